From an optimization exercise on the open Yosys and OpenROAD flow, aimed at small area, a short achievable clock period and few clock cycles per item; shortcuts taken in it are not production practice. Where RTL was checked, it was by simulation tests only, not by an equivalence proof against the original. The runs stand in the order in which they began. Some may have run side by side, so a run need not build on the results above it, and the first need not be the original design. Some runs may be left out. An edit can pass the tests and still lose a function that they never use. The RTL of runs 9, 10, 13 and 21 was laid out without a check of its function. No activity file was given, so power comes from the tool's default toggle rates.

[flow/design.v]
package eeg_pkg;
    localparam int OPERAND_W     = 31;
    localparam int COEF_W        = 32;
    localparam int WIDTH_DEFAULT = 32;
    typedef struct packed {
        logic [OPERAND_W-1:0] first_value;
        logic [OPERAND_W-1:0] second_value;
    } t_eeg_req;
    typedef struct packed {
        logic signed [COEF_W-1:0] coef_larger;
        logic signed [COEF_W-1:0] coef_smaller;
        logic [OPERAND_W-1:0]     divisor;
    } t_eeg_rsp;
    typedef struct packed {
        logic load;
        logic div_init;
        logic div_step;
        logic mul;
        logic upd;
        logic out_load;
    } t_eeg_cmd;
    typedef struct packed {
        logic r1_zero;
    } t_eeg_sts;
endpackage
module eeg_ctrl #(
    parameter int WIDTH = eeg_pkg::WIDTH_DEFAULT
) (
    input  logic              i_clk,
    input  logic              i_rst_n,
    input  logic              i_req_valid,
    output logic              o_req_stall,
    output logic              o_rsp_valid,
    input  logic              i_rsp_stall,
    input  eeg_pkg::t_eeg_sts i_sts,
    output eeg_pkg::t_eeg_cmd o_cmd
);
    localparam int STEP_LIMIT = 2 * WIDTH;
    localparam int STEP_W     = $clog2(STEP_LIMIT + 1);
    localparam int BIT_W      = $clog2(eeg_pkg::OPERAND_W);
    typedef enum logic [2:0] {
        S_IDLE,
        S_CHECK,
        S_DIV,
        S_MUL,
        S_UPD
    } t_state;
    t_state            r_state;
    logic [STEP_W-1:0] r_step;
    logic [BIT_W-1:0]  r_bit;
    logic              r_rsp_valid;
    logic              w_done;
    logic              w_rsp_free;
    assign w_done     = i_sts.r1_zero || (r_step == STEP_W'(STEP_LIMIT));
    assign w_rsp_free = !r_rsp_valid || !i_rsp_stall;
    always_comb begin
        o_cmd = '0;
        unique case (r_state)
            S_IDLE:  o_cmd.load = i_req_valid;
            S_CHECK: begin
                o_cmd.out_load = w_done && w_rsp_free;
                o_cmd.div_init = !w_done;
            end
            S_DIV:   o_cmd.div_step = 1'b1;
            S_MUL:   o_cmd.mul = 1'b1;
            S_UPD:   o_cmd.upd = 1'b1;
            default: o_cmd = '0;
        endcase
    end
    always_ff @(posedge i_clk) begin
        if (!i_rst_n) begin
            r_state     <= S_IDLE;
            r_step      <= '0;
            r_bit       <= '0;
            r_rsp_valid <= 1'b0;
        end else begin
            if (o_cmd.out_load) begin
                r_rsp_valid <= 1'b1;
            end else if (!i_rsp_stall) begin
                r_rsp_valid <= 1'b0;
            end
            unique case (r_state)
                S_IDLE: begin
                    if (i_req_valid) begin
                        r_step  <= '0;
                        r_state <= S_CHECK;
                    end
                end
                S_CHECK: begin
                    if (!w_done) begin
                        r_bit   <= '0;
                        r_state <= S_DIV;
                    end else if (w_rsp_free) begin
                        r_state <= S_IDLE;
                    end
                end
                S_DIV: begin
                    r_bit <= r_bit + BIT_W'(1);
                    if (r_bit == BIT_W'(eeg_pkg::OPERAND_W - 1)) begin
                        r_state <= S_MUL;
                    end
                end
                S_MUL: r_state <= S_UPD;
                S_UPD: begin
                    r_step  <= r_step + STEP_W'(1);
                    r_state <= S_CHECK;
                end
                default: r_state <= S_IDLE;
            endcase
        end
    end
    assign o_req_stall = (r_state != S_IDLE);
    assign o_rsp_valid = r_rsp_valid;
endmodule
module eeg_dp (
    input  logic              i_clk,
    input  eeg_pkg::t_eeg_cmd i_cmd,
    input  eeg_pkg::t_eeg_req i_req,
    output eeg_pkg::t_eeg_sts o_sts,
    output eeg_pkg::t_eeg_rsp o_rsp
);
    logic [eeg_pkg::OPERAND_W-1:0] r_r0;
    logic [eeg_pkg::OPERAND_W-1:0] r_r1;
    logic [eeg_pkg::COEF_W-1:0]    r_x0;
    logic [eeg_pkg::COEF_W-1:0]    r_x1;
    logic [eeg_pkg::COEF_W-1:0]    r_y0;
    logic [eeg_pkg::COEF_W-1:0]    r_y1;
    logic [eeg_pkg::OPERAND_W-1:0] r_rem;
    logic [eeg_pkg::OPERAND_W-1:0] r_quo;
    logic [eeg_pkg::COEF_W-1:0]    r_px;
    logic [eeg_pkg::COEF_W-1:0]    r_py;
    eeg_pkg::t_eeg_rsp             r_rsp;
    logic [eeg_pkg::OPERAND_W:0]   w_trial;
    logic                 w_ge;
    logic [eeg_pkg::COEF_W-1:0]    w_quo_ext;
    assign w_trial   = {r_rem, r_quo[eeg_pkg::OPERAND_W-1]} - {1'b0, r_r1};
    assign w_ge      = ~w_trial[eeg_pkg::OPERAND_W];
    assign w_quo_ext = {{(eeg_pkg::COEF_W-eeg_pkg::OPERAND_W){1'b0}}, r_quo};
    always_ff @(posedge i_clk) begin
        if (i_cmd.load) begin
            if (i_req.first_value >= i_req.second_value) begin
                r_r0 <= i_req.first_value;
                r_r1 <= i_req.second_value;
            end else begin
                r_r0 <= i_req.second_value;
                r_r1 <= i_req.first_value;
            end
            r_x0 <= eeg_pkg::COEF_W'(1);
            r_x1 <= '0;
            r_y0 <= '0;
            r_y1 <= eeg_pkg::COEF_W'(1);
        end else if (i_cmd.upd) begin
            r_r0 <= r_r1;
            r_r1 <= r_rem;
            r_x0 <= r_x1;
            r_x1 <= r_x0 - r_px;
            r_y0 <= r_y1;
            r_y1 <= r_y0 - r_py;
        end
    end
    always_ff @(posedge i_clk) begin
        if (i_cmd.div_init) begin
            r_rem <= '0;
            r_quo <= r_r0;
        end else if (i_cmd.div_step) begin
            r_rem <= w_ge ? w_trial[eeg_pkg::OPERAND_W-1:0] : {r_rem[eeg_pkg::OPERAND_W-2:0], r_quo[eeg_pkg::OPERAND_W-1]};
            r_quo <= {r_quo[eeg_pkg::OPERAND_W-2:0], w_ge};
        end
    end
    always_ff @(posedge i_clk) begin
        if (i_cmd.mul) begin
            r_px <= w_quo_ext * r_x1;
            r_py <= w_quo_ext * r_y1;
        end
    end
    always_ff @(posedge i_clk) begin
        if (i_cmd.out_load) begin
            r_rsp.coef_larger  <= r_x0;
            r_rsp.coef_smaller <= r_y0;
            r_rsp.divisor      <= r_r0;
        end
    end
    assign o_sts.r1_zero = (r_r1 == '0);
    assign o_rsp         = r_rsp;
endmodule
module extended_euclid_gcd_unit #(
    parameter int WIDTH = eeg_pkg::WIDTH_DEFAULT
) (
    input  logic              i_clk,
    input  logic              i_rst_n,
    input  logic              i_req_valid,
    output logic              o_req_stall,
    input  logic [61:0]       i_req,
    output logic              o_rsp_valid,
    input  logic              i_rsp_stall,
    output logic [94:0]       o_rsp
);
    eeg_pkg::t_eeg_cmd w_cmd;
    eeg_pkg::t_eeg_sts w_sts;
    eeg_pkg::t_eeg_req w_req;
    eeg_pkg::t_eeg_rsp w_rsp;
    assign w_req = i_req;
    assign o_rsp = w_rsp;
    eeg_ctrl #(
        .WIDTH (WIDTH)
    ) u_ctrl (
        .i_clk       (i_clk),
        .i_rst_n     (i_rst_n),
        .i_req_valid (i_req_valid),
        .o_req_stall (o_req_stall),
        .o_rsp_valid (o_rsp_valid),
        .i_rsp_stall (i_rsp_stall),
        .i_sts       (w_sts),
        .o_cmd       (w_cmd)
    );
    eeg_dp u_dp (
        .i_clk (i_clk),
        .i_cmd (w_cmd),
        .i_req (w_req),
        .o_sts (w_sts),
        .o_rsp (w_rsp)
    );
endmodule
[flow/run.sh]
#!/bin/bash
# synth_recipe.tcl (not shown) runs the flow's synth.tcl, then flattens the netlist and writes it again
# the make line also repeats each setting of config.mk as NAME=value (left out here)
make -C /OpenROAD-flow-scripts/flow DESIGN_CONFIG=/design/flow/config.mk WORK_HOME=/design/flow/orfs CLKGATE_MAP_FILE= SYNTH_SCRIPT=/design/flow/synth_recipe.tcl finish
[flow/config.mk]
export PLATFORM = sky130hd
export DESIGN_NAME = extended_euclid_gcd_unit
export DESIGN_NICKNAME = extended_euclid_gcd_unit
export VERILOG_FILES = /design/flow/design.v
export SDC_FILE = /design/flow/constraint.sdc
export NUM_CORES = 4
export LEC_CHECK = 0
export CAP_MARGIN = 20
export CORE_MARGIN = 2
export CORE_UTILIZATION = 40
export SLEW_MARGIN = 20
[flow/constraint.sdc]
create_clock -name core_clock -period 8.0 [get_ports {i_clk}]
set_input_delay 1.6000 -clock core_clock [delete_from_list [all_inputs] [get_ports {i_clk}]]
set_output_delay 1.6000 -clock core_clock [all_outputs]
set_load 0.01 [all_outputs]
==> results.py, run 1 <==
metrics = {
    "timing": {
        "rsz0062_at_grt": "false",
        "skew_ps": 22.7,
        "fin_ws_ps": 264,
        "slew_headroom": 0.212,
        "final.period_utilization": 0.967,
        "fin_crit_ps": 7740,
        "worst_pin_slew_ps": 1180,
        "drv_slew": 0,
        "setup_violations": 0,
        "fmaxAchievable_ghz": 0.129,
        "setup_tns_ps": 0,
        "hold_viol_final": 0,
    },
    "routing": {
        "drt_iter0_markers": 2571,
        "ant_nets": 0,
        "dr.pass1.iters": 5,
        "via_per_inst": 5.26,
        "drcViolationCount": 0,
        "num_vias": 39800,
        "wl_per_cell_um": 19.7,
        "wl_um": 149000,
    },
    "yosys": {
        "avgSynthCellArea_sq_um": 9.23,
        "synth-seq-area-share": 0.209,
        "syn_nets": 7006,
        "synthSimpleGateAreaFrac": 0.175,
        "synth_comb_area_leader": "adder cells",
        "synthXorXnorAreaFrac": 0.0413,
        "syn-cell-area_sq_mm": 0.0531,
        "synth_compound_area_frac": 0.0790,
        "synth_ff_type": "edfxtp_1",
        "yosys_warnings": 2,
        "synth_edf_count": 252,
        "ys_seq_elements": 427,
        "synthArstFlopShare": 0,
        "syn-instance-count": 5751,
        "synth_fa_ha_area_frac": 0.396,
        "yosysUniqueCellTypes": 80,
        "synthMuxAreaShare": 0.0114,
    },
    "global_routing": {
        "globalRouteMet1Util": 0.291,
        "use_met3": 0.0192,
        "grt_pass1_vias": 42200,
        "grt_pass1_wl_um": 241000,
        "grt_overflow_total": 0,
        "grt_antenna_before_repair": 5,
        "grt_use_total": 0.226,
        "grt.busiest_layer": "met2",
        "grt_max_degree": 94,
        "grt_use_met2": 0.394,
    },
    "cts": {
        "ctsLongestPathBuffers": 3,
        "clk_pin_slew_ps": 70,
        "cts_buffers": 51,
        "cts_resized": 0,
        "insertion_delay_ps": 630,
        "cts.root.buffer_cell": "clkbuf_16",
        "postCtsHoldBufs": 0,
        "h-tree-depth": 2,
        "cts_tree": "done",
        "cts_sinks": 427,
        "cts_setup_buffers": 0,
    },
    "floorplanning": {
        "core_sq_mm": 0.132,
        "die_w_um": 368,
        "die_y_um": 368,
        "pin_count": 163,
        "initial_utilization": 0.403,
        "dieArea_sq_mm": 0.136,
        "rows": 133,
    },
    "layout": {
        "final_net_count": 7029,
        "fin_util": 0.445,
        "area_growth_pct": 10.3,
        "drive_gt1_frac": 0.0500,
        "layout_commonest_cell": "inv_1",
        "most-common-layout-cells": "907 x inv_1, 896 x nand2_1, 821 x fa_1, 513 x and2_1, 368 x ha_1",
    },
    "power": {
        "p_per_area_mw_per_mm2": 201,
        "ir_worst_vdd_uv": 195,
        "leakagePower_uw": 0.0266,
    },
    "setup_path": {
        "critPathKind": "reg -> reg",
        "crit_arrival_ps": 8090,
        "worst_setup_path_end_kind": "register",
        "worstPathRequired_ps": 8350,
        "crit_path_start_kind": "register",
        "crit_fanout": 17,
    },
    "place": {
        "hpwl_um": 117000,
        "place_ws_ps": 303,
        "routabilityCongestion": 0.899,
        "portBuffers": 162,
    },
    "min_path": {
        "hold_class": "reg -> reg",
    },
    "run_status": {
        "outcome": "complete, no violations",
    },
    "flow_run": {
        "cap_violations": 0,
    },
}
kinds of logic after synthesis:
family / Yosys count
multiplexers: 56
AND/OR/NAND/NOR: 1959
AO/OA/AOI/OAI: 632
flip-flops: 427
adder cells (fa/ha/maj): 1189
XOR/XNOR: 250
buffers and inverters: 1238
report_power, final:
| part | leakage [uW] | switching (uW) | internal [uW] |
|---|---|---|---|
| Sequential | 0.00377 | 391 | 2750 |
| Clock | 0.000836 | 1050 | 1410 |
| Combinational | 0.0220 | 3730 | 2430 |
| Total | 0.0266 | 5170 | 6590 |
cell usage after synthesis, types with 5 or more instances:
library cell  count  share of area
o2111ai_1         6        0.00099
a221oi_1         32         0.0053
inv_1           909          0.064
nor3_1          142          0.013
nand2_1         900          0.064
o21a_1           21         0.0030
o211ai_1         12         0.0017
edfxtp_1        252           0.14
dfxtp_1         175          0.066
ha_1            368          0.087
nand3_1         124          0.012
or3_1             5        0.00059
and4_1            6        0.00099
o21ai_0         137          0.013
mux2_2           31         0.0066
a21o_1           61         0.0086
nand4_1          21         0.0025
o31ai_1          12         0.0017
and3_1           18         0.0021
xor2_1           68          0.011
buf_1            27         0.0019
o21bai_1         15         0.0021
a21oi_1         172          0.016
o311ai_0         32         0.0053
and2_1          516          0.061
o21ai_1          12         0.0011
fa_1            821           0.31
nor2_1          161          0.011
a31oi_1           9         0.0011
a211oi_1         46         0.0065
a21boi_0          7        0.00099
xnor2_1         182          0.030
nand2b_1         19         0.0022
nor4_1            9         0.0011
nor2b_1          20         0.0024
mux2i_1          24         0.0045
clkbuf_1        298          0.021
stage by stage:
stage	power, uW	hold WS, ps	cells	cell area (sq um)
finish	11800	446	7573	58500
global route	12700	457	7572	58500
CTS	11900	453	7570	58500
detailed placement	9340	434	7475	56800
global placement	9270	433	7475	56800
floorplan	7310	408	5751	53100
area by class of cell:
cell class | instances | area, sq um
multi-input cells | 4086 | 37400
well taps | 1755 | 2200
clock inverters | 27 | 315
fillers | 12600 | 73100
diodes | 2 | 5.00
flip-flops and latches | 427 | 11100
inverters | 909 | 3410
clock buffers | 68 | 1400
repair buffers | 299 | 2710
registers in the layout, indices dropped and copies added (netlist names):
register	cells
u_dp.r_rsp	95
u_dp.r_px	32
u_dp.r_py	32
u_dp.r_x0	32
u_dp.r_x1	32
u_dp.r_y0	32
u_dp.r_y1	32
u_dp.r_quo	31
u_dp.r_r0	31
u_dp.r_r1	31
u_dp.r_rem	31
u_ctrl.r_step	7
u_ctrl.r_bit	5
u_ctrl.r_state	3
u_ctrl.r_rsp_valid	1
path summary, 6_finish.rpt:
| kind | startpoint | endpoint | slack (ps) | cells after the start |
|---|---|---|---|---|
| max | u_dp.r_quo[11] | u_dp.r_py[31] | 260 | 22 |
| min | u_dp.r_y0[0] | u_dp.r_rsp[31] | 450 | 0 |
| max reg2reg | u_dp.r_quo[11] | u_dp.r_py[31] | 260 | 22 |
| min reg2reg | u_dp.r_y0[0] | u_dp.r_rsp[31] | 450 | 0 |
routing by layer:
layer	share of wire	vias up	wire length, um
met5	0.00019	-	29
met4	0.041	4	6080
met3	0.043	241	6390
met2	0.50	1032	74700
met1	0.42	20300	62100
li1	-	18200	-
critical path, stage by stage (launching register included):
cell and delay [ps]:
edfxtp_1 950, buf_4 340, and2_1 170, fa_1 430, fa_1 400, fa_1 490
inv_1 50, fa_1 470, inv_1 50, fa_1 460, ha_1 300, fa_1 510
fa_1 420, ha_1 340, a21o_1 190, a21o_1 170, a21oi_1 220, o31ai_1 140
a21oi_1 400, and3b_1 270, o41ai_2 410, o21ai_1 140, xnor2_1 140
Testbench counts, summed over its fixed seeds: cycles 602,610, items 1,200.
==> run 2, diff against run 1 <==
==> flow/design.v (replaced) <==
package eeg_pkg;
    localparam int OPERAND_W = 31;
    localparam int COEF_W    = 32;
endpackage
module eeg_ctrl (
    input  logic i_clk,
    input  logic i_rst_n,
    input  logic i_req_valid,
    output logic o_req_stall,
    output logic o_rsp_valid,
    input  logic i_rsp_stall,
    input  logic i_r1_zero,    
    input  logic i_ge1,        
    input  logic i_ge2,        
    output logic o_load,       
    output logic o_go_up,      
    output logic o_sub,        
    output logic o_last,       
    output logic o_init        
);
    logic [4:0] r_lvl;
    logic       r_up;
    logic       r_busy;
    logic       w_take;
    assign o_load  = i_req_valid && !r_busy;
    assign o_go_up = r_up && i_ge2;
    assign o_sub   = i_ge1 && !o_go_up;
    assign o_last  = !o_go_up && (r_lvl == 5'd0);
    assign o_init  = o_load || (o_last && r_up && !i_ge1);
    assign o_rsp_valid = r_busy && i_r1_zero;
    assign o_req_stall = r_busy;
    assign w_take      = o_rsp_valid && !i_rsp_stall;
    always_ff @(posedge i_clk) begin
        if (o_load) begin
            r_lvl <= 5'd0;
        end else if (o_go_up) begin
            r_lvl <= r_lvl + 5'd1;
        end else if (!o_last) begin
            r_lvl <= r_lvl - 5'd1;
        end
        r_up <= o_load || o_go_up || o_last;
    end
    always_ff @(posedge i_clk) begin
        if (!i_rst_n) begin
            r_busy <= 1'b0;
        end else if (o_load) begin
            r_busy <= 1'b1;
        end else if (w_take) begin
            r_busy <= 1'b0;
        end
    end
endmodule
module eeg_dp (
    input  logic        i_clk,
    input  logic [30:0] i_a,
    input  logic [30:0] i_b,
    input  logic        i_load,
    input  logic        i_go_up,
    input  logic        i_sub,
    input  logic        i_last,
    input  logic        i_init,
    output logic        o_r1_zero,
    output logic        o_ge1,
    output logic        o_ge2,
    output logic [94:0] o_rsp
);
    logic [30:0] r_r0, r_sr;
    logic [31:0] r_x0, r_sx, r_y0, r_sy;
    logic [31:0] w_dr;
    logic [30:0] w_remr;
    logic [31:0] w_remx, w_remy;
    assign w_dr   = {1'b0, r_r0} - {1'b0, r_sr};
    assign o_ge1  = !w_dr[31];
    assign o_ge2  = !r_sr[30] && (r_r0 >= {r_sr[29:0], 1'b0});
    assign w_remr = i_sub ? w_dr[30:0] : r_r0;
    assign w_remx = i_sub ? r_x0 - r_sx : r_x0;
    assign w_remy = i_sub ? r_y0 - r_sy : r_y0;
    always_ff @(posedge i_clk) begin
        if (i_load) begin
            r_r0 <= i_a;
            r_sr <= i_b;
        end else if (i_go_up) begin
            r_sr <= {r_sr[29:0], 1'b0};
        end else if (i_last) begin
            r_r0 <= r_sr;
            r_sr <= w_remr;
        end else begin
            r_r0 <= w_remr;
            r_sr <= {1'b0, r_sr[30:1]};
        end
    end
    always_ff @(posedge i_clk) begin
        if (i_init) begin
            r_x0 <= 32'd1;
            r_sx <= 32'd0;
            r_y0 <= 32'd0;
            r_sy <= 32'd1;
        end else if (i_go_up) begin
            r_sx <= {r_sx[30:0], 1'b0};
            r_sy <= {r_sy[30:0], 1'b0};
        end else if (i_last) begin
            r_x0 <= r_sx;
            r_sx <= w_remx;
            r_y0 <= r_sy;
            r_sy <= w_remy;
        end else begin
            r_x0 <= w_remx;
            r_sx <= {r_sx[31], r_sx[31:1]};
            r_y0 <= w_remy;
            r_sy <= {r_sy[31], r_sy[31:1]};
        end
    end
    assign o_r1_zero = (r_sr == 31'd0);
    assign o_rsp     = {r_x0, r_y0, r_r0};
endmodule
module extended_euclid_gcd_unit (
    input  logic        i_clk,
    input  logic        i_rst_n,
    input  logic        i_req_valid,
    output logic        o_req_stall,
    input  logic [61:0] i_req,
    output logic        o_rsp_valid,
    input  logic        i_rsp_stall,
    output logic [94:0] o_rsp
);
    logic w_load, w_go_up, w_sub, w_last, w_init;
    logic w_r1_zero, w_ge1, w_ge2;
    eeg_ctrl u_ctrl (
        .i_clk       (i_clk),
        .i_rst_n     (i_rst_n),
        .i_req_valid (i_req_valid),
        .o_req_stall (o_req_stall),
        .o_rsp_valid (o_rsp_valid),
        .i_rsp_stall (i_rsp_stall),
        .i_r1_zero   (w_r1_zero),
        .i_ge1       (w_ge1),
        .i_ge2       (w_ge2),
        .o_load      (w_load),
        .o_go_up     (w_go_up),
        .o_sub       (w_sub),
        .o_last      (w_last),
        .o_init      (w_init)
    );
    eeg_dp u_dp (
        .i_clk     (i_clk),
        .i_a       (i_req[61:31]),
        .i_b       (i_req[30:0]),
        .i_load    (w_load),
        .i_go_up   (w_go_up),
        .i_sub     (w_sub),
        .i_last    (w_last),
        .i_init    (w_init),
        .o_r1_zero (w_r1_zero),
        .o_ge1     (w_ge1),
        .o_ge2     (w_ge2),
        .o_rsp     (o_rsp)
    );
endmodule
==> results.py, run 2 <==
metrics = {
    "setup_path": {
        "worst_setup_path_end_kind": "register",
        "crit_fanout": 67,
        "critPathKind": "reg -> reg",
        "slowest_stage": "nand2_1",
        "worstPathRequired_ps": 8180,
        "crit_chain": "inv_1 > ha_1 > a2111oi_0 > a211oi_1 > o311ai_1 > a31oi_4 > inv_4 > nand2_1 > buf_4 > o21ai_0 > a21oi_1 > a21oi_1 > o21ai_0",
        "crit_path_start_kind": "register",
        "crit_arrival_ps": 5150,
        "critPathMaxStageDelay_ps": 740,
    },
    "global_routing": {
        "grt.busiest_layer": "met2",
        "grt_antenna_before_repair": 0,
        "use_met3": 0.0342,
        "grt_pass1_wl_um": 80900,
        "globalRouteMet1Util": 0.322,
        "grt_overflow_total": 0,
        "grt_use_total": 0.242,
        "grt_max_degree": 83,
        "grt_use_met2": 0.405,
        "grt_pass1_vias": 15200,
    },
    "floorplanning": {
        "die_w_um": 203,
        "pin_count": 163,
        "rows": 72,
        "die_y_um": 203,
        "core_sq_mm": 0.0387,
        "initial_utilization": 0.407,
        "dieArea_sq_mm": 0.0410,
    },
    "timing": {
        "hold_viol_final": 0,
        "worst_pin_slew_ps": 1160,
        "slew_headroom": 0.225,
        "drv_slew": 0,
        "setup_violations": 0,
        "skew_ps": 10.4,
        "fmaxAchievable_ghz": 0.201,
        "fin_crit_ps": 4970,
        "rsz0062_at_grt": "false",
        "final.period_utilization": 0.621,
        "setup_tns_ps": 0,
    },
    "cts": {
        "cts_buffers": 17,
        "postCtsHoldBufs": 0,
        "cts.root.buffer_cell": "clkbuf_16",
        "insertion_delay_ps": 460,
        "clk_pin_slew_ps": 80,
        "ctsLongestPathBuffers": 2,
        "cts_sinks": 197,
        "h-tree-depth": 4,
        "cts_resized": 0,
        "cts_tree": "done",
        "cts_setup_buffers": 0,
    },
    "routing": {
        "drt_iter0_markers": 1106,
        "ant_nets": 0,
        "num_vias": 15800,
        "drcViolationCount": 0,
        "dr.pass1.iters": 5,
        "wl_um": 50500,
        "via_per_inst": 5.88,
        "wl_per_cell_um": 18.8,
    },
    "layout": {
        "most-common-layout-cells": "235 x nor2_1, 234 x a21oi_1, 186 x nand2_1, 166 x o21ai_0, 166 x dfxtp_1",
        "diodes": 0,
        "final_cells": 2687,
        "layout_commonest_cell": "nor2_1",
        "drive_gt1_frac": 0.0401,
        "fin_util": 0.472,
        "area_growth_pct": 16.0,
        "postLayoutCellArea_sq_mm": 0.0183,
        "final_net_count": 2352,
    },
    "place": {
        "place_inst": 2654,
        "hpwl_um": 35800,
        "routabilityCongestion": 0.912,
        "portBuffers": 162,
        "placed_area_sq_mm": 0.0177,
    },
    "flow_run": {
        "cap_violations": 0,
    },
    "yosys": {
        "yosysMostFrequentCell": "nor2_1",
        "avgSynthCellArea_sq_um": 7.56,
        "syn-cell-area_sq_mm": 0.0158,
        "ys_seq_elements": 197,
        "yosys_warnings": 2,
        "synth_ff_type": "dfxtp_1",
        "syn_nets": 2281,
        "syn-instance-count": 2085,
        "yosysUniqueCellTypes": 83,
        "yosys.area.top_type": "dfxtp_1",
        "synth_edf_count": 31,
        "synthArstFlopShare": 0,
        "synth-seq-area-share": 0.270,
        "netlist_top_cells_count": "237 x nor2_1, 234 x a21oi_1, 187 x nand2_1, 166 x dfxtp_1, 166 x o21ai_0",
        "ys_top_cells_by_area": "dfxtp_1 21%, ha_1 10%, a21oi_1 7.4%",
        "synth_top_cell_area_share": 0.211,
    },
    "min_path": {
        "hold_class": "reg -> reg",
    },
    "run_status": {
        "outcome": "complete, no violations",
    },
}
==> run 2: kinds of logic (layout without fill, tap and decap cells) <==
family,Yosys count,after routing,synth area share
AO/OA/AOI/OAI,749,749,0.305
AND/OR/NAND/NOR,627,627,0.177
buffers and inverters,245,329,0.0617
flip-flops,197,197,0.270
adder cells (fa/ha/maj),130,130,0.105
XOR/XNOR,74,74,0.0411
multiplexers,63,63,0.0404
==> run 2: worst max-delay path: cells and delay by family (launching register included) <==
family,cells,cell delay (ps)
AOI/OAI and AO/OA,8,2010
adders and majority gates,1,310
and+or+nand+nor,1,740
DFF,1,400
buffers and inverters,3,1190
==> run 2: path summary, 6_finish.rpt <==
| path | start | end | slack [ps] | cells past startpoint |
|---|---|---|---|---|
| worst max-delay path | u_dp.r_sr[3] | u_dp.r_r0[20] | 3030 | 13 |
| worst min-delay path | u_dp.r_sy[20] | u_dp.r_sy[21] | 450 | 2 |
| worst max register to register | u_dp.r_sr[3] | u_dp.r_r0[20] | 3030 | 13 |
| worst min register to register | u_dp.r_sy[20] | u_dp.r_sy[21] | 450 | 2 |
==> run 2: area by class of cell <==
cell class | count | area (sq um)
multi-input cells | 1643 | 10600
repair buffers | 180 | 1770
well taps | 518 | 648
clock inverters | 14 | 144
fillers | 3897 | 20400
clock buffers | 18 | 439
flip-flops and latches | 197 | 4250
inverters | 117 | 442
==> run 2: metal layers <==
metal	wire length, um	part of all wire	up-vias
met2	23500	0.47	451
li1	-	-	7758
met5	0	0	-
met3	2580	0.051	70
met4	1190	0.024	0
met1	23300	0.46	7513
==> run 2: metrics by stage <==
stage	setup WS (ps)	hold slack (ps)
floorplan	4230	432
global placement	3150	440
detailed placement	3140	444
CTS	3100	456
global route	2700	471
finish	3030	455
Testbench counts for the RTL of run 2, summed over its fixed seeds: cycles 68,627, items 1,200.
Power of run 2 is left out: the tool's default activity adds up to more than one toggle a clock period on the data nets, which glitch-free logic cannot reach.
==> run 3, diff against run 2 <==
--- a/flow/config.mk
+++ b/flow/config.mk
@@ -5,6 +5,7 @@
 export SDC_FILE = /design/flow/constraint.sdc
 export NUM_CORES = 4
 export LEC_CHECK = 0
+export ABC_CLOCK_PERIOD_IN_PS = 3000
 export CAP_MARGIN = 20
 export CORE_MARGIN = 2
 export CORE_UTILIZATION = 40
==> results.py, run 3 <==
metrics = {
    "run_status": {
        "outcome": "complete, no violations",
    },
    "routing": {
        "via_per_inst": 5.88,
        "dr.pass1.iters": 5,
        "wl_um": 50500,
        "drcViolationCount": 0,
        "drt_iter0_markers": 1106,
        "num_vias": 15800,
        "wl_per_cell_um": 18.8,
        "ant_nets": 0,
    },
    "yosys": {
        "yosysUniqueCellTypes": 83,
        "synth_edf_count": 31,
        "synth-seq-area-share": 0.270,
        "avgSynthCellArea_sq_um": 7.56,
        "synth_top_cell_area_share": 0.211,
        "syn-instance-count": 2085,
        "synth_ff_type": "dfxtp_1",
        "syn_nets": 2281,
        "ys_seq_elements": 197,
        "yosys_warnings": 2,
        "netlist_top_cells_count": "237 x nor2_1, 234 x a21oi_1, 187 x nand2_1, 166 x dfxtp_1, 166 x o21ai_0",
        "yosys.area.top_type": "dfxtp_1",
        "syn-cell-area_sq_mm": 0.0158,
        "synthArstFlopShare": 0,
        "yosysMostFrequentCell": "nor2_1",
        "ys_top_cells_by_area": "dfxtp_1 21%, ha_1 10%, a21oi_1 7.4%",
    },
    "cts": {
        "cts_setup_buffers": 0,
        "cts.root.buffer_cell": "clkbuf_16",
        "postCtsHoldBufs": 0,
        "h-tree-depth": 4,
        "insertion_delay_ps": 460,
        "clk_pin_slew_ps": 80,
        "cts_tree": "done",
        "cts_buffers": 17,
        "cts_sinks": 197,
        "cts_resized": 0,
        "ctsLongestPathBuffers": 2,
    },
    "setup_path": {
        "critPathMaxStageDelay_ps": 740,
        "slowest_stage": "nand2_1",
        "crit_chain": "inv_1 > ha_1 > a2111oi_0 > a211oi_1 > o311ai_1 > a31oi_4 > inv_4 > nand2_1 > buf_4 > o21ai_0 > a21oi_1 > a21oi_1 > o21ai_0",
        "worstPathRequired_ps": 8180,
        "path_buf_inv": 3,
        "critPathKind": "reg -> reg",
        "crit_path_start_kind": "register",
        "cp_top_family": "compound AO/OA/AOI/OAI gates",
        "r2r-start": "u_dp.r_sr[3]",
        "rr_worst_depth": 13,
        "worst_setup_path_end_kind": "register",
        "crit_arrival_ps": 5150,
        "crit_fanout": 67,
        "r2r_slack_ps": 3030,
        "regToRegEndpoint": "u_dp.r_r0[20]",
    },
    "timing": {
        "worst_pin_slew_ps": 1160,
        "slew_headroom": 0.225,
        "drv_slew": 0,
        "setup_violations": 0,
        "fmaxAchievable_ghz": 0.201,
        "fin_crit_ps": 4970,
        "rsz0062_at_grt": "false",
        "final.period_utilization": 0.621,
        "hold_viol_final": 0,
        "skew_ps": 10.4,
        "setup_tns_ps": 0,
    },
    "place": {
        "portBuffers": 162,
        "hpwl_um": 35800,
        "place_inst": 2654,
        "routabilityCongestion": 0.912,
    },
    "layout": {
        "final_net_count": 2352,
        "area_growth_pct": 16.0,
        "drive_gt1_frac": 0.0401,
        "layout_commonest_cell": "nor2_1",
        "diodes": 0,
        "final_cells": 2687,
        "most-common-layout-cells": "235 x nor2_1, 234 x a21oi_1, 186 x nand2_1, 166 x o21ai_0, 166 x dfxtp_1",
        "fin_util": 0.472,
    },
    "min_path": {
        "hold_end": "u_dp.r_sy[21]",
        "min_from": "u_dp.r_sy[20]",
        "hold_depth": 2,
        "hold_class": "reg -> reg",
    },
    "floorplanning": {
        "rows": 72,
        "die_w_um": 203,
        "initial_utilization": 0.407,
        "core_sq_mm": 0.0387,
        "dieArea_sq_mm": 0.0410,
        "pin_count": 163,
        "die_y_um": 203,
    },
    "flow_run": {
        "cap_violations": 0,
    },
    "global_routing": {
        "grt_pass1_vias": 15200,
        "grt_overflow_total": 0,
        "grt_antenna_before_repair": 0,
        "grt_max_degree": 83,
        "grt_use_total": 0.242,
        "grt_pass1_wl_um": 80900,
    },
}
run 3: cell counts after synthesis:
No cell type changed its count.
run 3: cell type report:
cell class              count  area, sq um
clock inverters            14          144
multi-input cells        1643        10600
flip-flops and latches    197         4250
inverters                 117          442
fillers                  3897        20400
clock buffers              18          439
repair buffers            180         1770
well taps                 518          648
run 3: worst max path at each step:
stage | startpoint | to | slack, ps | cells past startpoint
2_1_floorplan | u_dp.r_r0[4] | u_ctrl.r_lvl[4] | 4230 | 15
3_3_place_gp | u_dp.r_sr[3] | u_dp.r_r0[20] | 3150 | 13
3_5_place_dp | u_dp.r_r0[4] | u_dp.r_r0[20] | 3140 | 12
4_1_cts | u_dp.r_sr[3] | u_dp.r_r0[20] | 3100 | 13
5_1_grt | u_dp.r_r0[4] | u_dp.r_r0[20] | 2700 | 12
6_report | u_dp.r_sr[3] | u_dp.r_r0[20] | 3030 | 13
run 3: kinds of logic after synthesis:
| family | synth area share |
|---|---|
| compound gates | 0.305 |
| xor+xnor | 0.0411 |
| fa+ha+maj | 0.105 |
| buf+inv | 0.0617 |
| flops | 0.270 |
| mux | 0.0404 |
| simple gates | 0.177 |
run 3: routing by layer:
layer  GRT usage  wire length (um)  part of all wire  vias to the layer above
met4      0.0779              1190             0.024                        0
li1            -                 -                 -                     7758
met1       0.322             23300              0.46                     7513
met5           0                 0                 0                        -
met3      0.0342              2580             0.051                       70
met2       0.405             23500              0.47                      451
run 3: worst register-to-register path: cells and delay by family, from the launching register on:
family / cells / cell delay [ps]
adder cells (fa/ha/maj): 1 / 310
flip-flops: 1 / 400
buffers and inverters: 3 / 1210
AND/OR/NAND/NOR: 1 / 750
AO/OA/AOI/OAI: 8 / 2010
run 3: per-stage QoR:
step,cell area (sq um),hold slack [ps],worst slack (ps)
2_1_floorplan,15800,432,4230
3_3_place_gp,17700,440,3150
3_5_place_dp,17700,444,3140
4_1_cts,18300,456,3100
5_1_grt,18300,471,2700
6_report,18300,455,3030
Power of run 3 is left out for the same reason.
==> run 4, diff against run 3 <==
--- a/flow/config.mk
+++ b/flow/config.mk
@@ -5,7 +5,7 @@
 export SDC_FILE = /design/flow/constraint.sdc
 export NUM_CORES = 4
 export LEC_CHECK = 0
-export ABC_CLOCK_PERIOD_IN_PS = 3000
+export ABC_AREA = 1
 export CAP_MARGIN = 20
 export CORE_MARGIN = 2
 export CORE_UTILIZATION = 40
==> results.py, run 4 <==
metrics = {
    "timing": {
        "setup_tns_ps": 0,
        "fin_ws_ps": 3270,
        "fmaxAchievable_ghz": 0.212,
        "hold_viol_final": 0,
        "slew_headroom": 0.303,
        "fin_crit_ps": 4730,
        "worst_pin_slew_ps": 1050,
        "final.period_utilization": 0.591,
        "skew_ps": 18.2,
        "rsz0062_at_grt": "false",
        "drv_slew": 0,
        "hold_ws_ps": 469,
        "setup_violations": 0,
    },
    "setup_path": {
        "crit_start": "u_dp.r_sr[1]",
        "path_common_cell": "nand2_1",
        "cp.depth": 16,
        "critPathMaxStageDelay_ps": 820,
        "cp_top_family": "simple AND/OR/NAND/NOR gates",
        "crit_fanout": 91,
        "worstPathRequired_ps": 8370,
        "r2r-start": "u_dp.r_sr[1]",
        "rr_worst_depth": 16,
        "worst_setup_path_end_kind": "register",
        "crit_arrival_ps": 5090,
        "slowest_stage": "nand2_4",
        "critPathKind": "reg -> reg",
        "crit_path_start_kind": "register",
        "crit_chain": "inv_1 > ha_1 > inv_1 > nor2_1 > o21ai_0 > nand3_1 > nand2_1 > nand2_1 > nand2_1 > nand2_2 > nand2_8 > buf_4 > nand4_1 > nand2_4 > buf_4 > a21oi_1",
        "path_buf_inv": 4,
    },
    "yosys": {
        "syn-cell-area_sq_mm": 0.0189,
        "ys_seq_elements": 197,
        "syn_nets": 3548,
        "synth_edf_count": 31,
        "synth_top_cell_area_share": 0.246,
        "avgSynthCellArea_sq_um": 5.64,
        "yosysUniqueCellTypes": 36,
        "yosysMostFrequentCell": "nand2_1",
        "synth_ff_type": "dfxtp_1",
        "synthArstFlopShare": 0,
        "yosys.area.top_type": "nand2_1",
        "syn-instance-count": 3352,
        "synth-seq-area-share": 0.225,
        "netlist_top_cells_count": "1242 x nand2_1, 630 x inv_1, 438 x nand3_1, 235 x a21oi_1, 166 x dfxtp_1",
        "yosys_warnings": 2,
        "ys_top_cells_by_area": "nand2_1 25%, dfxtp_1 18%, inv_1 13%",
    },
    "cts": {
        "cts_buffers": 17,
        "clk_pin_slew_ps": 80,
        "insertion_delay_ps": 510,
        "cts_tree": "done",
        "postCtsHoldBufs": 0,
        "cts.root.buffer_cell": "clkbuf_16",
        "ctsLongestPathBuffers": 2,
        "cts_resized": 0,
        "h-tree-depth": 4,
        "cts_sinks": 197,
        "cts_setup_buffers": 0,
    },
    "routing": {
        "num_vias": 20600,
        "drcViolationCount": 0,
        "wl_um": 68100,
        "dr.pass1.iters": 21,
        "via_per_inst": 5.08,
        "drt_iter0_markers": 1468,
        "ant_nets": 0,
        "wl_per_cell_um": 16.8,
    },
    "floorplanning": {
        "pin_count": 163,
        "rows": 79,
        "dieArea_sq_mm": 0.0491,
        "core_sq_mm": 0.0467,
        "initial_utilization": 0.405,
        "die_w_um": 221,
        "die_y_um": 221,
    },
    "flow_run": {
        "cap_violations": 0,
    },
    "global_routing": {
        "grt_max_degree": 104,
        "grt_overflow_total": 0,
        "grt_pass1_vias": 20000,
        "grt_pass1_wl_um": 109000,
        "grt_antenna_before_repair": 0,
        "grt_use_total": 0.279,
    },
    "min_path": {
        "min_from": "u_dp.r_sr[19]",
        "hold_depth": 2,
        "hold_class": "reg -> reg",
    },
    "layout": {
        "diodes": 0,
        "area_growth_pct": 13.4,
        "fin_util": 0.460,
        "multi_input_area_sq_mm": 0.0117,
        "most-common-layout-cells": "1241 x nand2_1, 630 x inv_1, 438 x nand3_1, 235 x a21oi_1, 166 x dfxtp_1",
        "layout_commonest_cell": "nand2_1",
        "num-fill-cells": 5158,
        "final_net_count": 3631,
        "drive_gt1_frac": 0.0194,
        "seq_area_sq_mm": 0.00425,
    },
    "place": {
        "hpwl_um": 51400,
        "place_ws_ps": 3360,
        "routabilityCongestion": 0.974,
        "portBuffers": 162,
    },
    "run_status": {
        "outcome": "complete, no violations",
    },
}
run 4: changes by cell type after synthesis, sizes merged, moves of 21 or more:
cell,change
a211oi,-57
a21o,-46
a311oi,-21
a31oi,-21
buf,+43
clkbuf,-58
inv,+520
mux2i,-58
nand2,+1062
nand3,+380
nor2,-84
o211ai,-34
o21a,-27
o21ai,-132
run 4: kinds of logic (layout without fill, tap and decap cells):
group,Yosys count,count (layout),share of synthesized area
compound gates,289,289,0.0783
xor+xnor,47,47,0.0218
fa+ha+maj,130,130,0.0876
buf+inv,751,847,0.159
flops,197,197,0.225
simple gates,1938,1938,0.428
run 4: path summary, 6_finish.rpt:
path,to,slack [ps]
min reg2reg,u_dp.r_sr[20],470
min,u_dp.r_sr[20],470
max,u_dp.r_y0[15],3270
max reg2reg,u_dp.r_y0[15],3270
run 4: through the flow:
stage / area (sq um) / instances
finish: 21400 / 4055
global route: 21400 / 4055
CTS: 21400 / 4055
detailed placement: 20800 / 4023
global placement: 20800 / 4023
floorplan: 18900 / 3352
run 4: worst register-to-register path, delay by kind of cell, from the launching register on:
family / cells / cell delay (ps)
buffers and inverters: 4 / 1370
adders and majority gates: 1 / 320
DFF: 1 / 420
and+or+nand+nor: 9 / 2190
AOI/OAI and AO/OA: 2 / 310
run 4: cell type report:
class | instances | area share
clock buffers | 19 | 0.0211
well taps | 607 | 0.0354
inverters | 638 | 0.112
clock inverters | 13 | 0.00683
repair buffers | 177 | 0.0809
multi-input cells | 2404 | 0.545
flip-flops and latches | 197 | 0.198
run 4: per-layer routing:
layer  GRT usage  wire, um  up-vias  part of all wire
met2       0.481     32200      551              0.47
li1            -         -    10600                 -
met3      0.0402      3560       90             0.052
met4      0.0948      1820        0             0.027
met5           0         0        -                 0
met1       0.356     30500     9385              0.45
Power of run 4 is left out for the same reason.
==> run 5, diff against run 4 <==
--- a/flow/config.mk
+++ b/flow/config.mk
@@ -5,8 +5,8 @@
 export SDC_FILE = /design/flow/constraint.sdc
 export NUM_CORES = 4
 export LEC_CHECK = 0
-export ABC_AREA = 1
 export CAP_MARGIN = 20
 export CORE_MARGIN = 2
 export CORE_UTILIZATION = 40
+export SETUP_SLACK_MARGIN = 4
 export SLEW_MARGIN = 20
==> results.py, run 5 <==
metrics = {
    "layout": {
        "seq_area_sq_mm": 0.00425,
        "most-common-layout-cells": "234 x a21oi_1, 234 x nor2_1, 184 x nand2_1, 166 x o21ai_0, 166 x dfxtp_1",
        "fin_util": 0.480,
        "multi_input_area_sq_mm": 0.0107,
        "diodes": 0,
        "final_net_count": 2373,
        "num-fill-cells": 3884,
        "area_growth_pct": 17.9,
        "drive_gt1_frac": 0.0534,
    },
    "timing": {
        "final.period_utilization": 0.499,
        "fin_crit_ps": 3990,
        "worst_pin_slew_ps": 1140,
        "skew_ps": 9.89,
        "slew_headroom": 0.237,
        "fin_ws_ps": 4010,
        "rsz0062_at_grt": "true",
        "fmaxAchievable_ghz": 0.251,
        "setup_tns_ps": 0,
        "hold_viol_final": 0,
        "drv_slew": 0,
        "setup_violations": 0,
    },
    "floorplanning": {
        "dieArea_sq_mm": 0.0410,
        "core_sq_mm": 0.0387,
        "pin_count": 163,
        "rows": 72,
        "initial_utilization": 0.407,
        "die_y_um": 203,
        "die_w_um": 203,
    },
    "yosys": {
        "yosys_warnings": 2,
        "yosysUniqueCellTypes": 83,
        "yosysMostFrequentCell": "nor2_1",
        "syn_nets": 2281,
        "netlist_top_cells_count": "237 x nor2_1, 234 x a21oi_1, 187 x nand2_1, 166 x dfxtp_1, 166 x o21ai_0",
        "synth_top_cell_area_share": 0.211,
        "syn-cell-area_sq_mm": 0.0158,
        "synth_comb_area_leader": "compound AO/OA/AOI/OAI gates",
        "ys_top_cells_by_area": "dfxtp_1 21%, ha_1 10%, a21oi_1 7.4%",
        "synthXorXnorAreaFrac": 0.0411,
        "ys_seq_elements": 197,
        "synthArstFlopShare": 0,
        "syn-instance-count": 2085,
        "synth_compound_area_frac": 0.305,
        "yosys.area.top_type": "dfxtp_1",
        "synth-seq-area-share": 0.270,
        "synthMuxAreaShare": 0.0404,
        "synth_ff_type": "dfxtp_1",
        "synthSimpleGateAreaFrac": 0.177,
        "synth_fa_ha_area_frac": 0.105,
        "synth_edf_count": 31,
        "avgSynthCellArea_sq_um": 7.56,
    },
    "routing": {
        "ant_nets": 0,
        "drt_iter0_markers": 1111,
        "dr.pass1.iters": 7,
        "via_per_inst": 5.91,
        "wl_um": 52400,
        "drcViolationCount": 0,
        "num_vias": 16000,
        "wl_per_cell_um": 19.3,
    },
    "min_path": {
        "hold_end": "u_dp.r_sy[21]",
        "hold_depth": 2,
        "min_from": "u_dp.r_sy[20]",
        "hold_class": "reg -> reg",
    },
    "cts": {
        "cts_tree": "done",
        "clk_pin_slew_ps": 80,
        "cts_sinks": 197,
        "h-tree-depth": 4,
        "insertion_delay_ps": 460,
        "cts.root.buffer_cell": "clkbuf_16",
        "cts_buffers": 17,
        "ctsLongestPathBuffers": 2,
    },
    "setup_path": {
        "crit_start": "u_dp.r_sr[3]",
        "crit_arrival_ps": 4260,
        "rr_worst_depth": 10,
        "worstPathRequired_ps": 8270,
        "regToRegEndpoint": "u_dp.r_y0[22]",
        "r2r_slack_ps": 4010,
        "crit_fanout": 16,
        "critPathKind": "reg -> reg",
        "worst_setup_path_end_kind": "register",
        "r2r-start": "u_dp.r_sr[3]",
        "crit_path_start_kind": "register",
    },
    "global_routing": {
        "grt_pass1_wl_um": 81700,
        "grt_use_total": 0.245,
        "grt_pass1_vias": 15200,
        "grt_max_degree": 83,
        "grt_overflow_total": 0,
        "grt_antenna_before_repair": 0,
    },
    "place": {
        "hpwl_um": 35800,
        "routabilityCongestion": 0.912,
        "portBuffers": 162,
        "place_ws_ps": 3140,
    },
    "run_status": {
        "outcome": "complete, no violations",
    },
    "flow_run": {
        "cap_violations": 0,
    },
}
run 5: cell types whose count changed in the layout (fill, tap and decap cells not counted), sizes merged, moves of 34 or more:
cell    change
nand3     -380
o211ai     +34
a211oi     +57
nand2    -1062
a21o       +47
nor2       +84
o21ai     +133
mux2i      +58
inv       -520
run 5: repair_timing:
action / in CTS / in global routing
gates cloned: 2 / 2
pin swaps: 4 / 4
hold buffers: 0 / 0
setup endpoints to repair: 217 / 168
resized for setup: 11 / 19
setup buffers: 12 / 6
endpoints found under the hold margin: 0 / 0
run 5: cell families after synthesis:
family,Yosys count
adders and majority gates,130
buffers and inverters,245
xor gates and xnor gates,74
and+or+nand+nor,627
AOI/OAI and AO/OA,749
muxes,63
DFF,197
run 5: worst max path at each step:
stage	to	slack [ps]	depth (start not counted)
floorplan	u_ctrl.r_lvl[4]	4230	15
global placement	u_dp.r_r0[20]	3150	13
detailed placement	u_dp.r_r0[20]	3140	12
CTS	u_dp.r_sy[12]	3920	12
global route	u_dp.r_y0[24]	3820	9
finish	u_dp.r_y0[22]	4010	10
run 5: worst max-delay path: stages (launching register included):
cell,delay (ps)
dfxtp_1,390
inv_1,120
ha_1,320
a2111oi_0,530
a211oi_2,190
o311ai_2,460
a31oi_4,260
buf_4,220
buf_4,170
nor2_2,880
a2111oi_0,260
run 5: through the flow:
step	std cells	hold slack, ps	cell area (sq um)
2_1_floorplan	2085	432	15800
3_3_place_gp	2654	440	17700
3_5_place_dp	2654	444	17700
4_1_cts	2700	456	18400
5_1_grt	2708	471	18600
6_report	2708	456	18600
run 5: metal layers:
metal / part of all wire / wire length, um / vias up / track usage
met4: 0.027 / 1400 / 0 / 0.0821
met5: 0 / 0 / - / 0
li1: - / - / 7808 / -
met1: 0.46 / 24000 / 7631 / 0.326
met2: 0.47 / 24400 / 499 / 0.408
met3: 0.049 / 2570 / 71 / 0.0343
run 5: final cells by class:
class	count	share of cell area
clock buffer	18	0.0236
clock inverter	14	0.00774
inverter	117	0.0242
multi-input combinational	1646	0.576
sequential	197	0.229
tap	518	0.0349
timing repair buffer	198	0.105
Power of run 5 is left out for the same reason.
==> run 6, diff against run 5 <==
==> flow/design.v (replaced) <==
package eeg_pkg;
    localparam int OPERAND_W = 31;
    localparam int COEF_W    = 32;
endpackage
module eeg_ctrl (
    input  logic       i_clk,
    input  logic       i_rst_n,
    input  logic       i_req_valid,
    output logic       o_req_stall,
    output logic       o_rsp_valid,
    input  logic       i_rsp_stall,
    input  logic       i_b_zero,     
    input  logic       i_rem_zero,   
    input  logic       i_ge1,        
    input  logic       i_ge2,        
    output logic       o_load,       
    output logic       o_go_up,      
    output logic       o_lvl0,       
    output logic [3:0] o_ccmd        
);
    logic [4:0] r_lvl;
    logic       r_lvl0;
    logic       r_up;
    logic       r_busy;
    logic       r_done1;
    logic       r_done2;
    logic       w_take;
    logic [3:0] r_ccmd;
    assign o_load  = i_req_valid && !r_busy;
    assign o_go_up = r_busy && r_up && i_ge2;
    assign o_lvl0  = r_lvl0;
    assign o_ccmd  = r_ccmd;
    assign o_rsp_valid = r_done2;
    assign o_req_stall = r_busy;
    assign w_take      = r_done2 && !i_rsp_stall;
    always_ff @(posedge i_clk) begin
        if (o_load) begin
            r_lvl  <= 5'd0;
            r_lvl0 <= 1'b1;
            r_up   <= 1'b1;
        end else if (o_go_up) begin
            r_lvl  <= r_lvl + 5'd1;
            r_lvl0 <= 1'b0;
            r_up   <= 1'b1;
        end else if (!r_lvl0) begin
            r_lvl  <= r_lvl - 5'd1;
            r_lvl0 <= (r_lvl == 5'd1);
            r_up   <= 1'b0;
        end else begin
            r_up   <= 1'b1;
        end
    end
    always_ff @(posedge i_clk) begin
        r_ccmd[3] <= o_load || (r_lvl0 && r_up && !i_ge1);
        r_ccmd[2] <= o_go_up;
        r_ccmd[1] <= r_lvl0;
        r_ccmd[0] <= i_ge1;
    end
    always_ff @(posedge i_clk) begin
        if (!i_rst_n) begin
            r_busy  <= 1'b0;
            r_done1 <= 1'b0;
            r_done2 <= 1'b0;
        end else if (o_load) begin
            r_busy  <= 1'b1;
            r_done1 <= i_b_zero;
            r_done2 <= 1'b0;
        end else if (w_take) begin
            r_busy  <= 1'b0;
            r_done1 <= 1'b0;
            r_done2 <= 1'b0;
        end else begin
            r_done1 <= r_done1 || (r_busy && r_lvl0 && i_rem_zero);
            r_done2 <= r_done1;
        end
    end
endmodule
module eeg_dp (
    input  logic        i_clk,
    input  logic [30:0] i_a,
    input  logic [30:0] i_b,
    input  logic        i_load,
    input  logic        i_go_up,
    input  logic        i_lvl0,
    input  logic [3:0]  i_ccmd,
    output logic        o_b_zero,
    output logic        o_rem_zero,
    output logic        o_ge1,
    output logic        o_ge2,
    output logic [94:0] o_rsp
);
    logic [30:0] r_r0, r_sr;
    logic [31:0] r_x0, r_sx, r_y0, r_sy;
    logic [31:0] w_dr;
    logic [31:0] w_dx, w_dy;
    logic        w_ge1;
    assign w_dr  = {1'b0, r_r0} - {1'b0, r_sr};
    assign w_ge1 = !w_dr[31];
    assign o_ge1 = w_ge1;
    assign o_ge2 = !r_sr[30] && (r_r0 >= {r_sr[29:0], 1'b0});
    always_ff @(posedge i_clk) begin
        if (i_load) begin
            r_r0 <= i_a;
            r_sr <= i_b;
        end else if (i_go_up) begin
            r_sr <= {r_sr[29:0], 1'b0};
        end else if (i_lvl0) begin
            r_r0 <= r_sr;
            r_sr <= w_ge1 ? w_dr[30:0] : r_r0;
        end else begin
            if (w_ge1) r_r0 <= w_dr[30:0];
            r_sr <= {1'b0, r_sr[30:1]};
        end
    end
    logic w_c_init, w_c_up, w_c_lvl0, w_c_sub;
    assign {w_c_init, w_c_up, w_c_lvl0, w_c_sub} = i_ccmd;
    assign w_dx = r_x0 - r_sx;
    assign w_dy = r_y0 - r_sy;
    always_ff @(posedge i_clk) begin
        if (w_c_init) begin
            r_x0 <= 32'd1;
            r_sx <= 32'd0;
            r_y0 <= 32'd0;
            r_sy <= 32'd1;
        end else if (w_c_up) begin
            r_sx <= {r_sx[30:0], 1'b0};
            r_sy <= {r_sy[30:0], 1'b0};
        end else if (w_c_lvl0) begin
            r_x0 <= r_sx;
            r_sx <= w_c_sub ? w_dx : r_x0;
            r_y0 <= r_sy;
            r_sy <= w_c_sub ? w_dy : r_y0;
        end else begin
            if (w_c_sub) begin
                r_x0 <= w_dx;
                r_y0 <= w_dy;
            end
            r_sx <= {r_sx[31], r_sx[31:1]};
            r_sy <= {r_sy[31], r_sy[31:1]};
        end
    end
    assign o_b_zero   = (i_b == 31'd0);
    assign o_rem_zero = (r_r0 == r_sr) || (r_r0 == 31'd0);
    assign o_rsp      = {r_x0, r_y0, r_r0};
endmodule
module extended_euclid_gcd_unit (
    input  logic        i_clk,
    input  logic        i_rst_n,
    input  logic        i_req_valid,
    output logic        o_req_stall,
    input  logic [61:0] i_req,
    output logic        o_rsp_valid,
    input  logic        i_rsp_stall,
    output logic [94:0] o_rsp
);
    logic       w_load, w_go_up, w_lvl0;
    logic [3:0] w_ccmd;
    logic       w_b_zero, w_rem_zero, w_ge1, w_ge2;
    eeg_ctrl u_ctrl (
        .i_clk       (i_clk),
        .i_rst_n     (i_rst_n),
        .i_req_valid (i_req_valid),
        .o_req_stall (o_req_stall),
        .o_rsp_valid (o_rsp_valid),
        .i_rsp_stall (i_rsp_stall),
        .i_b_zero    (w_b_zero),
        .i_rem_zero  (w_rem_zero),
        .i_ge1       (w_ge1),
        .i_ge2       (w_ge2),
        .o_load      (w_load),
        .o_go_up     (w_go_up),
        .o_lvl0      (w_lvl0),
        .o_ccmd      (w_ccmd)
    );
    eeg_dp u_dp (
        .i_clk      (i_clk),
        .i_a        (i_req[61:31]),
        .i_b        (i_req[30:0]),
        .i_load     (w_load),
        .i_go_up    (w_go_up),
        .i_lvl0     (w_lvl0),
        .i_ccmd     (w_ccmd),
        .o_b_zero   (w_b_zero),
        .o_rem_zero (w_rem_zero),
        .o_ge1      (w_ge1),
        .o_ge2      (w_ge2),
        .o_rsp      (o_rsp)
    );
endmodule
--- a/flow/config.mk
+++ b/flow/config.mk
@@ -8,5 +8,5 @@
 export CAP_MARGIN = 20
 export CORE_MARGIN = 2
 export CORE_UTILIZATION = 40
-export SETUP_SLACK_MARGIN = 4
+export SETUP_SLACK_MARGIN = 5
 export SLEW_MARGIN = 20
==> results.py, run 6 <==
metrics = {
    "run_status": {
        "outcome": "complete, no violations",
    },
    "setup_path": {
        "critPathKind": "reg -> reg",
        "worstPathRequired_ps": 8310,
        "crit_arrival_ps": 3570,
        "r2r_slack_ps": 4730,
        "crit_fanout": 14,
        "crit_chain": "ha_1 > nor2b_1 > o21ai_2 > a21boi_2 > o31ai_4 > a21boi_4 > o21ai_2 > a211oi_4 > o21bai_4 > and2_4 > inv_8 > mux2i_2 > a21oi_1",
        "r2r-start": "u_dp.r_r0[1]",
        "path_common_cell": "o21ai_2",
        "slowest_stage": "edfxtp_1",
        "crit_path_start_kind": "register",
        "path_buf_inv": 1,
        "critPathMaxStageDelay_ps": 440,
        "rr_worst_depth": 13,
        "worst_setup_path_end_kind": "register",
        "cp_top_family": "compound AO/OA/AOI/OAI gates",
        "regToRegEndpoint": "u_dp.r_r0[5]",
    },
    "routing": {
        "wl_per_cell_um": 19.9,
        "ant_nets": 0,
        "via_per_inst": 5.87,
        "wl_um": 55700,
        "drcViolationCount": 0,
        "drt_iter0_markers": 1321,
        "dr.pass1.iters": 7,
        "num_vias": 16500,
    },
    "timing": {
        "worst_pin_slew_ps": 1030,
        "setup_tns_ps": 0,
        "drv_slew": 0,
        "hold_viol_final": 0,
        "slew_headroom": 0.311,
        "hold_ws_ps": 465,
        "fin_crit_ps": 3270,
        "setup_violations": 0,
        "rsz0062_at_grt": "true",
        "fmaxAchievable_ghz": 0.306,
        "skew_ps": 18.2,
        "final.period_utilization": 0.409,
    },
    "cts": {
        "cts_tree": "done",
        "cts.root.buffer_cell": "clkbuf_16",
        "clk_pin_slew_ps": 60,
        "h-tree-depth": 1,
        "cts_buffers": 27,
        "ctsLongestPathBuffers": 3,
        "cts_sinks": 204,
        "insertion_delay_ps": 560,
    },
    "layout": {
        "fin_util": 0.559,
        "area_growth_pct": 38.1,
        "final_cells": 2804,
        "drive_gt1_frac": 0.244,
        "layout_commonest_cell": "nor2_1",
        "diodes": 0,
        "most-common-layout-cells": "211 x nor2_1, 178 x a21oi_1, 139 x nand2_1, 135 x buf_4, 113 x inv_1",
        "final_net_count": 2462,
    },
    "yosys": {
        "synth_ff_type": "dfxtp_1",
        "synth-seq-area-share": 0.281,
        "syn-cell-area_sq_mm": 0.0156,
        "synth_edf_count": 31,
        "ys_top_cells_by_area": "dfxtp_1 22%, ha_1 10%, a21oi_1 7.1%",
        "ys_seq_elements": 204,
        "syn_nets": 2206,
        "avgSynthCellArea_sq_um": 7.77,
        "netlist_top_cells_count": "221 x nor2_1, 220 x a21oi_1, 173 x dfxtp_1, 145 x o21ai_0, 143 x nand2_1",
        "yosysMostFrequentCell": "nor2_1",
        "yosys.area.top_type": "dfxtp_1",
        "synthArstFlopShare": 0,
        "synth_top_cell_area_share": 0.222,
        "yosysUniqueCellTypes": 87,
        "syn-instance-count": 2011,
        "yosys_warnings": 2,
    },
    "place": {
        "hpwl_um": 35000,
        "routabilityCongestion": 0.927,
        "portBuffers": 162,
        "place_inst": 2590,
    },
    "global_routing": {
        "grt_pass1_wl_um": 84200,
        "grt_pass1_vias": 15600,
        "grt_overflow_total": 0,
        "grt_antenna_before_repair": 0,
        "grt_max_degree": 94,
        "grt_use_total": 0.254,
    },
    "floorplanning": {
        "dieArea_sq_mm": 0.0406,
        "initial_utilization": 0.405,
        "core_sq_mm": 0.0386,
        "rows": 72,
        "die_y_um": 202,
        "die_w_um": 202,
        "pin_count": 163,
    },
    "min_path": {
        "hold_class": "reg -> reg",
        "hold_end": "u_dp.r_sy[22]",
        "hold_depth": 2,
        "min_from": "u_dp.r_sy[21]",
    },
    "flow_run": {
        "cap_violations": 0,
    },
}
[run 6: changes by cell type in the layout (fill, tap and decap cells not counted), moves of 41 or more]
| cell | before | now |
|---|---|---|
| a21oi_1 | 234 | 178 |
| clkdlybuf4s50_1 | 162 | 65 |
| buf_4 | 29 | 135 |
| ha_4 | 0 | 41 |
| o21ai_0 | 166 | 104 |
| dfxtp_2 | 0 | 58 |
| dlygate4sd2_1 | 0 | 88 |
| nand2_1 | 184 | 139 |
| ha_1 | 126 | 76 |
| dfxtp_1 | 166 | 106 |
[run 6: metrics by stage]
stage	setup slack, ps	cell area [sq um]
3_3_place_gp	3990	17600
4_1_cts	4880	19800
6_report	4730	21600
2_1_floorplan	4940	15700
3_5_place_dp	3960	17600
5_1_grt	4610	21600
[run 6: routing by layer]
metal / GRT usage / vias to the layer above / wire length (um)
li1: - / 7898 / -
met1: 0.327 / 7803 / 23500
met2: 0.418 / 614 / 25800
met3: 0.0505 / 149 / 4110
met4: 0.0974 / 0 / 2290
met5: 0 / - / 0
[run 6: worst max path at each step]
stage | end | start | slack (ps) | cells after the start
2_1_floorplan | u_dp.r_r0[22] | u_dp.r_r0[1] | 4940 | 16
3_3_place_gp | u_dp.r_sr[20] | u_dp.r_r0[15] | 3990 | 11
3_5_place_dp | u_dp.r_sr[20] | u_dp.r_r0[17] | 3960 | 11
4_1_cts | u_dp.r_sr[4] | u_dp.r_r0[21] | 4880 | 16
5_1_grt | u_dp.r_sr[15] | u_dp.r_sr[1] | 4610 | 15
6_report | u_dp.r_r0[5] | u_dp.r_r0[1] | 4730 | 13
[run 6: what timing repair did]
item                                    4_1_cts  5_1_grt
gates resized for setup                     291      261
gates cloned                                  7        2
setup buffers                                81       76
hold buffers                                  0        0
pin swaps                                    40       98
endpoints found under the setup margin      244      163
[run 6: cell families after synthesis]
group	share of synthesized area
multiplexers	0.0554
XOR/XNOR	0.0376
AO/OA/AOI/OAI	0.286
flip-flops	0.281
buffers and inverters	0.0632
adder cells (fa/ha/maj)	0.105
AND/OR/NAND/NOR	0.171
[run 6: area by class of cell]
class                   instances  area, sq um
flip-flops and latches        204         4500
fillers                      3558        17000
multi-input cells            1563        11900
repair buffers                334         3000
well taps                     518          648
clock inverters                17          168
repair inverters                3         30.0
inverters                     134          528
clock buffers                  31          753
[run 6: worst register-to-register path, delay by kind of cell, from the launching register on]
kind	cells	cell delay [ps]
flops	1	440
simple gates	2	470
fa+ha+maj	1	320
compound gates	8	1290
buf+inv	1	200
mux	1	290
Testbench counts for the RTL of run 6, summed over its fixed seeds: cycles 69,827, items 1,200.
Power of run 6 is not shown: the default activity estimate is doubtful for this run.
==> run 7, diff against run 6 <==
--- a/flow/config.mk
+++ b/flow/config.mk
@@ -8,5 +8,5 @@
 export CAP_MARGIN = 20
 export CORE_MARGIN = 2
 export CORE_UTILIZATION = 40
-export SETUP_SLACK_MARGIN = 5
+export SETUP_SLACK_MARGIN = 4.5
 export SLEW_MARGIN = 20
==> results.py, run 7 <==
metrics = {
    "run_status": {
        "outcome": "complete, no violations",
    },
    "global_routing": {
        "grt_antenna_before_repair": 0,
        "grt_overflow_total": 0,
        "grt_pass1_vias": 14800,
        "grt_pass1_wl_um": 78500,
        "grt_max_degree": 100,
        "grt_use_total": 0.233,
    },
    "routing": {
        "ant_nets": 0,
        "drt_iter0_markers": 1348,
        "num_vias": 15400,
        "dr.pass1.iters": 7,
        "via_per_inst": 5.78,
        "drcViolationCount": 0,
        "wl_um": 48900,
        "wl_per_cell_um": 18.4,
    },
    "cts": {
        "h-tree-depth": 1,
        "cts_buffers": 26,
        "cts.root.buffer_cell": "clkbuf_16",
        "cts_sinks": 204,
        "postCtsHoldBufs": 0,
        "ctsLongestPathBuffers": 3,
        "insertion_delay_ps": 550,
        "clk_pin_slew_ps": 60,
        "cts_tree": "done",
    },
    "layout": {
        "diodes": 0,
        "most-common-layout-cells": "218 x nor2_1, 217 x a21oi_1, 166 x dfxtp_1, 162 x clkdlybuf4s50_1, 143 x nand2_1",
        "drive_gt1_frac": 0.0745,
        "area_growth_pct": 21.2,
        "layout_commonest_cell": "nor2_1",
        "postLayoutCellArea_sq_mm": 0.0189,
        "final_net_count": 2324,
    },
    "yosys": {
        "synth_ff_type": "dfxtp_1",
        "synth-seq-area-share": 0.281,
        "yosysUniqueCellTypes": 87,
        "yosysMostFrequentCell": "nor2_1",
        "syn_nets": 2206,
        "ys_seq_elements": 204,
        "netlist_top_cells_count": "221 x nor2_1, 220 x a21oi_1, 173 x dfxtp_1, 145 x o21ai_0, 143 x nand2_1",
        "syn-instance-count": 2011,
        "synth_edf_count": 31,
        "synthArstFlopShare": 0,
        "yosys.area.top_type": "dfxtp_1",
        "yosys_warnings": 2,
        "syn-cell-area_sq_mm": 0.0156,
        "synth_top_cell_area_share": 0.222,
        "ys_top_cells_by_area": "dfxtp_1 22%, ha_1 10%, a21oi_1 7.1%",
        "avgSynthCellArea_sq_um": 7.77,
    },
    "timing": {
        "hold_ws_ps": 461,
        "slew_headroom": 0.289,
        "fmaxAchievable_ghz": 0.295,
        "skew_ps": 14.3,
        "rsz0062_at_grt": "true",
        "setup_tns_ps": 0,
        "final.period_utilization": 0.423,
        "fin_crit_ps": 3390,
        "hold_viol_final": 0,
        "drv_slew": 0,
        "setup_violations": 0,
        "worst_pin_slew_ps": 1060,
    },
    "setup_path": {
        "crit_arrival_ps": 3670,
        "crit_fanout": 29,
        "worstPathRequired_ps": 8290,
        "critPathKind": "reg -> reg",
        "worst_setup_path_end_kind": "register",
        "crit_path_start_kind": "register",
    },
    "min_path": {
        "hold_class": "reg -> reg",
    },
    "floorplanning": {
        "rows": 72,
        "die_w_um": 202,
        "core_sq_mm": 0.0386,
        "dieArea_sq_mm": 0.0406,
        "die_y_um": 202,
        "pin_count": 163,
        "initial_utilization": 0.405,
    },
    "place": {
        "portBuffers": 162,
        "placed_area_sq_mm": 0.0176,
        "hpwl_um": 34100,
        "routabilityCongestion": 0.909,
    },
    "flow_run": {
        "cap_violations": 0,
    },
}
[run 7: cell counts after synthesis]
No cell type changed its count.
[run 7: area by class of cell]
class | count | area, sq um
Clock buffer | 36 | 769
Timing Repair Buffer | 204 | 1990
Inverter | 134 | 519
Multi-Input combinational cell | 1559 | 10400
Tap cell | 518 | 648
Clock inverter | 10 | 150
Fill cell | 3882 | 19600
Sequential cell | 204 | 4410
[run 7: path summary, 6_finish.rpt]
path	cells after the start	end	from	slack [ps]
worst max register to register	13	u_dp.r_r0[13]	u_dp.r_r0[1]	4610
worst min-delay path	2	u_dp.r_sy[22]	u_dp.r_sy[21]	460
worst max-delay path	13	u_dp.r_r0[13]	u_dp.r_r0[1]	4610
worst min register to register	2	u_dp.r_sy[22]	u_dp.r_sy[21]	460
[run 7: logic make-up after synthesis]
family,synth area share
xor gates and xnor gates,0.0376
AOI/OAI and AO/OA,0.286
adders and majority gates,0.105
muxes,0.0554
DFF,0.281
buffers and inverters,0.0632
and+or+nand+nor,0.171
[run 7: worst max-delay path, stage by stage (launching register included)]
cell      delay (ps)
edfxtp_1         480
ha_1             350
nor2b_1          130
o21ai_1          210
a21boi_2         130
o31ai_4          320
a21boi_2         120
o21ai_2          210
a211oi_4         100
o21bai_4         280
and2_4           280
inv_16            90
mux2i_1          270
a21oi_1          110
[run 7: stage by stage]
stage                      util  setup slack, ps  instances
after CTS                 0.481             4500       2641
after floorplan               -             4820       2011
after global placement    0.456             3890       2593
after detailed placement  0.456             3800       2593
after global routing      0.491             4400       2665
final                     0.491             4610       2665
[run 7: what timing repair did]
action,in CTS,in global routing
setup buffers,2,23
resized for setup,7,53
pin swaps,2,11
setup endpoints to repair,64,89
cloned,0,1
[run 7: routing by layer]
layer | GRT usage | wire [um]
met4 | 0.0861 | 1670
met5 | 0 | 0
met2 | 0.378 | 21800
met1 | 0.312 | 22300
met3 | 0.0371 | 3090
Power of run 7 is not shown: the default activity estimate is doubtful for this run.
==> run 8, diff against run 7 <==
--- a/flow/design.v
+++ b/flow/design.v
@@ -1,6 +1,33 @@
 package eeg_pkg;
     localparam int OPERAND_W = 31;
     localparam int COEF_W    = 32;
+    function automatic logic [31:0] sub_bk(input logic [31:0] a, input logic [31:0] b);
+        logic [31:0] g, p, c, t;
+        logic [31:0] gg, pp;
+        int s, i;
+        t  = ~b;
+        g  = a & t;
+        p  = a ^ t;
+        gg = g;
+        pp = p;
+        for (s = 1; s < 32; s = s * 2) begin
+            for (i = 2 * s - 1; i < 32; i = i + 2 * s) begin
+                gg[i] = gg[i] | (pp[i] & gg[i - s]);
+                pp[i] = pp[i] & pp[i - s];
+            end
+        end
+        for (s = 8; s >= 1; s = s / 2) begin
+            for (i = 3 * s - 1; i < 32; i = i + 2 * s) begin
+                gg[i] = gg[i] | (pp[i] & gg[i - s]);
+                pp[i] = pp[i] & pp[i - s];
+            end
+        end
+        c[0] = 1'b1;
+        for (i = 1; i < 32; i = i + 1) begin
+            c[i] = gg[i - 1] | pp[i - 1];
+        end
+        sub_bk = p ^ c;
+    endfunction
 endpackage
 module eeg_ctrl (
     input  logic       i_clk,
@@ -114,8 +141,8 @@
     end
     logic w_c_init, w_c_up, w_c_lvl0, w_c_sub;
     assign {w_c_init, w_c_up, w_c_lvl0, w_c_sub} = i_ccmd;
-    assign w_dx = r_x0 - r_sx;
-    assign w_dy = r_y0 - r_sy;
+    assign w_dx = eeg_pkg::sub_bk(r_x0, r_sx);
+    assign w_dy = eeg_pkg::sub_bk(r_y0, r_sy);
     always_ff @(posedge i_clk) begin
         if (w_c_init) begin
             r_x0 <= 32'd1;
==> results.py, run 8 <==
metrics = {
    "timing": {
        "fmaxAchievable_ghz": 0.291,
        "drv_slew": 0,
        "setup_violations": 0,
        "rsz0062_at_grt": "true",
        "slew_headroom": 0.359,
        "skew_ps": 14.2,
        "hold_ws_ps": 488,
        "fin_crit_ps": 3440,
        "hold_viol_final": 0,
        "final.period_utilization": 0.430,
        "setup_tns_ps": 0,
        "fin_ws_ps": 4560,
        "worst_pin_slew_ps": 958,
    },
    "yosys": {
        "syn_nets": 2056,
        "yosysUniqueCellTypes": 78,
        "netlist_top_cells_count": "176 x a21oi_1, 173 x dfxtp_1, 169 x nor2_1, 148 x nand2_1, 140 x o21ai_0",
        "synth_ff_type": "dfxtp_1",
        "ys_seq_elements": 204,
        "ys_top_cells_by_area": "dfxtp_1 23%, ha_1 11%, edfxtp_1 6.2%",
        "avgSynthCellArea_sq_um": 8.03,
        "synth_top_cell_area_share": 0.232,
        "syn-cell-area_sq_mm": 0.0149,
        "syn-instance-count": 1861,
        "synth-seq-area-share": 0.294,
        "yosys_warnings": 2,
        "yosys.area.top_type": "dfxtp_1",
        "yosysMostFrequentCell": "a21oi_1",
        "synthArstFlopShare": 0,
        "synth_edf_count": 31,
    },
    "floorplanning": {
        "initial_utilization": 0.407,
        "dieArea_sq_mm": 0.0389,
        "die_w_um": 197,
        "die_y_um": 197,
        "core_sq_mm": 0.0367,
        "rows": 70,
        "pin_count": 163,
    },
    "global_routing": {
        "grt_pass1_wl_um": 74500,
        "grt_overflow_total": 0,
        "grt_antenna_before_repair": 2,
        "grt_pass1_vias": 13700,
        "grt_use_total": 0.237,
        "grt_max_degree": 88,
    },
    "layout": {
        "seq_area_sq_mm": 0.00441,
        "most-common-layout-cells": "173 x a21oi_1, 169 x dfxtp_1, 167 x nor2_1, 162 x clkdlybuf4s50_1, 147 x nand2_1",
        "final_net_count": 2174,
        "drive_gt1_frac": 0.0726,
        "multi_input_area_sq_mm": 0.00985,
        "num-fill-cells": 3507,
        "area_growth_pct": 21.5,
        "postLayoutCellArea_sq_mm": 0.0182,
        "layout_commonest_cell": "a21oi_1",
    },
    "cts": {
        "cts_buffers": 26,
        "ctsLongestPathBuffers": 3,
        "postCtsHoldBufs": 0,
        "h-tree-depth": 1,
        "cts.root.buffer_cell": "clkbuf_16",
        "clk_pin_slew_ps": 60,
        "cts_tree": "done",
        "insertion_delay_ps": 550,
        "cts_sinks": 204,
    },
    "setup_path": {
        "crit_path_start_kind": "register",
        "worstPathRequired_ps": 8300,
        "worst_setup_path_end_kind": "register",
        "crit_arrival_ps": 3740,
        "critPathKind": "reg -> reg",
        "crit_fanout": 26,
    },
    "routing": {
        "wl_per_cell_um": 19.1,
        "ant_nets": 0,
        "via_per_inst": 5.89,
        "drt_iter0_markers": 1231,
        "dr.pass1.iters": 8,
        "wl_um": 47100,
        "num_vias": 14500,
        "drcViolationCount": 0,
    },
    "place": {
        "routabilityCongestion": 0.926,
        "place_ws_ps": 3850,
        "hpwl_um": 32600,
        "portBuffers": 162,
        "placed_area_sq_mm": 0.0168,
    },
    "min_path": {
        "hold_class": "reg -> reg",
    },
    "run_status": {
        "outcome": "complete, no violations",
    },
    "flow_run": {
        "cap_violations": 0,
    },
}
==> run 8: layout make-up <==
cell class,instances,share of cell area
diodes,1,0.000138
clock buffers,33,0.0402
clock inverters,14,0.0110
inverters,129,0.0278
multi-input cells,1424,0.543
flip-flops and latches,204,0.243
well taps,468,0.0323
repair buffers,194,0.103
==> run 8: timing repair <==
item / CTS / global route
endpoints found under the setup margin: 61 / 73
gates cloned: 1 / 1
endpoints found under the hold margin: 0 / 0
setup buffers: 11 / 7
pin swaps: 2 / 7
gates resized for setup: 18 / 36
==> run 8: worst max-delay path, stage by stage (launching register included) <==
cell and delay [ps]:
edfxtp_1 420, ha_2 350, a211oi_2 270, nor2_2 120, or3_4 360, a31oi_4 210
a31oi_4 140, o211ai_4 270, and2_4 270, inv_16 100, mux2i_2 230, mux2i_1 160
mux2_2 280
==> run 8: per-layer routing <==
layer / global-route usage / wire length (um) / vias to the layer above
li1: - / - / 7100
met1: 0.327 / 21700 / 6904
met2: 0.374 / 20800 / 458
met3: 0.0403 / 3230 / 75
met5: 0 / 0 / -
met4: 0.0810 / 1390 / 0
==> run 8: worst paths after layout <==
path / start / endpoint / slack, ps / depth (start not counted)
setup / recovery: u_dp.r_r0[7] / u_dp.r_r0[24] / 4560 / 12
hold / removal: u_dp.r_sx[16] / u_dp.r_sx[17] / 490 / 2
setup reg to reg: u_dp.r_r0[7] / u_dp.r_r0[24] / 4560 / 12
hold reg to reg: u_dp.r_sx[16] / u_dp.r_sx[17] / 490 / 2
==> run 8: metrics by stage <==
| step | utilization | cells |
|---|---|---|
| floorplan | - | 1861 |
| global placement | 0.459 | 2399 |
| detailed placement | 0.459 | 2399 |
| CTS | 0.489 | 2458 |
| global route | 0.495 | 2466 |
| finish | 0.495 | 2467 |
==> run 8: kinds of logic (layout without fill, tap and decap cells) <==
logic type / count (synthesis) / in the layout / share of synthesized area
multiplexers: 96 / 96 / 0.0651
XOR/XNOR: 72 / 72 / 0.0422
other: 0 / 1 / 0
AO/OA/AOI/OAI: 618 / 618 / 0.272
buffers and inverters: 235 / 370 / 0.0615
flip-flops: 204 / 204 / 0.294
AND/OR/NAND/NOR: 507 / 509 / 0.157
adder cells (fa/ha/maj): 129 / 129 / 0.109
Testbench counts for the RTL of run 8, summed over its fixed seeds: cycles 69,827, items 1,200.
Power of run 8 is not shown: the default activity estimate is doubtful for this run.
==> run 9, diff against run 8 <==
--- a/flow/design.v
+++ b/flow/design.v
@@ -36,8 +36,7 @@
     output logic       o_req_stall,
     output logic       o_rsp_valid,
     input  logic       i_rsp_stall,
-    input  logic       i_b_zero,     
-    input  logic       i_rem_zero,   
+    input  logic       i_r1_zero,    
     input  logic       i_ge1,        
     input  logic       i_ge2,        
     output logic       o_load,       
@@ -49,17 +48,16 @@
     logic       r_lvl0;
     logic       r_up;
     logic       r_busy;
-    logic       r_done1;
-    logic       r_done2;
+    logic       r_done;
     logic       w_take;
     logic [3:0] r_ccmd;
     assign o_load  = i_req_valid && !r_busy;
     assign o_go_up = r_busy && r_up && i_ge2;
     assign o_lvl0  = r_lvl0;
     assign o_ccmd  = r_ccmd;
-    assign o_rsp_valid = r_done2;
+    assign o_rsp_valid = r_done;
     assign o_req_stall = r_busy;
-    assign w_take      = r_done2 && !i_rsp_stall;
+    assign w_take      = r_done && !i_rsp_stall;
     always_ff @(posedge i_clk) begin
         if (o_load) begin
             r_lvl  <= 5'd0;
@@ -85,20 +83,15 @@
     end
     always_ff @(posedge i_clk) begin
         if (!i_rst_n) begin
-            r_busy  <= 1'b0;
-            r_done1 <= 1'b0;
-            r_done2 <= 1'b0;
-        end else if (o_load) begin
-            r_busy  <= 1'b1;
-            r_done1 <= i_b_zero;
-            r_done2 <= 1'b0;
-        end else if (w_take) begin
-            r_busy  <= 1'b0;
-            r_done1 <= 1'b0;
-            r_done2 <= 1'b0;
-        end else begin
-            r_done1 <= r_done1 || (r_busy && r_lvl0 && i_rem_zero);
-            r_done2 <= r_done1;
+            r_busy <= 1'b0;
+            r_done <= 1'b0;
+        end else begin
+            if (o_load) begin
+                r_busy <= 1'b1;
+            end else if (w_take) begin
+                r_busy <= 1'b0;
+            end
+            r_done <= r_busy && !w_take && i_r1_zero;
         end
     end
 endmodule
@@ -110,8 +103,7 @@
     input  logic        i_go_up,
     input  logic        i_lvl0,
     input  logic [3:0]  i_ccmd,
-    output logic        o_b_zero,
-    output logic        o_rem_zero,
+    output logic        o_r1_zero,
     output logic        o_ge1,
     output logic        o_ge2,
     output logic [94:0] o_rsp
@@ -166,8 +158,7 @@
             r_sy <= {r_sy[31], r_sy[31:1]};
         end
     end
-    assign o_b_zero   = (i_b == 31'd0);
-    assign o_rem_zero = (r_r0 == r_sr) || (r_r0 == 31'd0);
+    assign o_r1_zero  = (r_sr == 31'd0);
     assign o_rsp      = {r_x0, r_y0, r_r0};
 endmodule
 module extended_euclid_gcd_unit (
@@ -182,7 +173,7 @@
 );
     logic       w_load, w_go_up, w_lvl0;
     logic [3:0] w_ccmd;
-    logic       w_b_zero, w_rem_zero, w_ge1, w_ge2;
+    logic       w_r1_zero, w_ge1, w_ge2;
     eeg_ctrl u_ctrl (
         .i_clk       (i_clk),
         .i_rst_n     (i_rst_n),
@@ -190,8 +181,7 @@
         .o_req_stall (o_req_stall),
         .o_rsp_valid (o_rsp_valid),
         .i_rsp_stall (i_rsp_stall),
-        .i_b_zero    (w_b_zero),
-        .i_rem_zero  (w_rem_zero),
+        .i_r1_zero   (w_r1_zero),
         .i_ge1       (w_ge1),
         .i_ge2       (w_ge2),
         .o_load      (w_load),
@@ -207,8 +197,7 @@
         .i_go_up    (w_go_up),
         .i_lvl0     (w_lvl0),
         .i_ccmd     (w_ccmd),
-        .o_b_zero   (w_b_zero),
-        .o_rem_zero (w_rem_zero),
+        .o_r1_zero  (w_r1_zero),
         .o_ge1      (w_ge1),
         .o_ge2      (w_ge2),
         .o_rsp      (o_rsp)
==> results.py, run 9 <==
metrics = {
    "run_status": {
        "outcome": "complete, no violations",
    },
    "routing": {
        "dr.pass1.iters": 6,
        "drcViolationCount": 0,
        "drt_iter0_markers": 1210,
        "wl_per_cell_um": 19.3,
        "num_vias": 14200,
        "wl_um": 46900,
        "ant_nets": 0,
        "via_per_inst": 5.86,
    },
    "layout": {
        "fin_util": 0.490,
        "final_net_count": 2132,
        "final_cells": 2426,
        "layout_commonest_cell": "a21oi_1",
        "diodes": 0,
        "area_growth_pct": 21.0,
        "most-common-layout-cells": "183 x a21oi_1, 167 x dfxtp_1, 162 x clkdlybuf4s50_1, 159 x nor2_1, 142 x nand2_1",
        "drive_gt1_frac": 0.0664,
    },
    "yosys": {
        "synth_compound_area_frac": 0.283,
        "yosysMostFrequentCell": "a21oi_1",
        "yosys_warnings": 2,
        "synth-seq-area-share": 0.296,
        "synthMuxAreaShare": 0.0671,
        "syn-cell-area_sq_mm": 0.0148,
        "synthXorXnorAreaFrac": 0.0420,
        "synth_comb_area_leader": "compound AO/OA/AOI/OAI gates",
        "ys_seq_elements": 203,
        "netlist_top_cells_count": "183 x a21oi_1, 172 x dfxtp_1, 162 x nor2_1, 143 x nand2_1, 133 x inv_1",
        "syn_nets": 2022,
        "synth_fa_ha_area_frac": 0.110,
        "synth_ff_type": "dfxtp_1",
        "synth_edf_count": 31,
        "synth_top_cell_area_share": 0.233,
        "syn-instance-count": 1827,
        "yosysUniqueCellTypes": 82,
        "avgSynthCellArea_sq_um": 8.10,
        "synthArstFlopShare": 0,
        "synthSimpleGateAreaFrac": 0.139,
        "yosys.area.top_type": "dfxtp_1",
        "ys_top_cells_by_area": "dfxtp_1 23%, ha_1 11%, edfxtp_1 6.3%",
    },
    "place": {
        "routabilityCongestion": 0.886,
        "place_inst": 2367,
        "hpwl_um": 31900,
        "place_ws_ps": 3750,
        "portBuffers": 162,
    },
    "global_routing": {
        "grt_pass1_wl_um": 73100,
        "grt_overflow_total": 0,
        "grt_antenna_before_repair": 0,
        "grt_max_degree": 85,
        "grt_pass1_vias": 13500,
        "grt_use_total": 0.234,
    },
    "floorplanning": {
        "pin_count": 163,
        "dieArea_sq_mm": 0.0385,
        "initial_utilization": 0.405,
        "die_w_um": 196,
        "core_sq_mm": 0.0365,
        "rows": 70,
        "die_y_um": 196,
    },
    "min_path": {
        "hold_class": "reg -> reg",
    },
    "cts": {
        "cts_tree": "done",
        "insertion_delay_ps": 560,
        "h-tree-depth": 1,
        "postCtsHoldBufs": 0,
        "cts.root.buffer_cell": "clkbuf_16",
        "ctsLongestPathBuffers": 3,
        "cts_buffers": 27,
        "clk_pin_slew_ps": 60,
        "cts_sinks": 203,
    },
    "timing": {
        "fin_crit_ps": 3480,
        "skew_ps": 13.6,
        "fmaxAchievable_ghz": 0.287,
        "rsz0062_at_grt": "true",
        "worst_pin_slew_ps": 890,
        "drv_slew": 0,
        "setup_violations": 0,
        "slew_headroom": 0.407,
        "setup_tns_ps": 0,
        "fin_ws_ps": 4520,
        "final.period_utilization": 0.436,
        "hold_viol_final": 0,
    },
    "flow_run": {
        "cap_violations": 0,
    },
    "setup_path": {
        "crit_fanout": 29,
        "slowest_stage": "dfxtp_1",
        "worstPathRequired_ps": 8410,
        "crit_chain": "inv_1 > ha_1 > nand4_1 > o221ai_1 > a21o_1 > a21oi_1 > nor4_1 > or3_4 > buf_12 > nor3_2 > clkbuf_8 > a222oi_1 > o21ai_0",
        "crit_arrival_ps": 3890,
        "crit_path_start_kind": "register",
        "critPathKind": "reg -> reg",
        "worst_setup_path_end_kind": "register",
        "critPathMaxStageDelay_ps": 450,
    },
}
[run 9: cell count changes in the layout (fill, tap and decap cells not counted), moves of 7 or more]
cell      before  now
o21ai_0      132  120
mux2_2        10   17
inv_1        124  132
o21a_1        12   20
buf_4         30   18
nor4_1        19   11
a21oi_1      173  183
nand3_1       43   32
or3_1         18    7
nor2_1       167  159
a211oi_1      43   35
[run 9: layer usage]
layer  GRT usage  vias up  wire (um)  share of wire
met5           0        -          0              0
met1       0.315     6749      21100           0.45
met4      0.0788        0       1450          0.031
met2       0.381      454      21500           0.46
li1            -     6926          -              -
met3      0.0368       83       2920          0.062
[run 9: repair_timing]
action,4_1_cts,5_1_grt
setup buffers,3,3
gates cloned,2,1
pin swaps,2,4
gates resized for setup,10,24
endpoints found under the setup margin,88,107
[run 9: cells by family after synthesis]
| family | Yosys count |
|---|---|
| buffers and inverters | 241 |
| muxes | 97 |
| DFF | 203 |
| and+or+nand+nor | 457 |
| xor gates and xnor gates | 71 |
| AOI/OAI and AO/OA | 629 |
| adders and majority gates | 129 |
[run 9: critical path, delay by kind of cell (launching register included)]
family	cells	cell delay [ps]
AND/OR/NAND/NOR	4	950
flip-flops	1	450
buffers and inverters	3	590
AO/OA/AOI/OAI	5	1040
adder cells (fa/ha/maj)	1	310
[run 9: path summary, 6_finish.rpt]
path,from,to,slack [ps],cells past startpoint
worst max register to register,u_dp.r_sr[2],u_dp.r_sr[11],4520,13
worst max-delay path,u_dp.r_sr[2],u_dp.r_sr[11],4520,13
worst min-delay path,u_ctrl.r_lvl[4],u_ctrl.r_lvl[4],460,2
worst min register to register,u_ctrl.r_lvl[4],u_ctrl.r_lvl[4],460,2
[run 9: area by class of cell]
class,count,area [sq um]
fill,3538,18600
multi-input combinational,1384,9600
sequential,203,4390
timing repair buffer,183,1820
clock buffer,43,902
tap,468,586
inverter,137,524
clock inverter,7,66.3
timing repair inverter,1,6.26
[run 9: through the flow]
stage / area (sq um) / hold slack, ps
3_5_place_dp: 16700 / 458
2_1_floorplan: 14800 / 329
3_3_place_gp: 16700 / 446
5_1_grt: 17900 / 496
4_1_cts: 17800 / 467
6_report: 17900 / 465
Power of run 9 is not shown: the default activity estimate is doubtful for this run.
==> run 10, diff against run 9 <==
--- a/flow/config.mk
+++ b/flow/config.mk
@@ -7,6 +7,7 @@
 export LEC_CHECK = 0
 export CAP_MARGIN = 20
 export CORE_MARGIN = 2
-export CORE_UTILIZATION = 40
+export CORE_UTILIZATION = 65
+export PLACE_DENSITY = 0.75
 export SETUP_SLACK_MARGIN = 4.5
 export SLEW_MARGIN = 20
==> results.py, run 10 <==
metrics = {
    "flow_run": {
        "cap_violations": 0,
    },
    "global_routing": {
        "grt_antenna_before_repair": 0,
        "grt_max_degree": 104,
        "grt_pass1_wl_um": 70700,
        "grt_use_total": 0.356,
        "grt_overflow_total": 0,
        "grt_pass1_vias": 14300,
    },
    "layout": {
        "diodes": 0,
        "drive_gt1_frac": 0.0666,
        "layout_commonest_cell": "a21oi_1",
        "final_net_count": 2129,
        "most-common-layout-cells": "182 x a21oi_1, 168 x dfxtp_1, 162 x clkdlybuf4s50_1, 159 x nor2_1, 142 x nand2_1",
        "num-fill-cells": 1650,
        "area_growth_pct": 19.0,
        "fin_util": 0.782,
    },
    "floorplanning": {
        "die_w_um": 155,
        "die_y_um": 155,
        "initial_utilization": 0.657,
        "core_sq_mm": 0.0225,
        "pin_count": 163,
        "rows": 55,
        "dieArea_sq_mm": 0.0240,
    },
    "setup_path": {
        "r2r-start": "u_dp.r_r0[8]",
        "worst_setup_path_end_kind": "register",
        "critPathKind": "reg -> reg",
        "crit_arrival_ps": 3720,
        "crit_fanout": 15,
        "crit_start": "u_dp.r_r0[8]",
        "crit_path_start_kind": "register",
        "r2r_slack_ps": 4560,
        "worstPathRequired_ps": 8280,
    },
    "yosys": {
        "synth-seq-area-share": 0.296,
        "avgSynthCellArea_sq_um": 8.10,
        "yosys_warnings": 2,
        "synth_top_cell_area_share": 0.233,
        "yosysUniqueCellTypes": 82,
        "ys_seq_elements": 203,
        "synth_ff_type": "dfxtp_1",
        "ys_top_cells_by_area": "dfxtp_1 23%, ha_1 11%, edfxtp_1 6.3%",
        "syn-instance-count": 1827,
        "synthArstFlopShare": 0,
        "syn-cell-area_sq_mm": 0.0148,
        "synth_edf_count": 31,
        "netlist_top_cells_count": "183 x a21oi_1, 172 x dfxtp_1, 162 x nor2_1, 143 x nand2_1, 133 x inv_1",
        "yosysMostFrequentCell": "a21oi_1",
        "yosys.area.top_type": "dfxtp_1",
        "syn_nets": 2022,
    },
    "timing": {
        "fin_ws_ps": 4560,
        "fin_crit_ps": 3440,
        "hold_ws_ps": 463,
        "final.period_utilization": 0.430,
        "setup_violations": 0,
        "rsz0062_at_grt": "true",
        "worst_pin_slew_ps": 1080,
        "slew_headroom": 0.283,
        "drv_slew": 0,
        "fmaxAchievable_ghz": 0.290,
        "skew_ps": 14.3,
        "hold_viol_final": 0,
        "setup_tns_ps": 0,
    },
    "routing": {
        "num_vias": 14700,
        "wl_um": 43900,
        "wl_per_cell_um": 19.6,
        "ant_nets": 0,
        "via_per_inst": 6.55,
        "drcViolationCount": 0,
        "dr.pass1.iters": 7,
        "drt_iter0_markers": 1667,
    },
    "cts": {
        "cts.root.buffer_cell": "clkbuf_16",
        "clk_pin_slew_ps": 60,
        "postCtsHoldBufs": 0,
        "ctsLongestPathBuffers": 3,
        "insertion_delay_ps": 530,
        "cts_buffers": 25,
        "cts_sinks": 203,
        "cts_tree": "done",
        "h-tree-depth": 1,
    },
    "place": {
        "place_ws_ps": 3720,
        "hpwl_um": 29800,
        "portBuffers": 162,
        "routabilityCongestion": 0.948,
    },
    "min_path": {
        "min_from": "u_ctrl.r_lvl[4]",
        "hold_class": "reg -> reg",
    },
    "run_status": {
        "outcome": "complete, no violations",
    },
}
==> run 10: changes by cell type in the layout (fill, tap and decap cells not counted), moves of 2 or more <==
| cell | previous run | this run |
|---|---|---|
| bufinv_16 | 1 | 4 |
| clkinvlp_4 | 0 | 2 |
| o21ai_1 | 12 | 10 |
| a21oi_2 | 2 | 4 |
| clkbuf_16 | 33 | 27 |
| clkbuf_8 | 7 | 5 |
| clkinv_4 | 0 | 3 |
| o21ai_0 | 120 | 122 |
| inv_4 | 4 | 1 |
| ha_1 | 127 | 125 |
| clkbuf_1 | 5 | 2 |
| mux2i_2 | 0 | 2 |
| mux2i_1 | 80 | 78 |
==> run 10: repair_timing <==
item	in CTS	in global routing
setup endpoints to repair	93	84
setup buffers	3	3
pin swaps	3	3
gates cloned	1	1
gates resized for setup	11	22
==> run 10: area by class of cell <==
| class | count | area, sq um | area share |
|---|---|---|---|
| Timing Repair inverter | 1 | 8.76 | 0.000498 |
| Clock inverter | 11 | 173 | 0.00981 |
| Inverter | 137 | 533 | 0.0303 |
| Timing Repair Buffer | 182 | 1780 | 0.101 |
| Multi-Input combinational cell | 1384 | 9620 | 0.546 |
| Tap cell | 285 | 357 | 0.0203 |
| Clock buffer | 34 | 752 | 0.0427 |
| Sequential cell | 203 | 4390 | 0.249 |
==> run 10: worst paths after layout <==
| kind | endpoint | cells after the start |
|---|---|---|
| worst max-delay path | u_dp.r_r0[22] | 12 |
| worst min-delay path | u_ctrl.r_lvl[4] | 2 |
| worst max register to register | u_dp.r_r0[22] | 12 |
| worst min register to register | u_ctrl.r_lvl[4] | 2 |
==> run 10: cell families after synthesis <==
family	share of synthesized area
AOI/OAI and AO/OA	0.283
and+or+nand+nor	0.139
DFF	0.296
muxes	0.0671
buffers and inverters	0.0633
xor gates and xnor gates	0.0420
adders and majority gates	0.110
==> run 10: worst max-delay path, stage by stage (launching register included) <==
cell and delay (ps):
edfxtp_1 450, ha_2 360, a21o_1 210, a21oi_1 170
o21ai_1 140, a311o_1 430, o21bai_4 210, a2111oi_4 120
nor2_4 230, clkinv_8 170, mux2i_2 260, mux2i_1 140
mux2_2 300
==> run 10: metal layers <==
layer | wire (um) | up-vias | GRT usage
li1 | - | 6903 | -
met1 | 17100 | 6899 | 0.418
met2 | 21300 | 702 | 0.632
met3 | 3460 | 147 | 0.0591
met4 | 2060 | 0 | 0.173
met5 | 0 | - | 0
==> run 10: stage by stage <==
| stage | instance area, sq um | instances |
|---|---|---|
| floorplan | 14800 | 1827 |
| global placement | 16500 | 2184 |
| detailed placement | 16500 | 2184 |
| CTS | 17500 | 2233 |
| global route | 17600 | 2237 |
| finish | 17600 | 2237 |
Power of run 10 is not shown: the default activity estimate is doubtful for this run.
==> run 11, diff against run 10 <==
--- a/flow/design.v
+++ b/flow/design.v
@@ -39,8 +39,8 @@
     input  logic       i_r1_zero,    
     input  logic       i_ge1,        
     input  logic       i_ge2,        
-    output logic       o_load,       
-    output logic       o_go_up,      
+    output logic       o_idle,       
+    output logic       o_up,         
     output logic       o_lvl0,       
     output logic [3:0] o_ccmd        
 );
@@ -51,19 +51,21 @@
     logic       r_done;
     logic       w_take;
     logic [3:0] r_ccmd;
-    assign o_load  = i_req_valid && !r_busy;
-    assign o_go_up = r_busy && r_up && i_ge2;
+    logic w_go_up;
+    assign o_idle  = !r_busy;
+    assign o_up    = r_up;
+    assign w_go_up = r_up && i_ge2;
     assign o_lvl0  = r_lvl0;
     assign o_ccmd  = r_ccmd;
     assign o_rsp_valid = r_done;
     assign o_req_stall = r_busy;
     assign w_take      = r_done && !i_rsp_stall;
     always_ff @(posedge i_clk) begin
-        if (o_load) begin
+        if (!r_busy) begin
             r_lvl  <= 5'd0;
             r_lvl0 <= 1'b1;
             r_up   <= 1'b1;
-        end else if (o_go_up) begin
+        end else if (w_go_up) begin
             r_lvl  <= r_lvl + 5'd1;
             r_lvl0 <= 1'b0;
             r_up   <= 1'b1;
@@ -76,8 +78,8 @@
         end
     end
     always_ff @(posedge i_clk) begin
-        r_ccmd[3] <= o_load || (r_lvl0 && r_up && !i_ge1);
-        r_ccmd[2] <= o_go_up;
+        r_ccmd[3] <= !r_busy || (r_lvl0 && r_up && !i_ge1);
+        r_ccmd[2] <= w_go_up;
         r_ccmd[1] <= r_lvl0;
         r_ccmd[0] <= i_ge1;
     end
@@ -86,8 +88,8 @@
             r_busy <= 1'b0;
             r_done <= 1'b0;
         end else begin
-            if (o_load) begin
-                r_busy <= 1'b1;
+            if (!r_busy) begin
+                r_busy <= i_req_valid;
             end else if (w_take) begin
                 r_busy <= 1'b0;
             end
@@ -99,8 +101,8 @@
     input  logic        i_clk,
     input  logic [30:0] i_a,
     input  logic [30:0] i_b,
-    input  logic        i_load,
-    input  logic        i_go_up,
+    input  logic        i_idle,
+    input  logic        i_up,
     input  logic        i_lvl0,
     input  logic [3:0]  i_ccmd,
     output logic        o_r1_zero,
@@ -117,17 +119,24 @@
     assign w_ge1 = !w_dr[31];
     assign o_ge1 = w_ge1;
     assign o_ge2 = !r_sr[30] && (r_r0 >= {r_sr[29:0], 1'b0});
-    always_ff @(posedge i_clk) begin
-        if (i_load) begin
+    logic w_t, w_upt;
+    assign w_t   = i_up ? o_ge2 : w_ge1;
+    assign w_upt = i_up && w_t;
+    always_ff @(posedge i_clk) begin
+        if (i_idle) begin
             r_r0 <= i_a;
+        end else if (i_lvl0) begin
+            r_r0 <= w_upt ? r_r0 : r_sr;
+        end else begin
+            r_r0 <= (w_t ^ i_up) ? w_dr[30:0] : r_r0;
+        end
+        if (i_idle) begin
             r_sr <= i_b;
-        end else if (i_go_up) begin
+        end else if (w_upt) begin
             r_sr <= {r_sr[29:0], 1'b0};
         end else if (i_lvl0) begin
-            r_r0 <= r_sr;
             r_sr <= w_ge1 ? w_dr[30:0] : r_r0;
         end else begin
-            if (w_ge1) r_r0 <= w_dr[30:0];
             r_sr <= {1'b0, r_sr[30:1]};
         end
     end
@@ -171,7 +180,7 @@
     input  logic        i_rsp_stall,
     output logic [94:0] o_rsp
 );
-    logic       w_load, w_go_up, w_lvl0;
+    logic       w_idle, w_up, w_lvl0;
     logic [3:0] w_ccmd;
     logic       w_r1_zero, w_ge1, w_ge2;
     eeg_ctrl u_ctrl (
@@ -184,8 +193,8 @@
         .i_r1_zero   (w_r1_zero),
         .i_ge1       (w_ge1),
         .i_ge2       (w_ge2),
-        .o_load      (w_load),
-        .o_go_up     (w_go_up),
+        .o_idle      (w_idle),
+        .o_up        (w_up),
         .o_lvl0      (w_lvl0),
         .o_ccmd      (w_ccmd)
     );
@@ -193,8 +202,8 @@
         .i_clk      (i_clk),
         .i_a        (i_req[61:31]),
         .i_b        (i_req[30:0]),
-        .i_load     (w_load),
-        .i_go_up    (w_go_up),
+        .i_idle     (w_idle),
+        .i_up       (w_up),
         .i_lvl0     (w_lvl0),
         .i_ccmd     (w_ccmd),
         .o_r1_zero  (w_r1_zero),
--- a/flow/config.mk
+++ b/flow/config.mk
@@ -7,7 +7,6 @@
 export LEC_CHECK = 0
 export CAP_MARGIN = 20
 export CORE_MARGIN = 2
-export CORE_UTILIZATION = 65
-export PLACE_DENSITY = 0.75
-export SETUP_SLACK_MARGIN = 4.5
+export CORE_UTILIZATION = 40
+export SETUP_SLACK_MARGIN = 5
 export SLEW_MARGIN = 20
==> results.py, run 11 <==
metrics = {
    "cts": {
        "cts_sinks": 203,
        "clk_pin_slew_ps": 60,
        "insertion_delay_ps": 570,
        "cts.root.buffer_cell": "clkbuf_16",
        "postCtsHoldBufs": 0,
        "cts_buffers": 27,
        "h-tree-depth": 1,
        "ctsLongestPathBuffers": 3,
        "cts_tree": "done",
    },
    "yosys": {
        "avgSynthCellArea_sq_um": 7.73,
        "yosys_warnings": 2,
        "ys_seq_elements": 203,
        "synth-seq-area-share": 0.292,
        "yosysMostFrequentCell": "nor2_1",
        "netlist_top_cells_count": "240 x nor2_1, 209 x a21oi_1, 184 x nand2_1, 172 x dfxtp_1, 128 x ha_1",
        "ys_top_cells_by_area": "dfxtp_1 23%, ha_1 11%, a21oi_1 7.0%",
        "yosysUniqueCellTypes": 75,
        "synth_edf_count": 31,
        "yosys.area.top_type": "dfxtp_1",
        "synth_top_cell_area_share": 0.230,
        "syn-instance-count": 1938,
        "synthArstFlopShare": 0,
        "syn_nets": 2133,
        "syn-cell-area_sq_mm": 0.0150,
        "synth_ff_type": "dfxtp_1",
    },
    "timing": {
        "skew_ps": 12.6,
        "rsz0062_at_grt": "true",
        "setup_tns_ps": 0,
        "hold_viol_final": 0,
        "drv_slew": 0,
        "final.period_utilization": 0.385,
        "setup_violations": 0,
        "worst_pin_slew_ps": 1100,
        "fin_crit_ps": 3080,
        "slew_headroom": 0.263,
        "fmaxAchievable_ghz": 0.325,
    },
    "setup_path": {
        "critPathKind": "reg -> out",
        "slowest_stage": "edfxtp_1",
        "crit_chain": "buf_4 > dlygate4sd2_1",
        "crit_path_start_kind": "register",
        "path_buf_inv": 2,
        "crit_fanout": 3,
        "crit_arrival_ps": 1480,
        "critPathMaxStageDelay_ps": 460,
        "worst_setup_path_end_kind": "output pin",
        "worstPathRequired_ps": 6400,
        "cp_top_family": "buffers and inverters",
    },
    "routing": {
        "wl_um": 51500,
        "wl_per_cell_um": 19.6,
        "ant_nets": 0,
        "via_per_inst": 5.86,
        "num_vias": 15400,
        "dr.pass1.iters": 6,
        "drcViolationCount": 0,
        "drt_iter0_markers": 1115,
    },
    "layout": {
        "diodes": 0,
        "drive_gt1_frac": 0.180,
        "fin_util": 0.537,
        "area_growth_pct": 31.9,
        "layout_commonest_cell": "nor2_1",
        "final_net_count": 2342,
        "final_cells": 2633,
        "most-common-layout-cells": "233 x nor2_1, 190 x a21oi_1, 178 x nand2_1, 115 x inv_1, 111 x dfxtp_1",
    },
    "global_routing": {
        "use_met3": 0.0393,
        "grt_use_total": 0.251,
        "grt_pass1_wl_um": 78600,
        "grt.busiest_layer": "met2",
        "grt_overflow_total": 0,
        "grt_pass1_vias": 14700,
        "grt_max_degree": 91,
        "globalRouteMet1Util": 0.330,
        "grt_use_met2": 0.415,
        "grt_antenna_before_repair": 0,
    },
    "floorplanning": {
        "rows": 70,
        "dieArea_sq_mm": 0.0390,
        "core_sq_mm": 0.0368,
        "die_w_um": 198,
        "die_y_um": 198,
        "initial_utilization": 0.407,
        "pin_count": 163,
    },
    "place": {
        "place_inst": 2473,
        "portBuffers": 162,
        "hpwl_um": 32800,
        "routabilityCongestion": 0.919,
    },
    "min_path": {
        "hold_class": "reg -> reg",
    },
    "run_status": {
        "outcome": "complete, no violations",
    },
    "flow_run": {
        "cap_violations": 0,
    },
}
-- run 11: cell count changes in the layout (fill, tap and decap cells not counted), sizes merged, moves of 19 or more --
cell / delta
buf: +105
clkdlybuf4s50: -97
dlygate4sd2: +93
nor2: +76
nand2: +41
a222oi: -30
a21oi: +23
a21o: -19
-- run 11: repair_timing --
| action | 4_1_cts | 5_1_grt |
|---|---|---|
| setup endpoints to repair | 197 | 136 |
| cloned | 5 | 2 |
| setup buffers | 58 | 48 |
| resized for setup | 204 | 167 |
| pin swaps | 22 | 93 |
-- run 11: worst paths after layout --
path	from	slack, ps	depth (start not counted)	endpoint
worst max register to register	u_dp.r_r0[10]	4960	11	u_dp.r_r0[18]
worst min-delay path	u_dp.r_sx[26]	470	2	u_dp.r_sx[27]
worst max-delay path	u_dp.r_r0[9]	4920	2	o_rsp[9]
worst min register to register	u_dp.r_sx[26]	470	2	u_dp.r_sx[27]
-- run 11: layout make-up --
class	instances	area, sq um
clock buffers	42	833
clock inverters	5	28.8
repair buffers	288	2700
multi-input cells	1501	10700
inverters	125	485
flip-flops and latches	203	4470
repair inverters	1	16.3
fillers	3465	17000
well taps	468	586
-- run 11: per-layer routing --
metal  part of all wire  routed length, um
met5                  0                  0
met4              0.033               1690
met3              0.070               3610
met2               0.46              23900
met1               0.43              22400
-- run 11: per-stage QoR --
step | hold WS [ps] | worst slack (ps) | area, sq um
CTS | 470 | 4910 | 18700
floorplan | 329 | 4910 | 15100
global placement | 445 | 4160 | 17000
global route | 508 | 4850 | 19800
finish | 466 | 4920 | 19800
detailed placement | 448 | 4050 | 17000
-- run 11: logic make-up (layout without fill, tap and decap cells) --
family / Yosys count / after routing / share of synthesized area
flops: 203 / 203 / 0.292
buf+inv: 236 / 461 / 0.0610
simple gates: 594 / 594 / 0.175
mux: 80 / 80 / 0.0537
compound gates: 611 / 613 / 0.261
fa+ha+maj: 129 / 129 / 0.108
xor+xnor: 85 / 85 / 0.0497
-- run 11: tightest hold or removal path, stage by stage (launching register included) --
cell and delay (ps):
dfxtp_1 330, nand2_1 50, o21ai_0 50
Testbench counts for the RTL of run 11, summed over its fixed seeds: cycles 69,827, items 1,200.
Power of run 11 is not shown: the default activity estimate is doubtful for this run.
==> run 12, diff against run 11 <==
--- a/flow/config.mk
+++ b/flow/config.mk
@@ -7,6 +7,7 @@
 export LEC_CHECK = 0
 export CAP_MARGIN = 20
 export CORE_MARGIN = 2
-export CORE_UTILIZATION = 40
+export CORE_UTILIZATION = 65
+export PLACE_DENSITY = 0.75
 export SETUP_SLACK_MARGIN = 5
 export SLEW_MARGIN = 20
==> results.py, run 12 <==
metrics = {
    "run_status": {
        "outcome": "complete, no violations",
    },
    "floorplanning": {
        "die_w_um": 156,
        "rows": 55,
        "dieArea_sq_mm": 0.0243,
        "die_y_um": 156,
        "core_sq_mm": 0.0226,
        "initial_utilization": 0.662,
        "pin_count": 163,
    },
    "yosys": {
        "syn-cell-area_sq_mm": 0.0150,
        "ys_top_cells_by_area": "dfxtp_1 23%, ha_1 11%, a21oi_1 7.0%",
        "netlist_top_cells_count": "240 x nor2_1, 209 x a21oi_1, 184 x nand2_1, 172 x dfxtp_1, 128 x ha_1",
        "synth_fa_ha_area_frac": 0.108,
        "synth_top_cell_area_share": 0.230,
        "yosysMostFrequentCell": "nor2_1",
        "yosys_warnings": 2,
        "yosysUniqueCellTypes": 75,
        "yosys.area.top_type": "dfxtp_1",
        "synthXorXnorAreaFrac": 0.0497,
        "syn_nets": 2133,
        "synth_edf_count": 31,
        "synth-seq-area-share": 0.292,
        "avgSynthCellArea_sq_um": 7.73,
        "synth_compound_area_frac": 0.261,
        "synth_comb_area_leader": "compound AO/OA/AOI/OAI gates",
        "ys_seq_elements": 203,
        "synthSimpleGateAreaFrac": 0.175,
        "syn-instance-count": 1938,
        "synth_ff_type": "dfxtp_1",
        "synthArstFlopShare": 0,
        "synthMuxAreaShare": 0.0537,
    },
    "timing": {
        "drv_slew": 0,
        "fin_ws_ps": 4730,
        "rsz0062_at_grt": "true",
        "setup_tns_ps": 0,
        "hold_viol_final": 0,
        "final.period_utilization": 0.408,
        "setup_violations": 0,
        "fmaxAchievable_ghz": 0.306,
        "slew_headroom": 0.236,
        "skew_ps": 16.0,
        "worst_pin_slew_ps": 1140,
        "fin_crit_ps": 3270,
    },
    "setup_path": {
        "crit_chain": "inv_1 > ha_1 > nand2_1 > nor2_1 > nand3_1 > o21a_4 > buf_12 > clkinv_16 > nor3_4 > o21ai_4 > buf_12 > clkbuf_16",
        "slowest_stage": "dfxtp_1",
        "path_buf_inv": 5,
        "crit_path_start_kind": "register",
        "path_common_cell": "buf_12",
        "crit_arrival_ps": 3520,
        "crit_fanout": 6,
        "worstPathRequired_ps": 8250,
        "critPathKind": "reg -> reg",
        "critPathMaxStageDelay_ps": 540,
        "cp_top_family": "buffers and inverters",
        "worst_setup_path_end_kind": "register",
    },
    "layout": {
        "diodes": 0,
        "final_cells": 2444,
        "layout_commonest_cell": "nor2_1",
        "most-common-layout-cells": "233 x nor2_1, 187 x a21oi_1, 180 x nand2_1, 121 x dfxtp_1, 118 x inv_1",
        "final_net_count": 2336,
        "area_growth_pct": 30.3,
        "drive_gt1_frac": 0.172,
    },
    "routing": {
        "ant_nets": 0,
        "drcViolationCount": 0,
        "wl_um": 52600,
        "dr.pass1.iters": 8,
        "drt_iter0_markers": 2021,
        "num_vias": 16500,
        "wl_per_cell_um": 21.5,
        "via_per_inst": 6.74,
    },
    "cts": {
        "cts_tree": "done",
        "postCtsHoldBufs": 0,
        "cts_sinks": 203,
        "cts.root.buffer_cell": "clkbuf_16",
        "h-tree-depth": 1,
        "insertion_delay_ps": 540,
        "cts_buffers": 24,
        "clk_pin_slew_ps": 60,
        "ctsLongestPathBuffers": 3,
    },
    "flow_run": {
        "cap_violations": 0,
    },
    "min_path": {
        "hold_class": "reg -> reg",
    },
    "global_routing": {
        "grt_use_total": 0.369,
        "grt_pass1_wl_um": 73800,
        "grt_max_degree": 97,
        "grt_antenna_before_repair": 0,
        "grt_overflow_total": 0,
        "grt_pass1_vias": 14800,
    },
    "place": {
        "place_inst": 2288,
        "routabilityCongestion": 0.959,
        "hpwl_um": 29900,
        "place_ws_ps": 3940,
        "portBuffers": 162,
    },
}
==> run 12: cells by family after synthesis <==
kind of cell | count (synthesis)
AO/OA/AOI/OAI | 611
XOR/XNOR | 85
adder cells (fa/ha/maj) | 129
buffers and inverters | 236
flip-flops | 203
multiplexers | 80
AND/OR/NAND/NOR | 594
==> run 12: repair_timing <==
item / in CTS / in global routing
setup buffers: 47 / 56
gates resized for setup: 190 / 157
setup endpoints to repair: 198 / 141
gates cloned: 4 / 5
pin swaps: 25 / 100
==> run 12: metrics by stage <==
stage	util	hold slack [ps]	cell area (sq um)
after floorplan	-	329	15100
after global placement	0.741	451	16800
after detailed placement	0.742	467	16800
after CTS	0.807	483	18300
after global routing	0.863	507	19500
final	0.863	481	19500
==> run 12: per-layer routing <==
metal  vias to the layer above  GRT usage  routed length, um
met2                      1086      0.638              24300
met4                         0      0.187               3910
met3                       315     0.0622               5190
li1                       7403          -                  -
met5                         -          0                  0
met1                      7669      0.442              19200
==> run 12: cell type report <==
cell class / instances / area [sq um]
clock buffer: 34 / 689
clock inverter: 10 / 133
fill: 1313 / 3100
inverter: 125 / 500
multi-input combinational: 1501 / 10700
sequential: 203 / 4460
tap: 285 / 357
timing repair buffer: 284 / 2680
timing repair inverter: 2 / 20.0
==> run 12: final timing paths <==
| path | from | to | slack (ps) | cells after the start |
|---|---|---|---|---|
| hold / removal | u_dp.r_sy[20] | u_dp.r_sy[21] | 480 | 1 |
| setup reg to reg | u_dp.r_sr[26] | u_dp.r_r0[16] | 4730 | 12 |
| hold reg to reg | u_dp.r_sy[20] | u_dp.r_sy[21] | 480 | 1 |
| setup / recovery | u_dp.r_sr[26] | u_dp.r_r0[16] | 4730 | 12 |
==> run 12: worst register-to-register path, cell delays in order (launching register included) <==
cell	delay, ps
dfxtp_1	540
inv_1	180
ha_1	480
nand2_1	170
nor2_1	120
nand3_1	310
o21a_4	350
buf_12	140
clkinv_16	60
nor3_4	40
o21ai_4	230
buf_12	180
clkbuf_16	170
Power of run 12 is not shown: the default activity estimate is doubtful for this run.
==> run 13, diff against run 12 <==
--- a/flow/design.v
+++ b/flow/design.v
@@ -111,7 +111,8 @@
     output logic [94:0] o_rsp
 );
     logic [30:0] r_r0, r_sr;
-    logic [31:0] r_x0, r_sx, r_y0, r_sy;
+    logic [30:0] r_x0, r_sx, r_y0, r_sy;
+    logic        r_xneg, r_yneg;
     logic [31:0] w_dr;
     logic [31:0] w_dx, w_dy;
     logic        w_ge1;
@@ -142,33 +143,37 @@
     end
     logic w_c_init, w_c_up, w_c_lvl0, w_c_sub;
     assign {w_c_init, w_c_up, w_c_lvl0, w_c_sub} = i_ccmd;
-    assign w_dx = eeg_pkg::sub_bk(r_x0, r_sx);
-    assign w_dy = eeg_pkg::sub_bk(r_y0, r_sy);
+    assign w_dx = eeg_pkg::sub_bk({1'b0, r_x0}, {1'b0, r_sx});
+    assign w_dy = eeg_pkg::sub_bk({1'b0, r_y0}, {1'b0, r_sy});
     always_ff @(posedge i_clk) begin
         if (w_c_init) begin
-            r_x0 <= 32'd1;
-            r_sx <= 32'd0;
-            r_y0 <= 32'd0;
-            r_sy <= 32'd1;
+            r_x0   <= 31'd1;
+            r_sx   <= 31'd0;
+            r_y0   <= 31'd0;
+            r_sy   <= 31'd1;
+            r_xneg <= 1'b0;
+            r_yneg <= 1'b0;
         end else if (w_c_up) begin
-            r_sx <= {r_sx[30:0], 1'b0};
-            r_sy <= {r_sy[30:0], 1'b0};
+            r_sx <= {r_sx[29:0], 1'b0};
+            r_sy <= {r_sy[29:0], 1'b0};
         end else if (w_c_lvl0) begin
-            r_x0 <= r_sx;
-            r_sx <= w_c_sub ? w_dx : r_x0;
-            r_y0 <= r_sy;
-            r_sy <= w_c_sub ? w_dy : r_y0;
+            r_x0   <= r_sx;
+            r_sx   <= w_c_sub ? w_dx[30:0] : r_x0;
+            r_y0   <= r_sy;
+            r_sy   <= w_c_sub ? w_dy[30:0] : r_y0;
+            r_xneg <= r_yneg;
+            r_yneg <= !r_yneg;
         end else begin
             if (w_c_sub) begin
-                r_x0 <= w_dx;
-                r_y0 <= w_dy;
-            end
-            r_sx <= {r_sx[31], r_sx[31:1]};
-            r_sy <= {r_sy[31], r_sy[31:1]};
+                r_x0 <= w_dx[30:0];
+                r_y0 <= w_dy[30:0];
+            end
+            r_sx <= {r_xneg, r_sx[30:1]};
+            r_sy <= {r_yneg, r_sy[30:1]};
         end
     end
     assign o_r1_zero  = (r_sr == 31'd0);
-    assign o_rsp      = {r_x0, r_y0, r_r0};
+    assign o_rsp      = {r_x0[30], r_x0, r_y0[30], r_y0, r_r0};
 endmodule
 module extended_euclid_gcd_unit (
     input  logic        i_clk,
--- a/flow/config.mk
+++ b/flow/config.mk
@@ -7,7 +7,6 @@
 export LEC_CHECK = 0
 export CAP_MARGIN = 20
 export CORE_MARGIN = 2
-export CORE_UTILIZATION = 65
-export PLACE_DENSITY = 0.75
+export CORE_UTILIZATION = 40
 export SETUP_SLACK_MARGIN = 5
 export SLEW_MARGIN = 20
==> results.py, run 13 <==
metrics = {
    "yosys": {
        "ys_top_cells_by_area": "dfxtp_1 23%, ha_1 10%, edfxtp_1 6.2%",
        "synthXorXnorAreaFrac": 0.0319,
        "synthArstFlopShare": 0,
        "syn-cell-area_sq_mm": 0.0151,
        "syn-instance-count": 1933,
        "synth_top_cell_area_share": 0.226,
        "yosys_warnings": 2,
        "synth_edf_count": 31,
        "yosys.area.top_type": "dfxtp_1",
        "yosysMostFrequentCell": "nor2_1",
        "synth-seq-area-share": 0.287,
        "netlist_top_cells_count": "187 x nor2_1, 183 x nand2_1, 176 x a21oi_1, 170 x dfxtp_1, 170 x o21ai_0",
        "synth_ff_type": "dfxtp_1",
        "avgSynthCellArea_sq_um": 7.81,
        "synth_compound_area_frac": 0.285,
        "ys_seq_elements": 201,
        "yosysUniqueCellTypes": 94,
        "syn_nets": 2126,
        "synthMuxAreaShare": 0.0502,
        "synth_comb_area_leader": "compound AO/OA/AOI/OAI gates",
        "synth_fa_ha_area_frac": 0.106,
        "synthSimpleGateAreaFrac": 0.173,
    },
    "routing": {
        "wl_um": 51900,
        "ant_nets": 0,
        "num_vias": 15400,
        "dr.pass1.iters": 5,
        "via_per_inst": 5.84,
        "drcViolationCount": 0,
        "wl_per_cell_um": 19.6,
        "drt_iter0_markers": 1274,
    },
    "layout": {
        "num-fill-cells": 3545,
        "most-common-layout-cells": "180 x nand2_1, 175 x nor2_1, 160 x a21oi_1, 151 x o21ai_0, 107 x inv_1",
        "diodes": 0,
        "final_net_count": 2311,
        "drive_gt1_frac": 0.189,
        "layout_commonest_cell": "nand2_1",
        "area_growth_pct": 30.2,
        "fin_util": 0.525,
    },
    "global_routing": {
        "grt_max_degree": 90,
        "grt_use_total": 0.256,
        "grt_pass1_wl_um": 80000,
        "grt_pass1_vias": 14600,
        "grt_antenna_before_repair": 0,
        "grt_overflow_total": 0,
    },
    "timing": {
        "rsz0062_at_grt": "true",
        "drv_slew": 0,
        "fmaxAchievable_ghz": 0.308,
        "setup_violations": 0,
        "worst_pin_slew_ps": 972,
        "skew_ps": 11.4,
        "fin_crit_ps": 3250,
        "slew_headroom": 0.352,
        "final.period_utilization": 0.406,
        "setup_tns_ps": 0,
        "hold_viol_final": 0,
    },
    "setup_path": {
        "crit_path_start_kind": "register",
        "critPathKind": "reg -> reg",
        "worstPathRequired_ps": 8430,
        "crit_fanout": 5,
        "crit_arrival_ps": 3680,
        "worst_setup_path_end_kind": "register",
    },
    "floorplanning": {
        "die_w_um": 198,
        "die_y_um": 198,
        "rows": 71,
        "core_sq_mm": 0.0374,
        "initial_utilization": 0.404,
        "dieArea_sq_mm": 0.0393,
        "pin_count": 163,
    },
    "cts": {
        "cts_sinks": 201,
        "cts.root.buffer_cell": "clkbuf_16",
        "ctsLongestPathBuffers": 3,
        "cts_buffers": 26,
        "postCtsHoldBufs": 0,
        "cts_tree": "done",
        "clk_pin_slew_ps": 60,
        "h-tree-depth": 1,
        "insertion_delay_ps": 550,
    },
    "run_status": {
        "outcome": "complete, no violations",
    },
    "flow_run": {
        "cap_violations": 0,
    },
    "place": {
        "portBuffers": 162,
        "hpwl_um": 34000,
        "routabilityCongestion": 0.910,
    },
    "min_path": {
        "hold_class": "reg -> reg",
    },
}
-- run 13: changes by cell type after synthesis, moves of 10 or more --
cell / delta
o21ai_0: +58
xnor2_1: -16
xor2_1: -14
nor2_1: -53
a22o_1: +12
nand4_1: -13
a21oi_1: -33
or3_1: +11
a21o_1: +10
a221o_1: -13
-- run 13: through the flow --
step	instance area [sq um]	std cells	setup slack (ps)	hold slack, ps
2_1_floorplan	15100	1933	4690	351
3_3_place_gp	17000	2511	3960	442
3_5_place_dp	17000	2511	3940	457
4_1_cts	18800	2614	4650	465
5_1_grt	19700	2645	4680	486
6_report	19700	2645	4750	464
-- run 13: kinds of logic after synthesis --
kind of cell             Yosys count
multiplexers                      75
AND/OR/NAND/NOR                  569
AO/OA/AOI/OAI                    670
XOR/XNOR                          55
adder cells (fa/ha/maj)          127
flip-flops                       201
buffers and inverters            236
-- run 13: timing repair --
action | in CTS | in global routing
gates resized for setup | 271 | 143
cloned | 4 | 0
setup endpoints to repair | 239 | 139
endpoints found under the hold margin | 0 | 0
pin swaps | 29 | 67
setup buffers | 55 | 31
-- run 13: final cells by class --
cell class | instances | area (sq um) | area share
multi-input cells | 1500 | 10900 | 0.552
inverters | 123 | 482 | 0.0245
well taps | 511 | 639 | 0.0325
flip-flops and latches | 201 | 4450 | 0.227
clock buffers | 34 | 753 | 0.0383
clock inverters | 10 | 82.6 | 0.00420
repair buffers | 266 | 2380 | 0.121
-- run 13: routing by layer --
layer,up-vias,GRT usage,share of wire
met5,-,0,0
met4,0,0.118,0.046
met3,124,0.0472,0.070
met2,564,0.392,0.44
met1,7331,0.348,0.45
li1,7419,-,-
-- run 13: final timing paths --
path                     start            end  slack, ps  cells past startpoint
setup / recovery  u_dp.r_r0[7]  u_dp.r_sr[27]       4750                     12
hold / removal     u_dp.r_xneg    u_dp.r_xneg        460                      2
setup reg to reg  u_dp.r_r0[7]  u_dp.r_sr[27]       4750                     12
hold reg to reg    u_dp.r_xneg    u_dp.r_xneg        460                      2
-- run 13: worst max-delay path: stages, from the launching register on --
cell and delay, ps:
edfxtp_1 450, ha_4 320, and3_4 180, and2_4 170
nand2_4 70, o31ai_4 290, o211ai_4 120, o311a_4 350
o41ai_4 320, nand2_4 140, inv_12 110, mux2_4 290
a221o_1 310
Power of run 13 is not shown: the default activity estimate is doubtful for this run.
==> run 14, diff against run 13 <==
--- a/flow/design.v
+++ b/flow/design.v
@@ -111,8 +111,7 @@
     output logic [94:0] o_rsp
 );
     logic [30:0] r_r0, r_sr;
-    logic [30:0] r_x0, r_sx, r_y0, r_sy;
-    logic        r_xneg, r_yneg;
+    logic [31:0] r_x0, r_sx, r_y0, r_sy;
     logic [31:0] w_dr;
     logic [31:0] w_dx, w_dy;
     logic        w_ge1;
@@ -143,37 +142,33 @@
     end
     logic w_c_init, w_c_up, w_c_lvl0, w_c_sub;
     assign {w_c_init, w_c_up, w_c_lvl0, w_c_sub} = i_ccmd;
-    assign w_dx = eeg_pkg::sub_bk({1'b0, r_x0}, {1'b0, r_sx});
-    assign w_dy = eeg_pkg::sub_bk({1'b0, r_y0}, {1'b0, r_sy});
+    assign w_dx = eeg_pkg::sub_bk(r_x0, r_sx);
+    assign w_dy = eeg_pkg::sub_bk(r_y0, r_sy);
     always_ff @(posedge i_clk) begin
         if (w_c_init) begin
-            r_x0   <= 31'd1;
-            r_sx   <= 31'd0;
-            r_y0   <= 31'd0;
-            r_sy   <= 31'd1;
-            r_xneg <= 1'b0;
-            r_yneg <= 1'b0;
+            r_x0 <= 32'd1;
+            r_sx <= 32'd0;
+            r_y0 <= 32'd0;
+            r_sy <= 32'd1;
         end else if (w_c_up) begin
-            r_sx <= {r_sx[29:0], 1'b0};
-            r_sy <= {r_sy[29:0], 1'b0};
+            r_sx <= {r_sx[30:0], 1'b0};
+            r_sy <= {r_sy[30:0], 1'b0};
         end else if (w_c_lvl0) begin
-            r_x0   <= r_sx;
-            r_sx   <= w_c_sub ? w_dx[30:0] : r_x0;
-            r_y0   <= r_sy;
-            r_sy   <= w_c_sub ? w_dy[30:0] : r_y0;
-            r_xneg <= r_yneg;
-            r_yneg <= !r_yneg;
+            r_x0 <= r_sx;
+            r_sx <= w_c_sub ? w_dx : r_x0;
+            r_y0 <= r_sy;
+            r_sy <= w_c_sub ? w_dy : r_y0;
         end else begin
             if (w_c_sub) begin
-                r_x0 <= w_dx[30:0];
-                r_y0 <= w_dy[30:0];
-            end
-            r_sx <= {r_xneg, r_sx[30:1]};
-            r_sy <= {r_yneg, r_sy[30:1]};
+                r_x0 <= w_dx;
+                r_y0 <= w_dy;
+            end
+            r_sx <= {r_sx[31], r_sx[31:1]};
+            r_sy <= {r_sy[31], r_sy[31:1]};
         end
     end
     assign o_r1_zero  = (r_sr == 31'd0);
-    assign o_rsp      = {r_x0[30], r_x0, r_y0[30], r_y0, r_r0};
+    assign o_rsp      = {r_x0, r_y0, r_r0};
 endmodule
 module extended_euclid_gcd_unit (
     input  logic        i_clk,
--- a/flow/config.mk
+++ b/flow/config.mk
@@ -8,5 +8,5 @@
 export CAP_MARGIN = 20
 export CORE_MARGIN = 2
 export CORE_UTILIZATION = 40
-export SETUP_SLACK_MARGIN = 5
+export SETUP_SLACK_MARGIN = 4.75
 export SLEW_MARGIN = 20
==> results.py, run 14 <==
metrics = {
    "layout": {
        "fin_util": 0.502,
        "multi_input_area_sq_mm": 0.0101,
        "final_cells": 2557,
        "diodes": 0,
        "final_net_count": 2266,
        "layout_commonest_cell": "nor2_1",
        "area_growth_pct": 23.2,
        "most-common-layout-cells": "238 x nor2_1, 203 x a21oi_1, 183 x nand2_1, 153 x clkdlybuf4s50_1, 153 x dfxtp_1",
        "drive_gt1_frac": 0.0876,
        "seq_area_sq_mm": 0.00441,
        "num-fill-cells": 3596,
    },
    "yosys": {
        "syn-cell-area_sq_mm": 0.0150,
        "netlist_top_cells_count": "240 x nor2_1, 209 x a21oi_1, 184 x nand2_1, 172 x dfxtp_1, 128 x ha_1",
        "yosys_warnings": 2,
        "yosysUniqueCellTypes": 75,
        "avgSynthCellArea_sq_um": 7.73,
        "synthArstFlopShare": 0,
        "syn-instance-count": 1938,
        "yosysMostFrequentCell": "nor2_1",
        "syn_nets": 2133,
        "synth_ff_type": "dfxtp_1",
        "ys_top_cells_by_area": "dfxtp_1 23%, ha_1 11%, a21oi_1 7.0%",
        "synth_top_cell_area_share": 0.230,
        "synth-seq-area-share": 0.292,
        "yosys.area.top_type": "dfxtp_1",
        "ys_seq_elements": 203,
        "synth_edf_count": 31,
    },
    "place": {
        "portBuffers": 162,
        "routabilityCongestion": 0.953,
        "hpwl_um": 33000,
        "place_inst": 2472,
    },
    "timing": {
        "worst_pin_slew_ps": 1130,
        "rsz0062_at_grt": "true",
        "final.period_utilization": 0.409,
        "slew_headroom": 0.246,
        "fmaxAchievable_ghz": 0.305,
        "fin_crit_ps": 3270,
        "drv_slew": 0,
        "setup_violations": 0,
        "skew_ps": 15.1,
        "setup_tns_ps": 0,
        "hold_viol_final": 0,
    },
    "cts": {
        "cts.root.buffer_cell": "clkbuf_16",
        "cts_buffers": 26,
        "postCtsHoldBufs": 0,
        "insertion_delay_ps": 560,
        "h-tree-depth": 1,
        "cts_sinks": 203,
        "cts_tree": "done",
        "clk_pin_slew_ps": 70,
        "ctsLongestPathBuffers": 3,
    },
    "floorplanning": {
        "rows": 70,
        "die_w_um": 198,
        "die_y_um": 198,
        "core_sq_mm": 0.0368,
        "dieArea_sq_mm": 0.0390,
        "initial_utilization": 0.407,
        "pin_count": 163,
    },
    "flow_run": {
        "cap_violations": 0,
    },
    "routing": {
        "wl_um": 48600,
        "ant_nets": 0,
        "wl_per_cell_um": 19.0,
        "drcViolationCount": 0,
        "num_vias": 14900,
        "dr.pass1.iters": 5,
        "drt_iter0_markers": 977,
        "via_per_inst": 5.82,
    },
    "min_path": {
        "min_from": "u_dp.r_sx[26]",
        "hold_class": "reg -> reg",
    },
    "setup_path": {
        "crit_arrival_ps": 1670,
        "r2r-start": "u_dp.r_sr[22]",
        "cp_top_family": "buffers and inverters",
        "crit_start": "u_dp.r_r0[0]",
        "worst_setup_path_end_kind": "output pin",
        "crit_path_start_kind": "register",
        "crit_chain": "buf_4 > clkdlybuf4s50_1",
        "critPathMaxStageDelay_ps": 530,
        "crit_fanout": 4,
        "worstPathRequired_ps": 6400,
        "critPathKind": "reg -> out",
        "slowest_stage": "clkdlybuf4s50_1",
        "path_buf_inv": 2,
    },
    "global_routing": {
        "grt_overflow_total": 0,
        "grt_use_total": 0.242,
        "grt_max_degree": 89,
        "grt_pass1_vias": 14100,
        "grt_pass1_wl_um": 76500,
        "grt_antenna_before_repair": 0,
    },
    "run_status": {
        "outcome": "complete, no violations",
    },
}
-- run 14: layout make-up --
class	count	share of cell area
Clock buffer	43	0.0425
Multi-Input combinational cell	1500	0.546
Sequential cell	203	0.239
Clock inverter	3	0.00142
Timing Repair inverter	1	0.000474
Tap cell	468	0.0317
Timing Repair Buffer	214	0.113
Inverter	125	0.0263
-- run 14: cell families after synthesis --
family / share of synthesized area
simple gates: 0.175
compound gates: 0.261
mux: 0.0537
fa+ha+maj: 0.108
buf+inv: 0.0610
flops: 0.292
xor+xnor: 0.0497
-- run 14: stage by stage --
stage                     cell area [sq um]  hold WS [ps]  setup WS, ps
after floorplan                       15000           329          4750
after global placement                16900           444          3880
after detailed placement              16900           447          3840
after CTS                             17900           464          4720
after global routing                  18500           507          4680
final                                 18500           463          4730
-- run 14: path summary, 6_finish.rpt --
kind | endpoint | slack, ps | cells past startpoint
max reg2reg | u_dp.r_sr[26] | 4840 | 12
min reg2reg | u_dp.r_sx[27] | 460 | 2
min | u_dp.r_sx[27] | 460 | 2
max | o_rsp[0] | 4730 | 2
-- run 14: what timing repair did --
item | in CTS | in global routing
endpoints found under the setup margin | 77 | 98
setup buffers | 9 | 26
gates cloned | 2 | 2
pin swaps | 5 | 21
resized for setup | 28 | 69
-- run 14: metal layers --
layer | routed length, um | track usage | up-vias | part of all wire
li1 | - | - | 7275 | -
met1 | 22200 | 0.325 | 7053 | 0.46
met2 | 22100 | 0.399 | 470 | 0.45
met3 | 3020 | 0.0434 | 73 | 0.062
met4 | 1230 | 0.0663 | 0 | 0.025
met5 | 0 | 0 | - | 0
-- run 14: worst min-delay path: stages (launching register included) --
cell and delay, ps:
dfxtp_1 330, nand2_1 50, o21ai_0 50
Testbench counts for the RTL of run 14, summed over its fixed seeds: cycles 69,827, items 1,200.
Power of run 14 is not shown: the default activity estimate is doubtful for this run.
==> run 15, diff against run 14 <==
--- a/flow/config.mk
+++ b/flow/config.mk
@@ -7,6 +7,6 @@
 export LEC_CHECK = 0
 export CAP_MARGIN = 20
 export CORE_MARGIN = 2
-export CORE_UTILIZATION = 40
-export SETUP_SLACK_MARGIN = 4.75
+export CORE_UTILIZATION = 50
+export SETUP_SLACK_MARGIN = 5
 export SLEW_MARGIN = 20
==> results.py, run 15 <==
metrics = {
    "run_status": {
        "outcome": "complete, no violations",
    },
    "layout": {
        "num-fill-cells": 2539,
        "most-common-layout-cells": "233 x nor2_1, 182 x a21oi_1, 166 x nand2_1, 117 x inv_1, 101 x dfxtp_1",
        "diodes": 0,
        "seq_area_sq_mm": 0.00449,
        "area_growth_pct": 32.9,
        "drive_gt1_frac": 0.193,
        "layout_commonest_cell": "nor2_1",
        "multi_input_area_sq_mm": 0.0109,
        "final_net_count": 2339,
    },
    "yosys": {
        "synth_edf_count": 31,
        "synth_compound_area_frac": 0.261,
        "avgSynthCellArea_sq_um": 7.73,
        "yosysUniqueCellTypes": 75,
        "netlist_top_cells_count": "240 x nor2_1, 209 x a21oi_1, 184 x nand2_1, 172 x dfxtp_1, 128 x ha_1",
        "synth_fa_ha_area_frac": 0.108,
        "synthXorXnorAreaFrac": 0.0497,
        "yosys.area.top_type": "dfxtp_1",
        "syn-cell-area_sq_mm": 0.0150,
        "synth_comb_area_leader": "compound AO/OA/AOI/OAI gates",
        "ys_top_cells_by_area": "dfxtp_1 23%, ha_1 11%, a21oi_1 7.0%",
        "synth_top_cell_area_share": 0.230,
        "syn-instance-count": 1938,
        "synthArstFlopShare": 0,
        "synthMuxAreaShare": 0.0537,
        "ys_seq_elements": 203,
        "synth_ff_type": "dfxtp_1",
        "synth-seq-area-share": 0.292,
        "synthSimpleGateAreaFrac": 0.175,
        "yosysMostFrequentCell": "nor2_1",
        "yosys_warnings": 2,
        "syn_nets": 2133,
    },
    "floorplanning": {
        "initial_utilization": 0.507,
        "rows": 63,
        "pin_count": 163,
        "core_sq_mm": 0.0296,
        "die_w_um": 177,
        "die_y_um": 177,
        "dieArea_sq_mm": 0.0314,
    },
    "setup_path": {
        "crit_path_start_kind": "register",
        "crit_chain": "buf_6 > ha_4 > and4_4 > o21ai_1 > o21ai_2 > nand3_2 > nand4_4 > nand4_4 > o21a_4 > inv_12 > nor3_4 > o21ai_4 > buf_6 > clkbuf_16",
        "path_buf_inv": 4,
        "worstPathRequired_ps": 8250,
        "critPathMaxStageDelay_ps": 420,
        "critPathKind": "reg -> reg",
        "crit_arrival_ps": 3380,
        "crit_fanout": 6,
        "worst_setup_path_end_kind": "register",
        "slowest_stage": "edfxtp_1",
        "cp_top_family": "compound AO/OA/AOI/OAI gates",
    },
    "cts": {
        "ctsLongestPathBuffers": 3,
        "insertion_delay_ps": 530,
        "cts.root.buffer_cell": "clkbuf_16",
        "cts_buffers": 25,
        "postCtsHoldBufs": 0,
        "h-tree-depth": 1,
        "cts_tree": "done",
        "cts_sinks": 203,
        "clk_pin_slew_ps": 70,
    },
    "global_routing": {
        "grt_antenna_before_repair": 0,
        "grt_max_degree": 107,
        "grt_use_total": 0.299,
        "grt_overflow_total": 0,
        "grt_pass1_vias": 14300,
        "grt_pass1_wl_um": 75500,
    },
    "routing": {
        "wl_um": 50500,
        "wl_per_cell_um": 19.8,
        "dr.pass1.iters": 5,
        "drt_iter0_markers": 1321,
        "via_per_inst": 6.09,
        "num_vias": 15500,
        "drcViolationCount": 0,
        "ant_nets": 0,
    },
    "timing": {
        "slew_headroom": 0.256,
        "skew_ps": 17.1,
        "fmaxAchievable_ghz": 0.320,
        "hold_viol_final": 0,
        "final.period_utilization": 0.391,
        "fin_crit_ps": 3130,
        "setup_tns_ps": 0,
        "worst_pin_slew_ps": 1110,
        "rsz0062_at_grt": "true",
        "drv_slew": 0,
        "setup_violations": 0,
    },
    "place": {
        "portBuffers": 162,
        "routabilityCongestion": 0.885,
        "hpwl_um": 31200,
    },
    "min_path": {
        "hold_class": "reg -> reg",
    },
    "flow_run": {
        "cap_violations": 0,
    },
}
-- run 15: timing repair --
item,4_1_cts,5_1_grt
resized for setup,229,180
endpoints found under the setup margin,192,123
pin swaps,25,105
setup buffers,63,39
gates cloned,6,3
-- run 15: per-layer routing --
layer	vias to the layer above	track usage	share of wire
met4	0	0.145	0.050
met5	-	0	0
li1	7410	-	-
met3	145	0.0314	0.061
met2	570	0.517	0.48
met1	7414	0.369	0.41
-- run 15: worst paths after layout --
kind            startpoint            end  slack [ps]  cells after the start
min reg2reg  u_dp.r_sy[20]  u_dp.r_sy[21]         480                      1
min          u_dp.r_sy[20]  u_dp.r_sy[21]         480                      1
max reg2reg   u_dp.r_r0[9]  u_dp.r_r0[23]        4870                     14
max           u_dp.r_r0[9]  u_dp.r_r0[23]        4870                     14
-- run 15: cell families after synthesis --
logic type,after synthesis
AO/OA/AOI/OAI,611
XOR/XNOR,85
adder cells (fa/ha/maj),129
buffers and inverters,236
flip-flops,203
multiplexers,80
AND/OR/NAND/NOR,594
-- run 15: final cells by class --
cell class / instances / area share
sequential: 203 / 0.225
clock buffer: 39 / 0.0408
multi-input combinational: 1502 / 0.547
timing repair buffer: 286 / 0.135
clock inverter: 5 / 0.00270
timing repair inverter: 1 / 0.000440
tap: 390 / 0.0245
inverter: 125 / 0.0242
-- run 15: stage by stage --
stage | hold slack [ps] | std cells | utilization | setup slack [ps] | cell area, sq um
2_1_floorplan | 329 | 1938 | - | 4910 | 15100
3_3_place_gp | 449 | 2396 | 0.573 | 3890 | 16900
3_5_place_dp | 460 | 2396 | 0.573 | 3880 | 16900
4_1_cts | 474 | 2509 | 0.634 | 4910 | 18700
5_1_grt | 502 | 2551 | 0.674 | 4800 | 19900
6_report | 477 | 2551 | 0.674 | 4870 | 19900
-- run 15: worst register-to-register path: stages (launching register included) --
cell and delay [ps]:
edfxtp_1 420, buf_6 150, ha_4 290, and4_4 250, o21ai_1 90, o21ai_2 190, nand3_2 160, nand4_4 160
nand4_4 110, o21a_4 280, inv_12 100, nor3_4 50, o21ai_4 280, buf_6 170, clkbuf_16 150
Power of run 15 is not shown: the default activity estimate is doubtful for this run.
==> run 16, diff against run 15 <==
==> flow/flow/run.sh (new file) <==
#!/bin/bash
# Own flow: the standard layout, with the port buffers made from
# sky130_fd_sc_hd__buf_1 cells instead of the flow's default pick.
set -o pipefail
cp standard.sh standard.sh.txt 2>/dev/null
export BUFFER_PORTS_ARGS="-buffer_cell sky130_fd_sc_hd__buf_1"
bash standard.sh > standard.log 2>&1
==> flow/standard.sh (new file) <==
#!/bin/bash
# synth_recipe.tcl (not shown) runs the flow's synth.tcl, then flattens the netlist and writes it again
# the make line also repeats each setting of config.mk as NAME=value (left out here)
make -C /OpenROAD-flow-scripts/flow DESIGN_CONFIG=/design/flow/config.mk WORK_HOME=/design/flow/orfs CLKGATE_MAP_FILE= SYNTH_SCRIPT=/design/flow/synth_recipe.tcl "${@:-finish}"
--- a/flow/config.mk
+++ b/flow/config.mk
@@ -7,6 +7,6 @@
 export LEC_CHECK = 0
 export CAP_MARGIN = 20
 export CORE_MARGIN = 2
-export CORE_UTILIZATION = 50
+export CORE_UTILIZATION = 40
 export SETUP_SLACK_MARGIN = 5
 export SLEW_MARGIN = 20
removed: flow/run.sh
==> results.py, run 16 <==
metrics = {
    "global_routing": {
        "grt_overflow_total": 0,
        "grt_pass1_vias": 14400,
        "grt_use_total": 0.242,
        "grt_antenna_before_repair": 0,
        "grt_max_degree": 88,
        "grt_pass1_wl_um": 76600,
    },
    "cts": {
        "clk_pin_slew_ps": 60,
        "postCtsHoldBufs": 0,
        "ctsLongestPathBuffers": 3,
        "cts_buffers": 27,
        "cts_tree": "done",
        "cts.root.buffer_cell": "clkbuf_16",
        "cts_sinks": 203,
        "h-tree-depth": 1,
        "insertion_delay_ps": 560,
    },
    "timing": {
        "skew_ps": 15.0,
        "setup_violations": 0,
        "slew_headroom": 0.271,
        "worst_pin_slew_ps": 1090,
        "drv_slew": 0,
        "fin_ws_ps": 5010,
        "fmaxAchievable_ghz": 0.335,
        "setup_tns_ps": 0,
        "final.period_utilization": 0.374,
        "fin_crit_ps": 2990,
        "rsz0062_at_grt": "true",
        "hold_viol_final": 0,
    },
    "floorplanning": {
        "core_sq_mm": 0.0368,
        "pin_count": 163,
        "die_y_um": 198,
        "die_w_um": 198,
        "dieArea_sq_mm": 0.0390,
        "initial_utilization": 0.407,
        "rows": 70,
    },
    "layout": {
        "seq_area_sq_mm": 0.00446,
        "multi_input_area_sq_mm": 0.0106,
        "final_net_count": 2311,
        "diodes": 0,
        "area_growth_pct": 22.5,
        "num-fill-cells": 3594,
        "drive_gt1_frac": 0.149,
        "most-common-layout-cells": "233 x nor2_1, 192 x a21oi_1, 181 x nand2_1, 161 x buf_1, 122 x dfxtp_1",
        "layout_commonest_cell": "nor2_1",
    },
    "routing": {
        "ant_nets": 0,
        "wl_per_cell_um": 19.1,
        "drt_iter0_markers": 1112,
        "dr.pass1.iters": 5,
        "drcViolationCount": 0,
        "num_vias": 15100,
        "wl_um": 49600,
        "via_per_inst": 5.81,
    },
    "yosys": {
        "yosysMostFrequentCell": "nor2_1",
        "synth_edf_count": 31,
        "yosys_warnings": 2,
        "ys_seq_elements": 203,
        "yosysUniqueCellTypes": 75,
        "avgSynthCellArea_sq_um": 7.73,
        "synth_ff_type": "dfxtp_1",
        "ys_top_cells_by_area": "dfxtp_1 23%, ha_1 11%, a21oi_1 7.0%",
        "synth-seq-area-share": 0.292,
        "syn-cell-area_sq_mm": 0.0150,
        "yosys.area.top_type": "dfxtp_1",
        "syn_nets": 2133,
        "synth_top_cell_area_share": 0.230,
        "synthArstFlopShare": 0,
        "netlist_top_cells_count": "240 x nor2_1, 209 x a21oi_1, 184 x nand2_1, 172 x dfxtp_1, 128 x ha_1",
        "syn-instance-count": 1938,
    },
    "setup_path": {
        "crit_arrival_ps": 3480,
        "worst_setup_path_end_kind": "register",
        "critPathKind": "reg -> reg",
        "worstPathRequired_ps": 8490,
        "r2r_slack_ps": 5010,
        "crit_fanout": 4,
        "crit_path_start_kind": "register",
    },
    "place": {
        "portBuffers": 162,
        "hpwl_um": 32500,
        "routabilityCongestion": 0.905,
        "place_ws_ps": 4090,
    },
    "run_status": {
        "outcome": "complete, no violations",
    },
    "min_path": {
        "hold_class": "reg -> reg",
    },
    "flow_run": {
        "cap_violations": 0,
    },
}
## run 16: cell count changes in the layout (fill, tap and decap cells not counted), moves of 11 or more
cell / change
buf_1: +161
dlygate4sd2_1: -97
clkdlybuf4s50_1: -65
dfxtp_1: +21
dfxtp_2: -20
buf_6: -18
nand2_1: +15
a21oi_2: -11
## run 16: through the flow
| stage | util | cell area [sq um] | cells | hold slack [ps] |
|---|---|---|---|---|
| after floorplan | - | 15100 | 1938 | 329 |
| after global routing | 0.499 | 18400 | 2603 | 509 |
| after detailed placement | 0.435 | 16000 | 2472 | 448 |
| final | 0.499 | 18400 | 2603 | 462 |
| after CTS | 0.475 | 17500 | 2555 | 465 |
| after global placement | 0.435 | 16000 | 2472 | 441 |
## run 16: repair_timing
action,CTS,global route
endpoints found under the hold margin,0,0
resized for setup,82,127
setup buffers,32,43
pin swaps,24,57
setup endpoints to repair,89,135
gates cloned,3,5
## run 16: cell type report
type                    count  area share
inverters                 125      0.0262
clock buffers              42      0.0432
well taps                 468      0.0319
clock inverters             6     0.00191
multi-input cells        1502       0.575
repair inverters            1    0.000477
flip-flops and latches    203       0.243
repair buffers            256      0.0781
## run 16: cells by family (layout without fill, tap and decap cells)
logic type               count (synthesis)  in the layout  share of synthesized area
multiplexers                            80             80                     0.0537
adder cells (fa/ha/maj)                129            129                      0.108
flip-flops                             203            203                      0.292
buffers and inverters                  236            430                     0.0610
AND/OR/NAND/NOR                        594            594                      0.175
XOR/XNOR                                85             85                     0.0497
AO/OA/AOI/OAI                          611            614                      0.261
## run 16: final timing paths
check                      from  cells past startpoint            end
hold reg to reg   u_dp.r_sx[26]                      2  u_dp.r_sx[27]
setup / recovery   u_dp.r_r0[0]                     13  u_dp.r_sr[28]
hold / removal    u_dp.r_sx[26]                      2  u_dp.r_sx[27]
setup reg to reg   u_dp.r_r0[0]                     13  u_dp.r_sr[28]
## run 16: layer usage
layer	vias to the layer above	GRT usage	routed length (um)
li1	7365	-	-
met1	7184	0.313	21800
met2	471	0.405	22500
met3	108	0.0417	3510
met4	0	0.0852	1870
met5	-	0	0
## run 16: worst max-delay path, cell delays in order, from the launching register on
cell and delay [ps]:
edfxtp_1 340, inv_1 60, ha_2 210, fa_2 360, nor2b_2 160, o31a_1 210, o31ai_4 80, o221ai_2 250
nand2_2 140, a21oi_4 200, a31oi_4 130, or4_1 420, a31o_1 210, a31oi_1 150
Power of run 16 is not shown: the default activity estimate is doubtful for this run.
==> run 17, diff against run 16 <==
==> flow/flow/run.sh (replaced) <==
#!/bin/bash
# Own flow: the standard layout, with the port buffers made from
# sky130_fd_sc_hd__buf_1 cells instead of the flow's default pick.
set -o pipefail
export BUFFER_PORTS_ARGS="-buffer_cell sky130_fd_sc_hd__buf_1"
bash standard.sh > standard.log 2>&1
==> results.py, run 17 <==
metrics = {
    "yosys": {
        "yosys.area.top_type": "dfxtp_1",
        "netlist_top_cells_count": "240 x nor2_1, 209 x a21oi_1, 184 x nand2_1, 172 x dfxtp_1, 128 x ha_1",
        "synthArstFlopShare": 0,
        "syn_nets": 2133,
        "yosysMostFrequentCell": "nor2_1",
        "syn-instance-count": 1938,
        "synth_top_cell_area_share": 0.230,
        "ys_top_cells_by_area": "dfxtp_1 23%, ha_1 11%, a21oi_1 7.0%",
        "synth-seq-area-share": 0.292,
        "synth_ff_type": "dfxtp_1",
        "avgSynthCellArea_sq_um": 7.73,
        "yosys_warnings": 2,
        "yosysUniqueCellTypes": 75,
        "ys_seq_elements": 203,
        "synth_edf_count": 31,
        "syn-cell-area_sq_mm": 0.0150,
    },
    "timing": {
        "rsz0062_at_grt": "true",
        "fmaxAchievable_ghz": 0.335,
        "drv_slew": 0,
        "skew_ps": 15.0,
        "setup_tns_ps": 0,
        "hold_viol_final": 0,
        "slew_headroom": 0.271,
        "setup_violations": 0,
        "worst_pin_slew_ps": 1090,
        "fin_crit_ps": 2990,
        "final.period_utilization": 0.374,
    },
    "global_routing": {
        "grt_max_degree": 88,
        "grt_overflow_total": 0,
        "grt_pass1_vias": 14400,
        "grt_use_total": 0.242,
        "grt_antenna_before_repair": 0,
        "grt_pass1_wl_um": 76600,
    },
    "setup_path": {
        "r2r-start": "u_dp.r_r0[0]",
        "crit_arrival_ps": 3480,
        "crit_path_start_kind": "register",
        "regToRegEndpoint": "u_dp.r_sr[28]",
        "worst_setup_path_end_kind": "register",
        "r2r_slack_ps": 5010,
        "critPathKind": "reg -> reg",
        "worstPathRequired_ps": 8490,
        "rr_worst_depth": 13,
        "crit_fanout": 4,
    },
    "routing": {
        "wl_per_cell_um": 19.1,
        "drcViolationCount": 0,
        "via_per_inst": 5.81,
        "wl_um": 49600,
        "ant_nets": 0,
        "dr.pass1.iters": 5,
        "num_vias": 15100,
        "drt_iter0_markers": 1112,
    },
    "min_path": {
        "hold_depth": 2,
        "hold_end": "u_dp.r_sx[27]",
        "min_from": "u_dp.r_sx[26]",
        "hold_class": "reg -> reg",
    },
    "cts": {
        "postCtsHoldBufs": 0,
        "cts_tree": "done",
        "cts_sinks": 203,
        "ctsLongestPathBuffers": 3,
        "clk_pin_slew_ps": 60,
        "insertion_delay_ps": 560,
        "h-tree-depth": 1,
        "cts_buffers": 27,
        "cts.root.buffer_cell": "clkbuf_16",
    },
    "floorplanning": {
        "initial_utilization": 0.407,
        "dieArea_sq_mm": 0.0390,
        "die_w_um": 198,
        "die_y_um": 198,
        "rows": 70,
        "core_sq_mm": 0.0368,
        "pin_count": 163,
    },
    "layout": {
        "most-common-layout-cells": "233 x nor2_1, 192 x a21oi_1, 181 x nand2_1, 161 x buf_1, 122 x dfxtp_1",
        "layout_commonest_cell": "nor2_1",
        "diodes": 0,
        "final_net_count": 2311,
        "area_growth_pct": 22.5,
        "drive_gt1_frac": 0.149,
    },
    "place": {
        "portBuffers": 162,
        "hpwl_um": 32500,
        "routabilityCongestion": 0.905,
    },
    "flow_run": {
        "cap_violations": 0,
    },
    "run_status": {
        "outcome": "complete, no violations",
    },
}
==> run 17: cell counts after synthesis <==
Identical to the previous run, type by type.
==> run 17: logic make-up (layout without fill, tap and decap cells) <==
| family | count (synthesis) | after routing | share of synthesized area |
|---|---|---|---|
| compound gates | 611 | 614 | 0.261 |
| xor+xnor | 85 | 85 | 0.0497 |
| mux | 80 | 80 | 0.0537 |
| buf+inv | 236 | 430 | 0.0610 |
| simple gates | 594 | 594 | 0.175 |
| flops | 203 | 203 | 0.292 |
| fa+ha+maj | 129 | 129 | 0.108 |
==> run 17: per-layer routing <==
layer / share of wire / up-vias / GRT usage
met5: 0 / - / 0
met4: 0.038 / 0 / 0.0852
li1: - / 7365 / -
met3: 0.071 / 108 / 0.0417
met1: 0.44 / 7184 / 0.313
met2: 0.45 / 471 / 0.405
==> run 17: how the worst max path moves through the flow <==
stage               cells past startpoint             to  slack (ps)     startpoint
CTS                                    14  u_dp.r_r0[10]        4960   u_dp.r_r0[0]
global route                           12  u_dp.r_sx[31]        4910  u_dp.r_sx[21]
global placement                       13   u_dp.r_r0[6]        4160   u_dp.r_sr[1]
finish                                 13  u_dp.r_sr[28]        5010   u_dp.r_r0[0]
floorplan                              12   u_dp.r_r0[0]        4910  u_dp.r_r0[12]
detailed placement                     13   u_dp.r_r0[7]        4090   u_dp.r_sr[1]
==> run 17: final cells by class <==
type | count | area (sq um)
Tap cell | 468 | 586
Fill cell | 3594 | 18400
Clock inverter | 6 | 35.0
Timing Repair inverter | 1 | 8.76
Timing Repair Buffer | 256 | 1440
Inverter | 125 | 482
Multi-Input combinational cell | 1502 | 10600
Clock buffer | 42 | 793
Sequential cell | 203 | 4460
==> run 17: worst max-delay path: stages (launching register included) <==
cell      delay [ps]
edfxtp_1         340
inv_1             60
ha_2             210
fa_2             360
nor2b_2          160
o31a_1           210
o31ai_4           80
o221ai_2         250
nand2_2          140
a21oi_4          200
a31oi_4          130
or4_1            420
a31o_1           210
a31oi_1          150
==> run 17: per-stage QoR <==
step / util / hold WS [ps] / instance area (sq um) / setup WS, ps / instances
finish: 0.499 / 462 / 18400 / 5010 / 2603
global route: 0.499 / 509 / 18400 / 4910 / 2603
CTS: 0.475 / 465 / 17500 / 4960 / 2555
detailed placement: 0.435 / 448 / 16000 / 4090 / 2472
global placement: 0.435 / 441 / 16000 / 4160 / 2472
floorplan: - / 329 / 15100 / 4910 / 1938
==> run 17: timing repair <==
action,4_1_cts,5_1_grt
endpoints found under the setup margin,89,135
pin swaps,24,57
setup buffers,32,43
resized for setup,82,127
cloned,3,5
Power of run 17 is not shown: the default activity estimate is doubtful for this run.
==> run 18, diff against run 17 <==
--- a/flow/config.mk
+++ b/flow/config.mk
@@ -8,5 +8,6 @@
 export CAP_MARGIN = 20
 export CORE_MARGIN = 2
 export CORE_UTILIZATION = 40
+export CTS_BUF_LIST = sky130_fd_sc_hd__clkbuf_4 sky130_fd_sc_hd__clkbuf_8
 export SETUP_SLACK_MARGIN = 5
 export SLEW_MARGIN = 20
==> results.py, run 18 <==
metrics = {
    "setup_path": {
        "r2r_slack_ps": 4990,
        "critPathKind": "reg -> reg",
        "path_buf_inv": 4,
        "rr_worst_depth": 10,
        "slowest_stage": "or4_4",
        "crit_end": "u_dp.r_r0[6]",
        "cp.depth": 10,
        "crit_chain": "buf_4 > ha_1 > nand4_1 > or4_4 > o211ai_1 > o31a_4 > buf_6 > o21ai_4 > buf_12 > clkbuf_16",
        "cp_top_family": "compound AO/OA/AOI/OAI gates",
        "crit_arrival_ps": 3360,
        "crit_fanout": 5,
        "crit_path_start_kind": "register",
        "regToRegEndpoint": "u_dp.r_r0[6]",
        "r2r-start": "u_dp.r_r0[11]",
        "worst_setup_path_end_kind": "register",
        "worstPathRequired_ps": 8350,
        "crit_start": "u_dp.r_r0[11]",
        "critPathMaxStageDelay_ps": 520,
    },
    "yosys": {
        "yosys_warnings": 2,
        "synth-seq-area-share": 0.292,
        "synthArstFlopShare": 0,
        "yosys.area.top_type": "dfxtp_1",
        "netlist_top_cells_count": "240 x nor2_1, 209 x a21oi_1, 184 x nand2_1, 172 x dfxtp_1, 128 x ha_1",
        "yosysUniqueCellTypes": 75,
        "syn-instance-count": 1938,
        "syn-cell-area_sq_mm": 0.0150,
        "synth_top_cell_area_share": 0.230,
        "synth_ff_type": "dfxtp_1",
        "avgSynthCellArea_sq_um": 7.73,
        "ys_seq_elements": 203,
        "yosysMostFrequentCell": "nor2_1",
        "syn_nets": 2133,
        "synth_edf_count": 31,
        "ys_top_cells_by_area": "dfxtp_1 23%, ha_1 11%, a21oi_1 7.0%",
    },
    "timing": {
        "worst_pin_slew_ps": 1060,
        "setup_violations": 0,
        "skew_ps": 28.9,
        "slew_headroom": 0.292,
        "drv_slew": 0,
        "final.period_utilization": 0.376,
        "hold_viol_final": 0,
        "fmaxAchievable_ghz": 0.332,
        "rsz0062_at_grt": "true",
        "fin_crit_ps": 3010,
        "setup_tns_ps": 0,
    },
    "place": {
        "routabilityCongestion": 0.905,
        "portBuffers": 162,
        "hpwl_um": 32500,
    },
    "layout": {
        "most-common-layout-cells": "234 x nor2_1, 189 x a21oi_1, 181 x nand2_1, 162 x buf_1, 119 x dfxtp_1",
        "final_net_count": 2342,
        "area_growth_pct": 24.3,
        "num-fill-cells": 3556,
        "seq_area_sq_mm": 0.00447,
        "multi_input_area_sq_mm": 0.0107,
        "layout_commonest_cell": "nor2_1",
        "diodes": 0,
        "drive_gt1_frac": 0.176,
    },
    "global_routing": {
        "grt_pass1_vias": 14500,
        "grt_overflow_total": 0,
        "grt_antenna_before_repair": 0,
        "grt_use_total": 0.245,
        "grt_max_degree": 88,
        "grt_pass1_wl_um": 76700,
    },
    "floorplanning": {
        "pin_count": 163,
        "dieArea_sq_mm": 0.0390,
        "core_sq_mm": 0.0368,
        "die_w_um": 198,
        "rows": 70,
        "die_y_um": 198,
        "initial_utilization": 0.407,
    },
    "cts": {
        "cts_buffers": 42,
        "cts_tree": "done",
        "cts.root.buffer_cell": "clkbuf_8",
        "h-tree-depth": 2,
        "ctsLongestPathBuffers": 3,
        "clk_pin_slew_ps": 60,
        "cts_sinks": 203,
        "insertion_delay_ps": 610,
    },
    "run_status": {
        "outcome": "complete, no violations",
    },
    "routing": {
        "wl_um": 50500,
        "wl_per_cell_um": 19.1,
        "via_per_inst": 5.83,
        "drcViolationCount": 0,
        "ant_nets": 0,
        "drt_iter0_markers": 1187,
        "dr.pass1.iters": 5,
        "num_vias": 15400,
    },
    "min_path": {
        "hold_class": "reg -> reg",
        "hold_depth": 2,
    },
    "flow_run": {
        "cap_violations": 0,
    },
}
run 18: worst min-delay path by stage:
stage                        from                to  slack (ps)
floorplan           u_ctrl.r_lvl0  u_ctrl.r_ccmd[1]         330
global placement    u_dp.r_sx[26]     u_dp.r_sx[27]         440
detailed placement  u_dp.r_sx[26]     u_dp.r_sx[27]         450
CTS                 u_dp.r_sx[26]     u_dp.r_sx[27]         460
global route        u_dp.r_sx[26]     u_dp.r_sx[27]         510
finish              u_dp.r_sx[26]     u_dp.r_sx[27]         460
run 18: cells by family after synthesis:
family | share of synthesized area
AOI/OAI and AO/OA | 0.261
and+or+nand+nor | 0.175
buffers and inverters | 0.0610
DFF | 0.292
adders and majority gates | 0.108
xor gates and xnor gates | 0.0497
muxes | 0.0537
run 18: repair_timing:
action / CTS / global route
gates resized for setup: 78 / 147
pin swaps: 21 / 80
hold buffers: 0 / 0
endpoints found under the setup margin: 89 / 137
setup buffers: 35 / 55
cloned: 2 / 7
run 18: area by class of cell:
class / count / share of cell area
inverters: 125 / 0.0258
repair inverters: 1 / 0.000470
multi-input cells: 1502 / 0.572
repair buffers: 272 / 0.0856
clock buffers: 65 / 0.0433
well taps: 468 / 0.0314
flip-flops and latches: 203 / 0.240
clock inverters: 6 / 0.00208
run 18: worst reg2reg max path, delay by kind of cell (launching register included):
family / cells / cell delay, ps
AOI/OAI and AO/OA: 3 / 730
and+or+nand+nor: 2 / 670
buffers and inverters: 4 / 630
DFF: 1 / 430
adders and majority gates: 1 / 270
run 18: stage by stage:
step	setup WS, ps	hold slack (ps)	utilization	std cells	area [sq um]
after CTS	4990	464	0.475	2580	17500
after floorplan	4910	329	-	1938	15100
after global routing	4890	510	0.507	2642	18600
final	4990	464	0.507	2642	18600
after global placement	4160	441	0.435	2472	16000
after detailed placement	4090	448	0.435	2472	16000
run 18: per-layer routing:
metal  track usage  vias up  part of all wire
li1              -     7422                 -
met1         0.310     7363              0.43
met2         0.406      515              0.46
met3        0.0468      109             0.074
met4         0.105        0             0.037
met5             0        -                 0
Power of run 18 is not shown: the default activity estimate is doubtful for this run.
==> run 19, diff against run 18 <==
--- a/flow/config.mk
+++ b/flow/config.mk
@@ -7,7 +7,7 @@
 export LEC_CHECK = 0
 export CAP_MARGIN = 20
 export CORE_MARGIN = 2
-export CORE_UTILIZATION = 40
-export CTS_BUF_LIST = sky130_fd_sc_hd__clkbuf_4 sky130_fd_sc_hd__clkbuf_8
+export CORE_UTILIZATION = 45
+export PLACE_DENSITY = 0.6
 export SETUP_SLACK_MARGIN = 5
 export SLEW_MARGIN = 20
==> results.py, run 19 <==
metrics = {
    "run_status": {
        "outcome": "complete, no violations",
    },
    "layout": {
        "most-common-layout-cells": "234 x nor2_1, 189 x a21oi_1, 179 x nand2_1, 161 x buf_1, 115 x inv_1",
        "area_growth_pct": 26.7,
        "fin_util": 0.581,
        "num-fill-cells": 3046,
        "layout_commonest_cell": "nor2_1",
        "diodes": 0,
        "postLayoutCellArea_sq_mm": 0.0190,
        "multi_input_area_sq_mm": 0.0108,
        "drive_gt1_frac": 0.178,
        "final_net_count": 2341,
        "seq_area_sq_mm": 0.00448,
    },
    "cts": {
        "h-tree-depth": 1,
        "cts_sinks": 203,
        "cts_tree": "done",
        "clk_pin_slew_ps": 60,
        "insertion_delay_ps": 530,
        "ctsLongestPathBuffers": 3,
        "cts.root.buffer_cell": "clkbuf_16",
        "cts_buffers": 26,
    },
    "global_routing": {
        "grt_overflow_total": 0,
        "grt_use_total": 0.266,
        "grt_max_degree": 96,
        "grt_pass1_wl_um": 76500,
        "grt_pass1_vias": 14500,
        "grt_antenna_before_repair": 0,
    },
    "yosys": {
        "yosysUniqueCellTypes": 75,
        "yosysMostFrequentCell": "nor2_1",
        "syn-cell-area_sq_mm": 0.0150,
        "synth-seq-area-share": 0.292,
        "yosys.area.top_type": "dfxtp_1",
        "synth_edf_count": 31,
        "synth_top_cell_area_share": 0.230,
        "syn-instance-count": 1938,
        "ys_seq_elements": 203,
        "netlist_top_cells_count": "240 x nor2_1, 209 x a21oi_1, 184 x nand2_1, 172 x dfxtp_1, 128 x ha_1",
        "synthArstFlopShare": 0,
        "syn_nets": 2133,
        "avgSynthCellArea_sq_um": 7.73,
        "synth_ff_type": "dfxtp_1",
        "ys_top_cells_by_area": "dfxtp_1 23%, ha_1 11%, a21oi_1 7.0%",
        "yosys_warnings": 2,
    },
    "place": {
        "placed_area_sq_mm": 0.0160,
        "hpwl_um": 31400,
        "routabilityCongestion": 0.918,
        "portBuffers": 162,
    },
    "timing": {
        "fmaxAchievable_ghz": 0.328,
        "setup_violations": 0,
        "setup_tns_ps": 0,
        "skew_ps": 13.6,
        "final.period_utilization": 0.381,
        "fin_crit_ps": 3050,
        "worst_pin_slew_ps": 1060,
        "rsz0062_at_grt": "true",
        "hold_viol_final": 0,
        "drv_slew": 0,
        "slew_headroom": 0.290,
    },
    "setup_path": {
        "slowest_stage": "edfxtp_1",
        "path_common_cell": "nand4_4",
        "crit_chain": "ha_4 > and3_4 > nand2_4 > nor3_4 > nand3_2 > nand4_4 > nand4_4 > o21a_4 > buf_6 > or4_1 > a31o_1 > a31oi_1",
        "critPathMaxStageDelay_ps": 500,
        "path_buf_inv": 1,
        "worst_setup_path_end_kind": "register",
        "cp_top_family": "simple AND/OR/NAND/NOR gates",
        "worstPathRequired_ps": 8460,
        "crit_arrival_ps": 3510,
        "crit_path_start_kind": "register",
        "crit_fanout": 4,
        "critPathKind": "reg -> reg",
    },
    "routing": {
        "wl_um": 50300,
        "drcViolationCount": 0,
        "via_per_inst": 5.94,
        "wl_per_cell_um": 19.3,
        "dr.pass1.iters": 5,
        "ant_nets": 0,
        "num_vias": 15500,
        "drt_iter0_markers": 1237,
    },
    "floorplanning": {
        "die_w_um": 187,
        "core_sq_mm": 0.0327,
        "rows": 66,
        "dieArea_sq_mm": 0.0348,
        "pin_count": 163,
        "die_y_um": 187,
        "initial_utilization": 0.458,
    },
    "min_path": {
        "hold_class": "reg -> reg",
    },
    "flow_run": {
        "cap_violations": 0,
    },
}
==> run 19: cell types whose count changed in the layout (fill, tap and decap cells not counted), sizes merged <==
cell,change
clkbuf,-24
buf,+14
bufbuf,+2
bufinv,+1
clkinv,+1
clkinvlp,-1
inv,-1
o31a,-1
==> run 19: final timing paths <==
check                start       endpoint  slack (ps)  cells after the start
max          u_dp.r_r0[18]  u_dp.r_sr[28]        4950                     12
min          u_dp.r_sx[26]  u_dp.r_sx[27]         470                      2
max reg2reg  u_dp.r_r0[18]  u_dp.r_sr[28]        4950                     12
min reg2reg  u_dp.r_sx[26]  u_dp.r_sx[27]         470                      2
==> run 19: timing repair <==
item,in CTS,in global routing
pin swaps,36,72
gates resized for setup,110,154
setup endpoints to repair,97,119
setup buffers,47,58
cloned,4,4
hold buffers,0,0
==> run 19: logic make-up (layout without fill, tap and decap cells) <==
group,after synthesis,count (layout),synth area share
AO/OA/AOI/OAI,611,613,0.261
AND/OR/NAND/NOR,594,594,0.175
buffers and inverters,236,461,0.0610
flip-flops,203,203,0.292
adder cells (fa/ha/maj),129,129,0.108
XOR/XNOR,85,85,0.0497
multiplexers,80,80,0.0537
==> run 19: routing by layer <==
| layer | wire [um] | global-route usage |
|---|---|---|
| met1 | 21400 | 0.343 |
| met4 | 1930 | 0.0897 |
| met3 | 3370 | 0.0340 |
| met5 | 0 | 0 |
| met2 | 23600 | 0.459 |
==> run 19: final cells by class <==
cell class / instances / area share
timing repair buffer: 287 / 0.0944
timing repair inverter: 2 / 0.00105
sequential: 203 / 0.236
clock inverter: 5 / 0.00264
tap: 442 / 0.0291
inverter: 125 / 0.0261
clock buffer: 42 / 0.0429
multi-input combinational: 1501 / 0.568
==> run 19: worst min-delay path, cell delays in order (launching register included) <==
cell     delay [ps]
dfxtp_1         320
nand2_1          60
o21ai_0          60
==> run 19: metrics by stage <==
stage	setup slack, ps	hold slack [ps]	std cells
floorplan	4910	329	1938
CTS	4970	477	2545
detailed placement	3900	459	2447
global placement	3940	456	2447
global route	4850	496	2607
finish	4950	474	2607
Power of run 19 is not shown: the default activity estimate is doubtful for this run.
==> run 20, diff against run 19 <==
==> flow/flow/run.sh (replaced) <==
#!/bin/bash
# Own flow: the standard layout, with the port buffers made from
# sky130_fd_sc_hd__buf_2 cells instead of the flow's default pick.
set -o pipefail
export BUFFER_PORTS_ARGS="-buffer_cell sky130_fd_sc_hd__buf_2"
bash standard.sh > standard.log 2>&1
--- a/flow/config.mk
+++ b/flow/config.mk
@@ -7,7 +7,6 @@
 export LEC_CHECK = 0
 export CAP_MARGIN = 20
 export CORE_MARGIN = 2
-export CORE_UTILIZATION = 45
-export PLACE_DENSITY = 0.6
+export CORE_UTILIZATION = 40
 export SETUP_SLACK_MARGIN = 5
 export SLEW_MARGIN = 20
==> results.py, run 20 <==
metrics = {
    "cts": {
        "h-tree-depth": 1,
        "clk_pin_slew_ps": 60,
        "cts_tree": "done",
        "insertion_delay_ps": 560,
        "cts_sinks": 203,
        "cts_buffers": 28,
        "ctsLongestPathBuffers": 3,
        "cts.root.buffer_cell": "clkbuf_16",
    },
    "setup_path": {
        "critPathKind": "reg -> out",
        "worst_setup_path_end_kind": "output pin",
        "crit_arrival_ps": 1450,
        "crit_path_start_kind": "register",
        "worstPathRequired_ps": 6400,
        "r2r_slack_ps": 4970,
        "crit_fanout": 3,
    },
    "routing": {
        "ant_nets": 0,
        "num_vias": 15400,
        "wl_um": 49700,
        "via_per_inst": 5.85,
        "dr.pass1.iters": 7,
        "drcViolationCount": 0,
        "wl_per_cell_um": 18.9,
        "drt_iter0_markers": 1174,
    },
    "yosys": {
        "syn-instance-count": 1938,
        "syn_nets": 2133,
        "ys_seq_elements": 203,
        "yosys.area.top_type": "dfxtp_1",
        "yosysUniqueCellTypes": 75,
        "yosysMostFrequentCell": "nor2_1",
        "netlist_top_cells_count": "240 x nor2_1, 209 x a21oi_1, 184 x nand2_1, 172 x dfxtp_1, 128 x ha_1",
        "yosys_warnings": 2,
        "syn-cell-area_sq_mm": 0.0150,
        "avgSynthCellArea_sq_um": 7.73,
        "synthArstFlopShare": 0,
        "synth_ff_type": "dfxtp_1",
        "synth-seq-area-share": 0.292,
        "synth_top_cell_area_share": 0.230,
        "ys_top_cells_by_area": "dfxtp_1 23%, ha_1 11%, a21oi_1 7.0%",
        "synth_edf_count": 31,
    },
    "floorplanning": {
        "initial_utilization": 0.407,
        "die_w_um": 198,
        "pin_count": 163,
        "die_y_um": 198,
        "rows": 70,
        "dieArea_sq_mm": 0.0390,
        "core_sq_mm": 0.0368,
    },
    "layout": {
        "final_net_count": 2331,
        "most-common-layout-cells": "232 x nor2_1, 191 x a21oi_1, 179 x nand2_1, 161 x buf_2, 125 x dfxtp_1",
        "drive_gt1_frac": 0.246,
        "fin_util": 0.519,
        "layout_commonest_cell": "nor2_1",
        "area_growth_pct": 27.4,
        "diodes": 0,
    },
    "timing": {
        "skew_ps": 10.8,
        "rsz0062_at_grt": "true",
        "hold_viol_final": 0,
        "slew_headroom": 0.318,
        "setup_tns_ps": 0,
        "fmaxAchievable_ghz": 0.327,
        "worst_pin_slew_ps": 1020,
        "setup_violations": 0,
        "drv_slew": 0,
        "fin_crit_ps": 3050,
        "final.period_utilization": 0.382,
    },
    "global_routing": {
        "grt_max_degree": 91,
        "grt_pass1_wl_um": 76500,
        "grt_antenna_before_repair": 0,
        "grt_use_total": 0.243,
        "grt_overflow_total": 0,
        "grt_pass1_vias": 14500,
    },
    "flow_run": {
        "cap_violations": 0,
    },
    "run_status": {
        "outcome": "complete, no violations",
    },
    "place": {
        "routabilityCongestion": 0.927,
        "portBuffers": 162,
        "hpwl_um": 32400,
    },
    "min_path": {
        "hold_class": "reg -> reg",
    },
}
## run 20: cell count changes in the layout (fill, tap and decap cells not counted), sizes merged
cell / change
inv: +3
clkinv: -1
bufbuf: -2
buf: -9
bufinv: +1
clkbuf: -1
## run 20: layer usage
layer  global-route usage  share of wire  vias up
li1                     -              -     7412
met1                0.310           0.43     7340
met2                0.408           0.46      484
met3               0.0429          0.066      123
met4               0.0955          0.040        0
met5                    0              0        -
## run 20: logic make-up (layout without fill, tap and decap cells)
family	after synthesis	in the layout	synth area share
AO/OA/AOI/OAI	611	613	0.261
AND/OR/NAND/NOR	594	594	0.175
buffers and inverters	236	452	0.0610
flip-flops	203	203	0.292
adder cells (fa/ha/maj)	129	129	0.108
XOR/XNOR	85	85	0.0497
multiplexers	80	80	0.0537
## run 20: worst paths after layout
path	depth (start not counted)	end	startpoint
setup / recovery	3	o_rsp[14]	u_dp.r_r0[14]
hold / removal	2	u_dp.r_sx[27]	u_dp.r_sx[26]
setup reg to reg	14	u_dp.r_sr[28]	u_dp.r_sr[1]
hold reg to reg	2	u_dp.r_sx[27]	u_dp.r_sx[26]
## run 20: critical path, stage by stage, from the launching register on
cell and delay, ps:
edfxtp_1 460, buf_4 170, buf_4 130, buf_2 130
## run 20: through the flow
step | setup slack [ps] | std cells | cell area (sq um) | hold slack, ps
floorplan | 4910 | 1938 | 15100 | 329
detailed placement | 3990 | 2473 | 16200 | 443
global route | 4850 | 2624 | 19100 | 494
finish | 4950 | 2624 | 19100 | 461
CTS | 4970 | 2575 | 18000 | 462
global placement | 4070 | 2473 | 16200 | 440
## run 20: repair_timing
action                                  4_1_cts  5_1_grt
gates resized for setup                     105      149
setup buffers                                47       47
hold buffers                                  0        0
gates cloned                                  5        2
endpoints found under the setup margin      102      125
pin swaps                                    35       89
## run 20: area by class of cell
class | count | area [sq um]
sequential | 203 | 4460
tap | 468 | 586
clock buffer | 41 | 875
inverter | 125 | 483
clock inverter | 9 | 98.8
timing repair buffer | 276 | 1890
multi-input combinational | 1501 | 10700
timing repair inverter | 1 | 11.3
fill | 3491 | 17700
Power of run 20 is not shown: the default activity estimate is doubtful for this run.
==> run 21, diff against run 20 <==
--- a/flow/design.v
+++ b/flow/design.v
@@ -111,7 +111,8 @@
     output logic [94:0] o_rsp
 );
     logic [30:0] r_r0, r_sr;
-    logic [31:0] r_x0, r_sx, r_y0, r_sy;
+    logic [30:0] r_x0, r_sx, r_y0, r_sy;
+    logic        r_xneg, r_yneg;
     logic [31:0] w_dr;
     logic [31:0] w_dx, w_dy;
     logic        w_ge1;
@@ -142,33 +143,37 @@
     end
     logic w_c_init, w_c_up, w_c_lvl0, w_c_sub;
     assign {w_c_init, w_c_up, w_c_lvl0, w_c_sub} = i_ccmd;
-    assign w_dx = eeg_pkg::sub_bk(r_x0, r_sx);
-    assign w_dy = eeg_pkg::sub_bk(r_y0, r_sy);
+    assign w_dx = eeg_pkg::sub_bk({1'b0, r_x0}, {1'b0, r_sx});
+    assign w_dy = eeg_pkg::sub_bk({1'b0, r_y0}, {1'b0, r_sy});
     always_ff @(posedge i_clk) begin
         if (w_c_init) begin
-            r_x0 <= 32'd1;
-            r_sx <= 32'd0;
-            r_y0 <= 32'd0;
-            r_sy <= 32'd1;
+            r_x0   <= 31'd1;
+            r_sx   <= 31'd0;
+            r_y0   <= 31'd0;
+            r_sy   <= 31'd1;
+            r_xneg <= 1'b0;
+            r_yneg <= 1'b0;
         end else if (w_c_up) begin
-            r_sx <= {r_sx[30:0], 1'b0};
-            r_sy <= {r_sy[30:0], 1'b0};
+            r_sx <= {r_sx[29:0], 1'b0};
+            r_sy <= {r_sy[29:0], 1'b0};
         end else if (w_c_lvl0) begin
-            r_x0 <= r_sx;
-            r_sx <= w_c_sub ? w_dx : r_x0;
-            r_y0 <= r_sy;
-            r_sy <= w_c_sub ? w_dy : r_y0;
+            r_x0   <= r_sx;
+            r_sx   <= w_c_sub ? w_dx[30:0] : r_x0;
+            r_y0   <= r_sy;
+            r_sy   <= w_c_sub ? w_dy[30:0] : r_y0;
+            r_xneg <= r_yneg;
+            r_yneg <= !r_yneg;
         end else begin
             if (w_c_sub) begin
-                r_x0 <= w_dx;
-                r_y0 <= w_dy;
-            end
-            r_sx <= {r_sx[31], r_sx[31:1]};
-            r_sy <= {r_sy[31], r_sy[31:1]};
+                r_x0 <= w_dx[30:0];
+                r_y0 <= w_dy[30:0];
+            end
+            r_sx <= {r_xneg, r_sx[30:1]};
+            r_sy <= {r_yneg, r_sy[30:1]};
         end
     end
     assign o_r1_zero  = (r_sr == 31'd0);
-    assign o_rsp      = {r_x0, r_y0, r_r0};
+    assign o_rsp      = {r_x0[30], r_x0, r_y0[30], r_y0, r_r0};
 endmodule
 module extended_euclid_gcd_unit (
     input  logic        i_clk,
==> flow/flow/run.sh (replaced) <==
#!/bin/bash
# Own flow: the standard layout, with the port buffers made from
# sky130_fd_sc_hd__buf_1 cells instead of the flow's default pick.
set -o pipefail
export BUFFER_PORTS_ARGS="-buffer_cell sky130_fd_sc_hd__buf_1"
bash standard.sh > standard.log 2>&1
==> results.py, run 21 <==
metrics = {
    "run_status": {
        "outcome": "complete, no violations",
    },
    "routing": {
        "wl_um": 53100,
        "drcViolationCount": 0,
        "wl_per_cell_um": 19.9,
        "dr.pass1.iters": 5,
        "via_per_inst": 5.87,
        "drt_iter0_markers": 1302,
        "ant_nets": 0,
        "num_vias": 15600,
    },
    "place": {
        "hpwl_um": 33500,
        "portBuffers": 162,
        "routabilityCongestion": 0.961,
        "place_ws_ps": 3800,
    },
    "yosys": {
        "yosys_warnings": 2,
        "syn-cell-area_sq_mm": 0.0151,
        "synth_edf_count": 31,
        "synth-seq-area-share": 0.287,
        "yosys.area.top_type": "dfxtp_1",
        "synth_top_cell_area_share": 0.226,
        "synth_compound_area_frac": 0.285,
        "syn_nets": 2126,
        "synth_comb_area_leader": "compound AO/OA/AOI/OAI gates",
        "syn-instance-count": 1933,
        "synthSimpleGateAreaFrac": 0.173,
        "ys_seq_elements": 201,
        "netlist_top_cells_count": "187 x nor2_1, 183 x nand2_1, 176 x a21oi_1, 170 x dfxtp_1, 170 x o21ai_0",
        "synth_fa_ha_area_frac": 0.106,
        "synthXorXnorAreaFrac": 0.0319,
        "yosysMostFrequentCell": "nor2_1",
        "synth_ff_type": "dfxtp_1",
        "synthArstFlopShare": 0,
        "ys_top_cells_by_area": "dfxtp_1 23%, ha_1 10%, edfxtp_1 6.2%",
        "yosysUniqueCellTypes": 94,
        "avgSynthCellArea_sq_um": 7.81,
        "synthMuxAreaShare": 0.0502,
    },
    "cts": {
        "cts_buffers": 26,
        "clk_pin_slew_ps": 60,
        "cts_tree": "done",
        "cts.root.buffer_cell": "clkbuf_16",
        "cts_sinks": 201,
        "postCtsHoldBufs": 0,
        "insertion_delay_ps": 570,
        "ctsLongestPathBuffers": 3,
        "h-tree-depth": 1,
    },
    "layout": {
        "fin_util": 0.518,
        "drive_gt1_frac": 0.198,
        "final_net_count": 2322,
        "num-fill-cells": 3502,
        "layout_commonest_cell": "nand2_1",
        "most-common-layout-cells": "179 x nand2_1, 176 x nor2_1, 162 x a21oi_1, 161 x buf_1, 138 x o21ai_0",
        "area_growth_pct": 28.3,
    },
    "timing": {
        "hold_viol_final": 0,
        "setup_violations": 0,
        "slew_headroom": 0.337,
        "setup_tns_ps": 0,
        "final.period_utilization": 0.417,
        "fin_crit_ps": 3340,
        "fmaxAchievable_ghz": 0.300,
        "rsz0062_at_grt": "true",
        "drv_slew": 0,
        "skew_ps": 40.2,
        "worst_pin_slew_ps": 995,
        "fin_ws_ps": 4660,
    },
    "min_path": {
        "hold_depth": 2,
        "hold_class": "reg -> reg",
        "hold_end": "u_dp.r_xneg",
        "min_from": "u_dp.r_xneg",
    },
    "setup_path": {
        "r2r-start": "u_dp.r_r0[1]",
        "critPathKind": "reg -> reg",
        "crit_fanout": 2,
        "r2r_slack_ps": 4660,
        "crit_path_start_kind": "register",
        "worstPathRequired_ps": 8430,
        "crit_arrival_ps": 3770,
        "worst_setup_path_end_kind": "register",
        "rr_worst_depth": 13,
        "regToRegEndpoint": "u_dp.r_sr[27]",
    },
    "global_routing": {
        "grt_use_total": 0.258,
        "grt_max_degree": 109,
        "grt_overflow_total": 0,
        "grt_antenna_before_repair": 1,
        "grt_pass1_wl_um": 80700,
        "grt_pass1_vias": 14400,
    },
    "floorplanning": {
        "initial_utilization": 0.404,
        "core_sq_mm": 0.0374,
        "dieArea_sq_mm": 0.0393,
        "die_w_um": 198,
        "die_y_um": 198,
        "rows": 71,
        "pin_count": 163,
    },
    "flow_run": {
        "cap_violations": 0,
    },
}
run 21: worst max path at each step:
stage / cells past startpoint / startpoint / slack [ps] / end
3_3_place_gp: 14 / u_dp.r_sr[3] / 3910 / u_dp.r_r0[19]
4_1_cts: 14 / u_dp.r_r0[1] / 4700 / u_dp.r_r0[27]
3_5_place_dp: 14 / u_dp.r_sr[1] / 3800 / u_dp.r_r0[19]
2_1_floorplan: 13 / u_dp.r_r0[3] / 4690 / u_dp.r_r0[0]
6_report: 13 / u_dp.r_r0[1] / 4660 / u_dp.r_sr[27]
5_1_grt: 14 / u_dp.r_r0[8] / 4610 / u_dp.r_sr[9]
run 21: logic make-up after synthesis:
kind of cell             Yosys count
AND/OR/NAND/NOR                  569
XOR/XNOR                          55
multiplexers                      75
buffers and inverters            236
AO/OA/AOI/OAI                    670
flip-flops                       201
adder cells (fa/ha/maj)          127
run 21: routing by layer:
layer / share of wire / global-route usage / vias to the layer above
li1: - / - / 7437
met5: 0 / 0 / -
met1: 0.44 / 0.349 / 7412
met2: 0.44 / 0.400 / 627
met3: 0.078 / 0.0506 / 135
met4: 0.044 / 0.106 / 0
run 21: stage by stage:
stage / hold WS (ps) / instance area, sq um / cells
3_5_place_dp: 445 / 16000 / 2511
6_report: 457 / 19400 / 2661
2_1_floorplan: 351 / 15100 / 1933
5_1_grt: 471 / 19400 / 2661
4_1_cts: 453 / 18300 / 2612
3_3_place_gp: 446 / 16000 / 2511
run 21: cell type report:
class / instances / area (sq um) / share of cell area
multi-input cells: 1500 / 11200 / 0.576
flip-flops and latches: 201 / 4440 / 0.229
repair buffers: 277 / 1780 / 0.0920
clock buffers: 38 / 767 / 0.0396
well taps: 511 / 639 / 0.0330
inverters: 123 / 483 / 0.0249
clock inverters: 10 / 90.1 / 0.00465
diodes: 1 / 2.50 / 0.000129
run 21: worst max-delay path, stage by stage (launching register included):
cell and delay [ps]:
edfxtp_1 410, ha_1 300, and2b_2 210, o31a_4 300
o31ai_4 320, o31ai_4 100, buf_4 150, buf_6 110
o2111ai_4 210, and2_4 210, o41ai_4 90, xor2_1 210
mux2_4 280, a221o_1 310
run 21: repair_timing:
item | CTS | global route
endpoints found under the setup margin | 134 | 123
setup buffers | 44 | 48
resized for setup | 185 | 177
cloned | 9 | 0
pin swaps | 63 | 87
Power of run 21 is not shown: the default activity estimate is doubtful for this run.

separate check: timing with driven ports:
How much do the figures lean on ideal ports? The routed layouts below were timed once more, with nothing changed but the port constraints. Step 1: set_driving_cell puts a clkbuf_16 on i_clk and a buf_2 on each other input, an assumption about the parent block. Step 2 also shifts input and output timing later by t, the mid clock arrival at the registers, as if the neighbouring blocks saw the same clock. Slacks: ideal / step 1 / step 2; pairs: ideal / step 1.
run	t, ns	slack for setup (ns)	hold WS [ns]	worst register clock-pin slew, ns	worst slew at a driven data input, ns
run 1	0.686	0.264 / 0.264 / 0.264	0.446 / 0.446 / 0.446	0.07 / 0.07	0.16
run 2	0.512	3.031 / 3.031 / 3.031	0.455 / 0.455 / 0.455	0.08 / 0.08	0.04
run 3	0.512	3.031 / 3.031 / 3.031	0.455 / 0.455 / 0.455	0.08 / 0.08	0.04
run 4	0.560	3.272 / 3.272 / 3.272	0.469 / 0.469 / 0.469	0.09 / 0.09	0.07
run 5	0.514	4.011 / 4.011 / 3.826	0.456 / 0.456 / 0.456	0.08 / 0.08	0.04
run 6	0.605	4.732 / 4.713 / 4.362	0.465 / 0.465 / 0.465	0.06 / 0.06	0.05
run 7	0.597	4.613 / 4.613 / 4.456	0.461 / 0.461 / 0.461	0.06 / 0.06	0.04
run 8	0.602	4.559 / 4.559 / 4.200	0.488 / 0.488 / 0.488	0.06 / 0.06	0.05
run 9	0.603	4.516 / 4.516 / 4.071	0.465 / 0.465 / 0.465	0.07 / 0.07	0.04
run 10	0.569	4.558 / 4.558 / 4.212	0.463 / 0.463 / 0.463	0.06 / 0.06	0.05
run 11	0.611	4.919 / 4.867 / 4.839	0.466 / 0.466 / 0.466	0.06 / 0.06	0.05
run 12	0.582	4.732 / 4.732 / 4.732	0.481 / 0.481 / 0.481	0.07 / 0.07	0.06
run 13	0.599	4.750 / 4.750 / 4.681	0.464 / 0.464 / 0.464	0.06 / 0.06	0.05
run 14	0.603	4.725 / 4.671 / 4.842	0.463 / 0.463 / 0.463	0.07 / 0.07	0.05
run 15	0.579	4.871 / 4.871 / 4.871	0.477 / 0.477 / 0.477	0.07 / 0.07	0.06
run 16	0.609	5.012 / 4.983 / 5.012	0.462 / 0.462 / 0.462	0.06 / 0.06	0.04
run 17	0.609	5.012 / 4.983 / 5.012	0.462 / 0.462 / 0.462	0.06 / 0.06	0.04
run 18	0.641	4.990 / 4.948 / 4.990	0.464 / 0.464 / 0.464	0.06 / 0.06	0.04
run 19	0.577	4.955 / 4.955 / 4.955	0.474 / 0.474 / 0.474	0.06 / 0.06	0.04
run 20	0.607	4.946 / 4.893 / 4.967	0.461 / 0.461 / 0.461	0.06 / 0.06	0.05
run 21	0.604	4.662 / 4.662 / 4.662	0.457 / 0.457 / 0.457	0.07 / 0.07	0.09
After both steps setup and hold are still met in every run listed. For run 9, which loses most, drivers alone change the setup slack by 0.000 ns; drivers and shift together by -0.445 ns.
